This is an optimization exercise on Yosys and OpenROAD, whose aim is small area, a short achievable clock period and few clock cycles per item, not a production implementation. Where RTL was checked, it was by simulation tests only, not by an equivalence proof against the original. The runs stand in the order in which they began. Some may have run side by side, so a run need not build on the results above it, and the first need not be the original design. Not every run is shown, and edits may drop behaviour that the tests do not exercise. Function not checked in runs 3 to 10, 14, 16, 24, 25 and 32: the RTL went through the layout flow alone. Power is estimated from default activity; no workload was simulated.

$ cat flow/run.sh
#!/bin/bash
# synth_recipe.tcl (not shown) runs the flow's synth.tcl, then flattens the netlist and writes it again
# the make line also repeats each setting of config.mk as NAME=value (left out here)
make -C /OpenROAD-flow-scripts/flow DESIGN_CONFIG=/design/flow/config.mk WORK_HOME=/design/flow/orfs CLKGATE_MAP_FILE= SYNTH_SCRIPT=/design/flow/synth_recipe.tcl finish
$ cat flow/constraint.sdc
create_clock -name core_clock -period 8.5 [get_ports {clk}]
set_input_delay 1.7000 -clock core_clock [delete_from_list [all_inputs] [get_ports {clk}]]
set_output_delay 1.7000 -clock core_clock [all_outputs]
set_load 0.01 [all_outputs]
$ cat flow/design.v
module math_expression_inverse #(
  parameter int W = 32
) (
  input  logic                  clk,
  input  logic                  reset,
  input  logic                  start,
  input  logic signed [2*W+3:0] q,
  input  logic                  rmd,
  input  logic signed [W-1:0]   a,
  input  logic signed [W-1:0]   b,
  input  logic signed [W-1:0]   d,
  output logic signed [W-1:0]   c,
  output logic                  valid,
  output logic                  busy,
  output logic                  err_div0,
  output logic                  inexact,
  output logic                  ovf
);
  localparam int NW = 2*W + 6;
  localparam int CW = $clog2(NW);
  typedef enum logic [2:0] {IDLE, PREP, DIV1, FIX1, DIV2, FIX2, DONE} state_t;
  state_t state, state_nxt;
  logic signed [2*W+3:0] q_r;
  logic                  rmd_r;
  logic signed [W-1:0]   a_r, b_r, d_r;
  logic [NW-1:0]         dvd, dvs, rem;
  logic [CW-1:0]         cnt;
  logic                  neg, div0;
  logic signed [W-1:0]   c_r;
  logic                  err_r, ovf_r;
  function automatic logic [NW-1:0] mag(input logic [NW-1:0] v);
    mag = v[NW-1] ? -v : v;
  endfunction
  logic signed [NW-1:0] q_x, d_x, a_x, b_x, n_s, d1_s;
  assign q_x  = NW'(q_r);
  assign d_x  = NW'(d_r);
  assign a_x  = NW'(a_r);
  assign b_x  = NW'(b_r);
  assign n_s  = (q_x <<< 1) + {{(NW-1){1'b0}}, rmd_r} + (d_x <<< 2);
  assign d1_s = a_x - b_x;
  logic [NW:0]   rem_sh;
  logic [NW+1:0] diff;
  logic          take;
  assign rem_sh = {rem, dvd[NW-1]};
  assign diff   = {1'b0, rem_sh} - {2'b00, dvs};
  assign take   = ~diff[NW+1];
  logic          last;
  logic [NW-1:0] y_v, ym1_v, cf_v;
  logic [NW-W:0] top;
  logic          ovf_v;
  assign last  = (cnt == CW'(NW-1));
  assign y_v   = neg ? -dvd : dvd;
  assign ym1_v = y_v - NW'(1);
  assign cf_v  = neg ? -dvd : dvd;
  assign top   = cf_v[NW-1:W-1];
  assign ovf_v = !((&top) || !(|top));
  always_ff @(posedge clk or posedge reset) begin
    if (reset) state <= IDLE;
    else       state <= state_nxt;
  end
  always_comb begin
    state_nxt = state;
    case (state)
      IDLE:    if (start) state_nxt = PREP;
      PREP:    state_nxt = (d1_s == '0) ? FIX2 : DIV1;
      DIV1:    if (last) state_nxt = FIX1;
      FIX1:    state_nxt = DIV2;
      DIV2:    if (last) state_nxt = FIX2;
      FIX2:    state_nxt = DONE;
      DONE:    state_nxt = IDLE;
      default: state_nxt = IDLE;
    endcase
  end
  always_ff @(posedge clk or posedge reset) begin
    if (reset) begin
      q_r <= '0; rmd_r <= 1'b0; a_r <= '0; b_r <= '0; d_r <= '0;
      dvd <= '0; dvs <= '0; rem <= '0; cnt <= '0;
      neg <= 1'b0; div0 <= 1'b0;
      c_r <= '0; err_r <= 1'b0; ovf_r <= 1'b0;
    end else begin
      case (state)
        IDLE: if (start) begin
          q_r <= q; rmd_r <= rmd; a_r <= a; b_r <= b; d_r <= d;
        end
        PREP: begin
          div0 <= (d1_s == '0);
          dvd  <= mag(n_s);
          dvs  <= mag(d1_s);
          rem  <= '0;
          cnt  <= '0;
          neg  <= n_s[NW-1] ^ d1_s[NW-1];
        end
        DIV1, DIV2: begin
          rem <= take ? diff[NW-1:0] : rem_sh[NW-1:0];
          dvd <= {dvd[NW-2:0], take};
          cnt <= cnt + CW'(1);
        end
        FIX1: begin
          dvd <= mag(ym1_v);
          dvs <= NW'(3);
          rem <= '0;
          cnt <= '0;
          neg <= ym1_v[NW-1];
        end
        FIX2: begin
          err_r <= div0;
          c_r   <= div0 ? '0 : cf_v[W-1:0];
          ovf_r <= !div0 && ovf_v;
        end
        default: ;
      endcase
    end
  end
  logic inx_acc, inx_r;
  always_ff @(posedge clk or posedge reset) begin
    if (reset) begin
      inx_acc <= 1'b0;
      inx_r   <= 1'b0;
    end else begin
      case (state)
        PREP:    inx_acc <= 1'b0;
        FIX1:    inx_acc <= |rem;
        FIX2:    inx_r   <= !div0 && (inx_acc || (|rem));
        default: ;
      endcase
    end
  end
  assign inexact  = inx_r;
  assign c        = c_r;
  assign err_div0 = err_r;
  assign ovf      = ovf_r;
  assign valid    = (state == DONE);
  assign busy     = (state != IDLE);
endmodule
$ cat flow/config.mk
export PLATFORM = sky130hd
export DESIGN_NAME = math_expression_inverse
export DESIGN_NICKNAME = math_expression_inverse
export VERILOG_FILES = /design/flow/design.v
export SDC_FILE = /design/flow/constraint.sdc
export NUM_CORES = 4
export LEC_CHECK = 0
export CAP_MARGIN = 20
export CORE_MARGIN = 2
export CORE_UTILIZATION = 40
export SLEW_MARGIN = 20
==> results of run 1 <==
cells by family after synthesis:
kind of cell / after synthesis / share of synthesized area, %
buffers and inverters: 453 / 4.76
muxes: 155 / 4.67
xor gates and xnor gates: 398 / 9.50
and+or+nand+nor: 1573 / 21.5
adders and majority gates: 178 / 6.10
AOI/OAI and AO/OA: 1385 / 24.7
DFF: 423 / 28.7
per-stage QoR:
| step | cells | util (%) |
|---|---|---|
| 6_report | 5836 | 45.5 |
| 5_1_grt | 5836 | 45.5 |
| 4_1_cts | 5836 | 45.5 |
| 3_5_place_dp | 5745 | 43.5 |
| 3_3_place_gp | 5745 | 43.5 |
| 2_1_floorplan | 4565 | - |
tightest hold or removal path, stage by stage, from the launching register on:
cell and delay [ns]:
dfrtp_1 0.34, nand2_1 0.04, o21ai_0 0.06
state kept, by name, summed over array words and instances, names as in the netlist:
signal and cells:
dvd 70, rmd_r 1, d_r 32, err_r 1
dvs 70, ovf_r 1, inx_r 1, q_r 68
neg 1, inx_acc 1, b_r 32, cnt 7
div0 1, c_r 32, a_r 32, state 3
rem 70
synthesized netlist by cell type (all sizes together) (35+ instances only):
cell / instances
and2: 40
nor2: 370
ha: 175
o21bai: 35
a211oi: 40
a21oi: 294
buf: 50
nor2b: 44
dfrtp: 423
inv: 188
o31ai: 63
clkbuf: 215
or3: 57
nor3: 125
a21o: 115
o22ai: 67
o21a: 43
o21ai: 358
nand3: 111
xor2: 162
and3: 52
nand2: 421
mux2: 136
nor4: 78
nand4: 83
xnor2: 236
a31oi: 54
worst min-delay path by stage:
stage          cells after the start  endpoint  slack (ns)     from
2_1_floorplan                      2   dvs[32]        0.45  dvs[32]
3_3_place_gp                       2   c_r[10]        0.46  c_r[10]
3_5_place_dp                       2   c_r[12]        0.47  c_r[12]
4_1_cts                            2   c_r[12]        0.48  c_r[12]
5_1_grt                            2    c_r[8]        0.51   c_r[8]
6_report                           2   c_r[19]        0.48  c_r[19]
routing by layer:
metal	vias to the layer above	GRT usage, %	wire length [µm]
li1	16900	-	-
met1	16900	39.2	60700
met2	1275	36.3	49900
met3	150	3.74	9180
met4	2	6.48	3110
met5	-	0	8
cell type report:
| type | instances | area, µm² | area share [%] |
|---|---|---|---|
| Multi-Input combinational cell | 3689 | 24600 | 59.1 |
| Sequential cell | 423 | 10600 | 25.4 |
| Timing Repair Buffer | 259 | 2490 | 5.99 |
| Tap cell | 1186 | 1480 | 3.57 |
| Clock buffer | 70 | 1460 | 3.51 |
| Inverter | 188 | 709 | 1.70 |
| Clock inverter | 21 | 302 | 0.725 |
==> flow_summary.yaml, run 1 <==
placed_design:
  place.gp.congestion: 0.983
  pre_cts_slack_ns: 1.43
  portBuffers: 204
  dpl_cell_area_um2: 39900
  dpl.hpwl_mm: 92.1
clocking:
  cts_root_buffer: "clkbuf_16"
  clkLatencyLatePin_ns: 0.66
  hold_buffers: 0
  post_cts_buffers: 0
  cts_resized: 0
  htree_levels: 2
  clk_pin_slew_worst_paths_ns: 0.06
  clock_sinks: 423
  clock_path_buffers: 3
  cts_buffers: 51
  cts_tree: "built"
detailed_routing:
  drt-total-wl_mm: 123
  drc_errors: 0
  drt_pass1_iterations: 6
  dr.first_iter.drc_count: 3430
  vias_per_cell: 6.04
  drt-wirelength-per-cell_um: 21.1
  vias: 35300
  antenna_left: 0
worst_setup_path:
  crit_start: "dvd[2]"
  cp_num_cells: 17
  crit_top_cell: "buf_4"
  r2r-end: "dvd[63]"
  rr_worst_depth: 17
  cp_data_required_time_ns: 9.02
  crit_chain: "nor3_1 > nand4_1 > buf_4 > o41ai_1 > xor2_1 > and2_1 > and4_1 > buf_4 > nand4_1 > buf_4 > nor4_2 > or2_2 > buf_12 > a41oi_1 > xor2_1 > a211oi_1 > or3_1"
  cp_max_fo: 37
  r2r_setup_slack_ns: 1.31
  max_stage_delay_ns: 0.98
  crit_type: "reg2reg"
  crit_buf_inv: 4
  slowest_stage: "nand4_1"
  crit_path_end_kind: "flip-flop"
  r2r_start: "dvd[2]"
  startpoint_type: "flip-flop"
  arrival_ns: 7.72
  critPathTopFamily: "simple AND/OR/NAND/NOR gates"
  setup.worst_path.end: "dvd[63]"
yosys:
  async_reset_ff_share_pct: 100
  synth_edf_count: 0
  ys_seq_elements: 423
  yosysTopAreaCell: "dfrtp_1"
  yosys.area.top_type_share_pct: 28.7
  synth_fp_nets: 4911
  syn_area_um2: 36900
  yosys_warnings: 1
  synthTopCellsByArea: "dfrtp_1 (29%), ha_1 (5.9%), xnor2_1 (5.6%), o21ai_0 (4.7%), nand2_1 (4.3%)"
  yosys.cell_types.count: 102
  netlist_instances: 4565
  synth_top_flop_cell: "dfrtp_1"
  syn_area_per_cell_um2: 8.08
  yosysSeqAreaShare_pct: 28.7
final_layout:
  num_antenna_cells: 0
  layout.nets: 4958
  layout_common_cells: "dfrtp_1 (422), nand2_1 (418), nor2_1 (365)"
  syn_to_final_growth_pct: 12.9
  mostFrequentLayoutCell: "dfrtp_1"
  fillers: 9185
  fin_area_um2: 41600
  drive_gt1_share_pct: 8.04
timing:
  grt_setup_unrepaired: "false"
  setup-tns-final_ns: 0
  fmax_mhz: 139
  slew_viol_final: 0
  min_period_over_period_pct: 84.6
  setup_violations: 0
  finalClockSkew_ns: 0.0410
  timing.slew.headroom_pct: 28.5
  finalWorstSetupSlack_ns: 1.31
  worst_pin_slew_ns: 1.07
  hold_violations: 0
  worst_hold_slack_ns: 0.476
  min_period_ns: 7.19
die:
  pin_count: 205
  num_rows: 111
  dieHeight_um: 308
  initial_utilization_pct: 40.3
  core_area_um2: 91500
  die-area_um2: 94600
  die_w_um: 308
global_routing:
  gr-total-overflow: 0
  grt_max_degree: 188
  grt_pass1_wl_mm: 192
  grt_antenna_before_repair: 3
  grt_pass1_vias: 32700
  grt.total_usage_pct: 25.4
job:
  cap_violations: 0
outcome:
  outcome: "no timing/DRC/antenna violations"
min_path:
  hold_class: "reg2reg"
Testbench counts, summed over its fixed seeds: cycles 258,934, jobs 1,920.
Power of run 1 is not shown: the default activity estimate is doubtful for this run.
==> inputs of run 2 (changes only) <==
==> flow/design.v (replaced) <==
module math_expression_inverse #(
  parameter int W = 32
) (
  input  logic                  clk,
  input  logic                  reset,
  input  logic                  start,
  input  logic signed [2*W+3:0] q,
  input  logic                  rmd,
  input  logic signed [W-1:0]   a,
  input  logic signed [W-1:0]   b,
  input  logic signed [W-1:0]   d,
  output logic signed [W-1:0]   c,
  output logic                  valid,
  output logic                  busy,
  output logic                  err_div0,
  output logic                  inexact,
  output logic                  ovf
);
  localparam int S  = 2;                       
  localparam int NB = 2*W + 6;                 
  localparam int L  = S * ((NB + S - 1) / S);  
  localparam int K  = 32;                      
  localparam int NC = L / S;                   
  localparam int CW = $clog2(NC + 1);
  localparam int TW = ((K > W + 1) ? K : W + 1) + 1;
  logic [L-1:0]  qr;      
  logic [W-1:0]  rr;      
  logic [W:0]    dx;      
  logic          sd;      
  logic          sn;      
  logic [CW-1:0] cnt;
  logic [1:0]    r3;      
  logic          ff;      
  logic          nz;      
  logic [NB-1:0] n_in;
  logic [W:0]    d1_in, dx_in;
  assign n_in  = {q[2*W+3], q, rmd} + {{(NB-W-2){d[W-1]}}, d, 2'b00};
  assign d1_in = {a[W-1], a} - {b[W-1], b};
  assign dx_in = d1_in[W] ? d1_in : ~d1_in;
  logic dc, div0, d_is1;
  assign dc    = ~sd;
  assign div0  = ~sd & (&dx);
  assign d_is1 = (&dx[W:1]) & (dx[0] == sd);
  logic first;
  assign first = (cnt == '0);
  logic [K-1:0]  t_top;
  logic [TW-1:0] d_t;
  logic          skip;
  assign t_top = qr[L-1 -: K] ^ {K{sn}};
  assign d_t   = TW'(t_top) + {{(TW-W-1){dx[W]}}, dx} + TW'(dc);
  assign skip  = first & d_t[TW-1];
  logic [S:0][W-1:0] rs;
  logic [S:0][1:0]   r3s;
  logic [S:0]        fs;
  logic [S-1:0]      q3, tk;
  always_comb begin
    rs[0]  = rr;
    r3s[0] = r3;
    fs[0]  = first ? d_is1 : ff;
    for (int i = 0; i < S; i++) begin
      logic          x;
      logic [W:0]    rsh;
      logic [W+1:0]  df;
      logic [2:0]    t;
      x      = qr[L-1-i] ^ sn;
      rsh    = {rs[i], x};
      df     = {1'b0, rsh} + {dx[W], dx} + (W+2)'(dc);
      tk[i]  = ~df[W+1];
      rs[i+1] = tk[i] ? df[W-1:0] : rsh[W-1:0];
      fs[i+1] = (fs[i] & x) | (&df);
      t      = {r3s[i], tk[i]};
      q3[S-1-i] = (t >= 3'd3);
      r3s[i+1]  = q3[S-1-i] ? 2'(t - 3'd3) : t[1:0];
    end
  end
  logic last;
  assign last  = (cnt == CW'(NC));
  assign valid = busy & (div0 | last);
  always_ff @(posedge clk or posedge reset) begin
    if (reset) busy <= 1'b0;
    else       busy <= busy ? ~valid : start;
  end
  always_ff @(posedge clk) begin
    if (!busy) begin
      qr  <= {{(L-NB){n_in[NB-1]}}, n_in};
      sn  <= n_in[NB-1];
      dx  <= dx_in;
      sd  <= d1_in[W];
      rr  <= '0;
      cnt <= '0;
      r3  <= '0;
      nz  <= 1'b0;
      ff  <= 1'b0;
    end else if (skip) begin
      qr  <= {qr[L-K-1:0], {K{1'b0}}};
      rr  <= W'(t_top);
      cnt <= CW'(K / S);
      ff  <= &d_t;
    end else begin
      qr  <= {qr[L-S-1:0], q3};
      rr  <= rs[S];
      cnt <= cnt + CW'(1);
      r3  <= r3s[S];
      nz  <= nz | (|tk);
      ff  <= fs[S];
    end
  end
  logic delta, inx1, sy, adj, inx2;
  logic [W:0] cs, kx;
  assign delta = sn & ff;
  assign inx1  = sn ? ~ff : (|rr);
  assign sy    = (sn ^ sd) | ~(nz | delta);
  always_comb begin
    if (sy) begin
      adj  = (r3 == 2'd2) | ((r3 == 2'd1) & delta);
      inx2 = ~(((r3 == 2'd2) & ~delta) | ((r3 == 2'd1) & delta));
      kx   = adj ? '0 : (W+1)'(1);
    end else begin
      adj  = (r3 == 2'd0) & ~delta;
      inx2 = ~(((r3 == 2'd1) & ~delta) | ((r3 == 2'd0) & delta));
      kx   = adj ? '1 : '0;
    end
  end
  assign cs = ({1'b0, qr[W-1:0]} ^ {(W+1){sy}}) + kx;
  assign c        = div0 ? '0 : cs[W-1:0];
  assign err_div0 = div0;
  assign inexact  = ~div0 & (inx1 | inx2);
  assign ovf      = ~div0 & ((|qr[L-1:W]) | (cs[W] ^ cs[W-1]));
endmodule
==> flow_summary.yaml, run 2 <==
worst_setup_path:
  crit_chain: "o211ai_1 > o31ai_4 > buf_4 > o21a_1 > a311oi_1 > ha_1 > inv_1 > fa_1 > nor2b_1 > o311ai_1 > a211oi_1 > or3_1 > o31ai_1 > o31ai_1 > a31oi_1 > o21bai_1 > a311o_1 > xor2_1 > xnor2_1 > a31oi_1 > clkdlybuf4s50_1"
  cp_num_cells: 21
  crit_type: "reg2out"
  cp_data_required_time_ns: 6.80
  max_stage_delay_ns: 0.66
  r2r_start: "sn"
  crit_path_end_kind: "output pin"
  cp_max_fo: 36
  arrival_ns: 5.88
  rr_worst_depth: 27
  startpoint_type: "flip-flop"
  critPathTopFamily: "compound AO/OA/AOI/OAI gates"
  slowest_stage: "edfxtp_1"
  crit_buf_inv: 3
  r2r_setup_slack_ns: 1.20
  r2r-end: "r3[1]"
outcome:
  outcome: "no timing/DRC/antenna violations"
global_routing:
  grt.total_usage_pct: 25.9
  grt_max_degree: 121
  grt_antenna_before_repair: 0
  grt_pass1_vias: 18900
  gr-total-overflow: 0
  grt_pass1_wl_mm: 104
timing:
  grt_setup_unrepaired: "false"
  min_period_over_period_pct: 89.2
  setup-tns-final_ns: 0
  setup_violations: 0
  hold_violations: 0
  min_period_ns: 7.58
  timing.slew.headroom_pct: 29.7
  slew_viol_final: 0
  fmax_mhz: 132
  finalClockSkew_ns: 0.0145
  worst_pin_slew_ns: 1.05
placed_design:
  dpl.hpwl_mm: 56.1
  portBuffers: 204
  place.gp.congestion: 0.987
yosys:
  yosys.area.top_type_share_pct: 14.8
  netlist_instances: 2617
  yosys_warnings: 1
  synth_adder_area_share_pct: 15.8
  synthTopCellsByArea: "ha_1 (15%), dfxtp_1 (11%), xnor2_1 (7.3%), a21oi_1 (6.7%), edfxtp_1 (5.3%)"
  ys_top_cells_by_count: "a21oi_1 (265), nand2_1 (253), ha_1 (234)"
  synth_edf_count: 35
  syn_area_um2: 19700
  yosysTopAreaCell: "ha_1"
  async_reset_ff_share_pct: 0.676
  synth_top_flop_cell: "dfxtp_1"
  synth_most_common_cell: "a21oi_1"
  yosys.cell_types.count: 97
  synth_fp_nets: 3028
  synth_compound_area_share_pct: 27.9
  synth_comb_area_leader: "compound AO/OA/AOI/OAI gates"
  synth_xor_area_share_pct: 12.7
  yosysSeqAreaShare_pct: 16.8
  syn_area_per_cell_um2: 7.54
  yosys.area_share.simple_pct: 20.0
  muxShareOfSynthArea_pct: 2.54
  ys_seq_elements: 148
detailed_routing:
  vias_per_cell: 5.85
  vias: 20100
  antenna_left: 0
  drt_pass1_iterations: 7
  drt-wirelength-per-cell_um: 19.8
  dr.first_iter.drc_count: 1605
  drc_errors: 0
  drt-total-wl_mm: 68.0
final_layout:
  largest_reg_flops: 70
  layout.nets: 3169
  layout_common_cells: "a21oi_1 (265), nand2_1 (252), ha_1 (234)"
  drive_gt1_share_pct: 4.62
  num_antenna_cells: 0
  regMostFlops: "qr"
  fillers: 4984
  reg_top3: "qr: 70 flops, dx: 33 flops, rr: 32 flops"
  mostFrequentLayoutCell: "a21oi_1"
  syn_to_final_growth_pct: 16.2
clocking:
  cts_resized: 0
  htree_levels: 4
  cts_buffers: 17
  cts_root_buffer: "clkbuf_16"
  hold_buffers: 0
  clk_pin_slew_worst_paths_ns: 0.07
  cts_tree: "built"
  clock_path_buffers: 2
  clock_sinks: 148
  clkLatencyLatePin_ns: 0.45
  post_cts_buffers: 0
die:
  pin_count: 205
  die-area_um2: 51100
  dieHeight_um: 226
  initial_utilization_pct: 40.4
  die_w_um: 226
  num_rows: 81
  core_area_um2: 48800
min_path:
  hold_class: "reg2reg"
  hold_end: "cnt[0]"
  whs_path_depth: 1
  worstHoldStart: "cnt[0]"
job:
  cap_violations: 0
-- run 2: changes by cell type after synthesis, moves of 78 or more --
cell | previous run | this run
nor2_1 | 369 | 188
dfrtp_1 | 423 | 1
clkbuf_1 | 215 | 69
dfxtp_1 | 0 | 112
nor3_1 | 121 | 43
nand2_1 | 421 | 253
o21ai_0 | 349 | 195
mux2_2 | 136 | 32
-- run 2: cells by family after synthesis --
logic type      count (synthesis)
compound gates                864
simple gates                  817
xor+xnor                      285
fa+ha+maj                     243
buf+inv                       213
flops                         148
mux                            46
other cells                     1
-- run 2: routing by layer --
layer | vias to the layer above | share of wire, % | GRT usage [%] | wire length (µm)
met5 | - | 0 | 0 | 0
met4 | 0 | 2.4 | 7.15 | 1650
met3 | 95 | 6.1 | 2.55 | 4140
met2 | 676 | 44 | 40.6 | 29800
met1 | 9446 | 48 | 37.6 | 32400
li1 | 9874 | - | - | -
-- run 2: per-stage QoR --
step | util, % | std cells | hold WS [ns] | worst slack, ns | instance area [µm²]
after floorplan | - | 2617 | 0.430 | 1.85 | 19700
after global placement | 45.8 | 3403 | 0.445 | 1.48 | 22400
after detailed placement | 45.8 | 3403 | 0.458 | 1.32 | 22400
after CTS | 46.9 | 3435 | 0.476 | 0.929 | 22900
after global routing | 46.9 | 3435 | 0.503 | 0.613 | 22900
final | 46.9 | 3435 | 0.482 | 0.916 | 22900
-- run 2: final cells by class --
type | instances | area (µm²) | share of cell area (%)
multi-input combinational | 2256 | 15600 | 68.2
sequential | 148 | 3320 | 14.5
timing repair buffer | 220 | 2160 | 9.44
tap | 664 | 831 | 3.63
inverter | 115 | 432 | 1.88
clock buffer | 18 | 429 | 1.87
clock inverter | 14 | 118 | 0.513
-- run 2: worst reg2reg max path, cell delays in order (launching register included) --
cell,delay [ns]
edfxtp_1,0.54
xor2_1,0.27
inv_1,0.13
fa_1,0.43
nor2b_1,0.17
o21a_1,0.15
o21a_1,0.15
o31a_1,0.30
nand4_1,0.12
and3_1,0.21
o41a_1,0.40
xnor2_4,0.47
buf_4,0.38
mux2_2,0.42
ha_1,0.34
a21oi_1,0.28
nand2_1,0.08
o22ai_1,0.18
a21o_1,0.18
o2111ai_1,0.26
a211oi_1,0.45
o31ai_1,0.19
xnor2_2,0.19
inv_1,0.14
ha_1,0.23
a221o_1,0.27
a21oi_1,0.17
a21oi_1,0.08
-- run 2: worst max-delay path by stage --
stage,to,startpoint
6_report,ovf,sd
5_1_grt,ovf,sd
4_1_cts,ovf,sd
3_5_place_dp,r3[1],sn
3_3_place_gp,r3[1],sn
2_1_floorplan,r3[1],sn
Testbench counts for the RTL of run 2, summed over its fixed seeds: cycles 42,547, jobs 1,920.
Power of run 2 is not shown: the default activity estimate is doubtful for this run.
==> inputs of run 3 (changes only) <==
--- a/flow/design.v
+++ b/flow/design.v
@@ -16,10 +16,10 @@
   output logic                  inexact,
   output logic                  ovf
 );
-  localparam int S  = 2;                       
+  localparam int S  = 3;                       
   localparam int NB = 2*W + 6;                 
   localparam int L  = S * ((NB + S - 1) / S);  
-  localparam int K  = 32;                      
+  localparam int K  = 33;                      
   localparam int NC = L / S;                   
   localparam int CW = $clog2(NC + 1);
   localparam int TW = ((K > W + 1) ? K : W + 1) + 1;
==> flow_summary.yaml, run 3 <==
die:
  initial_utilization_pct: 40.3
  dieHeight_um: 242
  die-area_um2: 58500
  core_area_um2: 56200
  die_w_um: 242
  num_rows: 87
  pin_count: 205
global_routing:
  gr-total-overflow: 0
  grt.total_usage_pct: 30.9
  grt_max_degree: 90
  grt_pass1_wl_mm: 142
  grt_pass1_vias: 24200
  grt_antenna_before_repair: 0
yosys:
  netlist_instances: 2993
  synth_most_common_cell: "nand2_1"
  synth_adder_area_share_pct: 15.8
  syn_area_per_cell_um2: 7.57
  muxShareOfSynthArea_pct: 3.88
  syn_area_um2: 22600
  yosys.cell_types.count: 106
  synth_top_flop_cell: "dfxtp_1"
  async_reset_ff_share_pct: 0.671
  synth_xor_area_share_pct: 11.1
  yosys.area.top_type_share_pct: 14.8
  ys_seq_elements: 149
  yosysTopAreaCell: "ha_1"
  yosys_warnings: 1
  synth_compound_area_share_pct: 28.7
  synthTopCellsByArea: "ha_1 (15%), dfxtp_1 (10%), xnor2_1 (6.7%), a21oi_1 (5.1%), nand2_1 (4.9%)"
  ys_top_cells_by_count: "nand2_1 (298), ha_1 (268), a21oi_1 (232)"
  synth_edf_count: 35
  yosys.area_share.simple_pct: 21.2
  yosysSeqAreaShare_pct: 14.7
  synth_fp_nets: 3440
  synth_comb_area_leader: "compound AO/OA/AOI/OAI gates"
clocking:
  cts_root_buffer: "clkbuf_16"
  htree_levels: 4
  clkLatencyLatePin_ns: 0.48
  cts_tree: "built"
  clk_pin_slew_worst_paths_ns: 0.07
  cts_buffers: 17
  clock_path_buffers: 2
  clock_sinks: 149
final_layout:
  syn_to_final_growth_pct: 33.6
  largest_reg_flops: 72
  reg_top3: "qr: 72 flops, dx: 33 flops, rr: 32 flops"
  num_antenna_cells: 0
  mostFrequentLayoutCell: "buf_4"
  drive_gt1_share_pct: 19.4
  fillers: 5465
  stdcell_count: 4329
  layout.nets: 4007
  layout_common_cells: "buf_4 (428), nand2_1 (281), ha_1 (244)"
  regMostFlops: "qr"
timing:
  slew_viol_final: 0
  fmax_mhz: 115
  finalWorstSetupSlack_ns: -0.221
  min_period_ns: 8.72
  worst_hold_slack_ns: 0.499
  min_period_over_period_pct: 103
  worst_pin_slew_ns: 1.03
  setup-tns-final_ns: -3.29
  hold_violations: 0
  timing.slew.headroom_pct: 31.2
  grt_setup_unrepaired: "true"
  setup_violations: 35
  finalClockSkew_ns: 0.0172
worst_setup_path:
  cp_data_required_time_ns: 8.80
  arrival_ns: 9.02
  max_stage_delay_ns: 0.47
  r2r_start: "sn"
  crit_type: "reg2reg"
  crit_path_end_kind: "flip-flop"
  cp_max_fo: 7
  startpoint_type: "flip-flop"
  slowest_stage: "edfxtp_1"
  crit_top_cell: "a211oi_4"
  rr_worst_depth: 37
  r2r-end: "rr[30]"
  r2r_setup_slack_ns: -0.22
min_path:
  whs_path_depth: 1
  hold_class: "reg2reg"
  worstHoldStart: "cnt[0]"
  hold_end: "cnt[0]"
outcome:
  outcome: "complete, but fails checks"
  check.faults: "negative setup slack"
detailed_routing:
  vias: 25800
  drc_errors: 0
  antenna_left: 0
  dr.first_iter.drc_count: 2175
  drt-total-wl_mm: 95.1
  drt-wirelength-per-cell_um: 22.0
  vias_per_cell: 5.96
  drt_pass1_iterations: 7
job:
  cap_violations: 0
placed_design:
  dp_cells: 4257
  portBuffers: 204
  dpl.hpwl_mm: 78.3
  place.gp.congestion: 1.02
[run 3: changes by cell type in the layout (fill, tap and decap cells not counted), moves of 19 or more]
cell and change:
nand2_1 +29, buf_4 +412, a21oi_1 -45, nor2_1 +35, ha_4 +21, o2bb2ai_1 +19, o21ai_0 -25, a31oi_1 +21
mux2i_1 +29, nand3_1 +25
[run 3: through the flow]
| step | utilization, % | cell area, µm² | worst slack, ns |
|---|---|---|---|
| after floorplan | - | 22900 | -0.0886 |
| after global placement | 50.7 | 28500 | -0.460 |
| after detailed placement | 50.8 | 28500 | -0.594 |
| after CTS | 53.1 | 29800 | -0.0377 |
| after global routing | 53.9 | 30300 | -0.494 |
| final | 53.9 | 30300 | -0.221 |
[run 3: worst max path at each step]
stage | start | end | slack, ns | depth (start not counted)
after global placement | sn | rr[30] | -0.46 | 37
after floorplan | sn | r3[1] | -0.09 | 42
after CTS | sn | r3[1] | -0.04 | 40
after detailed placement | sn | ff | -0.59 | 40
after global routing | sn | r3[1] | -0.49 | 39
final | sn | rr[30] | -0.22 | 37
[run 3: timing repair]
action | CTS | global route
resized for setup | 88 | 63
pin swaps | 59 | 44
hold buffers | 0 | 0
setup buffers | 18 | 18
setup endpoints to repair | 39 | 41
gates cloned | 3 | 2
[run 3: cell families (layout without fill, tap and decap cells)]
group,Yosys count,count (layout)
buffers and inverters,243,823
and+or+nand+nor,989,989
DFF,149,149
other,1,1
muxes,83,83
xor gates and xnor gates,284,284
adders and majority gates,279,279
AOI/OAI and AO/OA,965,965
[run 3: layout make-up]
type / instances / area (µm²) / share of cell area (%)
tap: 756 / 946 / 3.13
sequential: 149 / 3340 / 11.0
clock inverter: 15 / 158 / 0.521
inverter: 132 / 507 / 1.67
timing repair buffer: 659 / 5730 / 18.9
clock buffer: 17 / 425 / 1.41
multi-input combinational: 2601 / 19200 / 63.3
[run 3: routing by layer]
metal  global-route usage, %  share of wire [%]  routed length [µm]  vias up
met5                       0                  0                   0        -
met4                    9.44                3.4                3200        0
met3                    5.61                7.8                7460      175
met2                    47.9                 43               41000      994
met1                    43.4                 46               43400    12400
li1                        -                  -                   -    12300
[run 3: critical path, delay by kind of cell, from the launching register on]
family | cells | cell delay [ns]
xor gates and xnor gates | 2 | 0.41
muxes | 2 | 0.65
AOI/OAI and AO/OA | 17 | 3.71
adders and majority gates | 3 | 0.95
and+or+nand+nor | 8 | 1.52
DFF | 1 | 0.47
buffers and inverters | 5 | 0.81
Power of run 3 is not shown: default switching activity piles up to over one toggle a cycle in this logic, so the estimate is an artifact.
==> inputs of run 4 (changes only) <==
--- a/flow/design.v
+++ b/flow/design.v
@@ -16,10 +16,10 @@
   output logic                  inexact,
   output logic                  ovf
 );
-  localparam int S  = 3;                       
+  localparam int S  = 2;                       
   localparam int NB = 2*W + 6;                 
   localparam int L  = S * ((NB + S - 1) / S);  
-  localparam int K  = 33;                      
+  localparam int K  = 32;                      
   localparam int NC = L / S;                   
   localparam int CW = $clog2(NC + 1);
   localparam int TW = ((K > W + 1) ? K : W + 1) + 1;
@@ -47,7 +47,9 @@
   logic [TW-1:0] d_t;
   logic          skip;
   assign t_top = qr[L-1 -: K] ^ {K{sn}};
-  assign d_t   = TW'(t_top) + {{(TW-W-1){dx[W]}}, dx} + TW'(dc);
+  logic [TW:0]   d_tc;
+  assign d_tc  = {TW'(t_top), 1'b1} + {{(TW-W-1){dx[W]}}, dx, dc};    
+  assign d_t   = d_tc[TW:1];
   assign skip  = first & d_t[TW-1];
   logic [S:0][W-1:0] rs;
   logic [S:0][1:0]   r3s;
@@ -61,10 +63,12 @@
       logic          x;
       logic [W:0]    rsh;
       logic [W+1:0]  df;
+      logic [W+2:0]  dfc;
       logic [2:0]    t;
       x      = qr[L-1-i] ^ sn;
       rsh    = {rs[i], x};
-      df     = {1'b0, rsh} + {dx[W], dx} + (W+2)'(dc);
+      dfc    = {1'b0, rsh, 1'b1} + {dx[W], dx, dc};    
+      df     = dfc[W+2:1];
       tk[i]  = ~df[W+1];
       rs[i+1] = tk[i] ? df[W-1:0] : rsh[W-1:0];
       fs[i+1] = (fs[i] & x) | (&df);
==> flow_summary.yaml, run 4 <==
outcome:
  outcome: "no timing/DRC/antenna violations"
final_layout:
  regMostFlops: "qr"
  mostFrequentLayoutCell: "nand2_1"
  largest_reg_flops: 70
  syn_to_final_growth_pct: 16.2
  layout.area.seq_um2: 3320
  fillers: 5056
  reg_top3: "qr: 70 flops, dx: 33 flops, rr: 32 flops"
  layout_common_cells: "nand2_1 (268), ha_1 (238), a21oi_1 (236)"
  layout.nets: 3218
  drive_gt1_share_pct: 4.22
  multi_input_area_um2: 15900
detailed_routing:
  vias: 20600
  drt-wirelength-per-cell_um: 20.3
  dr.first_iter.drc_count: 1444
  antenna_left: 0
  drt-total-wl_mm: 70.9
  drc_errors: 0
  vias_per_cell: 5.90
  drt_pass1_iterations: 5
yosys:
  synth_edf_count: 35
  yosysTopAreaCell: "ha_1"
  ys_seq_elements: 148
  netlist_instances: 2677
  synth_fp_nets: 3089
  synthTopCellsByArea: "ha_1 (15%), dfxtp_1 (11%), xnor2_1 (6.8%), a21oi_1 (5.9%), edfxtp_1 (5.3%)"
  async_reset_ff_share_pct: 0.676
  syn_area_per_cell_um2: 7.45
  yosys.area.top_type_share_pct: 14.9
  syn_area_um2: 19900
  synth_most_common_cell: "nand2_1"
  yosysSeqAreaShare_pct: 16.6
  yosys_warnings: 1
  synth_top_flop_cell: "dfxtp_1"
  yosys.cell_types.count: 96
  ys_top_cells_by_count: "nand2_1 (270), ha_1 (238), a21oi_1 (236)"
min_path:
  whs_path_depth: 1
  hold_class: "reg2reg"
  worstHoldStart: "cnt[0]"
  hold_end: "cnt[0]"
timing:
  setup-tns-final_ns: 0
  min_period_ns: 7.93
  timing.slew.headroom_pct: 31.8
  hold_violations: 0
  finalClockSkew_ns: 0.0165
  worst_pin_slew_ns: 1.02
  grt_setup_unrepaired: "false"
  min_period_over_period_pct: 93.3
  fmax_mhz: 126
  setup_violations: 0
  slew_viol_final: 0
die:
  core_area_um2: 49100
  num_rows: 81
  die-area_um2: 51600
  die_w_um: 227
  initial_utilization_pct: 40.6
  dieHeight_um: 227
  pin_count: 205
placed_design:
  portBuffers: 204
  dpl.hpwl_mm: 58.0
  place.gp.congestion: 1.00
clocking:
  htree_levels: 4
  cts_tree: "built"
  clk_pin_slew_worst_paths_ns: 0.07
  cts_root_buffer: "clkbuf_16"
  clock_sinks: 148
  hold_buffers: 0
  clkLatencyLatePin_ns: 0.45
  clock_path_buffers: 2
  post_cts_buffers: 0
  cts_buffers: 17
  cts_resized: 0
worst_setup_path:
  startpoint_type: "flip-flop"
  r2r_setup_slack_ns: 1.10
  crit_type: "reg2out"
  arrival_ns: 6.23
  rr_worst_depth: 29
  crit_path_end_kind: "output pin"
  r2r-end: "ff"
  r2r_start: "sn"
  cp_max_fo: 32
  cp_data_required_time_ns: 6.80
global_routing:
  met3_usage_pct: 3.18
  busiest_layer: "met2"
  grt_pass1_wl_mm: 109
  grt_antenna_before_repair: 3
  grt.total_usage_pct: 27.0
  grt_pass1_vias: 19900
  grtUsageMet2_pct: 47.3
  gr-total-overflow: 0
  use_met1_pct: 34.1
  grt_max_degree: 84
job:
  cap_violations: 0
run 4: cell types whose count changed in the layout (fill, tap and decap cells not counted), moves of 19 or more:
| cell | previous run | this run |
|---|---|---|
| buf_4 | 428 | 17 |
| inv_1 | 128 | 90 |
| mux2i_1 | 42 | 14 |
| ha_4 | 21 | 0 |
| o21ai_1 | 19 | 40 |
| o2bb2ai_1 | 23 | 3 |
| xnor2_1 | 172 | 153 |
run 4: worst max-delay path, stage by stage (launching register included):
cell and delay [ns]:
edfxtp_1 0.69, o211ai_1 0.26, nand2_2 0.31, and2_1 0.17, buf_4 0.35, ha_1 0.32, a211oi_1 0.25, nor2_1 0.11
o41ai_1 0.65, o31a_1 0.31, o21ai_0 0.17, a31oi_1 0.35, a31oi_1 0.18, a31o_2 0.30, a21oi_1 0.17, xnor2_1 0.17
xnor2_1 0.18, a31oi_1 0.22, clkdlybuf4s50_1 0.61
run 4: worst max path at each step:
stage	from	to	cells past startpoint
after floorplan	sn	r3[1]	30
after global placement	sd	ovf	18
after detailed placement	sd	ovf	18
after CTS	sd	ovf	18
after global routing	sd	ovf	18
final	sd	ovf	18
run 4: layer usage:
metal	up-vias	routed length (µm)	part of all wire, %
li1	10100	-	-
met1	9712	31000	44
met2	598	34100	48
met3	134	3240	4.6
met4	2	2470	3.5
met5	-	13	0.018
run 4: cell type report:
cell class	instances	share of cell area (%)
Antenna cell	1	0.0108
Clock buffer	17	1.84
Clock inverter	15	0.767
Inverter	92	1.49
Multi-Input combinational cell	2324	68.4
Sequential cell	148	14.3
Tap cell	664	3.59
Timing Repair Buffer	223	9.54
run 4: cell families after synthesis:
group / share of synthesized area, %
other: 0.0188
buffers and inverters: 3.99
adders and majority gates: 15.5
xor gates and xnor gates: 11.8
and+or+nand+nor: 21.8
muxes: 2.06
AOI/OAI and AO/OA: 28.1
DFF: 16.6
run 4: metrics by stage:
stage / instance area, µm² / util [%] / cells / hold WS [ns] / setup slack (ns)
after floorplan: 19900 / - / 2677 / 0.430 / 1.81
after global placement: 22600 / 46.0 / 3451 / 0.447 / 1.26
after detailed placement: 22600 / 46.0 / 3451 / 0.457 / 1.13
after CTS: 23200 / 47.2 / 3483 / 0.486 / 0.607
after global routing: 23200 / 47.2 / 3483 / 0.530 / 0.127
final: 23200 / 47.2 / 3484 / 0.484 / 0.566
Power of run 4 is not shown: the default activity estimate is doubtful for this run.
==> inputs of run 5 (changes only) <==
--- a/flow/config.mk
+++ b/flow/config.mk
@@ -5,7 +5,9 @@
 export SDC_FILE = /design/flow/constraint.sdc
 export NUM_CORES = 4
 export LEC_CHECK = 0
+export ABC_CLOCK_PERIOD_IN_PS = 3500
 export CAP_MARGIN = 20
 export CORE_MARGIN = 2
 export CORE_UTILIZATION = 40
+export SETUP_SLACK_MARGIN = 4.5
 export SLEW_MARGIN = 20
==> flow_summary.yaml, run 5 <==
yosys:
  synth_comb_area_leader: "compound AO/OA/AOI/OAI gates"
  yosys.area.top_type_share_pct: 14.9
  synth_adder_area_share_pct: 15.5
  synth_most_common_cell: "nand2_1"
  netlist_instances: 2677
  synth_fp_nets: 3089
  synth_xor_area_share_pct: 11.8
  yosys.area_share.simple_pct: 21.8
  yosys.cell_types.count: 96
  async_reset_ff_share_pct: 0.676
  synth_edf_count: 35
  ys_seq_elements: 148
  yosys_warnings: 1
  synth_top_flop_cell: "dfxtp_1"
  yosysSeqAreaShare_pct: 16.6
  ys_top_cells_by_count: "nand2_1 (270), ha_1 (238), a21oi_1 (236)"
  synth_compound_area_share_pct: 28.1
  muxShareOfSynthArea_pct: 2.06
  yosysTopAreaCell: "ha_1"
  syn_area_um2: 19900
  synthTopCellsByArea: "ha_1 (15%), dfxtp_1 (11%), xnor2_1 (6.8%), a21oi_1 (5.9%), edfxtp_1 (5.3%)"
  syn_area_per_cell_um2: 7.45
timing:
  worst_pin_slew_ns: 0.867
  slew_viol_final: 0
  timing.slew.headroom_pct: 42.2
  setup-tns-final_ns: 0
  finalClockSkew_ns: 0.0180
  hold_violations: 0
  min_period_ns: 6.35
  grt_setup_unrepaired: "true"
  fmax_mhz: 157
  setup_violations: 0
  finalWorstSetupSlack_ns: 2.15
  min_period_over_period_pct: 74.7
placed_design:
  dp_cells: 3451
  dpl.hpwl_mm: 61.4
  pre_cts_slack_ns: 1.38
  portBuffers: 204
  dpl_cell_area_um2: 23000
  place.gp.congestion: 0.975
final_layout:
  fin_area_um2: 29400
  regMostFlops: "qr"
  reg_top3: "qr: 70 flops, dx: 33 flops, rr: 32 flops"
  layout.area.seq_um2: 3330
  fillers: 4417
  stdcell_count: 3753
  syn_to_final_growth_pct: 47.3
  layout_common_cells: "nand2_1 (239), nor2_1 (198), buf_4 (198)"
  multi_input_area_um2: 19500
  largest_reg_flops: 70
  mostFrequentLayoutCell: "nand2_1"
  drive_gt1_share_pct: 29.8
  layout.nets: 3486
die:
  pin_count: 205
  die_w_um: 227
  num_rows: 81
  initial_utilization_pct: 40.6
  die-area_um2: 51600
  core_area_um2: 49100
  dieHeight_um: 227
detailed_routing:
  dr.first_iter.drc_count: 2133
  antenna_left: 0
  vias: 23000
  drt_pass1_iterations: 8
  drt-total-wl_mm: 86.9
  vias_per_cell: 6.12
  drt-wirelength-per-cell_um: 23.2
  drc_errors: 0
worst_setup_path:
  startpoint_type: "flip-flop"
  crit_chain: "buf_4 > o211ai_1 > nand2_2 > buf_12 > xnor2_4 > ha_4 > a211oi_2 > nor2_2 > o41ai_4 > o31a_1 > o21ai_2 > a31oi_4 > a31oi_2 > a31o_2 > a21oi_4 > xnor2_2 > buf_4 > xnor2_1 > a31oi_1 > buf_2"
  crit_buf_inv: 4
  crit_top_cell: "buf_4"
  crit_type: "reg2out"
  max_stage_delay_ns: 0.46
  critPathTopFamily: "compound AO/OA/AOI/OAI gates"
  r2r-end: "ff"
  r2r_start: "sn"
  cp_data_required_time_ns: 6.80
  arrival_ns: 4.65
  r2r_setup_slack_ns: 2.25
  cp_max_fo: 7
  slowest_stage: "edfxtp_1"
  crit_path_end_kind: "output pin"
  rr_worst_depth: 30
clocking:
  cts_tree: "built"
  clock_path_buffers: 2
  clkLatencyLatePin_ns: 0.48
  cts_buffers: 17
  clock_sinks: 148
  clk_pin_slew_worst_paths_ns: 0.08
  htree_levels: 4
  cts_root_buffer: "clkbuf_16"
global_routing:
  grt.total_usage_pct: 31.6
  gr-total-overflow: 0
  grt_max_degree: 103
  grt_antenna_before_repair: 0
  grt_pass1_wl_mm: 126
  grt_pass1_vias: 21700
outcome:
  outcome: "no timing/DRC/antenna violations"
min_path:
  whs_path_depth: 1
  hold_end: "cnt[0]"
  worstHoldStart: "cnt[0]"
  hold_class: "reg2reg"
job:
  cap_violations: 0
## run 5: cell type report
cell class,count,area share (%)
repair buffers,487,16.0
multi-input cells,2328,66.5
clock inverters,14,0.524
well taps,664,2.83
clock buffers,18,1.53
flip-flops and latches,148,11.3
inverters,92,1.24
diodes,2,0.0170
## run 5: routing by layer
layer	routed length, µm	vias to the layer above	global-route usage [%]
met2	38800	972	49.4
met5	0	-	0
met3	6510	161	4.05
met4	2080	0	7.65
li1	-	10700	-
met1	39500	11200	45.9
## run 5: worst max path at each step
stage	from	end	slack, ns	cells after the start
floorplan	sn	r3[1]	2.44	30
global placement	sn	ovf	1.49	19
detailed placement	sn	rr[13]	1.38	26
CTS	sn	ovf	2.36	19
global route	sn	ovf	2.01	20
finish	sn	ovf	2.15	20
## run 5: what timing repair did
action	CTS	global route
gates resized for setup	712	295
gates cloned	16	4
setup endpoints to repair	182	180
pin swaps	241	184
hold buffers	0	0
setup buffers	175	73
## run 5: logic make-up after synthesis
kind of cell	count (synthesis)
AO/OA/AOI/OAI	868
multiplexers	38
flip-flops	148
AND/OR/NAND/NOR	905
adder cells (fa/ha/maj)	244
buffers and inverters	205
XOR/XNOR	268
other	1
## run 5: metrics by stage
step,hold slack (ns),util [%]
finish,0.491,59.9
global placement,0.452,46.9
CTS,0.499,56.1
detailed placement,0.465,46.9
floorplan,0.430,-
global route,0.524,59.9
Power of run 5 is not shown: the default activity estimate is doubtful for this run.
==> inputs of run 6 (changes only) <==
==> flow/design.v (replaced) <==
module math_expression_inverse #(
  parameter int W = 32
) (
  input  logic                  clk,
  input  logic                  reset,
  input  logic                  start,
  input  logic signed [2*W+3:0] q,
  input  logic                  rmd,
  input  logic signed [W-1:0]   a,
  input  logic signed [W-1:0]   b,
  input  logic signed [W-1:0]   d,
  output logic signed [W-1:0]   c,
  output logic                  valid,
  output logic                  busy,
  output logic                  err_div0,
  output logic                  inexact,
  output logic                  ovf
);
  localparam int NB = 2*W + 6;                 
  localparam int K  = 32;                      
  localparam int NC = NB / 2;                  
  localparam int CW = $clog2(NC + 1);
  localparam logic [1:0] PREP = 2'd0, FIRST = 2'd1, RUN = 2'd2;
  logic [1:0]    st;
  logic [NB-1:0] qr;      
  logic [W-1:0]  rr;      
  logic [W:0]    dx;      
  logic [W+2:0]  d3;      
  logic          sd;      
  logic          sn;      
  logic [CW-1:0] cnt;
  logic [1:0]    r3;      
  logic          ff;      
  logic          nz;      
  logic          nz3;     
  logic [W-1:0]  qm;      
  logic          sy_r, sel_r, div0_r;
  logic dc;
  assign dc = ~sd;
  logic [NB-1:0] n_s;
  logic [W:0]    d1_s;
  assign n_s  = qr + {{(NB-W-2){rr[W-1]}}, rr, 2'b00};
  assign d1_s = dx - d3[W:0];
  logic [K-1:0] t_top;
  logic [W+1:0] d_t;
  logic         skip, d_is1;
  assign t_top = {qr[NB-1 -: 2], qr[NB-3 -: K-2] ^ {(K-2){sn}}};
  assign d_t   = {2'b00, t_top} + {dx[W], dx} + (W+2)'(dc);
  assign skip  = (st == FIRST) & d_t[W+1];
  assign d_is1 = (&dx[W:1]) & (dx[0] == sd);
  logic          x1, x2;
  logic [W:0]    rsh;            
  logic [W+1:0]  rsh4;           
  logic [W+1:0]  df1;            
  logic [W+3:0]  dfa, dfc;       
  logic          t1, t2, t3;
  assign x1   = qr[NB-1];
  assign x2   = qr[NB-2];
  assign rsh  = {rr, x1};
  assign rsh4 = {rr, x1, x2};
  assign df1  = {1'b0, rsh} + {dx[W], dx} + (W+2)'(dc);
  assign dfa  = {2'b00, rsh4} + {{3{dx[W]}}, dx} + (W+4)'(dc);
  assign dfc  = {2'b00, rsh4} + {d3[W+2], d3} + (W+4)'(dc);
  assign t1   = ~dfa[W+3];
  assign t2   = ~df1[W+1];
  assign t3   = ~dfc[W+3] & ((st != FIRST) | d_is1);
  logic [1:0]   y;               
  logic [W-1:0] r_nx;
  logic         f_nx;
  always_comb begin
    if (t3) begin
      y = 2'd3; r_nx = dfc[W-1:0];            f_nx = ff & x1 & x2;
    end else if (t2) begin
      y = 2'd2; r_nx = {df1[W-2:0], x2};      f_nx = &dfc;
    end else if (t1) begin
      y = 2'd1; r_nx = dfa[W-1:0];            f_nx = (&df1) & x2;
    end else begin
      y = 2'd0; r_nx = {rr[W-3:0], x1, x2};   f_nx = &dfa;
    end
  end
  logic       qa, qb;
  logic [1:0] r3b;
  always_comb begin
    case ({r3, y})
      4'd0:  {qa, qb, r3b} = {2'd0, 2'd0};
      4'd1:  {qa, qb, r3b} = {2'd0, 2'd1};
      4'd2:  {qa, qb, r3b} = {2'd0, 2'd2};
      4'd3:  {qa, qb, r3b} = {2'd1, 2'd0};
      4'd4:  {qa, qb, r3b} = {2'd1, 2'd1};
      4'd5:  {qa, qb, r3b} = {2'd1, 2'd2};
      4'd6:  {qa, qb, r3b} = {2'd2, 2'd0};
      4'd7:  {qa, qb, r3b} = {2'd2, 2'd1};
      4'd8:  {qa, qb, r3b} = {2'd2, 2'd2};
      4'd9:  {qa, qb, r3b} = {2'd3, 2'd0};
      4'd10: {qa, qb, r3b} = {2'd3, 2'd1};
      4'd11: {qa, qb, r3b} = {2'd3, 2'd2};
      default: {qa, qb, r3b} = 4'd0;       
    endcase
  end
  logic delta_nx, sy_nx, sel_nx, nz_nx;
  assign nz_nx    = nz | (|y);
  assign delta_nx = sn & f_nx;
  assign sy_nx    = (sn ^ sd) | ~(nz_nx | delta_nx);
  assign sel_nx   = sy_nx ? ~((r3b == 2'd2) | ((r3b == 2'd1) & delta_nx))
                          :  ((r3b == 2'd0) & ~delta_nx);
  logic last;
  assign last  = (cnt == CW'(NC));
  assign valid = busy & (((st == RUN) & div0_r) | last);
  always_ff @(posedge clk or posedge reset) begin
    if (reset) busy <= 1'b0;
    else       busy <= busy ? ~valid : start;
  end
  always_ff @(posedge clk) begin
    if (!busy) begin
      st  <= PREP;
      qr  <= {q[2*W+3], q, rmd};
      rr  <= d;
      dx  <= {a[W-1], a};
      d3  <= {{2{b[W-1]}}, b[W-1], b};
      cnt <= '0;
      r3  <= '0;
      nz  <= 1'b0;
      nz3 <= 1'b0;
      qm  <= '1;
    end else if (st == PREP) begin
      st  <= FIRST;
      qr  <= {1'b0, n_s[NB-2] ^ n_s[NB-1], n_s[NB-3:0]};
      sn  <= n_s[NB-1];
      rr  <= '0;
      sd  <= d1_s[W];
      dx  <= d1_s[W] ? d1_s : ~d1_s;
      d3  <= d1_s[W] ? -(W+3)'(3) : -(W+3)'(4);
    end else if (skip) begin
      st  <= RUN;
      qr  <= {qr[NB-K-1 -: 2] ^ {2{sn}}, qr[NB-K-3:0], {K{1'b0}}};
      rr  <= W'(t_top);
      cnt <= CW'(K / 2);
      ff  <= &d_t;
      div0_r <= ~sd & (&dx);
      d3  <= {dx[W], dx, dc} + {{2{dx[W]}}, dx} + (W+3)'(dc);
    end else begin
      if (st == FIRST) begin
        div0_r <= ~sd & (&dx);
        d3  <= {dx[W], dx, dc} + {{2{dx[W]}}, dx} + (W+3)'(dc);    
      end
      st  <= RUN;
      qr  <= {qr[NB-3 -: 2] ^ {2{sn}}, qr[NB-5:0], qa, qb};
      qm  <= (qa | qb) ? {qr[W-3:0], qb ? {qa, 1'b0} : 2'b01} : {qm[W-3:0], 2'b11};
      rr  <= r_nx;
      cnt <= cnt + CW'(1);
      r3  <= r3b;
      nz  <= nz_nx;
      nz3 <= nz3 | qa | qb;
      ff  <= f_nx;
      sy_r  <= sy_nx;
      sel_r <= sel_nx;
    end
  end
  logic         delta, inx1, inx2, hi;
  logic [W-1:0] v;
  assign delta = sn & ff;
  assign inx1  = sn ? ~ff : (|rr);
  assign inx2  = sy_r ? ~(((r3 == 2'd2) & ~delta) | ((r3 == 2'd1) & delta))
                      : ~(((r3 == 2'd1) & ~delta) | ((r3 == 2'd0) & delta));
  assign hi    = (|(qr[NB-1 -: 2] ^ {2{sn}})) | (|qr[NB-3:W]);
  assign v     = sel_r ? qm : qr[W-1:0];
  assign c        = div0_r ? '0 : (v ^ {W{sy_r}});
  assign err_div0 = div0_r;
  assign inexact  = ~div0_r & (inx1 | inx2);
  assign ovf      = ~div0_r & (hi | (v[W-1] & (~sel_r | nz3)));
endmodule
--- a/flow/config.mk
+++ b/flow/config.mk
@@ -5,9 +5,8 @@
 export SDC_FILE = /design/flow/constraint.sdc
 export NUM_CORES = 4
 export LEC_CHECK = 0
-export ABC_CLOCK_PERIOD_IN_PS = 3500
 export CAP_MARGIN = 20
 export CORE_MARGIN = 2
 export CORE_UTILIZATION = 40
-export SETUP_SLACK_MARGIN = 4.5
+export SETUP_SLACK_MARGIN = 4.3
 export SLEW_MARGIN = 20
==> flow_summary.yaml, run 6 <==
outcome:
  outcome: "no timing/DRC/antenna violations"
yosys:
  yosys_warnings: 1
  ys_top_cells_by_count: "nor2_1 (323), a21oi_1 (314), ha_1 (264)"
  syn_area_um2: 26200
  yosys.cell_types.count: 108
  yosys.area.top_type_share_pct: 12.6
  synth_fp_nets: 3791
  ys_seq_elements: 221
  async_reset_ff_share_pct: 0.452
  yosysSeqAreaShare_pct: 19.8
  netlist_instances: 3348
  synth_top_flop_cell: "dfxtp_1"
  yosysTopAreaCell: "ha_1"
  synthTopCellsByArea: "ha_1 (13%), dfxtp_1 (11%), edfxtp_1 (8.7%), a21oi_1 (6.0%), xnor2_1 (5.8%)"
  synth_edf_count: 76
  synth_most_common_cell: "nor2_1"
  syn_area_per_cell_um2: 7.81
final_layout:
  fin_area_um2: 32600
  fillers: 6275
  num_antenna_cells: 0
  regMostFlops: "qr"
  reg_top3: "qr: 70 flops, d3: 35 flops, dx: 33 flops"
  mostFrequentLayoutCell: "nor2_1"
  drive_gt1_share_pct: 14.2
  syn_to_final_growth_pct: 24.7
  layout.nets: 4026
  layout.area.seq_um2: 5250
  largest_reg_flops: 70
  multi_input_area_um2: 21000
  layout_common_cells: "nor2_1 (319), a21oi_1 (294), nand2_1 (250)"
worst_setup_path:
  crit_chain: "ha_1 > a21oi_1 > o21ai_0 > a21o_1 > a31oi_1 > mux2i_1 > nand3_1 > nor4_4 > nand4_1 > nor4_2 > nand4_1 > nand2_2 > nand3_4 > o311a_1"
  crit_type: "reg2reg"
  cp_max_fo: 6
  slowest_stage: "dfxtp_1"
  cp_data_required_time_ns: 8.88
  r2r-end: "sel_r"
  startpoint_type: "flip-flop"
  crit_path_end_kind: "flip-flop"
  r2r_start: "rr[23]"
  r2r_setup_slack_ns: 3.92
  arrival_ns: 4.96
  rr_worst_depth: 14
  max_stage_delay_ns: 0.76
  crit_top_cell: "nand4_1"
  crit_buf_inv: 0
  critPathTopFamily: "simple AND/OR/NAND/NOR gates"
die:
  initial_utilization_pct: 40.5
  core_area_um2: 64600
  die_w_um: 260
  num_rows: 93
  pin_count: 205
  dieHeight_um: 260
  die-area_um2: 67500
min_path:
  hold_class: "reg2reg"
  hold_end: "qm[30]"
  whs_path_depth: 2
  worstHoldStart: "qm[30]"
timing:
  hold_violations: 0
  min_period_ns: 4.58
  finalWorstSetupSlack_ns: 3.92
  min_period_over_period_pct: 53.9
  setup_violations: 0
  timing.slew.headroom_pct: 35.3
  setup-tns-final_ns: 0
  finalClockSkew_ns: 0.0339
  worst_pin_slew_ns: 0.967
  slew_viol_final: 0
  grt_setup_unrepaired: "true"
  fmax_mhz: 218
  worst_hold_slack_ns: 0.497
clocking:
  cts_buffers: 29
  cts_root_buffer: "clkbuf_16"
  clock_path_buffers: 3
  clkLatencyLatePin_ns: 0.63
  cts_tree: "built"
  clock_sinks: 221
  hold_buffers: 0
  htree_levels: 1
  clk_pin_slew_worst_paths_ns: 0.06
global_routing:
  grt_pass1_vias: 25800
  grt.total_usage_pct: 33.8
  grt_max_degree: 168
  grt_antenna_before_repair: 3
  gr-total-overflow: 0
  grt_pass1_wl_mm: 171
placed_design:
  place.gp.congestion: 1.01
  portBuffers: 204
  pre_cts_slack_ns: 2.79
  dpl.hpwl_mm: 87.5
  dpl_cell_area_um2: 28900
detailed_routing:
  vias_per_cell: 6.34
  drt-wirelength-per-cell_um: 27.2
  drc_errors: 0
  antenna_left: 0
  dr.first_iter.drc_count: 3408
  drt_pass1_iterations: 6
  drt-total-wl_mm: 121
  vias: 28300
job:
  cap_violations: 0
[run 6: cells by family after synthesis]
| group | Yosys count | share of synthesized area, % |
|---|---|---|
| compound gates | 1133 | 29.1 |
| xor+xnor | 319 | 10.8 |
| fa+ha+maj | 275 | 13.5 |
| buf+inv | 293 | 4.36 |
| flops | 221 | 19.8 |
| mux | 121 | 4.82 |
| simple gates | 986 | 17.7 |
[run 6: cell type report]
| class | count | area share, % |
|---|---|---|
| flip-flops and latches | 221 | 16.1 |
| multi-input cells | 2835 | 64.3 |
| clock buffers | 40 | 2.44 |
| inverters | 120 | 1.41 |
| well taps | 855 | 3.28 |
| repair buffers | 376 | 12.1 |
| clock inverters | 14 | 0.406 |
[run 6: how the worst max path moves through the flow]
| stage | slack, ns | cells past startpoint | endpoint | from |
|---|---|---|---|---|
| 6_report | 3.92 | 14 | sel_r | rr[23] |
| 3_3_place_gp | 2.76 | 15 | qm[0] | sn |
| 3_5_place_dp | 2.79 | 16 | sel_r | sn |
| 5_1_grt | 3.94 | 16 | sel_r | sd |
| 4_1_cts | 4.04 | 17 | ff | sn |
| 2_1_floorplan | 4.31 | 15 | sel_r | dx[0] |
[run 6: timing repair]
action | CTS | global route
resized for setup | 156 | 160
gates cloned | 7 | 11
setup buffers | 64 | 66
pin swaps | 38 | 48
setup endpoints to repair | 220 | 180
[run 6: per-layer routing]
metal / up-vias / track usage (%) / routed length (µm)
met5: - / 0 / 41
met4: 6 / 12.5 / 5270
met3: 281 / 6.60 / 13300
met2: 1486 / 49.1 / 49500
met1: 13600 / 49.1 / 53200
li1: 12900 / - / -
[run 6: metrics by stage]
step	instances	utilization, %
after CTS	4384	48.3
after global routing	4461	50.5
after detailed placement	4259	44.7
after floorplan	3348	-
after global placement	4258	44.7
final	4461	50.5
[run 6: worst min-delay path, cell delays in order, from the launching register on]
cell,delay (ns)
dfxtp_1,0.32
nand2_1,0.05
o211ai_1,0.07
Power of run 6 is left out: the tool's default activity adds up to more than one toggle a clock period on the data nets, which glitch-free logic cannot reach.
==> inputs of run 7 (changes only) <==
--- a/flow/config.mk
+++ b/flow/config.mk
@@ -8,5 +8,5 @@
 export CAP_MARGIN = 20
 export CORE_MARGIN = 2
 export CORE_UTILIZATION = 40
-export SETUP_SLACK_MARGIN = 4.3
+export SETUP_SLACK_MARGIN = 3.8
 export SLEW_MARGIN = 20
==> flow_summary.yaml, run 7 <==
die:
  die-area_um2: 67500
  core_area_um2: 64600
  dieHeight_um: 260
  initial_utilization_pct: 40.5
  die_w_um: 260
  pin_count: 205
  num_rows: 93
timing:
  worst_pin_slew_ns: 0.975
  finalClockSkew_ns: 0.0286
  min_period_ns: 4.72
  fmax_mhz: 212
  setup-tns-final_ns: 0
  setup_violations: 0
  worst_hold_slack_ns: 0.500
  hold_violations: 0
  timing.slew.headroom_pct: 34.8
  grt_setup_unrepaired: "true"
  min_period_over_period_pct: 55.5
  slew_viol_final: 0
  finalWorstSetupSlack_ns: 3.78
detailed_routing:
  vias: 27500
  drc_errors: 0
  drt-wirelength-per-cell_um: 26.6
  dr.first_iter.drc_count: 3068
  vias_per_cell: 6.29
  drt_pass1_iterations: 6
  drt-total-wl_mm: 116
  antenna_left: 0
yosys:
  synth_top_flop_cell: "dfxtp_1"
  synth_most_common_cell: "nor2_1"
  yosysTopAreaCell: "ha_1"
  syn_area_um2: 26200
  ys_seq_elements: 221
  synthTopCellsByArea: "ha_1 (13%), dfxtp_1 (11%), edfxtp_1 (8.7%), a21oi_1 (6.0%), xnor2_1 (5.8%)"
  yosysSeqAreaShare_pct: 19.8
  yosys.cell_types.count: 108
  ys_top_cells_by_count: "nor2_1 (323), a21oi_1 (314), ha_1 (264)"
  yosys_warnings: 1
  yosys.area.top_type_share_pct: 12.6
  netlist_instances: 3348
  synth_edf_count: 76
  synth_fp_nets: 3791
  syn_area_per_cell_um2: 7.81
  async_reset_ff_share_pct: 0.452
final_layout:
  reg_top3: "qr: 70 flops, d3: 35 flops, dx: 33 flops"
  syn_to_final_growth_pct: 18.0
  finish.utilization_pct: 47.8
  mostFrequentLayoutCell: "nor2_1"
  regMostFlops: "qr"
  num_antenna_cells: 0
  largest_reg_flops: 70
  layout.nets: 3935
  fillers: 6426
  layout_common_cells: "nor2_1 (321), a21oi_1 (307), ha_1 (262)"
  drive_gt1_share_pct: 8.91
clocking:
  htree_levels: 1
  cts_tree: "built"
  clock_sinks: 221
  clk_pin_slew_worst_paths_ns: 0.07
  cts_root_buffer: "clkbuf_16"
  clock_path_buffers: 3
  cts_buffers: 29
  clkLatencyLatePin_ns: 0.61
min_path:
  hold_class: "reg2reg"
placed_design:
  pre_cts_slack_ns: 2.63
  portBuffers: 204
  dpl.hpwl_mm: 88.4
  place.gp.congestion: 1.06
worst_setup_path:
  cp_max_fo: 3
  startpoint_type: "flip-flop"
  crit_path_end_kind: "flip-flop"
  arrival_ns: 5.06
  cp_data_required_time_ns: 8.84
  crit_type: "reg2reg"
job:
  cap_violations: 0
global_routing:
  gr-total-overflow: 0
  grt_pass1_wl_mm: 168
  grt_antenna_before_repair: 1
  grt_pass1_vias: 25100
  grt.total_usage_pct: 33.1
  grt_max_degree: 85
outcome:
  outcome: "no timing/DRC/antenna violations"
==> run 7: cell counts after synthesis <==
Identical to the previous run, type by type.
==> run 7: critical path, stage by stage, from the launching register on <==
cell and delay [ns]:
edfxtp_1 0.42, buf_4 0.19, fa_2 0.43, fa_2 0.45, a21oi_1 0.17, nor2_1 0.05, nor2_1 0.11, xnor2_1 0.26
nand2_1 0.13, nor4_2 0.35, o2111ai_1 0.21, or4_1 0.55, nor4_2 0.28, a41oi_1 0.21, nand2_2 0.16, nand3_4 0.12
o311a_1 0.35
==> run 7: stage by stage <==
| stage | instances | cell area [µm²] |
|---|---|---|
| after detailed placement | 4265 | 28900 |
| after floorplan | 3348 | 26200 |
| after global routing | 4369 | 30900 |
| final | 4369 | 30900 |
| after CTS | 4341 | 30300 |
| after global placement | 4265 | 28900 |
==> run 7: worst paths after layout <==
check / from / to / slack [ns] / cells after the start
max: dx[0] / sel_r / 3.78 / 16
min: qm[6] / qm[6] / 0.50 / 2
max reg2reg: dx[0] / sel_r / 3.78 / 16
min reg2reg: qm[6] / qm[6] / 0.50 / 2
max in group asynchronous: reset / busy / 7.16 / 2
min in group asynchronous: reset / busy / 1.24 / 2
==> run 7: cells by family after synthesis <==
family	count (synthesis)	share of synthesized area, %
adder cells (fa/ha/maj)	275	13.5
AO/OA/AOI/OAI	1133	29.1
buffers and inverters	293	4.36
flip-flops	221	19.8
AND/OR/NAND/NOR	986	17.7
XOR/XNOR	319	10.8
multiplexers	121	4.82
==> run 7: repair_timing <==
action | CTS | global route
gates cloned | 1 | 3
resized for setup | 46 | 79
hold buffers | 0 | 0
endpoints found under the setup margin | 174 | 139
pin swaps | 5 | 31
setup buffers | 22 | 25
hold endpoints to repair | 0 | 0
==> run 7: cell type report <==
| class | instances | area [µm²] | share of cell area, % |
|---|---|---|---|
| clock buffers | 46 | 872 | 2.82 |
| multi-input cells | 2836 | 20400 | 66.1 |
| repair buffers | 284 | 2780 | 9.00 |
| clock inverters | 7 | 91.3 | 0.296 |
| well taps | 855 | 1070 | 3.46 |
| inverters | 120 | 458 | 1.48 |
| flip-flops and latches | 221 | 5210 | 16.9 |
==> run 7: layer usage <==
layer / track usage [%] / part of all wire, % / up-vias
li1: - / - / 12800
met1: 49.4 / 45 / 13100
met2: 47.0 / 40 / 1359
met3: 5.02 / 9.6 / 253
met4: 13.5 / 4.8 / 2
met5: 0 / 0.0095 / -
Power of run 7 is left out for the same reason.
==> inputs of run 8 (changes only) <==
--- a/flow/design.v
+++ b/flow/design.v
@@ -43,11 +43,10 @@
   assign d1_s = dx - d3[W:0];
   logic [K-1:0] t_top;
   logic [W+1:0] d_t;
-  logic         skip, d_is1;
+  logic         skip;
   assign t_top = {qr[NB-1 -: 2], qr[NB-3 -: K-2] ^ {(K-2){sn}}};
   assign d_t   = {2'b00, t_top} + {dx[W], dx} + (W+2)'(dc);
   assign skip  = (st == FIRST) & d_t[W+1];
-  assign d_is1 = (&dx[W:1]) & (dx[0] == sd);
   logic          x1, x2;
   logic [W:0]    rsh;            
   logic [W+1:0]  rsh4;           
@@ -63,46 +62,57 @@
   assign dfc  = {2'b00, rsh4} + {d3[W+2], d3} + (W+4)'(dc);
   assign t1   = ~dfa[W+3];
   assign t2   = ~df1[W+1];
-  assign t3   = ~dfc[W+3] & ((st != FIRST) | d_is1);
+  assign t3   = ~dfc[W+3];
+  function automatic logic ones(input logic [W+3:0] a, input logic [W+3:0] b, input logic ci);
+    ones = &(~(a ^ b) ~^ {a[W+2:0] & b[W+2:0], ci});
+  endfunction
+  logic [3:0] fk;                
+  assign fk[0] = ones({2'b00, rsh4}, {{3{dx[W]}}, dx}, dc);
+  assign fk[1] = ones({3'b000, rsh}, {{3{dx[W]}}, dx}, dc) & x2;
+  assign fk[2] = ones({2'b00, rsh4}, {d3[W+2], d3}, dc);
+  assign fk[3] = ff & x1 & x2;
+  logic [3:0][1:0] q3k, r3k;
+  logic [3:0]      selk, syk;
+  always_comb begin
+    for (int k = 0; k < 4; k++) begin
+      logic [3:0] t;
+      logic       dl, sy_k;
+      t = {r3, 2'(k)};
+      case (t)
+        4'd0:  {q3k[k], r3k[k]} = {2'd0, 2'd0};
+        4'd1:  {q3k[k], r3k[k]} = {2'd0, 2'd1};
+        4'd2:  {q3k[k], r3k[k]} = {2'd0, 2'd2};
+        4'd3:  {q3k[k], r3k[k]} = {2'd1, 2'd0};
+        4'd4:  {q3k[k], r3k[k]} = {2'd1, 2'd1};
+        4'd5:  {q3k[k], r3k[k]} = {2'd1, 2'd2};
+        4'd6:  {q3k[k], r3k[k]} = {2'd2, 2'd0};
+        4'd7:  {q3k[k], r3k[k]} = {2'd2, 2'd1};
+        4'd8:  {q3k[k], r3k[k]} = {2'd2, 2'd2};
+        4'd9:  {q3k[k], r3k[k]} = {2'd3, 2'd0};
+        4'd10: {q3k[k], r3k[k]} = {2'd3, 2'd1};
+        4'd11: {q3k[k], r3k[k]} = {2'd3, 2'd2};
+        default: {q3k[k], r3k[k]} = 4'd0;     
+      endcase
+      dl      = sn & fk[k];
+      sy_k    = (sn ^ sd) | ~(nz | (k != 0) | dl);
+      syk[k]  = sy_k;
+      selk[k] = sy_k ? ~((r3k[k] == 2'd2) | ((r3k[k] == 2'd1) & dl))
+                     :  ((r3k[k] == 2'd0) & ~dl);
+    end
+  end
   logic [1:0]   y;               
   logic [W-1:0] r_nx;
-  logic         f_nx;
-  always_comb begin
-    if (t3) begin
-      y = 2'd3; r_nx = dfc[W-1:0];            f_nx = ff & x1 & x2;
-    end else if (t2) begin
-      y = 2'd2; r_nx = {df1[W-2:0], x2};      f_nx = &dfc;
-    end else if (t1) begin
-      y = 2'd1; r_nx = dfa[W-1:0];            f_nx = (&df1) & x2;
-    end else begin
-      y = 2'd0; r_nx = {rr[W-3:0], x1, x2};   f_nx = &dfa;
-    end
-  end
-  logic       qa, qb;
+  assign y    = t3 ? 2'd3 : t2 ? 2'd2 : t1 ? 2'd1 : 2'd0;
+  assign r_nx = t3 ? dfc[W-1:0] : t2 ? {df1[W-2:0], x2} : t1 ? dfa[W-1:0] : {rr[W-3:0], x1, x2};
+  logic       qa, qb, f_nx, sy_nx, sel_nx;
   logic [1:0] r3b;
-  always_comb begin
-    case ({r3, y})
-      4'd0:  {qa, qb, r3b} = {2'd0, 2'd0};
-      4'd1:  {qa, qb, r3b} = {2'd0, 2'd1};
-      4'd2:  {qa, qb, r3b} = {2'd0, 2'd2};
-      4'd3:  {qa, qb, r3b} = {2'd1, 2'd0};
-      4'd4:  {qa, qb, r3b} = {2'd1, 2'd1};
-      4'd5:  {qa, qb, r3b} = {2'd1, 2'd2};
-      4'd6:  {qa, qb, r3b} = {2'd2, 2'd0};
-      4'd7:  {qa, qb, r3b} = {2'd2, 2'd1};
-      4'd8:  {qa, qb, r3b} = {2'd2, 2'd2};
-      4'd9:  {qa, qb, r3b} = {2'd3, 2'd0};
-      4'd10: {qa, qb, r3b} = {2'd3, 2'd1};
-      4'd11: {qa, qb, r3b} = {2'd3, 2'd2};
-      default: {qa, qb, r3b} = 4'd0;       
-    endcase
-  end
-  logic delta_nx, sy_nx, sel_nx, nz_nx;
+  assign {qa, qb} = q3k[y];
+  assign r3b      = r3k[y];
+  assign f_nx     = fk[y];
+  assign sy_nx    = syk[y];
+  assign sel_nx   = selk[y];
+  logic nz_nx;
   assign nz_nx    = nz | (|y);
-  assign delta_nx = sn & f_nx;
-  assign sy_nx    = (sn ^ sd) | ~(nz_nx | delta_nx);
-  assign sel_nx   = sy_nx ? ~((r3b == 2'd2) | ((r3b == 2'd1) & delta_nx))
-                          :  ((r3b == 2'd0) & ~delta_nx);
   logic last;
   assign last  = (cnt == CW'(NC));
   assign valid = busy & (((st == RUN) & div0_r) | last);
@@ -129,7 +139,7 @@
       rr  <= '0;
       sd  <= d1_s[W];
       dx  <= d1_s[W] ? d1_s : ~d1_s;
-      d3  <= d1_s[W] ? -(W+3)'(3) : -(W+3)'(4);
+      d3  <= -(W+3)'(4);
     end else if (skip) begin
       st  <= RUN;
       qr  <= {qr[NB-K-1 -: 2] ^ {2{sn}}, qr[NB-K-3:0], {K{1'b0}}};
--- a/flow/config.mk
+++ b/flow/config.mk
@@ -8,5 +8,5 @@
 export CAP_MARGIN = 20
 export CORE_MARGIN = 2
 export CORE_UTILIZATION = 40
-export SETUP_SLACK_MARGIN = 3.8
+export SETUP_SLACK_MARGIN = 4.4
 export SLEW_MARGIN = 20
==> flow_summary.yaml, run 8 <==
outcome:
  outcome: "no timing/DRC/antenna violations"
yosys:
  yosys.cell_types.count: 84
  syn_area_um2: 27800
  yosys.area.top_type_share_pct: 12.4
  synth_edf_count: 76
  synth_most_common_cell: "nor2_1"
  ys_top_cells_by_count: "nor2_1 (314), a21oi_1 (294), inv_1 (277)"
  synth_top_flop_cell: "dfxtp_1"
  synthTopCellsByArea: "ha_1 (12%), dfxtp_1 (10%), edfxtp_1 (8.2%), fa_1 (7.3%), a21oi_1 (5.3%)"
  yosysTopAreaCell: "ha_1"
  syn_area_per_cell_um2: 7.91
  async_reset_ff_share_pct: 0.452
  ys_seq_elements: 221
  yosysSeqAreaShare_pct: 18.7
  synth_fp_nets: 4055
  yosys_warnings: 1
  netlist_instances: 3511
worst_setup_path:
  rr_worst_depth: 14
  cp_data_required_time_ns: 9.00
  arrival_ns: 4.82
  r2r-end: "ff"
  crit_type: "reg2reg"
  startpoint_type: "flip-flop"
  r2r_setup_slack_ns: 4.18
  r2r_start: "sn"
  crit_path_end_kind: "flip-flop"
  cp_max_fo: 5
job:
  cap_violations: 0
clocking:
  clock_path_buffers: 3
  clkLatencyLatePin_ns: 0.63
  clk_pin_slew_worst_paths_ns: 0.06
  clock_sinks: 221
  hold_buffers: 0
  cts_buffers: 31
  htree_levels: 1
  cts_tree: "built"
  cts_root_buffer: "clkbuf_16"
detailed_routing:
  vias_per_cell: 6.10
  drc_errors: 0
  dr.first_iter.drc_count: 3101
  drt_pass1_iterations: 7
  vias: 28700
  antenna_left: 0
  drt-wirelength-per-cell_um: 26.5
  drt-total-wl_mm: 124
timing:
  fmax_mhz: 231
  worst_pin_slew_ns: 1.05
  hold_violations: 0
  min_period_over_period_pct: 50.8
  setup-tns-final_ns: 0
  min_period_ns: 4.32
  timing.slew.headroom_pct: 29.0
  finalClockSkew_ns: 0.0107
  grt_setup_unrepaired: "true"
  setup_violations: 0
  slew_viol_final: 0
global_routing:
  gr-total-overflow: 0
  grt_antenna_before_repair: 5
  grt_max_degree: 96
  grt.total_usage_pct: 33.7
  grt_pass1_vias: 27000
  grt_pass1_wl_mm: 178
final_layout:
  layout_common_cells: "nor2_1 (311), a21oi_1 (283), inv_1 (272)"
  regMostFlops: "qr"
  fin_area_um2: 33800
  reg_top3: "qr: 70 flops, d3: 35 flops, dx: 33 flops"
  layout.nets: 4281
  largest_reg_flops: 70
  drive_gt1_share_pct: 11.1
  syn_to_final_growth_pct: 21.6
  mostFrequentLayoutCell: "nor2_1"
die:
  num_rows: 96
  pin_count: 205
  dieHeight_um: 268
  die_w_um: 268
  initial_utilization_pct: 40.4
  die-area_um2: 71600
  core_area_um2: 68700
placed_design:
  dpl_cell_area_um2: 30700
  dpl.hpwl_mm: 94.4
  portBuffers: 204
  place.gp.congestion: 1.01
min_path:
  worstHoldStart: "qm[30]"
  hold_class: "reg2reg"
  hold_end: "qm[30]"
  whs_path_depth: 2
## run 8: cell types whose count changed in the layout (fill, tap and decap cells not counted), moves of 22 or more
cell             before  now
a21o_1              140   85
buf_4                66  113
o21ai_0             150  206
o211ai_1             67   41
o21bai_1             46   23
clkdlybuf4s50_1     203  173
fa_1                  5   97
mux2i_1              80   58
dfxtp_1             131  104
a21oi_1             307  283
inv_1               114  272
## run 8: cells by family after synthesis
| group | synth area share, % |
|---|---|
| buffers and inverters | 6.09 |
| adder cells (fa/ha/maj) | 19.7 |
| flip-flops | 18.7 |
| XOR/XNOR | 10.0 |
| AND/OR/NAND/NOR | 16.9 |
| multiplexers | 3.73 |
| AO/OA/AOI/OAI | 24.9 |
## run 8: routing by layer
| layer | routed length, µm | vias to the layer above | GRT usage (%) |
|---|---|---|---|
| met5 | 13 | - | 0 |
| li1 | - | 13200 | - |
| met3 | 14100 | 242 | 10.1 |
| met1 | 52200 | 13800 | 45.7 |
| met2 | 53200 | 1369 | 50.8 |
| met4 | 4680 | 2 | 11.7 |
## run 8: repair_timing
action	4_1_cts	5_1_grt
setup endpoints to repair	227	152
pin swaps	22	19
gates cloned	8	2
gates resized for setup	189	104
setup buffers	69	31
## run 8: final cells by class
class                   count  area, µm²
well taps                 931       1160
clock buffers              47        866
flip-flops and latches    221       5260
diodes                      2       5.00
fillers                  6866      34900
repair buffers            348       3550
multi-input cells        2857      21800
inverters                 278       1060
clock inverters            11        118
## run 8: worst max-delay path by stage
stage / start / end
after floorplan: sn / ff
after global placement: sn / rr[18]
after detailed placement: sn / rr[18]
after CTS: sn / ff
after global routing: sn / ff
final: sn / ff
## run 8: critical path, stage by stage, from the launching register on
cell and delay, ns:
edfxtp_1 0.44, buf_12 0.17, xnor2_4 0.14, fa_2 0.37, fa_2 0.37, nand2b_1 0.18, a21boi_2 0.16, o21ai_1 0.12
a211o_1 0.35, o211ai_1 0.45, o31a_1 0.22, mux2_2 0.35, or4_4 0.56, nor4_4 0.14, a31o_1 0.16
## run 8: per-stage QoR
step | instances | hold slack (ns) | setup slack [ns] | util [%]
after floorplan | 3511 | 0.426 | 4.41 | -
after global placement | 4524 | 0.480 | 3.02 | 44.6
after detailed placement | 4525 | 0.486 | 2.87 | 44.7
after CTS | 4660 | 0.493 | 4.28 | 48.2
after global routing | 4693 | 0.527 | 4.05 | 49.2
final | 4695 | 0.494 | 4.18 | 49.2
Power of run 8 is left out for the same reason.
==> inputs of run 9 (changes only) <==
--- a/flow/config.mk
+++ b/flow/config.mk
@@ -8,5 +8,5 @@
 export CAP_MARGIN = 20
 export CORE_MARGIN = 2
 export CORE_UTILIZATION = 40
-export SETUP_SLACK_MARGIN = 4.4
+export SETUP_SLACK_MARGIN = 4.0
 export SLEW_MARGIN = 20
==> flow_summary.yaml, run 9 <==
detailed_routing:
  drt-total-wl_mm: 120
  antenna_left: 0
  met2RoutedLength_mm: 51.3
  dr.max_layer_used: "met4"
  dr.first_iter.drc_count: 2960
  drt_pass1_iterations: 6
  drt-met1-wl_mm: 54.6
  drt-wirelength-per-cell_um: 25.9
  drc_errors: 0
  vias: 28100
  vias_per_cell: 6.08
  met3_length_mm: 10.4
clocking:
  cts_root_buffer: "clkbuf_16"
  htree_levels: 1
  cts_buffers: 31
  clk_pin_slew_worst_paths_ns: 0.06
  clock_sinks: 221
  clkLatencyLatePin_ns: 0.63
  hold_buffers: 0
  cts_tree: "built"
  clock_path_buffers: 3
yosys:
  synth_fp_nets: 4055
  yosys.cell_types.count: 84
  yosys_warnings: 1
  synth_top_flop_cell: "dfxtp_1"
  netlist_instances: 3511
  ys_top_cells_by_count: "nor2_1 (314), a21oi_1 (294), inv_1 (277)"
  synthTopCellsByArea: "ha_1 (12%), dfxtp_1 (10%), edfxtp_1 (8.2%), fa_1 (7.3%), a21oi_1 (5.3%)"
  yosysTopAreaCell: "ha_1"
  yosysSeqAreaShare_pct: 18.7
  yosys.area.top_type_share_pct: 12.4
  syn_area_per_cell_um2: 7.91
  synth_most_common_cell: "nor2_1"
  ys_seq_elements: 221
  synth_edf_count: 76
  async_reset_ff_share_pct: 0.452
  syn_area_um2: 27800
die:
  die-area_um2: 71600
  die_w_um: 268
  core_area_um2: 68700
  pin_count: 205
  dieHeight_um: 268
  initial_utilization_pct: 40.4
  num_rows: 96
placed_design:
  place.gp.congestion: 1.02
  dpl.hpwl_mm: 94.7
  portBuffers: 204
worst_setup_path:
  startpoint_type: "flip-flop"
  cp_data_required_time_ns: 8.98
  r2r-end: "ff"
  crit_path_end_kind: "flip-flop"
  crit_type: "reg2reg"
  r2r_start: "sn"
  r2r_setup_slack_ns: 3.99
  arrival_ns: 5.00
  cp_max_fo: 5
  rr_worst_depth: 16
global_routing:
  grt_pass1_vias: 26400
  grt_pass1_wl_mm: 174
  gr-total-overflow: 0
  grt.total_usage_pct: 32.4
  grt_antenna_before_repair: 1
  grt_max_degree: 135
timing:
  setup-tns-final_ns: 0
  finalClockSkew_ns: 0.0180
  grt_setup_unrepaired: "true"
  worst_pin_slew_ns: 1.18
  timing.slew.headroom_pct: 20.5
  slew_viol_final: 0
  hold_violations: 0
  setup_violations: 0
  fmax_mhz: 222
  min_period_over_period_pct: 53.1
  min_period_ns: 4.51
job:
  cap_violations: 0
final_layout:
  mostFrequentLayoutCell: "nor2_1"
  syn_to_final_growth_pct: 17.1
  drive_gt1_share_pct: 7.09
  largest_reg_flops: 70
  regMostFlops: "qr"
  layout.nets: 4215
  reg_top3: "qr: 70 flops, d3: 35 flops, dx: 33 flops"
  num_antenna_cells: 0
  layout_common_cells: "nor2_1 (311), a21oi_1 (289), inv_1 (276)"
min_path:
  hold_end: "nz"
  worstHoldStart: "nz"
  whs_path_depth: 2
  hold_class: "reg2reg"
outcome:
  outcome: "no timing/DRC/antenna violations"
-- run 9: cell counts after synthesis --
Identical to the previous run, type by type.
-- run 9: layer usage --
layer / global-route usage, % / vias to the layer above
met4: 7.82 / 0
met1: 47.6 / 13600
li1: - / 13100
met5: 0 / -
met2: 49.5 / 1270
met3: 4.92 / 201
-- run 9: layout make-up --
class                   count  area (µm²)
fillers                  6998       36200
multi-input cells        2856       21200
flip-flops and latches    221        5230
repair buffers            283        2830
well taps                 931        1160
inverters                 278        1050
clock buffers              36         825
clock inverters            21         240
-- run 9: how the worst max path moves through the flow --
stage | depth (start not counted) | to | slack, ns | from
CTS | 15 | ff | 3.85 | sn
global route | 16 | ff | 3.91 | sn
floorplan | 16 | ff | 4.02 | sn
finish | 16 | ff | 3.99 | sn
detailed placement | 13 | rr[18] | 3.36 | sn
global placement | 14 | qm[11] | 3.37 | rr[4]
-- run 9: through the flow --
step	utilization, %	cell area [µm²]	setup WS [ns]	hold slack (ns)	std cells
CTS	46.6	32000	3.85	0.486	4595
finish	47.3	32500	3.99	0.484	4626
global placement	44.7	30700	3.37	0.473	4527
floorplan	-	27800	4.02	0.426	3511
detailed placement	44.7	30700	3.36	0.473	4528
global route	47.3	32500	3.91	0.522	4626
-- run 9: kinds of logic (layout without fill, tap and decap cells) --
logic type                 after synthesis  in the layout  synth area share (%)
adders and majority gates              376            376                  19.7
buffers and inverters                  434            618                  6.09
muxes                                  100            100                  3.73
AOI/OAI and AO/OA                     1068           1068                  24.9
and+or+nand+nor                        995            995                  16.9
xor gates and xnor gates               317            317                  10.0
DFF                                    221            221                  18.7
-- run 9: worst max-delay path, cell delays in order, from the launching register on --
cell and delay (ns):
edfxtp_1 0.41, buf_4 0.17, buf_12 0.14, xnor2_2 0.16, fa_2 0.39, fa_1 0.45
a211o_1 0.27, a221o_1 0.31, a2111oi_4 0.22, o2111ai_2 0.15, nor4_1 0.25, o311ai_1 0.18
a221oi_1 0.24, nand4_1 0.13, or4_4 0.59, nor4_4 0.15, a31o_1 0.16
-- run 9: repair_timing --
action,in CTS,in global routing
gates resized for setup,51,54
setup buffers,9,27
cloned,1,4
endpoints found under the setup margin,182,175
pin swaps,1,12
Power of run 9 is left out for the same reason.
==> inputs of run 10 (changes only) <==
--- a/flow/design.v
+++ b/flow/design.v
@@ -37,10 +37,14 @@
   logic          sy_r, sel_r, div0_r;
   logic dc;
   assign dc = ~sd;
+  function automatic logic ones(input logic [W+3:0] a, input logic [W+3:0] b, input logic ci);
+    ones = &(~(a ^ b) ~^ {a[W+2:0] & b[W+2:0], ci});
+  endfunction
   logic [NB-1:0] n_s;
   logic [W:0]    d1_s;
-  assign n_s  = qr + {{(NB-W-2){rr[W-1]}}, rr, 2'b00};
-  assign d1_s = dx - d3[W:0];
+  logic n_co, d1_co;
+  mei_add #(.N(NB)) u_n (.a(qr), .b({{(NB-W-2){rr[W-1]}}, rr, 2'b00}), .ci(1'b0), .s(n_s), .co(n_co));
+  mei_add #(.N(W+1)) u_d1 (.a(dx), .b(~d3[W:0]), .ci(1'b1), .s(d1_s), .co(d1_co));
   logic [K-1:0] t_top;
   logic [W+1:0] d_t;
   logic         skip;
@@ -63,9 +67,6 @@
   assign t1   = ~dfa[W+3];
   assign t2   = ~df1[W+1];
   assign t3   = ~dfc[W+3];
-  function automatic logic ones(input logic [W+3:0] a, input logic [W+3:0] b, input logic ci);
-    ones = &(~(a ^ b) ~^ {a[W+2:0] & b[W+2:0], ci});
-  endfunction
   logic [3:0] fk;                
   assign fk[0] = ones({2'b00, rsh4}, {{3{dx[W]}}, dx}, dc);
   assign fk[1] = ones({3'b000, rsh}, {{3{dx[W]}}, dx}, dc) & x2;
@@ -113,6 +114,9 @@
   assign sel_nx   = selk[y];
   logic nz_nx;
   assign nz_nx    = nz | (|y);
+  logic [W+2:0] d3_s;
+  logic         d3_co;
+  mei_add #(.N(W+3)) u_d3 (.a({dx[W], dx, dc}), .b({{2{dx[W]}}, dx}), .ci(dc), .s(d3_s), .co(d3_co));
   logic last;
   assign last  = (cnt == CW'(NC));
   assign valid = busy & (((st == RUN) & div0_r) | last);
@@ -145,13 +149,13 @@
       qr  <= {qr[NB-K-1 -: 2] ^ {2{sn}}, qr[NB-K-3:0], {K{1'b0}}};
       rr  <= W'(t_top);
       cnt <= CW'(K / 2);
-      ff  <= &d_t;
+      ff  <= ones({2'b00, t_top}, {{3{dx[W]}}, dx}, dc);
       div0_r <= ~sd & (&dx);
-      d3  <= {dx[W], dx, dc} + {{2{dx[W]}}, dx} + (W+3)'(dc);
+      d3  <= d3_s;
     end else begin
       if (st == FIRST) begin
         div0_r <= ~sd & (&dx);
-        d3  <= {dx[W], dx, dc} + {{2{dx[W]}}, dx} + (W+3)'(dc);    
+        d3  <= d3_s;
       end
       st  <= RUN;
       qr  <= {qr[NB-3 -: 2] ^ {2{sn}}, qr[NB-5:0], qa, qb};
@@ -179,3 +183,33 @@
   assign inexact  = ~div0_r & (inx1 | inx2);
   assign ovf      = ~div0_r & (hi | (v[W-1] & (~sel_r | nz3)));
 endmodule
+module mei_add #(
+  parameter int N = 8
+) (
+  input  logic [N-1:0] a,
+  input  logic [N-1:0] b,
+  input  logic         ci,
+  output logic [N-1:0] s,
+  output logic         co
+);
+  logic [N-1:0] p0, g0, p, g;
+  always_comb begin
+    p0 = a ^ b;
+    g0 = a & b;
+    p  = p0;
+    g  = g0;
+    g[0] = g0[0] | (p0[0] & ci);
+    for (int i = 1; i <= $clog2(N); i++)
+      for (int j = 2**i - 1; j < N; j += 2**i) begin
+        g[j] = g[j] | (p[j] & g[j - 2**(i-1)]);
+        p[j] = p[j] & p[j - 2**(i-1)];
+      end
+    for (int i = $clog2(N); i > 0; i--)
+      for (int j = 2**i + 2**(i-1) - 1; j < N; j += 2**i) begin
+        g[j] = g[j] | (p[j] & g[j - 2**(i-1)]);
+        p[j] = p[j] & p[j - 2**(i-1)];
+      end
+    s  = p0 ^ {g[N-2:0], ci};
+    co = g[N-1];
+  end
+endmodule
==> flow_summary.yaml, run 10 <==
outcome:
  outcome: "no timing/DRC/antenna violations"
detailed_routing:
  drt_pass1_iterations: 6
  dr.first_iter.drc_count: 2262
  drc_errors: 0
  vias: 24300
  antenna_left: 0
  drt-total-wl_mm: 107
  vias_per_cell: 6.06
  drt-wirelength-per-cell_um: 26.7
clocking:
  clock_path_buffers: 3
  clock_sinks: 221
  cts_root_buffer: "clkbuf_16"
  cts_tree: "built"
  hold_buffers: 0
  cts_buffers: 29
  clk_pin_slew_worst_paths_ns: 0.06
  clkLatencyLatePin_ns: 0.60
  htree_levels: 1
yosys:
  synthTopCellsByArea: "fa_1 (14%), ha_1 (13%), dfxtp_1 (11%), edfxtp_1 (8.9%), xor2_1 (4.9%)"
  yosys_warnings: 4
  netlist_instances: 2926
  yosys.area_share.simple_pct: 14.2
  ys_seq_elements: 221
  ys_top_cells_by_count: "ha_1 (274), nand2_1 (240), nor2_1 (236)"
  synth_fp_nets: 3547
  synth_edf_count: 76
  yosys.cell_types.count: 84
  syn_area_per_cell_um2: 8.81
  synth_comb_area_leader: "adder cells"
  yosysSeqAreaShare_pct: 20.1
  async_reset_ff_share_pct: 0.452
  synth_most_common_cell: "ha_1"
  yosysTopAreaCell: "fa_1"
  synth_compound_area_share_pct: 20.1
  yosys.area.top_type_share_pct: 13.9
  muxShareOfSynthArea_pct: 4.42
  syn_area_um2: 25800
  synth_top_flop_cell: "dfxtp_1"
  synth_adder_area_share_pct: 27.2
  synth_xor_area_share_pct: 9.14
worst_setup_path:
  crit_path_end_kind: "flip-flop"
  crit_chain: "ha_1 > a21o_1 > a21o_1 > a21oi_1 > o21ai_0 > a21o_1 > a21oi_1 > o211ai_1 > a22oi_2 > a21oi_2 > a31oi_4 > fa_1 > xnor2_1 > xnor2_1 > xor2_1 > nand2_1 > o21ai_0 > o21ai_0"
  cp_max_fo: 12
  critPathTopFamily: "compound AO/OA/AOI/OAI gates"
  cp_data_required_time_ns: 8.96
  slowest_stage: "dfxtp_4"
  startpoint_type: "flip-flop"
  arrival_ns: 4.94
  crit_buf_inv: 0
  max_stage_delay_ns: 0.54
  crit_type: "reg2reg"
timing:
  timing.slew.headroom_pct: 22.3
  slew_viol_final: 0
  grt_setup_unrepaired: "true"
  finalClockSkew_ns: 0.0181
  worst_pin_slew_ns: 1.16
  hold_violations: 0
  min_period_ns: 4.48
  fmax_mhz: 223
  min_period_over_period_pct: 52.7
  setup-tns-final_ns: 0
  setup_violations: 0
global_routing:
  gr-total-overflow: 0
  grt.total_usage_pct: 31.3
  grt_max_degree: 84
  grt_antenna_before_repair: 1
  grt_pass1_wl_mm: 156
  grt_pass1_vias: 24100
final_layout:
  fillers: 6009
  layout.nets: 3755
  layout_common_cells: "ha_1 (271), nand2_1 (237), nor2_1 (232)"
  drive_gt1_share_pct: 9.26
  mostFrequentLayoutCell: "ha_1"
  reg_top3: "qr: 70 flops, d3: 35 flops, dx: 33 flops"
  syn_to_final_growth_pct: 19.6
  stdcell_count: 4010
  largest_reg_flops: 70
  regMostFlops: "qr"
die:
  die-area_um2: 66500
  core_area_um2: 64100
  num_rows: 93
  dieHeight_um: 258
  die_w_um: 258
  pin_count: 205
  initial_utilization_pct: 40.2
placed_design:
  place.gp.congestion: 0.995
  portBuffers: 204
  dpl.hpwl_mm: 82.1
  dp_cells: 3893
min_path:
  hold_class: "reg2reg"
job:
  cap_violations: 0
[run 10: cell count changes in the layout (fill, tap and decap cells not counted), moves of 24 or more]
cell	delta
nand2_1	-29
fa_1	+78
o21ai_0	-99
nor2_1	-79
inv_1	-93
o31ai_1	+24
o21a_1	-26
buf_4	+26
a221oi_1	-29
a21oi_1	-123
xnor2_1	-27
nand3_1	-43
[run 10: timing repair]
item	in CTS	in global routing
pin swaps	10	14
resized for setup	94	37
gates cloned	2	1
hold endpoints to repair	0	0
setup buffers	23	39
endpoints found under the setup margin	144	74
[run 10: cell type report]
cell class	instances	area [µm²]	area share, %
Antenna cell	2	5.00	0.0162
Clock buffer	39	863	2.80
Clock inverter	11	67.6	0.219
Inverter	191	742	2.41
Multi-Input combinational cell	2382	19800	64.4
Sequential cell	221	5240	17.0
Tap cell	855	1070	3.47
Timing Repair Buffer	309	2990	9.70
[run 10: kinds of logic (layout without fill, tap and decap cells)]
kind of cell | after synthesis | in the layout
other | 0 | 2
AOI/OAI and AO/OA | 770 | 771
adders and majority gates | 453 | 453
and+or+nand+nor | 777 | 778
muxes | 111 | 111
DFF | 221 | 221
buffers and inverters | 325 | 550
xor gates and xnor gates | 269 | 269
[run 10: tightest hold or removal path, cell delays in order (launching register included)]
cell and delay, ns:
dfxtp_1 0.32, nand2_1 0.05, o211ai_1 0.08
[run 10: per-stage QoR]
stage          util, %  worst slack (ns)  hold slack, ns  instance area, µm²
5_1_grt           48.1              3.95           0.496               30800
4_1_cts           47.2              3.99           0.486               30300
2_1_floorplan        -              3.99           0.455               25800
3_5_place_dp      44.8              2.25           0.472               28700
6_report          48.1              4.02           0.486               30800
3_3_place_gp      44.8              2.46           0.467               28700
[run 10: per-layer routing]
metal	GRT usage [%]	vias to the layer above	wire, µm
met5	0	-	0
met3	4.36	257	7510
li1	-	11000	-
met4	14.0	0	5740
met1	40.9	11900	44900
met2	51.3	1107	48900
[run 10: final timing paths]
path                             start     end  slack (ns)  cells after the start
worst min-delay path            qm[30]  qm[30]        0.49                      2
min in group asynchronous        reset    busy        1.24                      2
worst max-delay path            rr[31]  qr[68]        4.02                     18
worst min register to register  qm[30]  qm[30]        0.49                      2
worst max register to register  rr[31]  qr[68]        4.02                     18
max in group asynchronous        reset    busy        7.16                      2
Power of run 10 is left out for the same reason.
==> inputs of run 11 (changes only) <==
--- a/flow/design.v
+++ b/flow/design.v
@@ -143,7 +143,7 @@
       rr  <= '0;
       sd  <= d1_s[W];
       dx  <= d1_s[W] ? d1_s : ~d1_s;
-      d3  <= -(W+3)'(4);
+      d3  <= ~((W+3)'(3));    
     end else if (skip) begin
       st  <= RUN;
       qr  <= {qr[NB-K-1 -: 2] ^ {2{sn}}, qr[NB-K-3:0], {K{1'b0}}};
==> flow_summary.yaml, run 11 <==
worst_setup_path:
  rr_worst_depth: 15
  cp_max_fo: 21
  r2r_start: "qr[68]"
  crit_type: "reg2reg"
  startpoint_type: "flip-flop"
  setup.worst_path.end: "qm[0]"
  cp_data_required_time_ns: 9.00
  r2r_setup_slack_ns: 4.03
  crit_path_end_kind: "flip-flop"
  crit_start: "qr[68]"
  arrival_ns: 4.97
  r2r-end: "qm[0]"
final_layout:
  syn_to_final_growth_pct: 20.5
  mostFrequentLayoutCell: "nor2_1"
  layout.area.seq_um2: 5260
  layout_common_cells: "nor2_1 (287), ha_1 (271), clkdlybuf4s50_1 (203)"
  reg_top3: "qr: 70 flops, d3: 35 flops, dx: 33 flops"
  fillers: 6109
  drive_gt1_share_pct: 10.1
  regMostFlops: "qr"
  largest_reg_flops: 70
  multi_input_area_um2: 19500
  layout.nets: 3750
placed_design:
  place.gp.congestion: 0.997
  portBuffers: 204
  pre_cts_slack_ns: 2.96
  dpl.hpwl_mm: 82.2
timing:
  setup_violations: 0
  min_period_over_period_pct: 52.6
  fmax_mhz: 224
  slew_viol_final: 0
  finalClockSkew_ns: 0.0306
  hold_violations: 0
  timing.slew.headroom_pct: 34.4
  min_period_ns: 4.47
  finalWorstSetupSlack_ns: 4.03
  setup-tns-final_ns: 0
  grt_setup_unrepaired: "true"
  worst_hold_slack_ns: 0.482
  worst_pin_slew_ns: 0.984
global_routing:
  grtUsageMet2_pct: 54.0
  grt_max_degree: 93
  busiest_layer: "met2"
  gr-total-overflow: 0
  use_met1_pct: 41.1
  grt_pass1_vias: 24000
  grt_pass1_wl_mm: 156
  met3_usage_pct: 3.29
  grt.total_usage_pct: 31.6
  grt_antenna_before_repair: 0
yosys:
  synth_edf_count: 76
  netlist_instances: 2895
  syn_area_um2: 25600
  ys_top_cells_by_count: "nor2_1 (288), ha_1 (274), nand2_1 (207)"
  yosys.cell_types.count: 92
  yosys_warnings: 4
  syn_area_per_cell_um2: 8.83
  synth_top_flop_cell: "dfxtp_1"
  yosysTopAreaCell: "fa_1"
  synthTopCellsByArea: "fa_1 (14%), ha_1 (13%), dfxtp_1 (11%), edfxtp_1 (8.9%), xnor2_1 (5.4%)"
  yosys.area.top_type_share_pct: 14.0
  synth_fp_nets: 3516
  synth_most_common_cell: "nor2_1"
  ys_seq_elements: 221
  async_reset_ff_share_pct: 0.452
  yosysSeqAreaShare_pct: 20.3
clocking:
  clock_path_buffers: 3
  clkLatencyLatePin_ns: 0.64
  cts_root_buffer: "clkbuf_16"
  clk_pin_slew_worst_paths_ns: 0.06
  cts_buffers: 31
  cts_tree: "built"
  clock_sinks: 221
  htree_levels: 1
outcome:
  outcome: "no timing/DRC/antenna violations"
detailed_routing:
  vias_per_cell: 6.02
  drt-total-wl_mm: 107
  drt-wirelength-per-cell_um: 26.8
  drc_errors: 0
  drt_pass1_iterations: 5
  dr.first_iter.drc_count: 1953
  vias: 24100
  antenna_left: 0
die:
  core_area_um2: 63100
  dieHeight_um: 257
  initial_utilization_pct: 40.5
  num_rows: 92
  die-area_um2: 65900
  die_w_um: 257
  pin_count: 205
job:
  cap_violations: 0
min_path:
  hold_class: "reg2reg"
  worstHoldStart: "qm[30]"
## run 11: cell type report
| cell class | instances | share of cell area, % |
|---|---|---|
| inverter | 184 | 2.29 |
| antenna | 1 | 0.00813 |
| tap | 846 | 3.44 |
| clock buffer | 42 | 2.85 |
| clock inverter | 14 | 0.683 |
| timing repair buffer | 328 | 10.3 |
| sequential | 221 | 17.1 |
| multi-input combinational | 2363 | 63.3 |
## run 11: worst min path at each step
| stage | slack, ns | to | depth (start not counted) |
|---|---|---|---|
| after floorplan | 0.44 | nz3 | 2 |
| after global placement | 0.47 | qm[30] | 2 |
| after detailed placement | 0.47 | qm[30] | 2 |
| after CTS | 0.49 | qm[30] | 2 |
| after global routing | 0.53 | qm[30] | 2 |
| final | 0.48 | qm[30] | 2 |
## run 11: what timing repair did
action                                  CTS  global route
gates resized for setup                  74            57
hold buffers                              0             0
gates cloned                              0             3
endpoints found under the setup margin  145            79
endpoints found under the hold margin     0             0
setup buffers                            30            55
pin swaps                                 3            15
## run 11: metrics by stage
stage | instance area, µm² | std cells | utilization, %
final | 30800 | 3999 | 48.8
after global routing | 30800 | 3998 | 48.8
after CTS | 30100 | 3940 | 47.7
after detailed placement | 28500 | 3854 | 45.1
after global placement | 28500 | 3854 | 45.1
after floorplan | 25600 | 2895 | -
## run 11: routing by layer
metal | routed length (µm) | vias to the layer above | part of all wire, %
li1 | - | 10900 | -
met1 | 44600 | 12100 | 42
met2 | 51300 | 899 | 48
met3 | 6220 | 212 | 5.8
met4 | 4910 | 0 | 4.6
met5 | 0 | - | 0
## run 11: worst max-delay path, cell delays in order, from the launching register on
cell        delay [ns]
dfxtp_4           0.46
clkinvlp_4        0.25
fa_1              0.50
and3b_1           0.26
or4b_1            0.14
o211ai_1          0.20
o211ai_1          0.43
a21oi_2           0.16
o31ai_4           0.38
buf_6             0.31
o21ai_0           0.15
and2_1            0.21
ha_4              0.19
buf_16            0.16
or3_1             0.35
o32a_2            0.20
## run 11: cell families (layout without fill, tap and decap cells)
family | after synthesis | in the layout | share of synthesized area (%)
AOI/OAI and AO/OA | 731 | 731 | 19.1
xor gates and xnor gates | 311 | 311 | 10.7
adders and majority gates | 453 | 453 | 27.4
buffers and inverters | 311 | 568 | 4.73
DFF | 221 | 221 | 20.3
muxes | 94 | 94 | 3.80
other | 0 | 1 | 0
and+or+nand+nor | 774 | 774 | 14.0
Testbench counts for the RTL of run 11, summed over its fixed seeds: cycles 44,605, jobs 1,920.
Power of run 11 is left out for the same reason.
==> inputs of run 12 (changes only) <==
--- a/flow/config.mk
+++ b/flow/config.mk
@@ -7,6 +7,6 @@
 export LEC_CHECK = 0
 export CAP_MARGIN = 20
 export CORE_MARGIN = 2
-export CORE_UTILIZATION = 40
+export CORE_UTILIZATION = 60
 export SETUP_SLACK_MARGIN = 4.0
 export SLEW_MARGIN = 20
==> flow_summary.yaml, run 12 <==
global_routing:
  grt_pass1_vias: 24600
  grt_antenna_before_repair: 3
  grtUsageMet2_pct: 71.2
  met3_usage_pct: 9.07
  busiest_layer: "met2"
  grt_max_degree: 117
  gr-total-overflow: 0
  grt_pass1_wl_mm: 149
  use_met1_pct: 56.4
  grt.total_usage_pct: 44.9
die:
  die_w_um: 210
  core_area_um2: 41900
  initial_utilization_pct: 60.9
  pin_count: 205
  num_rows: 75
  die-area_um2: 44300
  dieHeight_um: 210
timing:
  min_period_over_period_pct: 52.8
  setup_violations: 0
  slew_viol_final: 0
  min_period_ns: 4.49
  grt_setup_unrepaired: "true"
  fmax_mhz: 223
  hold_violations: 0
  finalClockSkew_ns: 0.0248
  setup-tns-final_ns: 0
  timing.slew.headroom_pct: 25.7
  worst_pin_slew_ns: 1.11
final_layout:
  layout_common_cells: "nor2_1 (287), ha_1 (271), clkdlybuf4s50_1 (203)"
  largest_reg_flops: 70
  drive_gt1_share_pct: 8.37
  regMostFlops: "qr"
  layout.nets: 3705
  reg_top3: "qr: 70 flops, d3: 35 flops, dx: 33 flops"
  syn_to_final_growth_pct: 16.7
  mostFrequentLayoutCell: "nor2_1"
yosys:
  synth_edf_count: 76
  ys_top_cells_by_count: "nor2_1 (288), ha_1 (274), nand2_1 (207)"
  yosys_warnings: 4
  syn_area_per_cell_um2: 8.83
  synth_most_common_cell: "nor2_1"
  syn_area_um2: 25600
  yosysTopAreaCell: "fa_1"
  yosys.cell_types.count: 92
  synth_top_flop_cell: "dfxtp_1"
  netlist_instances: 2895
  ys_seq_elements: 221
  synth_fp_nets: 3516
  yosys.area.top_type_share_pct: 14.0
  synthTopCellsByArea: "fa_1 (14%), ha_1 (13%), dfxtp_1 (11%), edfxtp_1 (8.9%), xnor2_1 (5.4%)"
  yosysSeqAreaShare_pct: 20.3
  async_reset_ff_share_pct: 0.452
clocking:
  clk_pin_slew_worst_paths_ns: 0.06
  cts_buffers: 29
  clock_sinks: 221
  cts_tree: "built"
  htree_levels: 1
  clock_path_buffers: 3
  cts_root_buffer: "clkbuf_16"
  clkLatencyLatePin_ns: 0.61
worst_setup_path:
  r2r_start: "sn"
  cp_data_required_time_ns: 8.96
  crit_top_cell: "buf_12"
  r2r-end: "rr[6]"
  r2r_setup_slack_ns: 4.01
  startpoint_type: "flip-flop"
  max_stage_delay_ns: 0.44
  crit_buf_inv: 4
  rr_worst_depth: 16
  critPathTopFamily: "compound AO/OA/AOI/OAI gates"
  arrival_ns: 4.95
  crit_path_end_kind: "flip-flop"
  cp_max_fo: 40
  slowest_stage: "fa_1"
  crit_type: "reg2reg"
  crit_chain: "buf_12 > xor2_2 > ha_1 > inv_1 > fa_1 > a21boi_0 > a311oi_1 > nand3_1 > a31oi_1 > o21ai_1 > mux2i_4 > buf_12 > nand2_1 > inv_4 > nand2_2 > o221ai_1"
min_path:
  worstHoldStart: "qm[9]"
  whs_path_depth: 2
  hold_end: "qm[9]"
  hold_class: "reg2reg"
detailed_routing:
  drt_pass1_iterations: 9
  vias_per_cell: 6.85
  antenna_left: 0
  drc_errors: 0
  vias: 25000
  dr.first_iter.drc_count: 2954
  drt-total-wl_mm: 101
  drt-wirelength-per-cell_um: 27.6
placed_design:
  dpl.hpwl_mm: 75.7
  place.gp.congestion: 1.01
  portBuffers: 204
job:
  cap_violations: 0
outcome:
  outcome: "no timing/DRC/antenna violations"
[run 12: cell counts after synthesis]
No cell type changed its count.
[run 12: kinds of logic (layout without fill, tap and decap cells)]
kind of cell,count (synthesis),count (layout),share of synthesized area (%)
AOI/OAI and AO/OA,731,731,19.1
xor gates and xnor gates,311,311,10.7
adders and majority gates,453,453,27.4
buffers and inverters,311,522,4.73
DFF,221,221,20.3
muxes,94,94,3.80
other,0,1,0
and+or+nand+nor,774,774,14.0
[run 12: cell type report]
cell class | count | area [µm²]
Clock inverter | 13 | 105
Inverter | 184 | 712
Sequential cell | 221 | 5240
Antenna cell | 1 | 2.50
Multi-Input combinational cell | 2363 | 19400
Timing Repair Buffer | 285 | 2820
Fill cell | 3196 | 12100
Clock buffer | 40 | 861
Tap cell | 539 | 674
[run 12: stage by stage]
stage | hold slack (ns) | setup WS [ns] | instances | area (µm²) | utilization, %
2_1_floorplan | 0.442 | 4.19 | 2895 | 25600 | -
3_3_place_gp | 0.474 | 3.30 | 3544 | 28100 | 66.9
3_5_place_dp | 0.485 | 3.21 | 3544 | 28100 | 66.9
4_1_cts | 0.500 | 3.98 | 3612 | 29300 | 70.0
5_1_grt | 0.519 | 3.91 | 3645 | 29800 | 71.1
6_report | 0.503 | 4.01 | 3646 | 29800 | 71.1
[run 12: layer usage]
layer | part of all wire (%) | vias to the layer above
met1 | 36 | 12100
met3 | 11 | 408
met2 | 45 | 1729
li1 | - | 10800
met4 | 7.5 | 0
met5 | 0 | -
[run 12: how the worst max path moves through the flow]
stage	start	to	slack, ns	depth (start not counted)
5_1_grt	rr[31]	qr[68]	3.91	19
3_5_place_dp	dx[6]	qm[17]	3.21	14
6_report	sn	rr[6]	4.01	16
3_3_place_gp	rr[4]	qm[7]	3.30	14
4_1_cts	qr[69]	qm[0]	3.98	16
2_1_floorplan	dx[5]	qm[23]	4.19	18
[run 12: worst register-to-register path, cell delays in order (launching register included)]
cell      delay (ns)
edfxtp_1        0.38
buf_12          0.29
xor2_2          0.28
ha_1            0.18
inv_1           0.05
fa_1            0.44
a21boi_0        0.15
a311oi_1        0.24
nand3_1         0.19
a31oi_1         0.21
o21ai_1         0.19
mux2i_4         0.28
buf_12          0.25
nand2_1         0.27
inv_4           0.27
nand2_2         0.26
o221ai_1        0.43
[run 12: repair_timing]
action                                  4_1_cts  5_1_grt
hold buffers                                  0        0
pin swaps                                     2        6
gates cloned                                  0        2
endpoints found under the setup margin       78       83
gates resized for setup                      52       51
setup buffers                                15       30
Power of run 12 is left out for the same reason.
==> inputs of run 13 (changes only) <==
--- a/flow/config.mk
+++ b/flow/config.mk
@@ -7,6 +7,7 @@
 export LEC_CHECK = 0
 export CAP_MARGIN = 20
 export CORE_MARGIN = 2
-export CORE_UTILIZATION = 60
+export CORE_UTILIZATION = 40
+export CTS_BUF_LIST = sky130_fd_sc_hd__clkbuf_8
 export SETUP_SLACK_MARGIN = 4.0
 export SLEW_MARGIN = 20
==> flow_summary.yaml, run 13 <==
min_path:
  hold_class: "reg2reg"
  worstHoldStart: "qm[30]"
  whs_path_depth: 2
  hold_end: "qm[30]"
die:
  pin_count: 205
  die-area_um2: 65900
  dieHeight_um: 257
  num_rows: 92
  core_area_um2: 63100
  die_w_um: 257
  initial_utilization_pct: 40.5
job:
  cap_violations: 0
yosys:
  yosys.cell_types.count: 92
  synth_xor_area_share_pct: 10.7
  ys_top_cells_by_count: "nor2_1 (288), ha_1 (274), nand2_1 (207)"
  syn_area_um2: 25600
  yosysSeqAreaShare_pct: 20.3
  ys_seq_elements: 221
  yosys.area.top_type_share_pct: 14.0
  yosysTopAreaCell: "fa_1"
  synth_fp_nets: 3516
  muxShareOfSynthArea_pct: 3.80
  async_reset_ff_share_pct: 0.452
  synth_comb_area_leader: "adder cells"
  netlist_instances: 2895
  yosys.area_share.simple_pct: 14.0
  synth_top_flop_cell: "dfxtp_1"
  yosys_warnings: 4
  synth_most_common_cell: "nor2_1"
  synth_adder_area_share_pct: 27.4
  synth_compound_area_share_pct: 19.1
  synth_edf_count: 76
  syn_area_per_cell_um2: 8.83
  synthTopCellsByArea: "fa_1 (14%), ha_1 (13%), dfxtp_1 (11%), edfxtp_1 (8.9%), xnor2_1 (5.4%)"
detailed_routing:
  drc_errors: 0
  dr.first_iter.drc_count: 1927
  drt_pass1_iterations: 5
  drt-wirelength-per-cell_um: 26.5
  vias: 24100
  vias_per_cell: 5.98
  antenna_left: 0
  drt-total-wl_mm: 107
worst_setup_path:
  r2r-end: "qr[68]"
  crit_path_end_kind: "output pin"
  cp_max_fo: 8
  crit_type: "reg2out"
  r2r_start: "qr[3]"
  r2r_setup_slack_ns: 4.06
  arrival_ns: 2.76
  startpoint_type: "flip-flop"
  rr_worst_depth: 18
  cp_data_required_time_ns: 6.80
global_routing:
  grt.total_usage_pct: 31.7
  grt_pass1_wl_mm: 156
  grt_antenna_before_repair: 0
  gr-total-overflow: 0
  grt_pass1_vias: 24100
  grt_max_degree: 93
clocking:
  cts_tree: "built"
  clkLatencyLatePin_ns: 0.65
  clock_path_buffers: 3
  cts_root_buffer: "clkbuf_8"
  cts_buffers: 47
  clk_pin_slew_worst_paths_ns: 0.06
  htree_levels: 2
  clock_sinks: 221
timing:
  timing.slew.headroom_pct: 34.1
  finalClockSkew_ns: 0.0405
  min_period_over_period_pct: 52.4
  finalWorstSetupSlack_ns: 4.04
  setup_violations: 0
  hold_violations: 0
  worst_pin_slew_ns: 0.988
  min_period_ns: 4.46
  fmax_mhz: 224
  setup-tns-final_ns: 0
  grt_setup_unrepaired: "true"
  slew_viol_final: 0
final_layout:
  layout.nets: 3773
  fillers: 6118
  layout_common_cells: "nor2_1 (287), ha_1 (271), clkdlybuf4s50_1 (203)"
  layout.area.seq_um2: 5260
  largest_reg_flops: 70
  syn_to_final_growth_pct: 19.9
  multi_input_area_um2: 19500
  mostFrequentLayoutCell: "nor2_1"
  regMostFlops: "qr"
  drive_gt1_share_pct: 10.5
  reg_top3: "qr: 70 flops, d3: 35 flops, dx: 33 flops"
placed_design:
  pre_cts_slack_ns: 2.96
  place.gp.congestion: 0.997
  portBuffers: 204
  dpl.hpwl_mm: 82.2
outcome:
  outcome: "no timing/DRC/antenna violations"
-- run 13: changes by cell type in the layout (fill, tap and decap cells not counted), sizes merged --
cell and delta:
bufinv +1, clkbuf +16, buf +49, inv +10
clkinv +5
-- run 13: area by class of cell --
| cell class | count | share of cell area, % |
|---|---|---|
| timing repair buffer | 335 | 10.4 |
| sequential | 221 | 17.2 |
| inverter | 184 | 2.31 |
| clock inverter | 29 | 0.584 |
| antenna | 1 | 0.00817 |
| clock buffer | 55 | 2.47 |
| tap | 846 | 3.45 |
| multi-input combinational | 2363 | 63.6 |
-- run 13: cell families (layout without fill, tap and decap cells) --
logic type,count (synthesis),after routing
compound gates,731,731
xor+xnor,311,311
fa+ha+maj,453,453
buf+inv,311,603
flops,221,221
mux,94,94
other cells,0,1
simple gates,774,774
-- run 13: per-stage QoR --
step           cell area, µm²  std cells  utilization (%)  hold slack, ns
3_3_place_gp            28500       3854             45.1           0.472
4_1_cts                 29900       3963             47.4           0.489
5_1_grt                 30600       4033             48.6           0.526
6_report                30600       4034             48.6           0.488
3_5_place_dp            28500       3854             45.1           0.475
2_1_floorplan           25600       2895                -           0.442
-- run 13: per-layer routing --
| layer | share of wire, % | vias to the layer above | GRT usage [%] |
|---|---|---|---|
| met1 | 41 | 11900 | 40.6 |
| met5 | 0 | - | 0 |
| met3 | 6.2 | 255 | 3.90 |
| li1 | - | 10900 | - |
| met4 | 5.4 | 0 | 14.9 |
| met2 | 47 | 1000 | 53.0 |
-- run 13: worst max-delay path, cell delays in order, from the launching register on --
cell	delay (ns)
dfxtp_4	0.41
clkinvlp_4	0.18
buf_4	0.13
buf_4	0.18
nand3_1	0.19
a2111oi_4	0.43
nor2_1	0.07
clkdlybuf4s50_1	0.50
-- run 13: how the worst max path moves through the flow --
stage,startpoint,to,slack [ns],cells after the start
CTS,rr[31],inexact,3.99,6
global placement,qr[68],qm[4],3.05,13
floorplan,dx[5],qm[23],4.19,18
finish,qr[68],ovf,4.04,7
global route,rr[28],qr[68],3.90,18
detailed placement,qr[68],qm[6],2.96,13
-- run 13: timing repair --
action                     in CTS  in global routing
gates resized for setup        76                 50
pin swaps                       4                 12
setup endpoints to repair     139                 84
hold buffers                    0                  0
setup buffers                  25                 69
cloned                          0                  1
Power of run 13 is left out for the same reason.
==> inputs of run 14 (changes only) <==
--- a/flow/design.v
+++ b/flow/design.v
@@ -61,9 +61,10 @@
   assign x2   = qr[NB-2];
   assign rsh  = {rr, x1};
   assign rsh4 = {rr, x1, x2};
-  assign df1  = {1'b0, rsh} + {dx[W], dx} + (W+2)'(dc);
-  assign dfa  = {2'b00, rsh4} + {{3{dx[W]}}, dx} + (W+4)'(dc);
-  assign dfc  = {2'b00, rsh4} + {d3[W+2], d3} + (W+4)'(dc);
+  logic df1_co, dfa_co, dfc_co;
+  mei_add #(.N(W+2)) u_s1 (.a({1'b0, rsh}), .b({dx[W], dx}), .ci(dc), .s(df1), .co(df1_co));
+  mei_add #(.N(W+4)) u_sa (.a({2'b00, rsh4}), .b({{3{dx[W]}}, dx}), .ci(dc), .s(dfa), .co(dfa_co));
+  mei_add #(.N(W+4)) u_sc (.a({2'b00, rsh4}), .b({d3[W+2], d3}), .ci(dc), .s(dfc), .co(dfc_co));
   assign t1   = ~dfa[W+3];
   assign t2   = ~df1[W+1];
   assign t3   = ~dfc[W+3];
--- a/flow/config.mk
+++ b/flow/config.mk
@@ -8,6 +8,5 @@
 export CAP_MARGIN = 20
 export CORE_MARGIN = 2
 export CORE_UTILIZATION = 40
-export CTS_BUF_LIST = sky130_fd_sc_hd__clkbuf_8
 export SETUP_SLACK_MARGIN = 4.0
 export SLEW_MARGIN = 20
==> flow_summary.yaml, run 14 <==
outcome:
  outcome: "no timing/DRC/antenna violations"
global_routing:
  grt.total_usage_pct: 30.5
  grt_antenna_before_repair: 3
  gr-total-overflow: 0
  grt_pass1_vias: 22300
  grt_pass1_wl_mm: 143
  grt_max_degree: 86
timing:
  slew_viol_final: 0
  grt_setup_unrepaired: "true"
  min_period_over_period_pct: 52.0
  setup-tns-final_ns: 0
  finalClockSkew_ns: 0.0208
  timing.slew.headroom_pct: 29.0
  setup_violations: 0
  fmax_mhz: 226
  min_period_ns: 4.42
  worst_pin_slew_ns: 1.06
  hold_violations: 0
worst_setup_path:
  arrival_ns: 4.91
  r2r_setup_slack_ns: 4.08
  crit_chain: "inv_4 > buf_6 > fa_2 > fa_2 > nand3b_1 > nand4_1 > o21ai_4 > o41ai_4 > buf_4 > a211o_1 > a31o_4 > a31o_4 > a31o_4 > a31o_4 > fa_1 > mux2i_1 > nand2_1 > a221oi_4 > o2bb2ai_1"
  rr_worst_depth: 19
  crit_top_cell: "a31o_4"
  cp_data_required_time_ns: 8.99
  cp_max_fo: 5
  crit_start: "dx[0]"
  r2r-end: "rr[30]"
  slowest_stage: "o41ai_4"
  r2r_start: "dx[0]"
  setup.worst_path.end: "rr[30]"
  crit_path_end_kind: "flip-flop"
  startpoint_type: "flip-flop"
  max_stage_delay_ns: 0.45
  crit_type: "reg2reg"
clocking:
  clkLatencyLatePin_ns: 0.62
  cts_tree: "built"
  clk_pin_slew_worst_paths_ns: 0.07
  clock_sinks: 221
  htree_levels: 1
  cts_buffers: 30
  clock_path_buffers: 3
  cts_root_buffer: "clkbuf_16"
die:
  initial_utilization_pct: 40.5
  num_rows: 90
  die-area_um2: 63300
  pin_count: 205
  die_w_um: 252
  core_area_um2: 60500
  dieHeight_um: 252
detailed_routing:
  vias: 22000
  drt-met1-wl_mm: 40.2
  drt-total-wl_mm: 98.2
  dr.first_iter.drc_count: 1794
  vias_per_cell: 6.01
  antenna_left: 0
  met3_length_mm: 6.84
  dr.max_layer_used: "met5"
  drt-wirelength-per-cell_um: 26.8
  drc_errors: 0
  met2RoutedLength_mm: 44.9
  drt_pass1_iterations: 5
yosys:
  yosys_warnings: 6
  synth_fp_nets: 3242
  async_reset_ff_share_pct: 0.452
  synth_edf_count: 76
  synth_most_common_cell: "ha_1"
  yosysSeqAreaShare_pct: 21.2
  synth_top_flop_cell: "dfxtp_1"
  syn_area_per_cell_um2: 9.35
  yosys.cell_types.count: 68
  netlist_instances: 2622
  ys_top_cells_by_count: "ha_1 (272), nor2_1 (240), nand2_1 (187)"
  yosysTopAreaCell: "fa_1"
  synthTopCellsByArea: "fa_1 (15%), ha_1 (14%), dfxtp_1 (12%), edfxtp_1 (9.3%), xor2_1 (5.1%)"
  syn_area_um2: 24500
  ys_seq_elements: 221
  yosys.area.top_type_share_pct: 14.7
min_path:
  hold_class: "reg2reg"
placed_design:
  portBuffers: 204
  place.gp.congestion: 0.990
  dpl.hpwl_mm: 75.1
final_layout:
  multi_input_area_um2: 18700
  largest_reg_flops: 70
  finish.utilization_pct: 49.0
  syn_to_final_growth_pct: 21.0
  layout.nets: 3480
  drive_gt1_share_pct: 11.7
  mostFrequentLayoutCell: "ha_1"
  regMostFlops: "qr"
  layout_common_cells: "ha_1 (268), nor2_1 (236), clkdlybuf4s50_1 (203)"
  layout.area.seq_um2: 5250
  reg_top3: "qr: 70 flops, d3: 35 flops, dx: 33 flops"
  fillers: 5628
job:
  cap_violations: 0
-- run 14: cell types whose count changed after synthesis, sizes merged, moves of 13 or more --
cell | before | now
a211oi | 21 | 34
a21oi | 193 | 150
a221o | 1 | 27
a311oi | 15 | 1
a31o | 10 | 26
a31oi | 96 | 72
inv | 184 | 158
nand2 | 207 | 187
nand3 | 56 | 38
nor2 | 288 | 240
nor3 | 32 | 18
o211ai | 64 | 45
xnor2 | 159 | 109
xnor3 | 0 | 32
-- run 14: cells by family after synthesis --
family	Yosys count	synth area share, %
AOI/OAI and AO/OA	653	17.8
and+or+nand+nor	635	11.7
adders and majority gates	452	28.6
xor gates and xnor gates	284	12.1
buffers and inverters	280	4.49
DFF	221	21.2
muxes	97	4.09
-- run 14: routing by layer --
metal  vias to the layer above  global-route usage, %
li1                       9934                      -
met3                       246                   4.02
met2                       979                   50.2
met4                         4                   15.7
met1                     10900                   39.3
met5                         -                      0
-- run 14: worst min path at each step --
stage,start,end,slack [ns],cells after the start
final,qm[30],qm[30],0.50,2
after detailed placement,nz3,nz3,0.47,1
after global routing,qm[30],qm[30],0.52,2
after floorplan,qm[30],qm[30],0.45,2
after global placement,qm[30],qm[30],0.47,2
after CTS,qm[30],qm[30],0.49,2
-- run 14: through the flow --
step	setup slack, ns	instance area, µm²	instances	hold slack [ns]
floorplan	4.05	24500	2622	0.455
global placement	2.85	27400	3523	0.471
detailed placement	2.72	27400	3523	0.474
CTS	4.00	29200	3639	0.491
global route	3.95	29700	3664	0.518
finish	4.08	29700	3665	0.495
-- run 14: area by class of cell --
type	instances	share of cell area [%]
Multi-Input combinational cell	2122	63.2
Sequential cell	221	17.7
Timing Repair Buffer	327	10.5
Tap cell	782	3.30
Clock buffer	39	2.75
Inverter	158	2.04
Clock inverter	15	0.557
Antenna cell	1	0.00844
-- run 14: worst max-delay path, delay by kind of cell (launching register included) --
kind            cells  cell delay, ns
simple gates        3            0.47
mux                 1            0.14
compound gates      9            1.73
buf+inv             3            0.41
flops               1            0.43
fa+ha+maj           3            1.10
-- run 14: timing repair --
| action | in CTS | in global routing |
|---|---|---|
| hold buffers | 0 | 0 |
| endpoints found under the setup margin | 181 | 95 |
| gates resized for setup | 88 | 67 |
| cloned | 2 | 2 |
| pin swaps | 22 | 38 |
| setup buffers | 60 | 23 |
| hold endpoints to repair | 0 | 0 |
Power of run 14 is left out for the same reason.
==> inputs of run 15 (changes only) <==
--- a/flow/design.v
+++ b/flow/design.v
@@ -49,7 +49,8 @@
   logic [W+1:0] d_t;
   logic         skip;
   assign t_top = {qr[NB-1 -: 2], qr[NB-3 -: K-2] ^ {(K-2){sn}}};
-  assign d_t   = {2'b00, t_top} + {dx[W], dx} + (W+2)'(dc);
+  logic         d_t_co;
+  mei_add #(.N(W+2)) u_t (.a({2'b00, t_top}), .b({dx[W], dx}), .ci(dc), .s(d_t), .co(d_t_co));
   assign skip  = (st == FIRST) & d_t[W+1];
   logic          x1, x2;
   logic [W:0]    rsh;            
--- a/flow/config.mk
+++ b/flow/config.mk
@@ -8,5 +8,6 @@
 export CAP_MARGIN = 20
 export CORE_MARGIN = 2
 export CORE_UTILIZATION = 40
+export CTS_BUF_LIST = sky130_fd_sc_hd__clkbuf_8
 export SETUP_SLACK_MARGIN = 4.0
 export SLEW_MARGIN = 20
==> flow_summary.yaml, run 15 <==
global_routing:
  grt.total_usage_pct: 30.6
  busiest_layer: "met2"
  grt_antenna_before_repair: 2
  met3_usage_pct: 3.53
  grt_pass1_wl_mm: 146
  gr-total-overflow: 0
  grt_pass1_vias: 23500
  grt_max_degree: 89
  grtUsageMet2_pct: 51.6
  use_met1_pct: 38.4
worst_setup_path:
  startpoint_type: "flip-flop"
  arrival_ns: 4.91
  cp_max_fo: 5
  cp_data_required_time_ns: 8.97
  r2r_setup_slack_ns: 4.06
  crit_type: "reg2reg"
  crit_path_end_kind: "flip-flop"
clocking:
  cts_tree: "built"
  clock_path_buffers: 3
  hold_buffers: 0
  clkLatencyLatePin_ns: 0.65
  htree_levels: 2
  cts_buffers: 44
  clock_sinks: 221
  clk_pin_slew_worst_paths_ns: 0.08
  cts_root_buffer: "clkbuf_8"
yosys:
  synth_most_common_cell: "ha_1"
  yosys.area.top_type_share_pct: 14.4
  synthTopCellsByArea: "fa_1 (14%), ha_1 (14%), dfxtp_1 (12%), edfxtp_1 (9.1%), xor2_1 (5.8%)"
  synth_fp_nets: 3367
  netlist_instances: 2748
  syn_area_um2: 25000
  ys_seq_elements: 221
  yosys.cell_types.count: 88
  ys_top_cells_by_count: "ha_1 (271), nor2_1 (266), nand2_1 (183)"
  yosys_warnings: 6
  synth_top_flop_cell: "dfxtp_1"
  synth_edf_count: 76
  yosysTopAreaCell: "fa_1"
  yosysSeqAreaShare_pct: 20.8
  syn_area_per_cell_um2: 9.08
  async_reset_ff_share_pct: 0.452
detailed_routing:
  drt_pass1_iterations: 6
  vias_per_cell: 5.93
  drt-total-wl_mm: 98.9
  vias: 22800
  antenna_left: 0
  drc_errors: 0
  dr.first_iter.drc_count: 1903
  drt-wirelength-per-cell_um: 25.7
outcome:
  outcome: "no timing/DRC/antenna violations"
die:
  pin_count: 205
  num_rows: 91
  dieHeight_um: 254
  core_area_um2: 61700
  initial_utilization_pct: 40.4
  die_w_um: 254
  die-area_um2: 64400
timing:
  fmax_mhz: 225
  setup_violations: 0
  slew_viol_final: 0
  timing.slew.headroom_pct: 25.3
  hold_violations: 0
  grt_setup_unrepaired: "false"
  min_period_ns: 4.44
  finalClockSkew_ns: 0.0292
  min_period_over_period_pct: 52.3
  worst_pin_slew_ns: 1.11
  setup-tns-final_ns: 0
placed_design:
  dpl_cell_area_um2: 27800
  dp_cells: 3698
  place.gp.congestion: 0.965
  portBuffers: 204
  dpl.hpwl_mm: 77.6
final_layout:
  layout_common_cells: "ha_1 (267), nor2_1 (263), clkdlybuf4s50_1 (203)"
  fin_area_um2: 29800
  syn_to_final_growth_pct: 19.3
  largest_reg_flops: 70
  stdcell_count: 3844
  layout.nets: 3591
  mostFrequentLayoutCell: "ha_1"
  drive_gt1_share_pct: 11.3
  regMostFlops: "qr"
  reg_top3: "qr: 70 flops, d3: 35 flops, dx: 33 flops"
min_path:
  hold_class: "reg2reg"
job:
  cap_violations: 0
[run 15: worst paths after layout]
check	start	to	cells past startpoint
max	dx[0]	rr[31]	16
min	nz3	nz3	2
max reg2reg	dx[0]	rr[31]	16
min reg2reg	nz3	nz3	2
max in group asynchronous	reset	busy	2
min in group asynchronous	reset	busy	2
[run 15: repair_timing]
item / 4_1_cts / 5_1_grt
resized for setup: 74 / 45
setup buffers: 27 / 38
cloned: 0 / 0
pin swaps: 9 / 15
endpoints found under the setup margin: 115 / 75
[run 15: cell families after synthesis]
| kind of cell | count (synthesis) | synth area share, % |
|---|---|---|
| fa+ha+maj | 451 | 28.0 |
| simple gates | 727 | 13.6 |
| xor+xnor | 286 | 10.2 |
| mux | 128 | 5.29 |
| flops | 221 | 20.8 |
| compound gates | 640 | 17.5 |
| buf+inv | 295 | 4.71 |
[run 15: critical path, cell delays in order (launching register included)]
cell      delay, ns
edfxtp_1       0.48
inv_2          0.19
fa_1           0.23
fa_2           0.25
nand3b_1       0.14
nand4_1        0.14
nand4_1        0.19
o311ai_4       0.13
a31o_4         0.29
a31o_2         0.27
a31o_2         0.27
a31o_2         0.26
fa_1           0.43
xnor2_1        0.15
a21oi_1        0.09
mux2i_1        0.47
o211ai_1       0.26
[run 15: layer usage]
layer / share of wire, % / up-vias / wire length [µm]
met5: 0.013 / - / 13
met1: 41 / 11400 / 40900
met2: 47 / 841 / 46600
li1: - / 10400 / -
met4: 6.1 / 2 / 6020
met3: 5.5 / 233 / 5430
[run 15: per-stage QoR]
stage	setup slack, ns	util [%]	hold WS [ns]
2_1_floorplan	3.95	-	0.425
3_3_place_gp	2.89	45.1	0.439
3_5_place_dp	2.81	45.1	0.457
4_1_cts	3.94	47.4	0.472
5_1_grt	4.00	48.2	0.514
6_report	4.06	48.2	0.476
[run 15: cell type report]
cell class / instances / area [µm²]
diodes: 1 / 2.50
well taps: 837 / 1050
repair buffers: 309 / 2940
fillers: 5980 / 32000
clock buffers: 53 / 729
clock inverters: 27 / 135
flip-flops and latches: 221 / 5240
inverters: 164 / 633
multi-input cells: 2232 / 19000
Testbench counts for the RTL of run 15, summed over its fixed seeds: cycles 44,605, jobs 1,920.
Power of run 15 is left out for the same reason.
==> inputs of run 16 (changes only) <==
--- a/flow/design.v
+++ b/flow/design.v
@@ -49,8 +49,7 @@
   logic [W+1:0] d_t;
   logic         skip;
   assign t_top = {qr[NB-1 -: 2], qr[NB-3 -: K-2] ^ {(K-2){sn}}};
-  logic         d_t_co;
-  mei_add #(.N(W+2)) u_t (.a({2'b00, t_top}), .b({dx[W], dx}), .ci(dc), .s(d_t), .co(d_t_co));
+  assign d_t   = {2'b00, t_top} + {dx[W], dx} + (W+2)'(dc);
   assign skip  = (st == FIRST) & d_t[W+1];
   logic          x1, x2;
   logic [W:0]    rsh;            
==> flow/flow/run.sh (new file) <==
#!/bin/bash
# The standard layout, with the port buffers made from the smallest buffer cell
# (buf_1) instead of the cell buffer_ports picks by default. Every port is still buffered.
set -euo pipefail
cd "$(dirname "$0")/.."
export BUFFER_PORTS_ARGS="-buffer_cell sky130_fd_sc_hd__buf_1"
bash standard.sh > flow_standard.log 2>&1
==> flow/standard.sh (new file) <==
#!/bin/bash
# synth_recipe.tcl (not shown) runs the flow's synth.tcl, then flattens the netlist and writes it again
# the make line also repeats each setting of config.mk as NAME=value (left out here)
make -C /OpenROAD-flow-scripts/flow DESIGN_CONFIG=/design/flow/config.mk WORK_HOME=/design/flow/orfs CLKGATE_MAP_FILE= SYNTH_SCRIPT=/design/flow/synth_recipe.tcl "${@:-finish}"
removed: flow/run.sh
==> flow_summary.yaml, run 16 <==
final_layout:
  syn_to_final_growth_pct: 15.6
  mostFrequentLayoutCell: "ha_1"
  num_antenna_cells: 0
  multi_input_area_um2: 18700
  regMostFlops: "qr"
  layout.area.seq_um2: 5240
  fillers: 5814
  largest_reg_flops: 70
  layout.nets: 3501
  fin_area_um2: 28300
  layout_common_cells: "ha_1 (271), nor2_1 (236), buf_1 (204)"
  reg_top3: "qr: 70 flops, d3: 35 flops, dx: 33 flops"
  drive_gt1_share_pct: 12.2
yosys:
  synth_most_common_cell: "ha_1"
  ys_seq_elements: 221
  yosysTopAreaCell: "fa_1"
  netlist_instances: 2622
  syn_area_um2: 24500
  yosys.area.top_type_share_pct: 14.7
  synthTopCellsByArea: "fa_1 (15%), ha_1 (14%), dfxtp_1 (12%), edfxtp_1 (9.3%), xor2_1 (5.1%)"
  synth_fp_nets: 3242
  yosysSeqAreaShare_pct: 21.2
  synth_edf_count: 76
  syn_area_per_cell_um2: 9.35
  synth_top_flop_cell: "dfxtp_1"
  yosys.cell_types.count: 68
  async_reset_ff_share_pct: 0.452
  ys_top_cells_by_count: "ha_1 (272), nor2_1 (240), nand2_1 (187)"
  yosys_warnings: 6
timing:
  slew_viol_final: 0
  finalClockSkew_ns: 0.0307
  grt_setup_unrepaired: "true"
  hold_violations: 0
  min_period_ns: 4.47
  worst_hold_slack_ns: 0.491
  worst_pin_slew_ns: 1.12
  setup-tns-final_ns: 0
  setup_violations: 0
  timing.slew.headroom_pct: 24.6
  fmax_mhz: 224
  min_period_over_period_pct: 52.6
detailed_routing:
  drt-total-wl_mm: 97.7
  dr.first_iter.drc_count: 1807
  vias: 21800
  drc_errors: 0
  dr.max_layer_used: "met4"
  met2RoutedLength_mm: 44.8
  antenna_left: 0
  drt-met1-wl_mm: 41.2
  met3_length_mm: 5.83
  vias_per_cell: 5.90
  drt-wirelength-per-cell_um: 26.4
  drt_pass1_iterations: 7
die:
  pin_count: 205
  core_area_um2: 60500
  die_w_um: 252
  num_rows: 90
  dieHeight_um: 252
  initial_utilization_pct: 40.5
  die-area_um2: 63300
global_routing:
  grt_antenna_before_repair: 1
  grt_pass1_wl_mm: 144
  grt.total_usage_pct: 30.7
  gr-total-overflow: 0
  grt_pass1_vias: 22400
  grt_max_degree: 79
worst_setup_path:
  cp_max_fo: 7
  crit_buf_inv: 0
  critPathTopFamily: "simple AND/OR/NAND/NOR gates"
  crit_chain: "ha_1 > nand4_1 > or4_1 > or3_1 > nand3_4 > a221oi_4 > a21oi_2 > a31oi_2 > fa_1 > xnor2_1 > xnor2_1 > xnor2_1 > o21ai_0 > o32ai_1"
  r2r_setup_slack_ns: 4.03
  crit_path_end_kind: "flip-flop"
  arrival_ns: 5.00
  slowest_stage: "or4_1"
  crit_top_cell: "xnor2_1"
  startpoint_type: "flip-flop"
  max_stage_delay_ns: 0.75
  cp_data_required_time_ns: 9.03
  crit_type: "reg2reg"
placed_design:
  place.gp.congestion: 0.970
  portBuffers: 204
  dpl.hpwl_mm: 75.5
  dpl_cell_area_um2: 26100
clocking:
  htree_levels: 2
  cts_buffers: 47
  cts_tree: "built"
  clk_pin_slew_worst_paths_ns: 0.06
  clock_path_buffers: 3
  clock_sinks: 221
  clkLatencyLatePin_ns: 0.65
  cts_root_buffer: "clkbuf_8"
job:
  cap_violations: 0
outcome:
  outcome: "no timing/DRC/antenna violations"
min_path:
  hold_class: "reg2reg"
## run 16: per-stage QoR
step                      setup WS [ns]  utilization (%)  instances
after global routing               3.88             46.8       3701
after CTS                          3.97             45.9       3664
after detailed placement           2.80             43.1       3522
after global placement             2.91             43.1       3521
after floorplan                    4.05                -       2622
final                              4.03             46.8       3701
## run 16: cell type report
| type | instances | share of cell area, % |
|---|---|---|
| Multi-Input combinational cell | 2121 | 65.9 |
| Clock inverter | 35 | 0.813 |
| Inverter | 158 | 2.13 |
| Sequential cell | 221 | 18.5 |
| Timing Repair Buffer | 332 | 6.70 |
| Tap cell | 782 | 3.45 |
| Clock buffer | 52 | 2.53 |
## run 16: logic make-up (layout without fill, tap and decap cells)
logic type                 Yosys count  in the layout  synth area share, %
AOI/OAI and AO/OA                  653            653                 17.8
muxes                               97             97                 4.09
buffers and inverters              280            577                 4.49
DFF                                221            221                 21.2
and+or+nand+nor                    635            635                 11.7
adders and majority gates          452            452                 28.6
xor gates and xnor gates           284            284                 12.1
## run 16: final timing paths
path	depth (start not counted)	start	to
min reg2reg	1	nz3	nz3
max in group asynchronous	2	reset	busy
min in group asynchronous	2	reset	busy
max	14	rr[30]	qr[68]
max reg2reg	14	rr[30]	qr[68]
min	1	nz3	nz3
## run 16: layer usage
layer / vias to the layer above / track usage, %
met2: 865 / 50.2
met3: 230 / 4.14
li1: 9959 / -
met5: - / 0
met1: 10800 / 39.6
met4: 0 / 15.7
## run 16: what timing repair did
action / 4_1_cts / 5_1_grt
hold buffers: 0 / 0
hold endpoints to repair: 0 / 0
setup buffers: 54 / 35
gates cloned: 1 / 2
resized for setup: 70 / 67
endpoints found under the setup margin: 179 / 95
pin swaps: 14 / 35
Power of run 16 is left out for the same reason.
==> inputs of run 17 (changes only) <==
--- a/flow/design.v
+++ b/flow/design.v
@@ -49,7 +49,8 @@
   logic [W+1:0] d_t;
   logic         skip;
   assign t_top = {qr[NB-1 -: 2], qr[NB-3 -: K-2] ^ {(K-2){sn}}};
-  assign d_t   = {2'b00, t_top} + {dx[W], dx} + (W+2)'(dc);
+  logic         d_t_co;
+  mei_add #(.N(W+2)) u_t (.a({2'b00, t_top}), .b({dx[W], dx}), .ci(dc), .s(d_t), .co(d_t_co));
   assign skip  = (st == FIRST) & d_t[W+1];
   logic          x1, x2;
   logic [W:0]    rsh;            
==> flow_summary.yaml, run 17 <==
outcome:
  outcome: "no timing/DRC/antenna violations"
global_routing:
  grt_pass1_wl_mm: 146
  grt_antenna_before_repair: 0
  grt_pass1_vias: 23200
  gr-total-overflow: 0
  grt.total_usage_pct: 30.4
  grt_max_degree: 92
timing:
  min_period_ns: 4.47
  setup-tns-final_ns: 0
  setup_violations: 0
  slew_viol_final: 0
  worst_pin_slew_ns: 0.965
  timing.slew.headroom_pct: 35.4
  grt_setup_unrepaired: "true"
  fmax_mhz: 224
  finalClockSkew_ns: 0.0227
  hold_violations: 0
  min_period_over_period_pct: 52.6
detailed_routing:
  drt_pass1_iterations: 6
  drt-total-wl_mm: 99.2
  drt-wirelength-per-cell_um: 25.9
  drc_errors: 0
  vias_per_cell: 5.96
  vias: 22800
  dr.first_iter.drc_count: 2139
  antenna_left: 0
die:
  initial_utilization_pct: 40.4
  core_area_um2: 61700
  num_rows: 91
  die_w_um: 254
  die-area_um2: 64400
  pin_count: 205
  dieHeight_um: 254
placed_design:
  portBuffers: 204
  dpl.hpwl_mm: 76.6
  place.gp.congestion: 0.968
clocking:
  cts_buffers: 46
  cts_root_buffer: "clkbuf_8"
  cts_tree: "built"
  clock_sinks: 221
  clock_path_buffers: 3
  clk_pin_slew_worst_paths_ns: 0.06
  htree_levels: 2
  clkLatencyLatePin_ns: 0.65
yosys:
  ys_seq_elements: 221
  synth_top_flop_cell: "dfxtp_1"
  synthTopCellsByArea: "fa_1 (14%), ha_1 (14%), dfxtp_1 (12%), edfxtp_1 (9.1%), xor2_1 (5.8%)"
  yosys_warnings: 6
  netlist_instances: 2748
  synth_fp_nets: 3367
  yosys.area.top_type_share_pct: 14.4
  synth_most_common_cell: "ha_1"
  yosysSeqAreaShare_pct: 20.8
  ys_top_cells_by_count: "ha_1 (271), nor2_1 (266), nand2_1 (183)"
  yosys.cell_types.count: 88
  syn_area_um2: 25000
  async_reset_ff_share_pct: 0.452
  syn_area_per_cell_um2: 9.08
  yosysTopAreaCell: "fa_1"
  synth_edf_count: 76
worst_setup_path:
  slowest_stage: "nor4_1"
  crit_path_end_kind: "output pin"
  max_stage_delay_ns: 0.60
  crit_chain: "nor4_1 > and4_1 > nand4_1 > nor4_4 > a311oi_2 > buf_1"
  startpoint_type: "flip-flop"
  arrival_ns: 2.77
  crit_type: "reg2out"
  cp_max_fo: 9
  cp_data_required_time_ns: 6.80
final_layout:
  largest_reg_flops: 70
  mostFrequentLayoutCell: "ha_1"
  num_antenna_cells: 0
  regMostFlops: "qr"
  syn_to_final_growth_pct: 13.7
  layout.nets: 3576
  reg_top3: "qr: 70 flops, d3: 35 flops, dx: 33 flops"
  layout_common_cells: "ha_1 (267), nor2_1 (264), buf_1 (204)"
  drive_gt1_share_pct: 10.2
min_path:
  hold_class: "reg2reg"
job:
  cap_violations: 0
==> run 17: changes by cell type after synthesis, moves of 11 or more <==
cell      before  now
a211oi_1      34    9
a21o_1        78   44
a21oi_1      150  163
a221o_1       27   43
a31o_1         0   12
a31oi_1       72   85
mux2i_1       72  100
nor2_1       240  266
nor2b_1        5   17
nor3_1        18   53
o21ai_1       16    3
xnor2_1      107  118
xnor3_1       32    1
xor2_1       143  166
==> run 17: layout make-up <==
class | count | area [µm²]
Clock buffer | 52 | 716
Clock inverter | 30 | 196
Tap cell | 837 | 1050
Inverter | 164 | 632
Timing Repair Buffer | 291 | 1570
Sequential cell | 221 | 5220
Fill cell | 6094 | 33300
Multi-Input combinational cell | 2233 | 19000
==> run 17: path summary, 6_finish.rpt <==
check | depth (start not counted) | slack (ns) | end | start
worst max-delay path | 6 | 4.03 | inexact | rr[14]
worst min-delay path | 2 | 0.47 | nz3 | nz3
worst max register to register | 18 | 4.11 | dx[22] | dx[0]
worst min register to register | 2 | 0.47 | nz3 | nz3
max in group asynchronous | 2 | 7.55 | busy | reset
min in group asynchronous | 2 | 0.85 | busy | reset
==> run 17: kinds of logic (layout without fill, tap and decap cells) <==
group                      count (synthesis)  count (layout)  synth area share (%)
and+or+nand+nor                          727             727                  13.6
muxes                                    128             128                  5.29
buffers and inverters                    295             537                  4.71
xor gates and xnor gates                 286             286                  10.2
AOI/OAI and AO/OA                        640             641                  17.5
DFF                                      221             221                  20.8
adders and majority gates                451             451                  28.0
==> run 17: metrics by stage <==
stage	area (µm²)	hold WS, ns	instances	utilization, %	setup WS (ns)
finish	28400	0.475	3828	46.0	4.03
global route	28400	0.482	3828	46.0	3.89
CTS	27800	0.466	3797	45.1	3.97
detailed placement	26500	0.452	3694	43.0	2.79
global placement	26500	0.440	3694	43.0	2.88
floorplan	25000	0.425	2748	-	3.95
==> run 17: timing repair <==
action                                  CTS  global route
hold buffers                              0             0
pin swaps                                 5            16
gates resized for setup                  42            56
endpoints found under the setup margin  113            90
setup buffers                            21            27
cloned                                    0             4
==> run 17: metal layers <==
metal  vias to the layer above  routed length [µm]  GRT usage (%)
li1                      10300                   -              -
met1                     11300               41400           39.5
met2                       992               45600           49.5
met3                       225                6760           4.26
met4                         0                5480           15.0
met5                         -                   0              0
==> run 17: critical path, delay by kind of cell (launching register included) <==
| kind | cells | cell delay [ns] |
|---|---|---|
| AOI/OAI and AO/OA | 1 | 0.10 |
| DFF | 1 | 0.51 |
| and+or+nand+nor | 4 | 1.33 |
| buffers and inverters | 1 | 0.18 |
Testbench counts for the RTL of run 17, summed over its fixed seeds: cycles 44,605, jobs 1,920.
Power of run 17 is left out for the same reason.
==> inputs of run 18 (changes only) <==
==> flow/run.sh (new file) <==
#!/bin/bash
# synth_recipe.tcl (not shown) runs the flow's synth.tcl, then flattens the netlist and writes it again
# the make line also repeats each setting of config.mk as NAME=value (left out here)
make -C /OpenROAD-flow-scripts/flow DESIGN_CONFIG=/design/flow/config.mk WORK_HOME=/design/flow/orfs CLKGATE_MAP_FILE= SYNTH_SCRIPT=/design/flow/synth_recipe.tcl finish
--- a/flow/config.mk
+++ b/flow/config.mk
@@ -9,5 +9,5 @@
 export CORE_MARGIN = 2
 export CORE_UTILIZATION = 40
 export CTS_BUF_LIST = sky130_fd_sc_hd__clkbuf_8
-export SETUP_SLACK_MARGIN = 4.0
+export SETUP_SLACK_MARGIN = 3.4
 export SLEW_MARGIN = 20
removed: flow/flow/run.sh
removed: flow/standard.sh
==> flow_summary.yaml, run 18 <==
timing:
  grt_setup_unrepaired: "true"
  worst_pin_slew_ns: 1.04
  fmax_mhz: 203
  setup-tns-final_ns: 0
  min_period_over_period_pct: 58.0
  finalClockSkew_ns: 0.0356
  timing.slew.headroom_pct: 30.3
  min_period_ns: 4.93
  setup_violations: 0
  worst_hold_slack_ns: 0.466
  hold_violations: 0
  slew_viol_final: 0
yosys:
  synth_most_common_cell: "ha_1"
  synth_fp_nets: 3367
  yosysSeqAreaShare_pct: 20.8
  ys_seq_elements: 221
  yosysTopAreaCell: "fa_1"
  syn_area_um2: 25000
  synth_edf_count: 76
  netlist_instances: 2748
  ys_top_cells_by_count: "ha_1 (271), nor2_1 (266), nand2_1 (183)"
  yosys.cell_types.count: 88
  synthTopCellsByArea: "fa_1 (14%), ha_1 (14%), dfxtp_1 (12%), edfxtp_1 (9.1%), xor2_1 (5.8%)"
  async_reset_ff_share_pct: 0.452
  yosys.area.top_type_share_pct: 14.4
  syn_area_per_cell_um2: 9.08
  synth_top_flop_cell: "dfxtp_1"
  yosys_warnings: 6
final_layout:
  regMostFlops: "qr"
  finish.utilization_pct: 47.0
  drive_gt1_share_pct: 7.38
  layout.nets: 3537
  mostFrequentLayoutCell: "ha_1"
  reg_top3: "qr: 70 flops, d3: 35 flops, dx: 33 flops"
  syn_to_final_growth_pct: 16.2
  largest_reg_flops: 70
  stdcell_count: 3791
  layout_common_cells: "ha_1 (269), nor2_1 (264), clkdlybuf4s50_1 (204)"
  fillers: 6045
min_path:
  hold_class: "reg2reg"
  whs_path_depth: 2
placed_design:
  dpl.hpwl_mm: 77.9
  portBuffers: 204
  dp_cells: 3698
  place.gp.congestion: 0.981
die:
  num_rows: 91
  dieHeight_um: 254
  die-area_um2: 64400
  core_area_um2: 61700
  pin_count: 205
  initial_utilization_pct: 40.4
  die_w_um: 254
worst_setup_path:
  startpoint_type: "flip-flop"
  cp_data_required_time_ns: 6.80
  cp_max_fo: 7
  arrival_ns: 3.23
  rr_worst_depth: 14
  crit_path_end_kind: "output pin"
  crit_type: "reg2out"
detailed_routing:
  drc_errors: 0
  drt-total-wl_mm: 98.9
  dr.first_iter.drc_count: 1751
  vias_per_cell: 5.93
  drt_pass1_iterations: 5
  antenna_left: 0
  vias: 22500
  drt-wirelength-per-cell_um: 26.1
clocking:
  cts_tree: "built"
  htree_levels: 2
  clk_pin_slew_worst_paths_ns: 0.06
  clkLatencyLatePin_ns: 0.65
  cts_root_buffer: "clkbuf_8"
  hold_buffers: 0
  clock_sinks: 221
  clock_path_buffers: 3
  cts_buffers: 46
job:
  cap_violations: 0
global_routing:
  grt_antenna_before_repair: 2
  grt.total_usage_pct: 30.8
  grt_pass1_vias: 23000
  gr-total-overflow: 0
  grt_max_degree: 92
  grt_pass1_wl_mm: 147
outcome:
  outcome: "no timing/DRC/antenna violations"
run 18: cell count changes in the layout (fill, tap and decap cells not counted), sizes merged:
cell and change:
inv +5, clkbuf +3, buf -239, clkdlybuf4s50 +204, clkinvlp -3, o21a -1
diode +1, clkinv -7
run 18: kinds of logic (layout without fill, tap and decap cells):
kind of cell	Yosys count	count (layout)	share of synthesized area, %
other	0	1	0
multiplexers	128	128	5.29
XOR/XNOR	286	286	10.2
buffers and inverters	295	500	4.71
AO/OA/AOI/OAI	640	640	17.5
AND/OR/NAND/NOR	727	727	13.6
flip-flops	221	221	20.8
adder cells (fa/ha/maj)	451	451	28.0
run 18: worst max-delay path: stages, from the launching register on:
cell	delay (ns)
dfxtp_1	0.38
inv_1	0.13
ha_1	0.32
mux2i_1	0.36
nor4_2	0.10
nand4_1	0.19
nor4_2	0.09
a311oi_2	0.40
clkdlybuf4s50_1	0.63
run 18: metal layers:
layer  wire length, µm  global-route usage (%)
met2             46300                    51.1
met3              5900                    3.86
met1             41300                    39.6
met5                13                       0
met4              5450                    15.4
run 18: final timing paths:
kind | endpoint | slack [ns] | startpoint
worst min-delay path | nz3 | 0.47 | nz3
worst max register to register | rr[31] | 3.61 | sn
max in group asynchronous | busy | 7.19 | reset
worst min register to register | nz3 | 0.47 | nz3
min in group asynchronous | busy | 1.21 | reset
worst max-delay path | inexact | 3.57 | r3[0]
run 18: area by class of cell:
cell class | count | area [µm²] | area share (%)
timing repair buffer | 253 | 2450 | 8.44
multi-input combinational | 2232 | 18700 | 64.6
inverter | 164 | 616 | 2.12
clock buffer | 58 | 798 | 2.75
tap | 837 | 1050 | 3.61
sequential | 221 | 5200 | 17.9
antenna | 1 | 2.50 | 0.00863
clock inverter | 25 | 156 | 0.539
run 18: metrics by stage:
stage	setup WS [ns]	cell area (µm²)
after CTS	3.42	28900
after global placement	3.11	27800
after global routing	3.33	29000
after floorplan	3.65	25000
after detailed placement	2.93	27800
final	3.57	29000
run 18: what timing repair did:
| action | 4_1_cts | 5_1_grt |
|---|---|---|
| endpoints found under the hold margin | 0 | 0 |
| pin swaps | 1 | 0 |
| setup endpoints to repair | 51 | 49 |
| gates resized for setup | 5 | 11 |
| setup buffers | 6 | 3 |
Power of run 18 is left out for the same reason.
==> inputs of run 19 (changes only) <==
--- a/flow/config.mk
+++ b/flow/config.mk
@@ -9,5 +9,5 @@
 export CORE_MARGIN = 2
 export CORE_UTILIZATION = 40
 export CTS_BUF_LIST = sky130_fd_sc_hd__clkbuf_8
-export SETUP_SLACK_MARGIN = 3.4
+export SETUP_SLACK_MARGIN = 4.4
 export SLEW_MARGIN = 20
==> flow_summary.yaml, run 19 <==
min_path:
  hold_class: "reg2reg"
  whs_path_depth: 2
  hold_end: "nz3"
  worstHoldStart: "nz3"
detailed_routing:
  drt-total-wl_mm: 103
  vias_per_cell: 5.92
  drt-wirelength-per-cell_um: 26.0
  drt_pass1_iterations: 5
  dr.first_iter.drc_count: 2070
  drc_errors: 0
  antenna_left: 0
  vias: 23500
yosys:
  yosys.area.top_type_share_pct: 14.4
  ys_seq_elements: 221
  yosysSeqAreaShare_pct: 20.8
  syn_area_per_cell_um2: 9.08
  netlist_instances: 2748
  yosysTopAreaCell: "fa_1"
  synth_fp_nets: 3367
  yosys_warnings: 6
  synthTopCellsByArea: "fa_1 (14%), ha_1 (14%), dfxtp_1 (12%), edfxtp_1 (9.1%), xor2_1 (5.8%)"
  synth_edf_count: 76
  async_reset_ff_share_pct: 0.452
  synth_top_flop_cell: "dfxtp_1"
  syn_area_um2: 25000
  yosys.cell_types.count: 88
  synth_most_common_cell: "ha_1"
  ys_top_cells_by_count: "ha_1 (271), nor2_1 (266), nand2_1 (183)"
clocking:
  clk_pin_slew_worst_paths_ns: 0.08
  htree_levels: 2
  clkLatencyLatePin_ns: 0.63
  cts_root_buffer: "clkbuf_8"
  hold_buffers: 0
  cts_buffers: 45
  clock_path_buffers: 3
  cts_tree: "built"
  clock_sinks: 221
global_routing:
  grt_pass1_vias: 23700
  grt_antenna_before_repair: 5
  grt_max_degree: 134
  grt.total_usage_pct: 31.3
  grt_pass1_wl_mm: 150
  gr-total-overflow: 0
placed_design:
  dpl.hpwl_mm: 76.3
  place.gp.congestion: 0.981
  portBuffers: 204
die:
  die-area_um2: 64400
  core_area_um2: 61700
  die_w_um: 254
  num_rows: 91
  dieHeight_um: 254
  pin_count: 205
  initial_utilization_pct: 40.4
worst_setup_path:
  max_stage_delay_ns: 0.43
  r2r_setup_slack_ns: 4.23
  r2r-end: "qm[30]"
  crit_type: "reg2out"
  critPathTopFamily: "simple AND/OR/NAND/NOR gates"
  crit_top_cell: "nor4_4"
  rr_worst_depth: 16
  startpoint_type: "flip-flop"
  r2r_start: "sd"
  cp_data_required_time_ns: 6.80
  crit_buf_inv: 2
  slowest_stage: "edfxtp_1"
  cp_max_fo: 2
  crit_chain: "buf_12 > mux2i_4 > nor4_4 > nand4_1 > nor4_4 > a311oi_2 > buf_2"
  arrival_ns: 2.60
  crit_path_end_kind: "output pin"
timing:
  finalClockSkew_ns: 0.0185
  min_period_over_period_pct: 50.6
  setup-tns-final_ns: 0
  hold_violations: 0
  worst_pin_slew_ns: 1.04
  slew_viol_final: 0
  grt_setup_unrepaired: "true"
  timing.slew.headroom_pct: 29.7
  setup_violations: 0
  fmax_mhz: 232
  min_period_ns: 4.30
final_layout:
  layout.nets: 3706
  layout_common_cells: "ha_1 (262), nor2_1 (258), buf_4 (185)"
  mostFrequentLayoutCell: "ha_1"
  syn_to_final_growth_pct: 26.7
  reg_top3: "qr: 70 flops, d3: 35 flops, dx: 33 flops"
  drive_gt1_share_pct: 18.1
  regMostFlops: "qr"
  largest_reg_flops: 70
outcome:
  outcome: "no timing/DRC/antenna violations"
job:
  cap_violations: 0
==> run 19: changes by cell type in the layout (fill, tap and decap cells not counted), sizes merged <==
cell | before | now
buf | 49 | 212
clkdlybuf4s50 | 204 | 178
dlygate4sd2 | 0 | 18
clkbuf | 58 | 67
dlymetal6s2s | 0 | 6
inv | 180 | 174
clkinvlp | 1 | 5
bufbuf | 0 | 2
clkinv | 6 | 4
diode | 1 | 3
bufinv | 2 | 3
nor2 | 266 | 267
==> run 19: stage by stage <==
step	util (%)	hold slack (ns)	worst slack [ns]	cells	instance area [µm²]
after floorplan	-	0.425	4.41	2748	25000
after global placement	45.1	0.449	2.79	3694	27800
after detailed placement	45.1	0.457	2.69	3694	27800
after CTS	49.3	0.474	4.10	3880	30400
after global routing	51.2	0.525	4.16	3963	31600
final	51.2	0.469	4.20	3963	31600
==> run 19: timing repair <==
action / 4_1_cts / 5_1_grt
setup endpoints to repair: 198 / 120
cloned: 2 / 5
pin swaps: 49 / 83
hold endpoints to repair: 0 / 0
setup buffers: 101 / 75
resized for setup: 189 / 130
==> run 19: logic make-up (layout without fill, tap and decap cells) <==
family          count (synthesis)  count (layout)  share of synthesized area, %
compound gates                640             640                          17.5
buf+inv                       295             669                          4.71
fa+ha+maj                     451             451                          28.0
xor+xnor                      286             286                          10.2
other cells                     0               3                             0
simple gates                  727             728                          13.6
flops                         221             221                          20.8
mux                           128             128                          5.29
==> run 19: worst register-to-register path, delay by kind of cell (launching register included) <==
family | cells | cell delay, ns
AO/OA/AOI/OAI | 5 | 1.24
adder cells (fa/ha/maj) | 3 | 1.00
buffers and inverters | 2 | 0.32
flip-flops | 1 | 0.44
multiplexers | 2 | 0.47
AND/OR/NAND/NOR | 4 | 0.63
==> run 19: final cells by class <==
| cell class | instances | area (µm²) |
|---|---|---|
| Antenna cell | 3 | 7.51 |
| Clock buffer | 61 | 840 |
| Clock inverter | 22 | 174 |
| Fill cell | 5817 | 30100 |
| Inverter | 164 | 646 |
| Multi-Input combinational cell | 2233 | 19600 |
| Sequential cell | 221 | 5260 |
| Tap cell | 837 | 1050 |
| Timing Repair Buffer | 422 | 4010 |
==> run 19: worst max-delay path by stage <==
stage / slack, ns / startpoint / to / depth (start not counted)
floorplan: 4.41 / rr[31] / qr[68] / 18
global placement: 2.79 / qr[68] / qm[5] / 16
detailed placement: 2.69 / qr[68] / qm[6] / 16
CTS: 4.10 / sy_r / inexact / 7
global route: 4.16 / sd / qm[24] / 16
finish: 4.20 / sy_r / inexact / 7
==> run 19: per-layer routing <==
layer  vias to the layer above  share of wire [%]  global-route usage (%)
met1                     11700                 41                    40.0
met4                         2                5.3                    14.7
met5                         -              0.014                       0
met3                       235                5.8                    3.52
li1                      10600                  -                       -
met2                       914                 48                    52.8
Power of run 19 is left out for the same reason.
==> inputs of run 20 (changes only) <==
--- a/flow/design.v
+++ b/flow/design.v
@@ -56,7 +56,7 @@
   logic [W:0]    rsh;            
   logic [W+1:0]  rsh4;           
   logic [W+1:0]  df1;            
-  logic [W+3:0]  dfa, dfc;       
+  logic [W+2:0]  dfa, dfc;       
   logic          t1, t2, t3;
   assign x1   = qr[NB-1];
   assign x2   = qr[NB-2];
@@ -64,11 +64,11 @@
   assign rsh4 = {rr, x1, x2};
   logic df1_co, dfa_co, dfc_co;
   mei_add #(.N(W+2)) u_s1 (.a({1'b0, rsh}), .b({dx[W], dx}), .ci(dc), .s(df1), .co(df1_co));
-  mei_add #(.N(W+4)) u_sa (.a({2'b00, rsh4}), .b({{3{dx[W]}}, dx}), .ci(dc), .s(dfa), .co(dfa_co));
-  mei_add #(.N(W+4)) u_sc (.a({2'b00, rsh4}), .b({d3[W+2], d3}), .ci(dc), .s(dfc), .co(dfc_co));
-  assign t1   = ~dfa[W+3];
+  mei_add #(.N(W+3)) u_sa (.a({1'b0, rsh4}), .b({{2{dx[W]}}, dx}), .ci(dc), .s(dfa), .co(dfa_co));
+  mei_add #(.N(W+3)) u_sc (.a({1'b0, rsh4}), .b(d3), .ci(dc), .s(dfc), .co(dfc_co));
+  assign t1   = ~dfa[W+2];
   assign t2   = ~df1[W+1];
-  assign t3   = ~dfc[W+3];
+  assign t3   = ~dfc[W+2];
   logic [3:0] fk;                
   assign fk[0] = ones({2'b00, rsh4}, {{3{dx[W]}}, dx}, dc);
   assign fk[1] = ones({3'b000, rsh}, {{3{dx[W]}}, dx}, dc) & x2;
@@ -128,48 +128,47 @@
   end
   always_ff @(posedge clk) begin
     if (!busy) begin
+      dx <= {a[W-1], a};
+    end else if (st == PREP) begin
+      dx <= d1_s[W] ? d1_s : ~d1_s;
+      sd <= d1_s[W];
+      sn <= n_s[NB-1];
+    end
+  end
+  always_ff @(posedge clk) begin
+    div0_r <= ~sd & (&dx);
+    sy_r   <= sy_nx;
+    sel_r  <= sel_nx;
+    ff     <= skip ? ones({2'b00, t_top}, {{3{dx[W]}}, dx}, dc) : f_nx;
+    if (!busy) begin
       st  <= PREP;
       qr  <= {q[2*W+3], q, rmd};
       rr  <= d;
-      dx  <= {a[W-1], a};
       d3  <= {{2{b[W-1]}}, b[W-1], b};
-      cnt <= '0;
+    end else if (st == PREP) begin
+      st  <= FIRST;
+      qr  <= {1'b0, n_s[NB-2] ^ n_s[NB-1], n_s[NB-3:0]};
+      rr  <= '0;
+      d3  <= ~((W+3)'(3));    
+    end else begin
+      st  <= RUN;
+      qr  <= skip ? {qr[NB-K-1 -: 2] ^ {2{sn}}, qr[NB-K-3:0], {K{1'b0}}}
+                  : {qr[NB-3 -: 2] ^ {2{sn}}, qr[NB-5:0], qa, qb};
+      rr  <= skip ? W'(t_top) : r_nx;
+      d3  <= d3_s;            
+    end
+    if (!busy || st == PREP || skip) begin
+      cnt <= (busy && skip) ? CW'(K / 2) : '0;
       r3  <= '0;
       nz  <= 1'b0;
       nz3 <= 1'b0;
       qm  <= '1;
-    end else if (st == PREP) begin
-      st  <= FIRST;
-      qr  <= {1'b0, n_s[NB-2] ^ n_s[NB-1], n_s[NB-3:0]};
-      sn  <= n_s[NB-1];
-      rr  <= '0;
-      sd  <= d1_s[W];
-      dx  <= d1_s[W] ? d1_s : ~d1_s;
-      d3  <= ~((W+3)'(3));    
-    end else if (skip) begin
-      st  <= RUN;
-      qr  <= {qr[NB-K-1 -: 2] ^ {2{sn}}, qr[NB-K-3:0], {K{1'b0}}};
-      rr  <= W'(t_top);
-      cnt <= CW'(K / 2);
-      ff  <= ones({2'b00, t_top}, {{3{dx[W]}}, dx}, dc);
-      div0_r <= ~sd & (&dx);
-      d3  <= d3_s;
     end else begin
-      if (st == FIRST) begin
-        div0_r <= ~sd & (&dx);
-        d3  <= d3_s;
-      end
-      st  <= RUN;
-      qr  <= {qr[NB-3 -: 2] ^ {2{sn}}, qr[NB-5:0], qa, qb};
-      qm  <= (qa | qb) ? {qr[W-3:0], qb ? {qa, 1'b0} : 2'b01} : {qm[W-3:0], 2'b11};
-      rr  <= r_nx;
       cnt <= cnt + CW'(1);
       r3  <= r3b;
       nz  <= nz_nx;
       nz3 <= nz3 | qa | qb;
-      ff  <= f_nx;
-      sy_r  <= sy_nx;
-      sel_r <= sel_nx;
+      qm  <= (qa | qb) ? {qr[W-3:0], qb ? {qa, 1'b0} : 2'b01} : {qm[W-3:0], 2'b11};
     end
   end
   logic         delta, inx1, inx2, hi;
==> flow/flow/run.sh (new file) <==
#!/bin/bash
# The standard layout, with the port buffers made from the smallest buffer cell
# (buf_1) instead of the cell buffer_ports picks by default. Every port is still buffered.
set -euo pipefail
cd "$(dirname "$0")/.."
export BUFFER_PORTS_ARGS="-buffer_cell sky130_fd_sc_hd__buf_1"
bash standard.sh > flow_standard.log 2>&1
==> flow/standard.sh (new file) <==
#!/bin/bash
# synth_recipe.tcl (not shown) runs the flow's synth.tcl, then flattens the netlist and writes it again
# the make line also repeats each setting of config.mk as NAME=value (left out here)
make -C /OpenROAD-flow-scripts/flow DESIGN_CONFIG=/design/flow/config.mk WORK_HOME=/design/flow/orfs CLKGATE_MAP_FILE= SYNTH_SCRIPT=/design/flow/synth_recipe.tcl "${@:-finish}"
--- a/flow/config.mk
+++ b/flow/config.mk
@@ -9,5 +9,6 @@
 export CORE_MARGIN = 2
 export CORE_UTILIZATION = 40
 export CTS_BUF_LIST = sky130_fd_sc_hd__clkbuf_8
-export SETUP_SLACK_MARGIN = 4.4
+export SETUP_SLACK_MARGIN = 4.0
 export SLEW_MARGIN = 20
+export TNS_END_PERCENT = 10
removed: flow/run.sh
==> flow_summary.yaml, run 20 <==
clocking:
  clk_pin_slew_worst_paths_ns: 0.06
  clkLatencyLatePin_ns: 0.65
  hold_buffers: 0
  htree_levels: 2
  cts_tree: "built"
  clock_sinks: 221
  cts_root_buffer: "clkbuf_8"
  cts_buffers: 44
  clock_path_buffers: 3
placed_design:
  place.gp.congestion: 0.959
  dp_cells: 3627
  portBuffers: 204
  dpl.hpwl_mm: 74.3
  dpl_cell_area_um2: 25900
yosys:
  ys_seq_elements: 221
  yosysTopAreaCell: "dfxtp_1"
  yosysSeqAreaShare_pct: 19.7
  synth_fp_nets: 3357
  synthTopCellsByArea: "dfxtp_1 (15%), fa_1 (15%), ha_1 (14%), xor2_1 (5.4%), xnor2_1 (4.8%)"
  synth_adder_area_share_pct: 28.6
  async_reset_ff_share_pct: 0.452
  synth_edf_count: 37
  synth_comb_area_leader: "adder cells"
  yosys.area_share.simple_pct: 12.3
  syn_area_per_cell_um2: 8.90
  synth_xor_area_share_pct: 10.2
  ys_top_cells_by_count: "nor2_1 (274), ha_1 (269), a21oi_1 (228)"
  synth_compound_area_share_pct: 18.7
  yosys.cell_types.count: 78
  netlist_instances: 2740
  synth_top_flop_cell: "dfxtp_1"
  synth_most_common_cell: "nor2_1"
  yosys_warnings: 5
  yosys.area.top_type_share_pct: 15.0
  muxShareOfSynthArea_pct: 5.89
  syn_area_um2: 24400
timing:
  hold_violations: 0
  worst_pin_slew_ns: 1.07
  slew_viol_final: 0
  worst_hold_slack_ns: 0.451
  timing.slew.headroom_pct: 27.8
  finalClockSkew_ns: 0.0224
  setup-tns-final_ns: 0
  setup_violations: 0
  min_period_over_period_pct: 53.7
  grt_setup_unrepaired: "true"
  fmax_mhz: 219
  min_period_ns: 4.57
worst_setup_path:
  crit_path_end_kind: "flip-flop"
  rr_worst_depth: 15
  startpoint_type: "flip-flop"
  crit_type: "reg2reg"
  cp_data_required_time_ns: 9.04
  arrival_ns: 5.10
  cp_max_fo: 49
final_layout:
  reg_top3: "qr: 70 flops, d3: 35 flops, dx: 33 flops"
  fillers: 6025
  layout.nets: 3553
  fin_area_um2: 27600
  drive_gt1_share_pct: 10.2
  layout_common_cells: "nor2_1 (267), ha_1 (265), a21oi_1 (227)"
  mostFrequentLayoutCell: "nor2_1"
  layout.area.seq_um2: 4870
  multi_input_area_um2: 18700
  num_antenna_cells: 0
  syn_to_final_growth_pct: 13.0
  stdcell_count: 3749
  regMostFlops: "qr"
  largest_reg_flops: 70
die:
  num_rows: 90
  die-area_um2: 62900
  die_w_um: 251
  pin_count: 205
  initial_utilization_pct: 40.4
  dieHeight_um: 251
  core_area_um2: 60400
detailed_routing:
  vias: 22100
  drt_pass1_iterations: 6
  antenna_left: 0
  drt-wirelength-per-cell_um: 25.0
  vias_per_cell: 5.89
  drt-total-wl_mm: 93.7
  dr.first_iter.drc_count: 1523
  drc_errors: 0
min_path:
  hold_class: "reg2reg"
  whs_path_depth: 1
global_routing:
  gr-total-overflow: 0
  grt_pass1_wl_mm: 139
  grt_antenna_before_repair: 1
  grt_pass1_vias: 22300
  grt_max_degree: 76
  grt.total_usage_pct: 29.3
job:
  cap_violations: 0
outcome:
  outcome: "no timing/DRC/antenna violations"
[run 20: changes by cell type after synthesis, sizes merged, moves of 39 or more]
cell,delta
nand2,-74
a21oi,+64
a21o,+58
o21ai,+43
dfxtp,+39
edfxtp,-39
[run 20: cells by family after synthesis]
family                     after synthesis
adders and majority gates              449
DFF                                    221
muxes                                  137
buffers and inverters                  292
and+or+nand+nor                        641
xor gates and xnor gates               285
AOI/OAI and AO/OA                      715
[run 20: cell type report]
cell class	count	area share [%]
multi-input combinational	2227	68.0
tap	782	3.55
timing repair buffer	285	5.30
clock inverter	24	0.654
clock buffer	53	2.65
sequential	221	17.7
inverter	157	2.16
[run 20: repair_timing]
action / in CTS / in global routing
setup buffers: 6 / 39
pin swaps: 5 / 16
resized for setup: 52 / 53
endpoints found under the setup margin: 149 / 130
[run 20: path summary, 6_finish.rpt]
path / startpoint / end / slack [ns]
min in group asynchronous: reset / busy / 0.85
setup / recovery: sn / qr[33] / 3.93
hold / removal: cnt[0] / cnt[0] / 0.45
setup reg to reg: sn / qr[33] / 3.93
max in group asynchronous: reset / busy / 7.54
hold reg to reg: cnt[0] / cnt[0] / 0.45
[run 20: per-layer routing]
metal / vias to the layer above / wire (µm) / track usage [%]
met4: 0 / 4920 / 13.2
met5: - / 0 / 0
met3: 209 / 5760 / 3.97
li1: 10200 / - / -
met1: 10800 / 39900 / 38.2
met2: 822 / 43100 / 48.5
[run 20: metrics by stage]
step / setup WS [ns] / util, %
floorplan: 4.20 / -
global placement: 3.04 / 42.9
detailed placement: 2.99 / 42.9
CTS: 3.79 / 44.8
global route: 3.80 / 45.7
finish: 3.93 / 45.7
[run 20: worst max-delay path, stage by stage, from the launching register on]
cell and delay, ns:
edfxtp_1 0.34, clkbuf_8 0.39, xor2_1 0.41, ha_1 0.23, inv_1 0.05, fa_1 0.37, o21ai_0 0.11, a31oi_1 0.12
o21ai_0 0.22, a21oi_1 0.25, o41ai_4 0.49, buf_12 0.32, buf_8 0.35, mux2i_1 0.22, o21ai_0 0.18, mux2_2 0.34
Testbench counts for the RTL of run 20, summed over its fixed seeds: cycles 44,605, jobs 1,920.
Power of run 20 is left out for the same reason.
==> inputs of run 21 (changes only) <==
--- a/flow/config.mk
+++ b/flow/config.mk
@@ -7,8 +7,8 @@
 export LEC_CHECK = 0
 export CAP_MARGIN = 20
 export CORE_MARGIN = 2
-export CORE_UTILIZATION = 40
+export CORE_UTILIZATION = 55
 export CTS_BUF_LIST = sky130_fd_sc_hd__clkbuf_8
+export PLACE_DENSITY = 0.75
 export SETUP_SLACK_MARGIN = 4.0
 export SLEW_MARGIN = 20
-export TNS_END_PERCENT = 10
==> flow_summary.yaml, run 21 <==
timing:
  worst_pin_slew_ns: 1.23
  finalWorstSetupSlack_ns: 4.05
  setup-tns-final_ns: 0
  finalClockSkew_ns: 0.0517
  fmax_mhz: 225
  grt_setup_unrepaired: "true"
  hold_violations: 0
  timing.slew.headroom_pct: 17.1
  slew_viol_final: 0
  min_period_ns: 4.45
  setup_violations: 0
  min_period_over_period_pct: 52.4
yosys:
  async_reset_ff_share_pct: 0.452
  synth_top_flop_cell: "dfxtp_1"
  netlist_instances: 2740
  yosys.area.top_type_share_pct: 15.0
  synthTopCellsByArea: "dfxtp_1 (15%), fa_1 (15%), ha_1 (14%), xor2_1 (5.4%), xnor2_1 (4.8%)"
  syn_area_per_cell_um2: 8.90
  yosysTopAreaCell: "dfxtp_1"
  yosys_warnings: 5
  synth_edf_count: 37
  yosys.cell_types.count: 78
  synth_most_common_cell: "nor2_1"
  ys_seq_elements: 221
  syn_area_um2: 24400
  synth_fp_nets: 3357
  ys_top_cells_by_count: "nor2_1 (274), ha_1 (269), a21oi_1 (228)"
  yosysSeqAreaShare_pct: 19.7
global_routing:
  gr-total-overflow: 0
  grt_pass1_vias: 22900
  grt_pass1_wl_mm: 135
  grt_max_degree: 90
  grt_antenna_before_repair: 1
  grt.total_usage_pct: 38.4
detailed_routing:
  drc_errors: 0
  antenna_left: 0
  drt-wirelength-per-cell_um: 25.1
  dr.first_iter.drc_count: 2351
  vias_per_cell: 6.41
  drt_pass1_iterations: 6
  drt-total-wl_mm: 89.3
  vias: 22800
worst_setup_path:
  cp_data_required_time_ns: 9.04
  crit_path_end_kind: "flip-flop"
  cp_max_fo: 9
  arrival_ns: 4.99
  crit_type: "reg2reg"
  startpoint_type: "flip-flop"
placed_design:
  portBuffers: 204
  dpl.hpwl_mm: 68.7
  place.gp.congestion: 1.00
  pre_cts_slack_ns: 2.70
  dpl_cell_area_um2: 25700
clocking:
  clk_pin_slew_worst_paths_ns: 0.07
  hold_buffers: 0
  cts_tree: "built"
  cts_root_buffer: "clkbuf_8"
  clock_path_buffers: 3
  htree_levels: 2
  cts_buffers: 44
  clkLatencyLatePin_ns: 0.67
  clock_sinks: 221
final_layout:
  regMostFlops: "qr"
  reg_top3: "qr: 70 flops, d3: 35 flops, dx: 33 flops"
  drive_gt1_share_pct: 10.3
  layout_common_cells: "nor2_1 (269), ha_1 (263), a21oi_1 (227)"
  fin_area_um2: 27400
  syn_to_final_growth_pct: 12.4
  fillers: 3809
  layout.nets: 3552
  finish.utilization_pct: 62.2
  largest_reg_flops: 70
  mostFrequentLayoutCell: "nor2_1"
die:
  initial_utilization_pct: 55.4
  core_area_um2: 44000
  dieHeight_um: 215
  die_w_um: 215
  die-area_um2: 46000
  num_rows: 77
  pin_count: 205
outcome:
  outcome: "no timing/DRC/antenna violations"
job:
  cap_violations: 0
min_path:
  hold_class: "reg2reg"
run 21: cell counts after synthesis:
Identical to the previous run, type by type.
run 21: final cells by class:
cell class | count | area (µm²) | area share, %
multi-input cells | 2227 | 18800 | 68.8
flip-flops and latches | 221 | 4850 | 17.7
repair buffers | 284 | 1470 | 5.38
clock buffers | 54 | 743 | 2.71
well taps | 592 | 741 | 2.70
inverters | 157 | 598 | 2.18
clock inverters | 25 | 143 | 0.521
diodes | 1 | 2.50 | 0.00913
run 21: final timing paths:
path                         from     end  slack [ns]  depth (start not counted)
setup / recovery            rr[5]  qr[68]        4.05                         17
hold / removal             cnt[0]  cnt[0]        0.44                          1
setup reg to reg            rr[5]  qr[68]        4.05                         17
hold reg to reg            cnt[0]  cnt[0]        0.44                          1
max in group asynchronous   reset    busy        7.55                          2
min in group asynchronous   reset    busy        0.85                          2
run 21: metal layers:
layer  track usage (%)  wire length, µm  part of all wire [%]
met4              24.6             6140                   6.9
met1              47.7            35000                    39
met3              6.09             6930                   7.8
met2              62.3            41200                    46
met5                 0                0                     0
run 21: cells by family after synthesis:
logic type | count (synthesis) | share of synthesized area [%]
AO/OA/AOI/OAI | 715 | 18.7
adder cells (fa/ha/maj) | 449 | 28.6
multiplexers | 137 | 5.89
AND/OR/NAND/NOR | 641 | 12.3
buffers and inverters | 292 | 4.65
XOR/XNOR | 285 | 10.2
flip-flops | 221 | 19.7
run 21: timing repair:
| item | CTS | global route |
|---|---|---|
| pin swaps | 12 | 23 |
| hold endpoints to repair | 0 | 0 |
| endpoints found under the setup margin | 130 | 79 |
| resized for setup | 65 | 46 |
| setup buffers | 14 | 25 |
| gates cloned | 1 | 0 |
run 21: critical path: stages, from the launching register on:
cell	delay (ns)
dfxtp_1	0.75
ha_1	0.31
a21oi_1	0.10
a21o_1	0.23
o31a_1	0.35
o21ai_4	0.20
a31o_4	0.21
a31oi_4	0.12
or4_4	0.58
a31oi_4	0.22
a31oi_4	0.15
fa_2	0.40
xnor2_2	0.15
xnor2_2	0.18
xor2_1	0.16
nand2_1	0.06
o21ai_1	0.11
o21ai_1	0.07
run 21: through the flow:
step	instances	hold WS [ns]
after floorplan	2740	0.413
after global placement	3441	0.428
after detailed placement	3441	0.431
after CTS	3535	0.443
after global routing	3560	0.481
final	3561	0.442
Power of run 21 is left out for the same reason.
==> inputs of run 22 (changes only) <==
--- a/flow/config.mk
+++ b/flow/config.mk
@@ -7,8 +7,7 @@
 export LEC_CHECK = 0
 export CAP_MARGIN = 20
 export CORE_MARGIN = 2
-export CORE_UTILIZATION = 55
+export CORE_UTILIZATION = 40
 export CTS_BUF_LIST = sky130_fd_sc_hd__clkbuf_8
-export PLACE_DENSITY = 0.75
 export SETUP_SLACK_MARGIN = 4.0
 export SLEW_MARGIN = 20
==> flow_summary.yaml, run 22 <==
final_layout:
  reg_top3: "qr: 70 flops, d3: 35 flops, dx: 33 flops"
  mostFrequentLayoutCell: "nor2_1"
  finish.utilization_pct: 46.0
  num_antenna_cells: 0
  layout_common_cells: "nor2_1 (267), ha_1 (264), a21oi_1 (226)"
  regMostFlops: "qr"
  drive_gt1_share_pct: 11.1
  stdcell_count: 3763
  syn_to_final_growth_pct: 13.8
  largest_reg_flops: 70
  layout.nets: 3567
worst_setup_path:
  arrival_ns: 4.96
  crit_chain: "ha_4 > fa_2 > a21o_1 > a31o_4 > nand3_2 > a21o_1 > o31a_1 > o21ai_4 > a31o_4 > a31oi_4 > or4_4 > a31oi_4 > a31oi_4 > fa_2 > xnor2_2 > xnor2_2 > xor2_1 > nand2_1 > o21ai_1 > o21ai_0"
  crit_path_end_kind: "flip-flop"
  cp_data_required_time_ns: 9.00
  max_stage_delay_ns: 0.57
  startpoint_type: "flip-flop"
  rr_worst_depth: 20
  crit_type: "reg2reg"
  cp_max_fo: 4
  crit_top_cell: "a31oi_4"
  r2r_start: "qr[2]"
  r2r-end: "qr[68]"
  r2r_setup_slack_ns: 4.04
  slowest_stage: "or4_4"
global_routing:
  grt_antenna_before_repair: 1
  gr-total-overflow: 0
  grt_pass1_wl_mm: 140
  grt.total_usage_pct: 29.4
  grt_pass1_vias: 22400
  grt_max_degree: 76
yosys:
  synth_edf_count: 37
  syn_area_um2: 24400
  yosys_warnings: 5
  yosys.cell_types.count: 78
  yosysSeqAreaShare_pct: 19.7
  synth_top_flop_cell: "dfxtp_1"
  synthTopCellsByArea: "dfxtp_1 (15%), fa_1 (15%), ha_1 (14%), xor2_1 (5.4%), xnor2_1 (4.8%)"
  netlist_instances: 2740
  async_reset_ff_share_pct: 0.452
  synth_most_common_cell: "nor2_1"
  ys_top_cells_by_count: "nor2_1 (274), ha_1 (269), a21oi_1 (228)"
  syn_area_per_cell_um2: 8.90
  synth_fp_nets: 3357
  yosys.area.top_type_share_pct: 15.0
  yosysTopAreaCell: "dfxtp_1"
  ys_seq_elements: 221
outcome:
  outcome: "no timing/DRC/antenna violations"
detailed_routing:
  vias: 22200
  antenna_left: 0
  vias_per_cell: 5.89
  dr.first_iter.drc_count: 1564
  drt-total-wl_mm: 93.7
  drt_pass1_iterations: 8
  drc_errors: 0
  drt-wirelength-per-cell_um: 24.9
clocking:
  clkLatencyLatePin_ns: 0.66
  clock_sinks: 221
  clk_pin_slew_worst_paths_ns: 0.06
  hold_buffers: 0
  htree_levels: 2
  clock_path_buffers: 3
  cts_tree: "built"
  cts_buffers: 44
  cts_root_buffer: "clkbuf_8"
timing:
  slew_viol_final: 0
  hold_violations: 0
  finalClockSkew_ns: 0.0199
  timing.slew.headroom_pct: 28.8
  fmax_mhz: 224
  min_period_over_period_pct: 52.5
  worst_pin_slew_ns: 1.06
  min_period_ns: 4.46
  setup_violations: 0
  grt_setup_unrepaired: "true"
  setup-tns-final_ns: 0
min_path:
  hold_end: "cnt[0]"
  whs_path_depth: 1
  worstHoldStart: "cnt[0]"
  hold_class: "reg2reg"
job:
  cap_violations: 0
placed_design:
  place.gp.congestion: 0.959
  dp_cells: 3627
  dpl.hpwl_mm: 74.3
  portBuffers: 204
die:
  dieHeight_um: 251
  initial_utilization_pct: 40.4
  pin_count: 205
  die-area_um2: 62900
  die_w_um: 251
  core_area_um2: 60400
  num_rows: 90
run 22: cell types whose count changed in the layout (fill, tap and decap cells not counted), sizes merged:
| cell | change |
|---|---|
| diode | -1 |
| bufbuf | -1 |
| clkinv | +1 |
| buf | +16 |
| clkbuf | -1 |
| inv | -3 |
| bufinv | +1 |
run 22: area by class of cell:
class                           instances  area (µm²)
Clock buffer                           53         729
Clock inverter                         24         180
Tap cell                              782         978
Timing Repair Buffer                  299        1550
Fill cell                            6002       32600
Multi-Input combinational cell       2227       18800
Sequential cell                       221        4870
Inverter                              157         602
run 22: kinds of logic (layout without fill, tap and decap cells):
kind of cell	Yosys count	count (layout)	synth area share, %
adders and majority gates	449	449	28.6
and+or+nand+nor	641	641	12.3
DFF	221	221	19.7
muxes	137	137	5.89
xor gates and xnor gates	285	285	10.2
AOI/OAI and AO/OA	715	715	18.7
buffers and inverters	292	533	4.65
run 22: per-stage QoR:
stage | hold WS, ns | cell area, µm² | setup WS [ns]
global placement | 0.431 | 25900 | 3.04
finish | 0.453 | 27700 | 4.04
CTS | 0.450 | 27200 | 3.79
detailed placement | 0.437 | 25900 | 2.99
floorplan | 0.413 | 24400 | 4.20
global route | 0.514 | 27700 | 3.86
run 22: how the worst max path moves through the flow:
| stage | startpoint | end | slack [ns] | cells past startpoint |
|---|---|---|---|---|
| 2_1_floorplan | rr[0] | qr[68] | 4.20 | 20 |
| 3_3_place_gp | rr[0] | qr[68] | 3.04 | 20 |
| 3_5_place_dp | rr[0] | qr[68] | 2.99 | 20 |
| 4_1_cts | qr[2] | qr[68] | 3.79 | 20 |
| 5_1_grt | qr[2] | qr[68] | 3.86 | 20 |
| 6_report | qr[2] | qr[68] | 4.04 | 20 |
run 22: critical path, delay by kind of cell (launching register included):
kind / cells / cell delay, ns
AND/OR/NAND/NOR: 3 / 0.71
XOR/XNOR: 3 / 0.51
AO/OA/AOI/OAI: 11 / 1.94
adder cells (fa/ha/maj): 3 / 0.75
flip-flops: 1 / 0.37
run 22: timing repair:
action	CTS	global route
pin swaps	6	22
endpoints found under the setup margin	149	100
gates cloned	0	0
setup buffers	18	41
resized for setup	64	59
run 22: layer usage:
layer	global-route usage, %	wire [µm]
met5	0	0
met4	13.2	4690
met3	3.78	5640
met2	48.7	43400
met1	38.5	40000
Power of run 22 is left out for the same reason.
==> inputs of run 23 (changes only) <==
--- a/flow/config.mk
+++ b/flow/config.mk
@@ -9,5 +9,5 @@
 export CORE_MARGIN = 2
 export CORE_UTILIZATION = 40
 export CTS_BUF_LIST = sky130_fd_sc_hd__clkbuf_8
-export SETUP_SLACK_MARGIN = 4.0
+export SETUP_SLACK_MARGIN = 3.7
 export SLEW_MARGIN = 20
==> flow_summary.yaml, run 23 <==
global_routing:
  grt_pass1_wl_mm: 139
  grt_antenna_before_repair: 1
  grt_pass1_vias: 22300
  gr-total-overflow: 0
  grt_max_degree: 76
  grt.total_usage_pct: 29.3
yosys:
  synth_most_common_cell: "nor2_1"
  syn_area_per_cell_um2: 8.90
  netlist_instances: 2740
  synth_edf_count: 37
  syn_area_um2: 24400
  ys_top_cells_by_count: "nor2_1 (274), ha_1 (269), a21oi_1 (228)"
  synth_top_flop_cell: "dfxtp_1"
  synthTopCellsByArea: "dfxtp_1 (15%), fa_1 (15%), ha_1 (14%), xor2_1 (5.4%), xnor2_1 (4.8%)"
  ys_seq_elements: 221
  yosysSeqAreaShare_pct: 19.7
  yosys_warnings: 5
  yosysTopAreaCell: "dfxtp_1"
  async_reset_ff_share_pct: 0.452
  synth_fp_nets: 3357
  yosys.area.top_type_share_pct: 15.0
  yosys.cell_types.count: 78
final_layout:
  finish.utilization_pct: 44.9
  drive_gt1_share_pct: 8.41
  mostFrequentLayoutCell: "nor2_1"
  regMostFlops: "qr"
  stdcell_count: 3719
  reg_top3: "qr: 70 flops, d3: 35 flops, dx: 33 flops"
  fin_area_um2: 27100
  syn_to_final_growth_pct: 11.2
  largest_reg_flops: 70
  layout.nets: 3522
  layout_common_cells: "nor2_1 (268), ha_1 (267), a21oi_1 (228)"
clocking:
  clock_sinks: 221
  hold_buffers: 0
  cts_tree: "built"
  clkLatencyLatePin_ns: 0.66
  clock_path_buffers: 3
  clk_pin_slew_worst_paths_ns: 0.06
  htree_levels: 2
  cts_buffers: 44
  cts_root_buffer: "clkbuf_8"
timing:
  worst_pin_slew_ns: 1.06
  timing.slew.headroom_pct: 29.0
  min_period_over_period_pct: 56.5
  min_period_ns: 4.80
  hold_violations: 0
  finalClockSkew_ns: 0.0316
  setup-tns-final_ns: 0
  fmax_mhz: 208
  slew_viol_final: 0
  grt_setup_unrepaired: "true"
  setup_violations: 0
worst_setup_path:
  crit_type: "reg2reg"
  r2r_setup_slack_ns: 3.70
  crit_path_end_kind: "flip-flop"
  cp_data_required_time_ns: 8.99
  cp_max_fo: 5
  rr_worst_depth: 19
  r2r_start: "qr[5]"
  r2r-end: "qr[68]"
  crit_start: "qr[5]"
  setup.worst_path.end: "qr[68]"
  startpoint_type: "flip-flop"
  arrival_ns: 5.29
outcome:
  outcome: "no timing/DRC/antenna violations"
job:
  cap_violations: 0
detailed_routing:
  drt-wirelength-per-cell_um: 24.9
  vias_per_cell: 5.89
  drt_pass1_iterations: 6
  dr.first_iter.drc_count: 1510
  antenna_left: 0
  vias: 21900
  drc_errors: 0
  drt-total-wl_mm: 92.8
die:
  die_w_um: 251
  dieHeight_um: 251
  core_area_um2: 60400
  initial_utilization_pct: 40.4
  pin_count: 205
  num_rows: 90
  die-area_um2: 62900
placed_design:
  dpl.hpwl_mm: 74.3
  portBuffers: 204
  dp_cells: 3627
  place.gp.congestion: 0.959
  dpl_cell_area_um2: 25900
min_path:
  hold_class: "reg2reg"
[run 23: final cells by class]
type,count,area (µm²)
Fill cell,6045,33200
Multi-Input combinational cell,2227,18600
Sequential cell,221,4840
Timing Repair Buffer,254,1170
Tap cell,782,978
Clock buffer,53,729
Inverter,157,592
Clock inverter,24,180
Antenna cell,1,2.50
[run 23: how the worst min path moves through the flow]
| stage | startpoint | endpoint | slack [ns] | cells after the start |
|---|---|---|---|---|
| 2_1_floorplan | cnt[0] | cnt[0] | 0.41 | 1 |
| 3_3_place_gp | cnt[0] | cnt[0] | 0.43 | 1 |
| 3_5_place_dp | cnt[0] | cnt[0] | 0.44 | 1 |
| 4_1_cts | cnt[0] | cnt[0] | 0.45 | 1 |
| 5_1_grt | cnt[0] | cnt[0] | 0.51 | 1 |
| 6_report | cnt[0] | cnt[0] | 0.45 | 1 |
[run 23: cell families after synthesis]
group	synth area share, %
compound gates	18.7
mux	5.89
xor+xnor	10.2
fa+ha+maj	28.6
simple gates	12.3
flops	19.7
buf+inv	4.65
[run 23: worst max-delay path, cell delays in order (launching register included)]
cell and delay (ns):
dfxtp_1 0.66, ha_1 0.26, a21o_1 0.12, a31o_2 0.11, nand3_1 0.09, a21o_1 0.22, o31a_1 0.32, o21ai_4 0.20
a31o_4 0.22, a31oi_2 0.15, or4_4 0.58, a31oi_4 0.27, a31oi_4 0.15, fa_1 0.41, xnor2_1 0.16, xnor2_1 0.24
xor2_1 0.20, nand2_1 0.07, o21ai_0 0.11, o21ai_0 0.09
[run 23: repair_timing]
item	4_1_cts	5_1_grt
hold endpoints to repair	0	0
setup buffers	2	12
pin swaps	0	10
endpoints found under the setup margin	117	92
gates resized for setup	31	27
[run 23: metrics by stage]
stage	setup slack, ns	hold slack, ns
2_1_floorplan	4.20	0.413
3_3_place_gp	3.04	0.431
3_5_place_dp	2.99	0.437
4_1_cts	3.57	0.450
5_1_grt	3.55	0.514
6_report	3.70	0.451
[run 23: layer usage]
metal / share of wire, % / track usage, % / vias to the layer above
met2: 46 / 48.3 / 767
met5: 0 / 0 / -
met1: 43 / 38.3 / 10800
li1: - / - / 10200
met4: 5.0 / 13.3 / 0
met3: 5.8 / 3.74 / 191
Power of run 23 is left out for the same reason.
==> inputs of run 24 (changes only) <==
--- a/flow/design.v
+++ b/flow/design.v
@@ -40,18 +40,21 @@
   function automatic logic ones(input logic [W+3:0] a, input logic [W+3:0] b, input logic ci);
     ones = &(~(a ^ b) ~^ {a[W+2:0] & b[W+2:0], ci});
   endfunction
+  logic [W:0]    d1_s;
+  logic          d1_co;
+  mei_add #(.N(W+1)) u_d1 (.a({a[W-1], a}), .b(~{b[W-1], b}), .ci(1'b1), .s(d1_s), .co(d1_co));
   logic [NB-1:0] n_s;
-  logic [W:0]    d1_s;
-  logic n_co, d1_co;
+  logic          n_co, n_sg;
   mei_add #(.N(NB)) u_n (.a(qr), .b({{(NB-W-2){rr[W-1]}}, rr, 2'b00}), .ci(1'b0), .s(n_s), .co(n_co));
-  mei_add #(.N(W+1)) u_d1 (.a(dx), .b(~d3[W:0]), .ci(1'b1), .s(d1_s), .co(d1_co));
-  logic [K-1:0] t_top;
+  assign n_sg = n_s[NB-1];
   logic [W+1:0] d_t;
-  logic         skip;
-  assign t_top = {qr[NB-1 -: 2], qr[NB-3 -: K-2] ^ {(K-2){sn}}};
-  logic         d_t_co;
-  mei_add #(.N(W+2)) u_t (.a({2'b00, t_top}), .b({dx[W], dx}), .ci(dc), .s(d_t), .co(d_t_co));
-  assign skip  = (st == FIRST) & d_t[W+1];
+  logic         d_t_co, first, restore, f_top, d_is1, d_is2;
+  mei_add #(.N(W+2)) u_t (.a({2'b00, rr}), .b({dx[W], dx}), .ci(dc), .s(d_t), .co(d_t_co));
+  assign first   = (st == FIRST);
+  assign restore = first & ~d_t[W+1];
+  assign f_top   = ones({4'b0000, rr}, {{3{dx[W]}}, dx}, dc);      
+  assign d_is1   = (&dx[W:1]) & (dx[0] == sd);                     
+  assign d_is2   = (&dx[W:2]) & (dx[1] == sd) & (dx[0] != sd);     
   logic          x1, x2;
   logic [W:0]    rsh;            
   logic [W+1:0]  rsh4;           
@@ -73,7 +76,7 @@
   assign fk[0] = ones({2'b00, rsh4}, {{3{dx[W]}}, dx}, dc);
   assign fk[1] = ones({3'b000, rsh}, {{3{dx[W]}}, dx}, dc) & x2;
   assign fk[2] = ones({2'b00, rsh4}, {d3[W+2], d3}, dc);
-  assign fk[3] = ff & x1 & x2;
+  assign fk[3] = (first ? f_top : ff) & x1 & x2;
   logic [3:0][1:0] q3k, r3k;
   logic [3:0]      selk, syk;
   always_comb begin
@@ -121,54 +124,61 @@
   mei_add #(.N(W+3)) u_d3 (.a({dx[W], dx, dc}), .b({{2{dx[W]}}, dx}), .ci(dc), .s(d3_s), .co(d3_co));
   logic last;
   assign last  = (cnt == CW'(NC));
-  assign valid = busy & (((st == RUN) & div0_r) | last);
+  assign valid = busy & (((st != PREP) & div0_r) | last);
   always_ff @(posedge clk or posedge reset) begin
     if (reset) busy <= 1'b0;
     else       busy <= busy ? ~valid : start;
   end
   always_ff @(posedge clk) begin
     if (!busy) begin
-      dx <= {a[W-1], a};
-    end else if (st == PREP) begin
       dx <= d1_s[W] ? d1_s : ~d1_s;
       sd <= d1_s[W];
-      sn <= n_s[NB-1];
-    end
+    end
+    if (st == PREP) sn <= n_sg;
   end
   always_ff @(posedge clk) begin
     div0_r <= ~sd & (&dx);
     sy_r   <= sy_nx;
     sel_r  <= sel_nx;
-    ff     <= skip ? ones({2'b00, t_top}, {{3{dx[W]}}, dx}, dc) : f_nx;
+    d3     <= d3_s;           
     if (!busy) begin
       st  <= PREP;
       qr  <= {q[2*W+3], q, rmd};
       rr  <= d;
-      d3  <= {{2{b[W-1]}}, b[W-1], b};
     end else if (st == PREP) begin
       st  <= FIRST;
-      qr  <= {1'b0, n_s[NB-2] ^ n_s[NB-1], n_s[NB-3:0]};
-      rr  <= '0;
-      d3  <= ~((W+3)'(3));    
+      qr  <= {n_s[NB-K-1 -: 2] ^ {2{n_sg}}, n_s[NB-K-3:0], {K{1'b0}}};
+      rr  <= n_s[NB-1 -: K] ^ {K{n_sg}};
+    end else if (restore) begin
+      st  <= RUN;
+      qr  <= {rr[K-3 -: 2], rr[K-5:0] ^ {(K-4){sn}}, qr[NB-1 -: 2] ^ {2{sn}}, qr[NB-3:K], 2'b00};
+      rr  <= {{(W-1){1'b0}}, rr[K-2] & ~d_is1};
     end else begin
       st  <= RUN;
-      qr  <= skip ? {qr[NB-K-1 -: 2] ^ {2{sn}}, qr[NB-K-3:0], {K{1'b0}}}
-                  : {qr[NB-3 -: 2] ^ {2{sn}}, qr[NB-5:0], qa, qb};
-      rr  <= skip ? W'(t_top) : r_nx;
-      d3  <= d3_s;            
-    end
-    if (!busy || st == PREP || skip) begin
-      cnt <= (busy && skip) ? CW'(K / 2) : '0;
+      qr  <= {qr[NB-3 -: 2] ^ {2{sn}}, qr[NB-5:0], qa, qb};
+      rr  <= r_nx;
+    end
+    if (!busy || st == PREP) begin
+      cnt <= (busy) ? CW'(K / 2) : '0;
       r3  <= '0;
       nz  <= 1'b0;
       nz3 <= 1'b0;
       qm  <= '1;
+      ff  <= 1'b0;
+    end else if (restore) begin
+      cnt <= CW'(1);
+      r3  <= {1'b0, rr[K-2] & d_is1};
+      nz  <= rr[K-2] & d_is1;
+      nz3 <= 1'b0;
+      qm  <= '1;
+      ff  <= d_is1 | (d_is2 & rr[K-2]);
     end else begin
       cnt <= cnt + CW'(1);
       r3  <= r3b;
       nz  <= nz_nx;
       nz3 <= nz3 | qa | qb;
       qm  <= (qa | qb) ? {qr[W-3:0], qb ? {qa, 1'b0} : 2'b01} : {qm[W-3:0], 2'b11};
+      ff  <= f_nx;
     end
   end
   logic         delta, inx1, inx2, hi;
--- a/flow/config.mk
+++ b/flow/config.mk
@@ -9,5 +9,5 @@
 export CORE_MARGIN = 2
 export CORE_UTILIZATION = 40
 export CTS_BUF_LIST = sky130_fd_sc_hd__clkbuf_8
-export SETUP_SLACK_MARGIN = 3.7
+export SETUP_SLACK_MARGIN = 4.0
 export SLEW_MARGIN = 20
==> flow_summary.yaml, run 24 <==
yosys:
  syn_area_um2: 23000
  synth_most_common_cell: "ha_1"
  ys_seq_elements: 221
  syn_area_per_cell_um2: 9.53
  yosys.cell_types.count: 75
  synth_top_flop_cell: "dfxtp_1"
  synth_fp_nets: 3036
  ys_top_cells_by_count: "ha_1 (270), nor2_1 (221), dfxtp_1 (185)"
  yosys_warnings: 5
  async_reset_ff_share_pct: 0.452
  yosys.area.top_type_share_pct: 16.1
  netlist_instances: 2418
  yosysSeqAreaShare_pct: 20.7
  yosysTopAreaCell: "dfxtp_1"
  synthTopCellsByArea: "dfxtp_1 (16%), fa_1 (16%), ha_1 (15%), xnor2_1 (6.1%), xor2_1 (5.7%)"
  synth_edf_count: 35
clocking:
  clk_pin_slew_worst_paths_ns: 0.06
  clock_path_buffers: 3
  cts_root_buffer: "clkbuf_8"
  hold_buffers: 0
  cts_tree: "built"
  clock_sinks: 221
  clkLatencyLatePin_ns: 0.68
  cts_buffers: 45
  htree_levels: 2
placed_design:
  place.gp.congestion: 0.959
  portBuffers: 204
  dpl.hpwl_mm: 70.2
job:
  cap_violations: 0
final_layout:
  syn_to_final_growth_pct: 16.8
  reg_top3: "qr: 70 flops, d3: 35 flops, dx: 33 flops"
  fillers: 5536
  drive_gt1_share_pct: 11.8
  num_antenna_cells: 0
  layout_common_cells: "ha_1 (263), nor2_1 (220), buf_1 (204)"
  layout.area.seq_um2: 4830
  regMostFlops: "qr"
  largest_reg_flops: 70
  multi_input_area_um2: 17800
  layout.nets: 3293
  mostFrequentLayoutCell: "ha_1"
timing:
  timing.slew.headroom_pct: 23.0
  min_period_over_period_pct: 55.4
  worst_pin_slew_ns: 1.15
  setup_violations: 0
  slew_viol_final: 0
  finalClockSkew_ns: 0.0485
  setup-tns-final_ns: 0
  hold_violations: 0
  fmax_mhz: 212
  min_period_ns: 4.71
  grt_setup_unrepaired: "true"
worst_setup_path:
  cp_data_required_time_ns: 9.02
  critPathTopFamily: "compound AO/OA/AOI/OAI gates"
  crit_type: "reg2reg"
  r2r-end: "rr[16]"
  crit_chain: "ha_4 > fa_2 > a21oi_4 > o21ai_2 > a31o_2 > a31oi_4 > o31a_1 > nor3_4 > a41oi_2 > o31ai_4 > a41oi_2 > a211o_1 > fa_2 > xnor2_4 > xnor2_4 > buf_12 > buf_12 > xor2_1 > a22o_1 > a221o_1"
  max_stage_delay_ns: 0.40
  rr_worst_depth: 20
  crit_start: "rr[0]"
  setup.worst_path.end: "rr[16]"
  cp_num_cells: 20
  crit_buf_inv: 2
  cp_max_fo: 9
  r2r_setup_slack_ns: 3.79
  r2r_start: "rr[0]"
  crit_path_end_kind: "flip-flop"
  slowest_stage: "fa_2"
  arrival_ns: 5.23
  startpoint_type: "flip-flop"
detailed_routing:
  dr.first_iter.drc_count: 1645
  antenna_left: 0
  drt_pass1_iterations: 6
  drt-total-wl_mm: 91.1
  drc_errors: 0
  drt-wirelength-per-cell_um: 26.3
  vias: 20500
  vias_per_cell: 5.90
global_routing:
  gr-total-overflow: 0
  grt_pass1_vias: 20500
  grt_antenna_before_repair: 0
  grt.total_usage_pct: 29.6
  grt_pass1_wl_mm: 130
  grt_max_degree: 81
die:
  num_rows: 87
  dieHeight_um: 244
  die-area_um2: 59500
  initial_utilization_pct: 40.6
  core_area_um2: 56700
  die_w_um: 244
  pin_count: 205
min_path:
  hold_class: "reg2reg"
outcome:
  outcome: "no timing/DRC/antenna violations"
==> run 24: changes by cell type in the layout (fill, tap and decap cells not counted), sizes merged, moves of 33 or more <==
cell and delta:
a21oi -139, o21ai -93, o211ai +33, nor3 -42, nor2 -53, buf +51
==> run 24: per-layer routing <==
| metal | up-vias | track usage (%) | routed length, µm |
|---|---|---|---|
| met1 | 10200 | 37.8 | 37400 |
| met3 | 214 | 4.76 | 6440 |
| met4 | 0 | 14.0 | 4880 |
| li1 | 9231 | - | - |
| met5 | - | 0 | 0 |
| met2 | 831 | 48.8 | 42400 |
==> run 24: area by class of cell <==
cell class                      instances  area share [%]
Timing Repair Buffer                  307            6.59
Inverter                              144            2.03
Clock buffer                           54            2.76
Tap cell                              756            3.51
Clock inverter                         30            1.01
Sequential cell                       221            18.0
Multi-Input combinational cell       1956            66.1
==> run 24: worst register-to-register path: cells and delay by family (launching register included) <==
kind | cells | cell delay [ns]
buf+inv | 2 | 0.30
xor+xnor | 3 | 0.46
fa+ha+maj | 3 | 0.77
flops | 1 | 0.38
compound gates | 11 | 2.46
simple gates | 1 | 0.20
==> run 24: kinds of logic after synthesis <==
logic type / synth area share, %
compound gates: 15.9
xor+xnor: 11.8
fa+ha+maj: 30.3
buf+inv: 4.13
flops: 20.7
mux: 4.99
other cells: 0.0163
simple gates: 12.0
==> run 24: how the worst min path moves through the flow <==
stage          from  slack [ns]   to  cells past startpoint
3_5_place_dp    nz3        0.45  nz3                      2
4_1_cts         nz3        0.46  nz3                      2
2_1_floorplan   nz3        0.43  nz3                      2
5_1_grt         nz3        0.49  nz3                      2
3_3_place_gp    nz3        0.45  nz3                      2
6_report        nz3        0.45  nz3                      2
==> run 24: stage by stage <==
stage / hold WS (ns) / cells / setup WS, ns / instance area (µm²) / utilization (%)
floorplan: 0.426 / 2418 / 4.05 / 23100 / -
global placement: 0.445 / 3324 / 2.98 / 24800 / 43.7
detailed placement: 0.448 / 3324 / 2.84 / 24800 / 43.7
CTS: 0.457 / 3445 / 3.71 / 26500 / 46.7
global route: 0.490 / 3468 / 3.68 / 26900 / 47.5
finish: 0.455 / 3468 / 3.79 / 26900 / 47.5
==> run 24: repair_timing <==
item	CTS	global route
endpoints found under the setup margin	112	137
setup buffers	33	20
resized for setup	78	48
gates cloned	4	3
pin swaps	37	36
Power of run 24 is not shown: the default activity estimate is doubtful for this run.
==> inputs of run 25 (changes only) <==
--- a/flow/design.v
+++ b/flow/design.v
@@ -43,10 +43,21 @@
   logic [W:0]    d1_s;
   logic          d1_co;
   mei_add #(.N(W+1)) u_d1 (.a({a[W-1], a}), .b(~{b[W-1], b}), .ci(1'b1), .s(d1_s), .co(d1_co));
-  logic [NB-1:0] n_s;
-  logic          n_co, n_sg;
-  mei_add #(.N(NB)) u_n (.a(qr), .b({{(NB-W-2){rr[W-1]}}, rr, 2'b00}), .ci(1'b0), .s(n_s), .co(n_co));
-  assign n_sg = n_s[NB-1];
+  localparam int NL = W + 2;
+  logic [NB-1:0]    n_s;
+  logic [NL-1:0]    n_lo;
+  logic [NB-NL-1:0] qh, qh_p1, qh_m1, n_hi;
+  logic             n_c, n_inc, n_dec, n_sg, qh_p1_co, qh_m1_co;
+  mei_add #(.N(NL)) u_n (.a(qr[NL-1:0]), .b({rr, 2'b00}), .ci(1'b0), .s(n_lo), .co(n_c));
+  assign qh    = qr[NB-1:NL];
+  assign n_inc = n_c & ~rr[W-1];
+  assign n_dec = ~n_c & rr[W-1];
+  mei_add #(.N(NB-NL)) u_nh (.a(qh), .b({(NB-NL){n_dec}}), .ci(n_inc), .s(n_hi), .co(qh_p1_co));
+  assign qh_p1 = '0;
+  assign qh_m1 = '0;
+  assign qh_m1_co = 1'b0;
+  assign n_s   = {n_hi, n_lo};
+  assign n_sg  = qh[NB-NL-1] ^ ((~|qh) & n_dec) ^ ((&qh) & n_inc);
   logic [W+1:0] d_t;
   logic         d_t_co, first, restore, f_top, d_is1, d_is2;
   mei_add #(.N(W+2)) u_t (.a({2'b00, rr}), .b({dx[W], dx}), .ci(dc), .s(d_t), .co(d_t_co));
==> flow_summary.yaml, run 25 <==
yosys:
  async_reset_ff_share_pct: 0.452
  ys_seq_elements: 221
  yosysTopAreaCell: "dfxtp_1"
  synthTopCellsByArea: "dfxtp_1 (16%), fa_1 (16%), ha_1 (15%), xor2_1 (6.9%), xnor2_1 (4.8%)"
  synth_most_common_cell: "ha_1"
  yosys_warnings: 5
  synth_top_flop_cell: "dfxtp_1"
  synth_edf_count: 35
  netlist_instances: 2391
  yosys.area.top_type_share_pct: 16.1
  ys_top_cells_by_count: "ha_1 (268), dfxtp_1 (185), fa_1 (181), xor2_1 (181), inv_1 (141)"
  yosysSeqAreaShare_pct: 20.8
  synth_fp_nets: 3008
  syn_area_um2: 22900
  syn_area_per_cell_um2: 9.59
  yosys.cell_types.count: 80
min_path:
  whs_path_depth: 1
  hold_class: "reg2reg"
final_layout:
  drive_gt1_share_pct: 12.9
  fillers: 5403
  fin_area_um2: 26700
  largest_reg_flops: 70
  reg_top3: "qr: 70 flops, d3: 35 flops, dx: 33 flops"
  regMostFlops: "qr"
  layout_common_cells: "ha_1 (251), buf_1 (203), xor2_1 (176)"
  layout.nets: 3248
  mostFrequentLayoutCell: "ha_1"
  syn_to_final_growth_pct: 16.4
clocking:
  cts_root_buffer: "clkbuf_8"
  cts_tree: "built"
  clk_pin_slew_worst_paths_ns: 0.07
  clkLatencyLatePin_ns: 0.66
  cts_buffers: 44
  clock_sinks: 221
  htree_levels: 2
  clock_path_buffers: 3
global_routing:
  use_met1_pct: 36.3
  grt_pass1_vias: 20800
  gr-total-overflow: 0
  grt_pass1_wl_mm: 131
  grtUsageMet2_pct: 50.9
  grt.total_usage_pct: 29.6
  grt_max_degree: 64
  met3_usage_pct: 4.16
  grt_antenna_before_repair: 1
  busiest_layer: "met2"
timing:
  timing.slew.headroom_pct: 17.9
  min_period_over_period_pct: 66.6
  finalClockSkew_ns: 0.0391
  min_period_ns: 5.66
  setup-tns-final_ns: 0
  slew_viol_final: 0
  setup_violations: 0
  hold_violations: 0
  grt_setup_unrepaired: "true"
  worst_pin_slew_ns: 1.23
  fmax_mhz: 177
job:
  cap_violations: 0
worst_setup_path:
  crit_type: "reg2reg"
  cp_max_fo: 12
  rr_worst_depth: 22
  crit_start: "rr[28]"
  startpoint_type: "flip-flop"
  crit_chain: "ha_1 > nand4_1 > o211ai_1 > a211oi_2 > a311o_2 > or2_4 > fa_2 > fa_2 > nor2b_1 > o21ai_1 > a211o_1 > nand3_2 > o211a_4 > o31a_1 > a211oi_2 > o21ai_2 > buf_4 > nand3_4 > a31o_4 > fa_2 > xnor2_1 > a221o_1"
  crit_top_cell: "fa_2"
  crit_path_end_kind: "flip-flop"
  cp_data_required_time_ns: 9.03
  setup.worst_path.end: "rr[30]"
  r2r_start: "rr[28]"
  r2r_setup_slack_ns: 2.84
  arrival_ns: 6.19
  r2r-end: "rr[30]"
  max_stage_delay_ns: 0.66
  slowest_stage: "dfxtp_2"
detailed_routing:
  vias: 20400
  antenna_left: 0
  drt_pass1_iterations: 6
  drt-total-wl_mm: 89.9
  dr.first_iter.drc_count: 1397
  vias_per_cell: 5.96
  drc_errors: 0
  drt-wirelength-per-cell_um: 26.3
placed_design:
  dpl_cell_area_um2: 24700
  portBuffers: 204
  dpl.hpwl_mm: 68.5
  place.gp.congestion: 0.973
die:
  initial_utilization_pct: 40.6
  dieHeight_um: 243
  core_area_um2: 56500
  num_rows: 87
  die-area_um2: 59300
  die_w_um: 243
  pin_count: 205
outcome:
  outcome: "no timing/DRC/antenna violations"
==> run 25: changes by cell type in the layout (fill, tap and decap cells not counted), moves of 29 or more <==
cell	before	now
o22a_1	1	30
o221ai_1	0	33
xor2_1	146	176
mux2i_1	105	74
nor2_1	220	125
nor3_1	20	51
o211ai_1	37	6
==> run 25: what timing repair did <==
action                     CTS  global route
hold buffers                 0             0
setup buffers               40            14
cloned                       4             1
setup endpoints to repair  105           101
resized for setup           91            69
pin swaps                   43            47
==> run 25: how the worst min path moves through the flow <==
stage / start / endpoint / slack [ns]
after floorplan: qm[8] / qm[10] / 0.44
after global placement: qm[28] / qm[30] / 0.45
after detailed placement: qm[14] / qm[16] / 0.45
after CTS: qm[14] / qm[16] / 0.47
after global routing: qm[5] / qm[7] / 0.48
final: qm[5] / qm[7] / 0.46
==> run 25: cells by family after synthesis <==
family	count (synthesis)	share of synthesized area (%)
simple gates	537	11.9
xor+xnor	308	11.8
mux	82	3.62
compound gates	551	17.2
flops	221	20.8
other cells	1	0.0163
buf+inv	242	4.24
fa+ha+maj	449	30.4
==> run 25: worst max-delay path: cells and delay by family (launching register included) <==
family          cells  cell delay, ns
buf+inv             1            0.14
fa+ha+maj           4            1.49
xor+xnor            1            0.06
simple gates        5            0.81
flops               1            0.66
compound gates     11            2.38
==> run 25: stage by stage <==
step                      setup WS, ns  utilization (%)  cells  hold WS [ns]
after floorplan                   2.74                -   2391         0.436
after global placement            1.98             43.6   3282         0.447
after detailed placement          1.89             43.6   3282         0.454
after CTS                         2.85             46.5   3406         0.467
after global routing              2.63             47.2   3421         0.480
final                             2.84             47.3   3422         0.464
==> run 25: area by class of cell <==
class                           instances  area, µm²  share of cell area, %
Clock buffer                           54        743                   2.78
Multi-Input combinational cell       1932      17900                   67.1
Tap cell                              756        946                   3.54
Timing Repair Buffer                  288       1510                   5.66
Inverter                              144        549                   2.06
Antenna cell                            1       2.50                0.00937
Clock inverter                         26        148                  0.553
Sequential cell                       221       4890                   18.3
==> run 25: routing by layer <==
layer	wire length [µm]	up-vias
met1	36500	10100
met5	12	-
met4	5190	2
li1	-	9196
met2	42700	888
met3	5540	260
Power of run 25 is not shown: the default activity estimate is doubtful for this run.
==> inputs of run 26 (changes only) <==
--- a/flow/design.v
+++ b/flow/design.v
@@ -50,12 +50,11 @@
   logic             n_c, n_inc, n_dec, n_sg, qh_p1_co, qh_m1_co;
   mei_add #(.N(NL)) u_n (.a(qr[NL-1:0]), .b({rr, 2'b00}), .ci(1'b0), .s(n_lo), .co(n_c));
   assign qh    = qr[NB-1:NL];
+  mei_add #(.N(NB-NL)) u_np (.a(qh), .b('0), .ci(1'b1), .s(qh_p1), .co(qh_p1_co));
+  mei_add #(.N(NB-NL)) u_nm (.a(qh), .b('1), .ci(1'b0), .s(qh_m1), .co(qh_m1_co));
   assign n_inc = n_c & ~rr[W-1];
   assign n_dec = ~n_c & rr[W-1];
-  mei_add #(.N(NB-NL)) u_nh (.a(qh), .b({(NB-NL){n_dec}}), .ci(n_inc), .s(n_hi), .co(qh_p1_co));
-  assign qh_p1 = '0;
-  assign qh_m1 = '0;
-  assign qh_m1_co = 1'b0;
+  assign n_hi  = n_inc ? qh_p1 : n_dec ? qh_m1 : qh;
   assign n_s   = {n_hi, n_lo};
   assign n_sg  = qh[NB-NL-1] ^ ((~|qh) & n_dec) ^ ((&qh) & n_inc);
   logic [W+1:0] d_t;
==> flow_summary.yaml, run 26 <==
outcome:
  outcome: "no timing/DRC/antenna violations"
yosys:
  synthTopCellsByArea: "dfxtp_1 (16%), ha_1 (15%), fa_1 (14%), mux2i_1 (6.3%), xnor2_1 (5.7%)"
  synth_top_flop_cell: "dfxtp_1"
  yosysSeqAreaShare_pct: 20.3
  synth_most_common_cell: "ha_1"
  synth_xor_area_share_pct: 10.4
  yosys.cell_types.count: 86
  ys_seq_elements: 221
  synth_edf_count: 35
  synth_comb_area_leader: "adder cells"
  synth_compound_area_share_pct: 15.5
  yosys_warnings: 5
  syn_area_per_cell_um2: 9.20
  muxShareOfSynthArea_pct: 7.54
  async_reset_ff_share_pct: 0.452
  yosys.area.top_type_share_pct: 15.7
  netlist_instances: 2557
  synth_adder_area_share_pct: 28.3
  syn_area_um2: 23500
  synth_fp_nets: 3160
  ys_top_cells_by_count: "ha_1 (273), dfxtp_1 (185), nor2_1 (176)"
  yosysTopAreaCell: "dfxtp_1"
  yosys.area_share.simple_pct: 13.4
timing:
  min_period_ns: 4.47
  fmax_mhz: 224
  setup-tns-final_ns: 0
  hold_violations: 0
  setup_violations: 0
  min_period_over_period_pct: 52.6
  finalClockSkew_ns: 0.0518
  grt_setup_unrepaired: "true"
  slew_viol_final: 0
  worst_pin_slew_ns: 1.10
  timing.slew.headroom_pct: 26.2
detailed_routing:
  drc_errors: 0
  drt-wirelength-per-cell_um: 25.2
  drt_pass1_iterations: 6
  vias: 21400
  antenna_left: 0
  vias_per_cell: 5.96
  dr.first_iter.drc_count: 1806
  drt-total-wl_mm: 90.4
final_layout:
  regMostFlops: "qr"
  largest_reg_flops: 70
  syn_to_final_growth_pct: 14.0
  layout_common_cells: "ha_1 (272), buf_1 (204), dfxtp_1 (175)"
  stdcell_count: 3585
  layout.nets: 3385
  fillers: 5789
  drive_gt1_share_pct: 9.86
  fin_area_um2: 26800
  mostFrequentLayoutCell: "ha_1"
  reg_top3: "qr: 70 flops, d3: 35 flops, dx: 33 flops"
job:
  cap_violations: 0
placed_design:
  portBuffers: 204
  dp_cells: 3460
  place.gp.congestion: 0.959
  dpl_cell_area_um2: 25200
  dpl.hpwl_mm: 69.2
worst_setup_path:
  rr_worst_depth: 15
  cp_num_cells: 5
  slowest_stage: "or4_1"
  crit_buf_inv: 1
  r2r-end: "rr[25]"
  critPathTopFamily: "simple AND/OR/NAND/NOR gates"
  crit_type: "reg2out"
  crit_start: "qr[58]"
  cp_data_required_time_ns: 6.80
  cp_max_fo: 6
  arrival_ns: 2.77
  r2r_setup_slack_ns: 4.05
  startpoint_type: "flip-flop"
  crit_path_end_kind: "output pin"
  r2r_start: "dx[0]"
  setup.worst_path.end: "ovf"
  max_stage_delay_ns: 0.60
  crit_chain: "or4_1 > nand2b_1 > nor4_4 > a41oi_2 > buf_1"
clocking:
  clk_pin_slew_worst_paths_ns: 0.06
  htree_levels: 2
  cts_root_buffer: "clkbuf_8"
  clock_path_buffers: 3
  cts_buffers: 45
  cts_tree: "built"
  clkLatencyLatePin_ns: 0.66
  hold_buffers: 0
  clock_sinks: 221
global_routing:
  grt.total_usage_pct: 29.3
  gr-total-overflow: 0
  grt_antenna_before_repair: 5
  grt_pass1_vias: 21500
  grt_max_degree: 81
  grt_pass1_wl_mm: 133
power_and_ir_drop:
  leakagePower_uw: 0.0116
  power.density_nw_per_um2: 422
  peakVddDrop_mv: 0.185
die:
  pin_count: 205
  die-area_um2: 60800
  die_w_um: 247
  num_rows: 88
  initial_utilization_pct: 40.6
  core_area_um2: 57900
  dieHeight_um: 247
min_path:
  hold_class: "reg2reg"
## run 26: worst min path at each step
stage,from,to,slack [ns],cells past startpoint
finish,qm[26],qm[28],0.49,2
global route,qm[26],qm[28],0.50,2
CTS,qm[6],qm[8],0.49,2
detailed placement,cnt[0],cnt[0],0.46,1
global placement,cnt[0],cnt[0],0.46,1
floorplan,cnt[0],cnt[0],0.44,1
## run 26: worst reg2reg max path, stage by stage (launching register included)
cell       delay, ns
edfxtp_1        0.44
inv_1           0.17
fa_1            0.48
fa_1            0.41
nand3b_1        0.22
a211oi_2        0.37
o2111ai_2       0.26
nand4bb_1       0.21
and2_1          0.14
or2_1           0.14
a31o_2          0.21
a31o_2          0.19
a31o_1          0.17
fa_2            0.49
a221oi_2        0.27
o221ai_1        0.15
## run 26: area by class of cell
| cell class | instances | area [µm²] | share of cell area (%) |
|---|---|---|---|
| Multi-Input combinational cell | 2073 | 18000 | 67.1 |
| Sequential cell | 221 | 4800 | 17.9 |
| Timing Repair Buffer | 289 | 1470 | 5.48 |
| Tap cell | 765 | 957 | 3.57 |
| Clock buffer | 57 | 785 | 2.93 |
| Inverter | 151 | 582 | 2.17 |
| Clock inverter | 27 | 213 | 0.793 |
| Timing Repair inverter | 1 | 5.00 | 0.0187 |
| Antenna cell | 1 | 2.50 | 0.00933 |
## run 26: kinds of logic (layout without fill, tap and decap cells)
group                    Yosys count  count (layout)
AND/OR/NAND/NOR                  647             651
AO/OA/AOI/OAI                    531             532
adder cells (fa/ha/maj)          435             435
XOR/XNOR                         280             280
buffers and inverters            268             525
flip-flops                       221             221
multiplexers                     174             174
other                              1               2
## run 26: per-stage QoR
stage,util (%),power [µW],worst slack [ns],hold WS [ns]
2_1_floorplan,-,7000,3.94,0.438
3_3_place_gp,43.5,9410,3.40,0.463
3_5_place_dp,43.5,9530,3.37,0.465
4_1_cts,45.6,11000,3.96,0.489
5_1_grt,46.3,12000,3.94,0.503
6_report,46.3,11300,4.03,0.493
## run 26: routing by layer
| layer | part of all wire, % | wire (µm) | GRT usage [%] |
|---|---|---|---|
| met4 | 4.8 | 4350 | 12.3 |
| met1 | 41 | 36800 | 37.0 |
| met2 | 48 | 43500 | 50.5 |
| met3 | 6.3 | 5690 | 3.17 |
| met5 | 0.014 | 13 | 0 |
## run 26: power by group
part / total [µW] / switching (µW) / internal [µW]
Sequential: 2180 / 674 / 1510
Clock: 1260 / 555 / 701
Combinational: 7870 / 4680 / 3190
## run 26: repair_timing
| item | CTS | global route |
|---|---|---|
| endpoints found under the setup margin | 89 | 109 |
| resized for setup | 37 | 39 |
| setup buffers | 5 | 28 |
| cloned | 4 | 3 |
| pin swaps | 4 | 12 |
Testbench counts for the RTL of run 26, summed over its fixed seeds: cycles 42,890, jobs 1,920.
==> inputs of run 27 (changes only) <==
--- a/flow/config.mk
+++ b/flow/config.mk
@@ -9,5 +9,5 @@
 export CORE_MARGIN = 2
 export CORE_UTILIZATION = 40
 export CTS_BUF_LIST = sky130_fd_sc_hd__clkbuf_8
-export SETUP_SLACK_MARGIN = 4.0
+export SETUP_SLACK_MARGIN = 4.2
 export SLEW_MARGIN = 20
==> flow_summary.yaml, run 27 <==
yosys:
  synth_adder_area_share_pct: 28.3
  syn_area_um2: 23500
  synth_fp_nets: 3160
  synth_comb_area_leader: "adder cells"
  netlist_instances: 2557
  syn_area_per_cell_um2: 9.20
  yosys.area.top_type_share_pct: 15.7
  synth_compound_area_share_pct: 15.5
  yosys.cell_types.count: 86
  synth_top_flop_cell: "dfxtp_1"
  synth_most_common_cell: "ha_1"
  ys_seq_elements: 221
  yosys.area_share.simple_pct: 13.4
  synth_edf_count: 35
  muxShareOfSynthArea_pct: 7.54
  yosys_warnings: 5
  async_reset_ff_share_pct: 0.452
  synthTopCellsByArea: "dfxtp_1 (16%), ha_1 (15%), fa_1 (14%), mux2i_1 (6.3%), xnor2_1 (5.7%)"
  synth_xor_area_share_pct: 10.4
  yosysTopAreaCell: "dfxtp_1"
  ys_top_cells_by_count: "ha_1 (273), dfxtp_1 (185), nor2_1 (176)"
  yosysSeqAreaShare_pct: 20.3
timing:
  min_period_ns: 4.27
  setup_violations: 0
  finalWorstSetupSlack_ns: 4.23
  fmax_mhz: 234
  finalClockSkew_ns: 0.0586
  timing.slew.headroom_pct: 28.0
  hold_violations: 0
  worst_pin_slew_ns: 1.07
  slew_viol_final: 0
  setup-tns-final_ns: 0
  min_period_over_period_pct: 50.3
  grt_setup_unrepaired: "true"
worst_setup_path:
  crit_chain: "buf_6 > inv_4 > ha_4 > or4_4 > o211ai_1 > a21oi_2 > a31oi_4 > and2_4 > nand2_4 > a21o_1 > a21o_1 > a21o_1 > a31oi_2 > fa_2 > xor2_1"
  crit_top_cell: "a21o_1"
  cp_data_required_time_ns: 8.87
  slowest_stage: "or4_4"
  crit_path_end_kind: "flip-flop"
  startpoint_type: "input pin"
  arrival_ns: 4.64
  crit_type: "in2reg"
  max_stage_delay_ns: 0.50
  r2r_setup_slack_ns: 4.26
  cp_max_fo: 2
power_and_ir_drop:
  pwr-share-comb_pct: 69.9
  p_switching_uw: 5980
  power_frac_seq_pct: 19.6
  sw_frac_of_total_pct: 52.0
  p_int_uw: 5510
  leakagePower_uw: 0.0119
  power.density_nw_per_um2: 418
  peakVddDrop_mv: 0.177
  p_clk_share_pct: 10.6
  finalPower_uw: 11500
global_routing:
  grt_max_degree: 77
  grt_antenna_before_repair: 0
  grt_pass1_vias: 21400
  grt.total_usage_pct: 29.6
  met3_usage_pct: 3.58
  use_met1_pct: 37.4
  gr-total-overflow: 0
  grt_pass1_wl_mm: 134
  busiest_layer: "met2"
  grtUsageMet2_pct: 50.1
placed_design:
  pre_cts_slack_ns: 3.19
  place.gp.congestion: 0.970
  portBuffers: 204
  dp_cells: 3460
  dpl.hpwl_mm: 70.6
clocking:
  clk_pin_slew_worst_paths_ns: 0.06
  cts_buffers: 45
  clock_path_buffers: 3
  hold_buffers: 0
  clkLatencyLatePin_ns: 0.68
  clock_sinks: 221
  cts_root_buffer: "clkbuf_8"
  htree_levels: 2
  cts_tree: "built"
detailed_routing:
  drt_pass1_iterations: 5
  drt-total-wl_mm: 91.9
  dr.first_iter.drc_count: 1780
  drt-wirelength-per-cell_um: 25.4
  vias: 21300
  antenna_left: 0
  drc_errors: 0
  vias_per_cell: 5.88
die:
  initial_utilization_pct: 40.6
  die-area_um2: 60800
  die_w_um: 247
  pin_count: 205
  core_area_um2: 57900
  dieHeight_um: 247
  num_rows: 88
job:
  cap_violations: 0
final_layout:
  finish.utilization_pct: 47.4
  multi_input_area_um2: 18300
  reg_top3: "qr: 70 flops, d3: 35 flops, dx: 33 flops"
  fillers: 5697
  layout.area.seq_um2: 4820
  layout.nets: 3416
  drive_gt1_share_pct: 12.8
  stdcell_count: 3614
  num_antenna_cells: 0
  mostFrequentLayoutCell: "ha_1"
  largest_reg_flops: 70
  regMostFlops: "qr"
  syn_to_final_growth_pct: 16.8
  layout_common_cells: "ha_1 (268), buf_1 (199), nor2_1 (174)"
min_path:
  hold_class: "reg2reg"
outcome:
  outcome: "no timing/DRC/antenna violations"
==> run 27: logic make-up (layout without fill, tap and decap cells) <==
logic type | count (synthesis) | after routing
buffers and inverters | 268 | 558
and+or+nand+nor | 647 | 649
DFF | 221 | 221
xor gates and xnor gates | 280 | 280
adders and majority gates | 435 | 435
other | 1 | 1
muxes | 174 | 174
AOI/OAI and AO/OA | 531 | 531
==> run 27: power groups by stage <==
| stage | registers [µW] | logic, µW | clock network (µW) |
|---|---|---|---|
| after CTS | 2210 | 7660 | 1230 |
| after global placement | 2200 | 7290 | 0 |
| final | 2250 | 8030 | 1210 |
| after detailed placement | 2210 | 7370 | 0 |
| after floorplan | 2030 | 4970 | 0 |
| after global routing | 2300 | 8670 | 1280 |
==> run 27: layout make-up <==
type	count	share of cell area (%)
Multi-Input combinational cell	2070	66.4
Sequential cell	221	17.5
Timing Repair Buffer	324	6.89
Tap cell	765	3.48
Clock buffer	57	2.85
Inverter	151	2.13
Clock inverter	26	0.669
==> run 27: path summary, 6_finish.rpt <==
check	from	depth (start not counted)	to
worst max register to register	qr[34]	14	rr[30]
min in group asynchronous	reset	2	busy
worst max-delay path	b[5]	15	dx[22]
worst min-delay path	cnt[0]	1	cnt[0]
worst min register to register	cnt[0]	1	cnt[0]
max in group asynchronous	reset	2	busy
==> run 27: metal layers <==
metal	wire length, µm	up-vias
li1	-	9712
met1	37500	10500
met2	43700	879
met4	4870	0
met5	0	-
met3	5910	211
==> run 27: per-stage QoR <==
step	instance area (µm²)	hold slack, ns
after floorplan	23600	0.438
after global placement	25200	0.465
after detailed placement	25200	0.463
after CTS	26800	0.488
after global routing	27500	0.509
final	27500	0.488
==> run 27: what timing repair did <==
item | CTS | global route
setup buffers | 35 | 31
pin swaps | 21 | 35
gates cloned | 1 | 4
gates resized for setup | 97 | 98
setup endpoints to repair | 127 | 108
==> run 27: worst max-delay path, delay by kind of cell <==
kind | cells | cell delay [ns]
simple gates | 3 | 0.74
xor+xnor | 1 | 0.14
compound gates | 7 | 1.25
fa+ha+maj | 2 | 0.65
buf+inv | 2 | 0.14
==> inputs of run 28 (changes only) <==
--- a/flow/config.mk
+++ b/flow/config.mk
@@ -8,6 +8,6 @@
 export CAP_MARGIN = 20
 export CORE_MARGIN = 2
 export CORE_UTILIZATION = 40
-export CTS_BUF_LIST = sky130_fd_sc_hd__clkbuf_8
-export SETUP_SLACK_MARGIN = 4.2
+export CTS_BUF_LIST = sky130_fd_sc_hd__clkbuf_4 sky130_fd_sc_hd__clkbuf_8
+export SETUP_SLACK_MARGIN = 4.0
 export SLEW_MARGIN = 20
==> flow_summary.yaml, run 28 <==
outcome:
  outcome: "no timing/DRC/antenna violations"
min_path:
  worstHoldStart: "qm[26]"
  hold_class: "reg2reg"
die:
  dieHeight_um: 247
  num_rows: 88
  initial_utilization_pct: 40.6
  die_w_um: 247
  die-area_um2: 60800
  core_area_um2: 57900
  pin_count: 205
clocking:
  cts_buffers: 45
  hold_buffers: 0
  clkLatencyLatePin_ns: 0.66
  clock_sinks: 221
  cts_tree: "built"
  clk_pin_slew_worst_paths_ns: 0.06
  clock_path_buffers: 3
  cts_root_buffer: "clkbuf_8"
  htree_levels: 2
job:
  cap_violations: 0
global_routing:
  grt_max_degree: 81
  gr-total-overflow: 0
  grt.total_usage_pct: 29.3
  grt_pass1_wl_mm: 133
  grt_pass1_vias: 21500
  grt_antenna_before_repair: 5
detailed_routing:
  drt-wirelength-per-cell_um: 25.2
  vias: 21400
  drt_pass1_iterations: 6
  vias_per_cell: 5.96
  antenna_left: 0
  dr.first_iter.drc_count: 1792
  drc_errors: 0
  drt-total-wl_mm: 90.5
yosys:
  async_reset_ff_share_pct: 0.452
  netlist_instances: 2557
  synth_fp_nets: 3160
  synth_top_flop_cell: "dfxtp_1"
  ys_top_cells_by_count: "ha_1 (273), dfxtp_1 (185), nor2_1 (176)"
  synth_most_common_cell: "ha_1"
  yosysTopAreaCell: "dfxtp_1"
  ys_seq_elements: 221
  yosys_warnings: 5
  synth_edf_count: 35
  syn_area_per_cell_um2: 9.20
  yosys.area.top_type_share_pct: 15.7
  syn_area_um2: 23500
  yosysSeqAreaShare_pct: 20.3
  synthTopCellsByArea: "dfxtp_1 (16%), ha_1 (15%), fa_1 (14%), mux2i_1 (6.3%), xnor2_1 (5.7%)"
  yosys.cell_types.count: 86
worst_setup_path:
  r2r_start: "dx[0]"
  arrival_ns: 2.78
  crit_type: "reg2out"
  cp_data_required_time_ns: 6.80
  slowest_stage: "or4_1"
  cp_max_fo: 6
  crit_chain: "or4_1 > nand2b_1 > nor4_4 > a41oi_2 > buf_1"
  startpoint_type: "flip-flop"
  crit_path_end_kind: "output pin"
  critPathTopFamily: "simple AND/OR/NAND/NOR gates"
  max_stage_delay_ns: 0.60
  crit_buf_inv: 1
  crit_start: "qr[58]"
final_layout:
  drive_gt1_share_pct: 10.3
  reg_top3: "qr: 70 flops, d3: 35 flops, dx: 33 flops"
  regMostFlops: "qr"
  largest_reg_flops: 70
  finish.utilization_pct: 46.4
  layout_common_cells: "ha_1 (272), buf_1 (204), dfxtp_1 (175)"
  fin_area_um2: 26900
  mostFrequentLayoutCell: "ha_1"
  fillers: 5784
  layout.nets: 3385
  syn_to_final_growth_pct: 14.2
placed_design:
  pre_cts_slack_ns: 3.37
  dpl_cell_area_um2: 25200
  place.gp.congestion: 0.959
  portBuffers: 204
  dpl.hpwl_mm: 69.2
timing:
  fmax_mhz: 223
  setup-tns-final_ns: 0
  slew_viol_final: 0
  worst_pin_slew_ns: 1.06
  hold_violations: 0
  min_period_over_period_pct: 52.7
  grt_setup_unrepaired: "true"
  timing.slew.headroom_pct: 28.9
  finalClockSkew_ns: 0.0537
  setup_violations: 0
  finalWorstSetupSlack_ns: 4.02
  min_period_ns: 4.48
power_and_ir_drop:
  power.density_nw_per_um2: 423
  leakagePower_uw: 0.0116
  peakVddDrop_mv: 0.184
## run 28: changes by cell type in the layout (fill, tap and decap cells not counted), sizes merged
| cell | before | now |
|---|---|---|
| buf | 318 | 289 |
| bufinv | 2 | 3 |
| inv | 163 | 149 |
| nand3 | 93 | 94 |
| bufbuf | 1 | 0 |
| or3 | 4 | 5 |
| or2 | 8 | 7 |
| nand2 | 164 | 165 |
| clkbuf | 62 | 69 |
| clkinv | 7 | 10 |
| diode | 0 | 1 |
| o32a | 1 | 2 |
## run 28: cell type report
class / count / area [µm²] / area share [%]
diodes: 1 / 2.50 / 0.00931
clock buffers: 69 / 875 / 3.25
clock inverters: 15 / 168 / 0.624
inverters: 151 / 582 / 2.16
multi-input cells: 2073 / 18000 / 67.0
flip-flops and latches: 221 / 4800 / 17.9
well taps: 765 / 957 / 3.56
repair buffers: 289 / 1470 / 5.47
repair inverters: 1 / 5.00 / 0.0186
## run 28: path summary, 6_finish.rpt
kind | slack, ns | cells after the start | end
max | 4.02 | 5 | ovf
min | 0.49 | 2 | qm[28]
max reg2reg | 4.04 | 15 | rr[25]
min reg2reg | 0.49 | 2 | qm[28]
max in group asynchronous | 7.56 | 2 | busy
min in group asynchronous | 0.84 | 2 | busy
## run 28: timing repair
item,4_1_cts,5_1_grt
gates cloned,4,3
pin swaps,4,12
gates resized for setup,37,40
setup buffers,5,28
hold endpoints to repair,0,0
endpoints found under the setup margin,89,109
## run 28: worst register-to-register path: stages (launching register included)
cell and delay (ns):
edfxtp_1 0.44, inv_1 0.17, fa_1 0.48, fa_1 0.41
nand3b_1 0.22, a211oi_2 0.37, o2111ai_2 0.25, nand4bb_1 0.20
and2_1 0.14, or2_1 0.14, a31o_2 0.21, a31o_2 0.19
a31o_1 0.18, fa_2 0.49, a221oi_2 0.27, o221ai_1 0.15
## run 28: cells by family (layout without fill, tap and decap cells)
kind of cell	count (synthesis)	in the layout	share of synthesized area, %
AO/OA/AOI/OAI	531	532	15.5
XOR/XNOR	280	280	10.4
adder cells (fa/ha/maj)	435	435	28.3
buffers and inverters	268	525	4.55
flip-flops	221	221	20.3
multiplexers	174	174	7.54
other	1	2	0.0159
AND/OR/NAND/NOR	647	651	13.4
## run 28: report_power, final
part	internal [µW]	switching, µW
Combinational	3200	4680
Sequential	1510	673
Clock	754	556
## run 28: metrics by stage
stage	hold WS, ns	total power, µW	std cells
2_1_floorplan	0.438	7000	2557
3_3_place_gp	0.463	9410	3460
3_5_place_dp	0.465	9530	3460
4_1_cts	0.489	11100	3553
5_1_grt	0.504	12100	3585
6_report	0.490	11400	3585
## run 28: metal layers
| layer | routed length, µm | GRT usage (%) | up-vias |
|---|---|---|---|
| met3 | 5880 | 3.21 | 188 |
| met1 | 36800 | 36.9 | 10600 |
| met2 | 43600 | 50.5 | 923 |
| li1 | - | - | 9662 |
| met4 | 4250 | 12.4 | 2 |
| met5 | 13 | 0 | - |
==> inputs of run 29 (changes only) <==
--- a/flow/config.mk
+++ b/flow/config.mk
@@ -7,7 +7,8 @@
 export LEC_CHECK = 0
 export CAP_MARGIN = 20
 export CORE_MARGIN = 2
-export CORE_UTILIZATION = 40
-export CTS_BUF_LIST = sky130_fd_sc_hd__clkbuf_4 sky130_fd_sc_hd__clkbuf_8
+export CORE_UTILIZATION = 55
+export CTS_BUF_LIST = sky130_fd_sc_hd__clkbuf_4
+export PLACE_DENSITY = 0.75
 export SETUP_SLACK_MARGIN = 4.0
 export SLEW_MARGIN = 20
==> flow_summary.yaml, run 29 <==
clocking:
  clk_pin_slew_worst_paths_ns: 0.07
  clock_path_buffers: 3
  htree_levels: 3
  cts_buffers: 69
  cts_tree: "built"
  clkLatencyLatePin_ns: 0.83
  cts_root_buffer: "clkbuf_4"
  hold_buffers: 0
  clock_sinks: 221
yosys:
  yosys_warnings: 5
  synth_compound_area_share_pct: 15.5
  async_reset_ff_share_pct: 0.452
  muxShareOfSynthArea_pct: 7.54
  synthTopCellsByArea: "dfxtp_1 (16%), ha_1 (15%), fa_1 (14%), mux2i_1 (6.3%), xnor2_1 (5.7%)"
  synth_most_common_cell: "ha_1"
  synth_comb_area_leader: "adder cells"
  synth_xor_area_share_pct: 10.4
  yosysSeqAreaShare_pct: 20.3
  synth_adder_area_share_pct: 28.3
  yosys.area.top_type_share_pct: 15.7
  ys_seq_elements: 221
  syn_area_um2: 23500
  synth_top_flop_cell: "dfxtp_1"
  syn_area_per_cell_um2: 9.20
  yosys.area_share.simple_pct: 13.4
  ys_top_cells_by_count: "ha_1 (273), dfxtp_1 (185), nor2_1 (176)"
  netlist_instances: 2557
  synth_fp_nets: 3160
  yosysTopAreaCell: "dfxtp_1"
  yosys.cell_types.count: 86
  synth_edf_count: 35
detailed_routing:
  drc_errors: 0
  vias_per_cell: 6.40
  antenna_left: 0
  dr.first_iter.drc_count: 1997
  drt_pass1_iterations: 6
  drt-total-wl_mm: 87.3
  drt-wirelength-per-cell_um: 25.8
  vias: 21600
final_layout:
  layout_common_cells: "ha_1 (271), buf_1 (204), nor2_1 (175)"
  reg_top3: "qr: 70 flops, d3: 35 flops, dx: 33 flops"
  mostFrequentLayoutCell: "ha_1"
  largest_reg_flops: 70
  regMostFlops: "qr"
  layout.nets: 3393
  finish.utilization_pct: 62.7
  syn_to_final_growth_pct: 11.9
  drive_gt1_share_pct: 10.4
power_and_ir_drop:
  pwr-share-comb_pct: 69.9
  p_int_uw: 5280
  p_switching_uw: 5880
  sw_frac_of_total_pct: 52.7
  power_frac_seq_pct: 19.5
  peakVddDrop_mv: 0.178
  p_clk_share_pct: 10.6
  finalPower_uw: 11200
  leakagePower_uw: 0.0115
  power.density_nw_per_um2: 423
placed_design:
  dpl.hpwl_mm: 67.6
  place.gp.congestion: 1.02
  portBuffers: 204
job:
  cap_violations: 0
timing:
  finalClockSkew_ns: 0.0505
  grt_setup_unrepaired: "true"
  slew_viol_final: 0
  setup-tns-final_ns: 0
  worst_pin_slew_ns: 1.11
  min_period_over_period_pct: 52.3
  setup_violations: 0
  min_period_ns: 4.45
  fmax_mhz: 225
  hold_violations: 0
  timing.slew.headroom_pct: 25.4
outcome:
  outcome: "no timing/DRC/antenna violations"
die:
  pin_count: 205
  initial_utilization_pct: 56.0
  core_area_um2: 42000
  die-area_um2: 44400
  num_rows: 75
  die_w_um: 211
  dieHeight_um: 211
min_path:
  hold_class: "reg2reg"
worst_setup_path:
  crit_type: "reg2out"
  startpoint_type: "flip-flop"
  crit_path_end_kind: "output pin"
  cp_data_required_time_ns: 6.80
  cp_max_fo: 11
  arrival_ns: 2.75
global_routing:
  grt_pass1_wl_mm: 130
  gr-total-overflow: 0
  grt.total_usage_pct: 39.2
  grt_antenna_before_repair: 2
  grt_max_degree: 78
  grt_pass1_vias: 21400
run 29: cell type report:
class                           count  area (µm²)
Inverter                          151         574
Fill cell                        3651       15700
Timing Repair Buffer              278        1390
Tap cell                          539         674
Multi-Input combinational cell   2069       18000
Antenna cell                        3        7.51
Clock inverter                     28         216
Clock buffer                       94         706
Sequential cell                   221        4800
run 29: cell families (layout without fill, tap and decap cells):
family,after synthesis,count (layout)
AO/OA/AOI/OAI,531,531
XOR/XNOR,280,280
adder cells (fa/ha/maj),435,435
buffers and inverters,268,551
flip-flops,221,221
multiplexers,174,174
other,1,4
AND/OR/NAND/NOR,647,648
run 29: worst paths after layout:
check | from | end | slack, ns | cells after the start
max in group asynchronous | reset | busy | 7.72 | 2
min | cnt[0] | cnt[0] | 0.48 | 1
min in group asynchronous | reset | busy | 0.69 | 2
min reg2reg | cnt[0] | cnt[0] | 0.48 | 1
max | rr[8] | inexact | 4.05 | 7
max reg2reg | qr[34] | rr[30] | 4.08 | 14
run 29: power groups by stage:
stage	combinational, µW	sequential [µW]	clock, µW
3_3_place_gp	7240	2150	0
2_1_floorplan	4970	2030	0
4_1_cts	7460	2140	1200
3_5_place_dp	7370	2150	0
6_report	7790	2180	1180
5_1_grt	8370	2210	1260
run 29: metrics by stage:
stage	std cells	hold WS (ns)	cell area (µm²)	worst slack (ns)
floorplan	2557	0.438	23500	3.94
global placement	3238	0.465	24900	3.44
detailed placement	3238	0.459	24900	3.31
CTS	3368	0.481	26100	4.00
global route	3381	0.513	26300	3.96
finish	3383	0.481	26300	4.05
run 29: worst max-delay path: stages, from the launching register on:
cell and delay (ns):
dfxtp_1 0.39, buf_4 0.26, nor4_2 0.35, and4_1 0.23, nand4_1 0.16, nor4_2 0.23, a311oi_2 0.11, buf_1 0.20
run 29: timing repair:
item	CTS	global route
gates resized for setup	40	46
cloned	0	1
endpoints found under the setup margin	93	87
setup buffers	8	11
pin swaps	3	17
run 29: per-layer routing:
metal  wire length (µm)  GRT usage (%)  vias to the layer above
met2              40900           64.6                     1158
li1                   -              -                     9708
met3               7580           6.32                      224
met1              34100           49.5                    10500
met5                  0              0                        -
met4               4680           20.8                        0
==> inputs of run 30 (changes only) <==
--- a/flow/config.mk
+++ b/flow/config.mk
@@ -7,8 +7,7 @@
 export LEC_CHECK = 0
 export CAP_MARGIN = 20
 export CORE_MARGIN = 2
-export CORE_UTILIZATION = 55
+export CORE_UTILIZATION = 40
 export CTS_BUF_LIST = sky130_fd_sc_hd__clkbuf_4
-export PLACE_DENSITY = 0.75
-export SETUP_SLACK_MARGIN = 4.0
+export SETUP_SLACK_MARGIN = 4.2
 export SLEW_MARGIN = 20
==> flow_summary.yaml, run 30 <==
yosys:
  yosys.area.top_type_share_pct: 15.7
  netlist_instances: 2557
  yosys_warnings: 5
  yosysSeqAreaShare_pct: 20.3
  syn_area_um2: 23500
  async_reset_ff_share_pct: 0.452
  synth_top_flop_cell: "dfxtp_1"
  syn_area_per_cell_um2: 9.20
  ys_seq_elements: 221
  synth_most_common_cell: "ha_1"
  synth_fp_nets: 3160
  synthTopCellsByArea: "dfxtp_1 (16%), ha_1 (15%), fa_1 (14%), mux2i_1 (6.3%), xnor2_1 (5.7%)"
  yosysTopAreaCell: "dfxtp_1"
  ys_top_cells_by_count: "ha_1 (273), dfxtp_1 (185), nor2_1 (176)"
  yosys.cell_types.count: 86
  synth_edf_count: 35
final_layout:
  mostFrequentLayoutCell: "ha_1"
  layout.nets: 3451
  stdcell_count: 3662
  syn_to_final_growth_pct: 17.0
  layout_common_cells: "ha_1 (270), buf_1 (203), nor2_1 (173)"
  largest_reg_flops: 70
  regMostFlops: "qr"
  reg_top3: "qr: 70 flops, d3: 35 flops, dx: 33 flops"
  drive_gt1_share_pct: 14.4
power_and_ir_drop:
  p_int_uw: 5520
  p_switching_uw: 6030
  p_clk_share_pct: 9.6
  finalPower_uw: 11500
  power_frac_seq_pct: 19.6
  peakVddDrop_mv: 0.186
  sw_frac_of_total_pct: 52.2
  leakagePower_uw: 0.0119
  power.density_nw_per_um2: 419
  pwr-share-comb_pct: 70.8
die:
  dieHeight_um: 247
  die-area_um2: 60800
  pin_count: 205
  num_rows: 88
  core_area_um2: 57900
  initial_utilization_pct: 40.6
  die_w_um: 247
clocking:
  clk_pin_slew_worst_paths_ns: 0.07
  htree_levels: 3
  clkLatencyLatePin_ns: 0.86
  clock_path_buffers: 3
  cts_root_buffer: "clkbuf_4"
  cts_tree: "built"
  clock_sinks: 221
  cts_buffers: 66
  hold_buffers: 0
detailed_routing:
  dr.first_iter.drc_count: 1837
  vias: 21500
  drc_errors: 0
  antenna_left: 0
  drt-total-wl_mm: 92.8
  drt-wirelength-per-cell_um: 25.3
  vias_per_cell: 5.87
  drt_pass1_iterations: 6
timing:
  slew_viol_final: 0
  worst_pin_slew_ns: 1.17
  setup_violations: 0
  fmax_mhz: 232
  setup-tns-final_ns: 0
  min_period_ns: 4.32
  timing.slew.headroom_pct: 21.5
  finalClockSkew_ns: 0.100
  min_period_over_period_pct: 50.8
  finalWorstSetupSlack_ns: 4.18
  grt_setup_unrepaired: "true"
  hold_violations: 0
min_path:
  hold_class: "reg2reg"
  worstHoldStart: "qm[22]"
  whs_path_depth: 2
  hold_end: "qm[24]"
global_routing:
  grt_pass1_wl_mm: 134
  gr-total-overflow: 0
  grt_max_degree: 77
  grt_antenna_before_repair: 1
  grt.total_usage_pct: 29.7
  grt_pass1_vias: 21500
worst_setup_path:
  r2r_start: "sd"
  rr_worst_depth: 17
  slowest_stage: "dfxtp_4"
  crit_path_end_kind: "output pin"
  crit_type: "reg2out"
  cp_max_fo: 5
  crit_chain: "buf_12 > nor4_4 > and4_1 > nand4_1 > nor4_2 > a311oi_2 > buf_2"
  critPathTopFamily: "simple AND/OR/NAND/NOR gates"
  cp_data_required_time_ns: 6.80
  max_stage_delay_ns: 0.36
  r2r_setup_slack_ns: 4.27
  arrival_ns: 2.62
  r2r-end: "qm[25]"
  startpoint_type: "flip-flop"
  crit_buf_inv: 2
placed_design:
  dpl.hpwl_mm: 70.6
  portBuffers: 204
  dp_cells: 3460
  pre_cts_slack_ns: 3.19
  place.gp.congestion: 0.970
job:
  cap_violations: 0
outcome:
  outcome: "no timing/DRC/antenna violations"
-- run 30: cells by family after synthesis --
kind of cell / synth area share [%]
AND/OR/NAND/NOR: 13.4
AO/OA/AOI/OAI: 15.5
adder cells (fa/ha/maj): 28.3
XOR/XNOR: 10.4
buffers and inverters: 4.55
flip-flops: 20.3
multiplexers: 7.54
other: 0.0159
-- run 30: worst reg2reg max path: cells and delay by family (launching register included) --
| kind | cells | cell delay (ns) |
|---|---|---|
| AOI/OAI and AO/OA | 5 | 1.23 |
| buffers and inverters | 6 | 1.08 |
| adders and majority gates | 2 | 0.77 |
| and+or+nand+nor | 4 | 0.62 |
| DFF | 1 | 0.42 |
-- run 30: how the worst max path moves through the flow --
| stage | start | end | cells after the start |
|---|---|---|---|
| floorplan | a[5] | dx[26] | 11 |
| global placement | dx[0] | rr[17] | 13 |
| detailed placement | rr[5] | rr[17] | 12 |
| CTS | rr[26] | inexact | 7 |
| global route | sd | qm[14] | 17 |
| finish | rr[25] | inexact | 7 |
-- run 30: timing repair --
item                                   CTS  global route
endpoints found under the hold margin    0             0
resized for setup                      114            90
setup endpoints to repair               95           116
pin swaps                               24            27
setup buffers                           38            38
gates cloned                             1             8
-- run 30: cell type report --
cell class | count | area [µm²]
antenna | 1 | 2.50
clock buffer | 94 | 706
clock inverter | 22 | 155
fill | 5719 | 30400
inverter | 151 | 588
multi-input combinational | 2070 | 18200
sequential | 221 | 4840
tap | 765 | 957
timing repair buffer | 337 | 2060
timing repair inverter | 1 | 5.00
-- run 30: per-layer routing --
| metal | GRT usage, % | routed length, µm |
|---|---|---|
| met5 | 0 | 0 |
| met3 | 3.94 | 6160 |
| met4 | 14.6 | 5200 |
| met1 | 37.3 | 37400 |
| met2 | 50.0 | 44000 |
-- run 30: metrics by stage --
stage / hold slack, ns / instance area (µm²) / utilization, %
3_5_place_dp: 0.463 / 25200 / 43.5
4_1_cts: 0.486 / 26800 / 46.3
2_1_floorplan: 0.438 / 23600 / -
6_report: 0.479 / 27500 / 47.5
3_3_place_gp: 0.465 / 25200 / 43.5
5_1_grt: 0.501 / 27500 / 47.5
-- run 30: power groups by stage --
stage          clock network, µW  logic, µW  registers, µW
3_5_place_dp                   0       7370           2210
5_1_grt                     1190       8820           2310
3_3_place_gp                   0       7290           2200
6_report                    1110       8170           2270
4_1_cts                     1140       7690           2230
2_1_floorplan                  0       4970           2030
==> inputs of run 31 (changes only) <==
--- a/flow/config.mk
+++ b/flow/config.mk
@@ -9,5 +9,5 @@
 export CORE_MARGIN = 2
 export CORE_UTILIZATION = 40
 export CTS_BUF_LIST = sky130_fd_sc_hd__clkbuf_4
-export SETUP_SLACK_MARGIN = 4.2
+export SETUP_SLACK_MARGIN = 4.0
 export SLEW_MARGIN = 20
==> flow_summary.yaml, run 31 <==
global_routing:
  grt_pass1_wl_mm: 132
  grt.total_usage_pct: 29.2
  grt_pass1_vias: 21700
  grt_antenna_before_repair: 6
  grt_max_degree: 81
  gr-total-overflow: 0
final_layout:
  regMostFlops: "qr"
  layout.nets: 3408
  mostFrequentLayoutCell: "ha_1"
  layout_common_cells: "ha_1 (271), buf_1 (203), nor2_1 (174)"
  syn_to_final_growth_pct: 13.3
  largest_reg_flops: 70
  drive_gt1_share_pct: 11.3
  fin_area_um2: 26700
  finish.utilization_pct: 46.0
  reg_top3: "qr: 70 flops, d3: 35 flops, dx: 33 flops"
yosys:
  async_reset_ff_share_pct: 0.452
  syn_area_um2: 23500
  synth_compound_area_share_pct: 15.5
  synthTopCellsByArea: "dfxtp_1 (16%), ha_1 (15%), fa_1 (14%), mux2i_1 (6.3%), xnor2_1 (5.7%)"
  synth_edf_count: 35
  synth_top_flop_cell: "dfxtp_1"
  synth_most_common_cell: "ha_1"
  ys_top_cells_by_count: "ha_1 (273), dfxtp_1 (185), nor2_1 (176)"
  synth_adder_area_share_pct: 28.3
  yosysTopAreaCell: "dfxtp_1"
  yosys.cell_types.count: 86
  yosys.area_share.simple_pct: 13.4
  synth_fp_nets: 3160
  yosys.area.top_type_share_pct: 15.7
  synth_xor_area_share_pct: 10.4
  yosysSeqAreaShare_pct: 20.3
  ys_seq_elements: 221
  netlist_instances: 2557
  yosys_warnings: 5
  synth_comb_area_leader: "adder cells"
  muxShareOfSynthArea_pct: 7.54
  syn_area_per_cell_um2: 9.20
timing:
  setup-tns-final_ns: 0
  worst_pin_slew_ns: 0.989
  fmax_mhz: 225
  min_period_over_period_pct: 52.3
  hold_violations: 0
  finalClockSkew_ns: 0.0683
  slew_viol_final: 0
  min_period_ns: 4.45
  worst_hold_slack_ns: 0.470
  grt_setup_unrepaired: "true"
  timing.slew.headroom_pct: 33.4
  setup_violations: 0
placed_design:
  dpl.hpwl_mm: 69.2
  dpl_cell_area_um2: 25200
  place.gp.congestion: 0.959
  portBuffers: 204
detailed_routing:
  drc_errors: 0
  dr.first_iter.drc_count: 1650
  drt-wirelength-per-cell_um: 24.7
  drt-total-wl_mm: 89.6
  antenna_left: 0
  drt_pass1_iterations: 5
  vias_per_cell: 5.89
  vias: 21400
worst_setup_path:
  rr_worst_depth: 15
  r2r-end: "rr[25]"
  r2r_setup_slack_ns: 4.11
  crit_start: "rr[30]"
  crit_type: "reg2out"
  startpoint_type: "flip-flop"
  arrival_ns: 2.75
  max_stage_delay_ns: 0.49
  cp_max_fo: 10
  cp_data_required_time_ns: 6.80
  crit_path_end_kind: "output pin"
  setup.worst_path.end: "inexact"
  crit_chain: "nor4_1 > and4_1 > nand4_1 > nor4_2 > a311oi_2 > buf_2"
  r2r_start: "sd"
  slowest_stage: "nor4_1"
job:
  cap_violations: 0
clocking:
  cts_tree: "built"
  clkLatencyLatePin_ns: 0.84
  clk_pin_slew_worst_paths_ns: 0.06
  clock_path_buffers: 3
  cts_buffers: 70
  clock_sinks: 221
  cts_root_buffer: "clkbuf_4"
  hold_buffers: 0
  htree_levels: 3
die:
  dieHeight_um: 247
  num_rows: 88
  core_area_um2: 57900
  pin_count: 205
  die_w_um: 247
  initial_utilization_pct: 40.6
  die-area_um2: 60800
power_and_ir_drop:
  leakagePower_uw: 0.0115
  power.density_nw_per_um2: 414
  peakVddDrop_mv: 0.194
outcome:
  outcome: "no timing/DRC/antenna violations"
min_path:
  hold_class: "reg2reg"
==> run 31: worst max-delay path: cells and delay by family (launching register included) <==
| kind | cells | cell delay [ns] |
|---|---|---|
| compound gates | 1 | 0.12 |
| simple gates | 4 | 1.13 |
| flops | 1 | 0.48 |
| buf+inv | 1 | 0.23 |
==> run 31: final cells by class <==
cell class | instances | area, µm²
fillers | 5813 | 31300
diodes | 1 | 2.50
multi-input cells | 2071 | 18000
well taps | 765 | 957
repair buffers | 289 | 1460
inverters | 151 | 582
flip-flops and latches | 221 | 4800
clock buffers | 98 | 736
clock inverters | 29 | 128
repair inverters | 1 | 5.00
==> run 31: kinds of logic after synthesis <==
kind of cell | Yosys count
AO/OA/AOI/OAI | 531
XOR/XNOR | 280
adder cells (fa/ha/maj) | 435
buffers and inverters | 268
flip-flops | 221
multiplexers | 174
other | 1
AND/OR/NAND/NOR | 647
==> run 31: repair_timing <==
| action | in CTS | in global routing |
|---|---|---|
| endpoints found under the hold margin | 0 | 0 |
| cloned | 2 | 2 |
| pin swaps | 4 | 9 |
| setup endpoints to repair | 91 | 78 |
| setup buffers | 6 | 28 |
| resized for setup | 40 | 39 |
==> run 31: worst min-delay path by stage <==
stage / from / to / slack, ns / cells past startpoint
5_1_grt: qm[26] / qm[28] / 0.49 / 2
2_1_floorplan: cnt[0] / cnt[0] / 0.44 / 1
4_1_cts: qm[26] / qm[28] / 0.46 / 2
3_3_place_gp: cnt[0] / cnt[0] / 0.46 / 1
6_report: qm[26] / qm[28] / 0.47 / 2
3_5_place_dp: cnt[0] / cnt[0] / 0.46 / 1
==> run 31: power by group <==
group / leakage, µW / switching [µW] / internal [µW]
clock: 0.000514 / 556 / 536
sequential: 0.00188 / 682 / 1510
combinational: 0.00915 / 4590 / 3160
==> run 31: metrics by stage <==
| stage | setup slack (ns) | power, µW | instances |
|---|---|---|---|
| after floorplan | 3.94 | 7000 | 2557 |
| after global placement | 3.40 | 9410 | 3460 |
| after detailed placement | 3.37 | 9530 | 3460 |
| after CTS | 3.87 | 10800 | 3595 |
| after global routing | 3.89 | 11800 | 3626 |
| final | 4.05 | 11000 | 3626 |
==> run 31: routing by layer <==
layer  GRT usage [%]  wire length (µm)
met3            4.46              6060
met2            50.2             43300
met5               0                44
met1            36.0             36200
met4            13.0              4050
==> inputs of run 32 (changes only) <==
--- a/flow/design.v
+++ b/flow/design.v
@@ -30,11 +30,10 @@
   logic          sn;      
   logic [CW-1:0] cnt;
   logic [1:0]    r3;      
-  logic          ff;      
   logic          nz;      
   logic          nz3;     
   logic [W-1:0]  qm;      
-  logic          sy_r, sel_r, div0_r;
+  logic          div0_r, inx_r, ovf_r;
   logic dc;
   assign dc = ~sd;
   function automatic logic ones(input logic [W+3:0] a, input logic [W+3:0] b, input logic ci);
@@ -58,13 +57,11 @@
   assign n_s   = {n_hi, n_lo};
   assign n_sg  = qh[NB-NL-1] ^ ((~|qh) & n_dec) ^ ((&qh) & n_inc);
   logic [W+1:0] d_t;
-  logic         d_t_co, first, restore, f_top, d_is1, d_is2;
+  logic         d_t_co, first, restore, d_is1;
   mei_add #(.N(W+2)) u_t (.a({2'b00, rr}), .b({dx[W], dx}), .ci(dc), .s(d_t), .co(d_t_co));
   assign first   = (st == FIRST);
   assign restore = first & ~d_t[W+1];
-  assign f_top   = ones({4'b0000, rr}, {{3{dx[W]}}, dx}, dc);      
   assign d_is1   = (&dx[W:1]) & (dx[0] == sd);                     
-  assign d_is2   = (&dx[W:2]) & (dx[1] == sd) & (dx[0] != sd);     
   logic          x1, x2;
   logic [W:0]    rsh;            
   logic [W+1:0]  rsh4;           
@@ -82,17 +79,10 @@
   assign t1   = ~dfa[W+2];
   assign t2   = ~df1[W+1];
   assign t3   = ~dfc[W+2];
-  logic [3:0] fk;                
-  assign fk[0] = ones({2'b00, rsh4}, {{3{dx[W]}}, dx}, dc);
-  assign fk[1] = ones({3'b000, rsh}, {{3{dx[W]}}, dx}, dc) & x2;
-  assign fk[2] = ones({2'b00, rsh4}, {d3[W+2], d3}, dc);
-  assign fk[3] = (first ? f_top : ff) & x1 & x2;
   logic [3:0][1:0] q3k, r3k;
-  logic [3:0]      selk, syk;
   always_comb begin
     for (int k = 0; k < 4; k++) begin
       logic [3:0] t;
-      logic       dl, sy_k;
       t = {r3, 2'(k)};
       case (t)
         4'd0:  {q3k[k], r3k[k]} = {2'd0, 2'd0};
@@ -109,31 +99,24 @@
         4'd11: {q3k[k], r3k[k]} = {2'd3, 2'd2};
         default: {q3k[k], r3k[k]} = 4'd0;     
       endcase
-      dl      = sn & fk[k];
-      sy_k    = (sn ^ sd) | ~(nz | (k != 0) | dl);
-      syk[k]  = sy_k;
-      selk[k] = sy_k ? ~((r3k[k] == 2'd2) | ((r3k[k] == 2'd1) & dl))
-                     :  ((r3k[k] == 2'd0) & ~dl);
     end
   end
   logic [1:0]   y;               
   logic [W-1:0] r_nx;
   assign y    = t3 ? 2'd3 : t2 ? 2'd2 : t1 ? 2'd1 : 2'd0;
   assign r_nx = t3 ? dfc[W-1:0] : t2 ? {df1[W-2:0], x2} : t1 ? dfa[W-1:0] : {rr[W-3:0], x1, x2};
-  logic       qa, qb, f_nx, sy_nx, sel_nx;
+  logic       qa, qb;
   logic [1:0] r3b;
   assign {qa, qb} = q3k[y];
   assign r3b      = r3k[y];
-  assign f_nx     = fk[y];
-  assign sy_nx    = syk[y];
-  assign sel_nx   = selk[y];
   logic nz_nx;
   assign nz_nx    = nz | (|y);
   logic [W+2:0] d3_s;
   logic         d3_co;
   mei_add #(.N(W+3)) u_d3 (.a({dx[W], dx, dc}), .b({{2{dx[W]}}, dx}), .ci(dc), .s(d3_s), .co(d3_co));
-  logic last;
-  assign last  = (cnt == CW'(NC));
+  logic fin, last;
+  assign fin   = (cnt == CW'(NC));
+  assign last  = (cnt == CW'(NC + 1));
   assign valid = busy & (((st != PREP) & div0_r) | last);
   always_ff @(posedge clk or posedge reset) begin
     if (reset) busy <= 1'b0;
@@ -148,8 +131,6 @@
   end
   always_ff @(posedge clk) begin
     div0_r <= ~sd & (&dx);
-    sy_r   <= sy_nx;
-    sel_r  <= sel_nx;
     d3     <= d3_s;           
     if (!busy) begin
       st  <= PREP;
@@ -174,35 +155,45 @@
       nz  <= 1'b0;
       nz3 <= 1'b0;
       qm  <= '1;
-      ff  <= 1'b0;
     end else if (restore) begin
       cnt <= CW'(1);
       r3  <= {1'b0, rr[K-2] & d_is1};
       nz  <= rr[K-2] & d_is1;
       nz3 <= 1'b0;
       qm  <= '1;
-      ff  <= d_is1 | (d_is2 & rr[K-2]);
+    end else if (fin) begin
+      cnt <= cnt + CW'(1);
+      qm  <= c_fin;
     end else begin
       cnt <= cnt + CW'(1);
       r3  <= r3b;
       nz  <= nz_nx;
       nz3 <= nz3 | qa | qb;
       qm  <= (qa | qb) ? {qr[W-3:0], qb ? {qa, 1'b0} : 2'b01} : {qm[W-3:0], 2'b11};
-      ff  <= f_nx;
-    end
-  end
-  logic         delta, inx1, inx2, hi;
-  logic [W-1:0] v;
-  assign delta = sn & ff;
-  assign inx1  = sn ? ~ff : (|rr);
-  assign inx2  = sy_r ? ~(((r3 == 2'd2) & ~delta) | ((r3 == 2'd1) & delta))
-                      : ~(((r3 == 2'd1) & ~delta) | ((r3 == 2'd0) & delta));
+    end
+    inx_r <= inx_fin;
+    ovf_r <= ovf_fin;
+  end
+  logic         eq, delta, sy, sel, inx1, inx2, hi;
+  logic [W-1:0] v, c_fin;
+  logic         inx_fin, ovf_fin;
+  assign eq    = ones({4'b0000, rr}, {{3{dx[W]}}, dx}, dc);      
+  assign delta = sn & eq;
+  assign sy    = (sn ^ sd) | ~(nz | delta);
+  assign sel   = sy ? ~((r3 == 2'd2) | ((r3 == 2'd1) & delta))
+                    :  ((r3 == 2'd0) & ~delta);
+  assign inx1  = sn ? ~eq : (|rr);
+  assign inx2  = sy ? ~(((r3 == 2'd2) & ~delta) | ((r3 == 2'd1) & delta))
+                    : ~(((r3 == 2'd1) & ~delta) | ((r3 == 2'd0) & delta));
   assign hi    = (|(qr[NB-1 -: 2] ^ {2{sn}})) | (|qr[NB-3:W]);
-  assign v     = sel_r ? qm : qr[W-1:0];
-  assign c        = div0_r ? '0 : (v ^ {W{sy_r}});
+  assign v     = sel ? qm : qr[W-1:0];
+  assign c_fin   = v ^ {W{sy}};
+  assign inx_fin = inx1 | inx2;
+  assign ovf_fin = hi | (v[W-1] & (~sel | nz3));
+  assign c        = div0_r ? '0 : qm;
   assign err_div0 = div0_r;
-  assign inexact  = ~div0_r & (inx1 | inx2);
-  assign ovf      = ~div0_r & (hi | (v[W-1] & (~sel_r | nz3)));
+  assign inexact  = ~div0_r & inx_r;
+  assign ovf      = ~div0_r & ovf_r;
 endmodule
 module mei_add #(
   parameter int N = 8
==> flow_summary.yaml, run 32 <==
die:
  pin_count: 205
  initial_utilization_pct: 40.3
  core_area_um2: 55000
  die_w_um: 240
  dieHeight_um: 240
  num_rows: 86
  die-area_um2: 57400
global_routing:
  grt_pass1_vias: 20200
  grt.total_usage_pct: 27.3
  grt_pass1_wl_mm: 119
  gr-total-overflow: 0
  grt_antenna_before_repair: 3
  grt_max_degree: 79
worst_setup_path:
  crit_type: "reg2reg"
  startpoint_type: "flip-flop"
  cp_data_required_time_ns: 9.18
  cp_max_fo: 8
  crit_path_end_kind: "flip-flop"
  crit_chain: "inv_4 > fa_2 > inv_2 > fa_2 > nor2b_2 > o31a_1 > o41ai_4 > o211ai_1 > a31oi_1 > a21oi_2 > xor2_2 > buf_6 > buf_4 > nand2_4 > mux2i_4 > ha_4 > clkbuf_16 > mux2i_1 > nand2_1 > o21ai_0 > nand2_1"
  crit_start: "sd"
  r2r_start: "sd"
  critPathTopFamily: "compound AO/OA/AOI/OAI gates"
  r2r_setup_slack_ns: 3.91
  slowest_stage: "edfxtp_1"
  crit_buf_inv: 5
  max_stage_delay_ns: 0.43
  arrival_ns: 5.27
yosys:
  ys_seq_elements: 220
  synth_top_flop_cell: "dfxtp_1"
  yosysSeqAreaShare_pct: 21.5
  synth_most_common_cell: "ha_1"
  netlist_instances: 2488
  yosysTopAreaCell: "dfxtp_1"
  synthTopCellsByArea: "dfxtp_1 (17%), ha_1 (15%), fa_1 (10%), xnor2_1 (6.6%), mux2i_1 (5.7%)"
  synth_edf_count: 35
  yosys.cell_types.count: 73
  syn_area_per_cell_um2: 8.92
  async_reset_ff_share_pct: 0.455
  synth_fp_nets: 3037
  ys_top_cells_by_count: "ha_1 (266), nand2_1 (214), dfxtp_1 (184)"
  yosys_warnings: 5
  yosys.area.top_type_share_pct: 16.6
  syn_area_um2: 22200
final_layout:
  reg_top3: "qr: 70 flops, d3: 35 flops, dx: 33 flops"
  mostFrequentLayoutCell: "ha_1"
  layout.area.seq_um2: 4780
  fin_area_um2: 25400
  layout_common_cells: "ha_1 (265), nand2_1 (211), buf_1 (204)"
  layout.nets: 3281
  largest_reg_flops: 70
  syn_to_final_growth_pct: 14.7
  regMostFlops: "qr"
  multi_input_area_um2: 16700
  finish.utilization_pct: 46.3
  fillers: 5433
  drive_gt1_share_pct: 10.6
timing:
  worst_pin_slew_ns: 1.18
  worst_hold_slack_ns: 0.499
  grt_setup_unrepaired: "true"
  setup-tns-final_ns: 0
  min_period_ns: 4.59
  timing.slew.headroom_pct: 20.7
  slew_viol_final: 0
  finalClockSkew_ns: 0.0606
  min_period_over_period_pct: 54.0
  hold_violations: 0
  setup_violations: 0
  fmax_mhz: 218
  finalWorstSetupSlack_ns: 3.91
detailed_routing:
  antenna_left: 0
  drt-total-wl_mm: 78.1
  vias: 20000
  drt_pass1_iterations: 5
  drt-wirelength-per-cell_um: 22.1
  dr.first_iter.drc_count: 1400
  drc_errors: 0
  vias_per_cell: 5.67
power_and_ir_drop:
  leakagePower_uw: 0.0115
  power.density_nw_per_um2: 424
  peakVddDrop_mv: 0.189
placed_design:
  pre_cts_slack_ns: 2.37
  portBuffers: 204
  dpl_cell_area_um2: 23800
  dpl.hpwl_mm: 59.3
  place.gp.congestion: 0.953
min_path:
  hold_class: "reg2reg"
  worstHoldStart: "cnt[0]"
clocking:
  clock_path_buffers: 3
  clock_sinks: 220
  hold_buffers: 0
  cts_tree: "built"
  clk_pin_slew_worst_paths_ns: 0.07
  cts_root_buffer: "clkbuf_4"
  htree_levels: 3
  cts_buffers: 69
  clkLatencyLatePin_ns: 0.85
outcome:
  outcome: "no timing/DRC/antenna violations"
job:
  cap_violations: 0
run 32: where the power goes:
group	internal, µW	switching (µW)
Sequential	1500	684
Combinational	3280	4200
Clock	595	536
run 32: final cells by class:
type	instances	share of cell area [%]
antenna	5	0.0492
clock buffer	99	2.92
clock inverter	20	0.541
inverter	139	2.07
multi-input combinational	2017	65.8
sequential	220	18.8
tap	748	3.68
timing repair buffer	285	6.10
run 32: cell families (layout without fill, tap and decap cells):
family / count (synthesis) / in the layout / synth area share (%)
simple gates: 607 / 607 / 13.0
fa+ha+maj: 381 / 381 / 25.4
xor+xnor: 264 / 264 / 10.4
compound gates: 602 / 602 / 17.7
buf+inv: 251 / 543 / 4.46
other cells: 1 / 6 / 0.0169
mux: 162 / 162 / 7.51
flops: 220 / 220 / 21.5
run 32: final timing paths:
kind,end,depth (start not counted)
worst max-delay path,qm[18],21
worst min-delay path,cnt[0],1
worst max register to register,qm[18],21
worst min register to register,cnt[0],1
max in group asynchronous,busy,2
min in group asynchronous,busy,2
run 32: metrics by stage:
step / instances / power [µW]
2_1_floorplan: 2488 / 6900
3_3_place_gp: 3369 / 8870
3_5_place_dp: 3369 / 8990
4_1_cts: 3507 / 10400
5_1_grt: 3532 / 11600
6_report: 3533 / 10800
run 32: repair_timing:
action,4_1_cts,5_1_grt
gates resized for setup,39,49
pin swaps,11,21
setup buffers,18,18
setup endpoints to repair,92,82
endpoints found under the hold margin,0,0
cloned,1,3
run 32: routing by layer:
layer	vias up	wire, µm	global-route usage (%)
met5	-	0	0
met4	0	3250	11.3
met3	167	4730	4.24
met2	741	36300	44.8
met1	9709	33800	35.6
li1	9420	-	-
==> inputs of run 33 (changes only) <==
==> flow/design.v: back to that of run 26 <==
--- a/flow/config.mk
+++ b/flow/config.mk
@@ -8,6 +8,6 @@
 export CAP_MARGIN = 20
 export CORE_MARGIN = 2
 export CORE_UTILIZATION = 40
-export CTS_BUF_LIST = sky130_fd_sc_hd__clkbuf_4
+export CTS_BUF_LIST = sky130_fd_sc_hd__clkbuf_2
 export SETUP_SLACK_MARGIN = 4.0
 export SLEW_MARGIN = 20
==> flow_summary.yaml, run 33 <==
outcome:
  outcome: "no timing/DRC/antenna violations"
clocking:
  clock_path_buffers: 3
  htree_levels: 3
  clock_sinks: 221
  cts_tree: "built"
  cts_buffers: 68
  clkLatencyLatePin_ns: 1.07
  clk_pin_slew_worst_paths_ns: 0.10
  cts_root_buffer: "clkbuf_2"
  hold_buffers: 0
detailed_routing:
  vias_per_cell: 5.94
  dr.first_iter.drc_count: 1751
  antenna_left: 0
  drt-wirelength-per-cell_um: 25.0
  drt_pass1_iterations: 6
  drt-total-wl_mm: 90.6
  drc_errors: 0
  vias: 21600
yosys:
  yosysTopAreaCell: "dfxtp_1"
  yosys.cell_types.count: 86
  synth_edf_count: 35
  yosys.area.top_type_share_pct: 15.7
  yosys_warnings: 5
  syn_area_per_cell_um2: 9.20
  syn_area_um2: 23500
  synth_most_common_cell: "ha_1"
  synth_fp_nets: 3160
  yosysSeqAreaShare_pct: 20.3
  async_reset_ff_share_pct: 0.452
  netlist_instances: 2557
  ys_top_cells_by_count: "ha_1 (273), dfxtp_1 (185), nor2_1 (176)"
  ys_seq_elements: 221
  synthTopCellsByArea: "dfxtp_1 (16%), ha_1 (15%), fa_1 (14%), mux2i_1 (6.3%), xnor2_1 (5.7%)"
  synth_top_flop_cell: "dfxtp_1"
timing:
  worst_pin_slew_ns: 1.01
  finalWorstSetupSlack_ns: 3.92
  worst_hold_slack_ns: 0.433
  hold_violations: 0
  setup-tns-final_ns: 0
  timing.slew.headroom_pct: 32.0
  grt_setup_unrepaired: "true"
  fmax_mhz: 219
  finalClockSkew_ns: 0.0846
  slew_viol_final: 0
  setup_violations: 0
  min_period_over_period_pct: 53.8
  min_period_ns: 4.58
power_and_ir_drop:
  finalPower_uw: 11000
  p_clk_share_pct: 7.9
  p_int_uw: 5110
  p_switching_uw: 5930
  power_frac_seq_pct: 20.0
  sw_frac_of_total_pct: 53.7
  leakagePower_uw: 0.0116
  power.density_nw_per_um2: 413
  pwr-share-comb_pct: 72.1
  peakVddDrop_mv: 0.173
final_layout:
  largest_reg_flops: 70
  syn_to_final_growth_pct: 13.7
  layout_common_cells: "ha_1 (270), buf_1 (203), nor2_1 (174)"
  mostFrequentLayoutCell: "ha_1"
  fin_area_um2: 26700
  reg_top3: "qr: 70 flops, d3: 35 flops, dx: 33 flops"
  regMostFlops: "qr"
  drive_gt1_share_pct: 12.2
  layout.nets: 3417
worst_setup_path:
  crit_path_end_kind: "output pin"
  max_stage_delay_ns: 0.51
  cp_max_fo: 10
  critPathTopFamily: "simple AND/OR/NAND/NOR gates"
  arrival_ns: 2.88
  cp_data_required_time_ns: 6.80
  slowest_stage: "dfxtp_2"
  crit_type: "reg2out"
  startpoint_type: "flip-flop"
  crit_chain: "nor4_4 > and4_1 > nand4_1 > nor4_2 > a311oi_2 > buf_2"
  crit_buf_inv: 1
global_routing:
  grt_pass1_vias: 21600
  grt_antenna_before_repair: 6
  grt.total_usage_pct: 29.0
  grt_max_degree: 81
  gr-total-overflow: 0
  grt_pass1_wl_mm: 132
die:
  initial_utilization_pct: 40.6
  die-area_um2: 60800
  num_rows: 88
  die_w_um: 247
  dieHeight_um: 247
  pin_count: 205
  core_area_um2: 57900
job:
  cap_violations: 0
min_path:
  hold_class: "in2async"
placed_design:
  place.gp.congestion: 0.959
  pre_cts_slack_ns: 3.37
  dpl_cell_area_um2: 25200
  dpl.hpwl_mm: 69.2
  portBuffers: 204
-- run 33: cell types whose count changed after synthesis, moves of 16 or more --
| cell | change |
|---|---|
| nand3_1 | +51 |
| nand2_1 | -50 |
| a21oi_1 | -49 |
| fa_1 | +47 |
| nor2b_1 | -43 |
| a21o_1 | -41 |
| nor2_1 | +37 |
| xor2_1 | +30 |
| o21ai_0 | -25 |
| mux2i_1 | +21 |
| a31o_2 | +19 |
| a211oi_1 | -18 |
| o211ai_1 | -17 |
| o22ai_1 | +16 |
-- run 33: final timing paths --
check                       start      end  slack (ns)  depth (start not counted)
hold reg to reg            qm[26]   qm[28]        0.44                          2
hold / removal              reset     busy        0.43                          2
setup / recovery           rr[30]  inexact        3.92                          6
setup reg to reg            dx[0]   rr[25]        4.07                         15
min in group core_clock    qm[26]   qm[28]        0.44                          2
max in group asynchronous   reset     busy        7.97                          2
-- run 33: metal layers --
metal | up-vias | track usage, % | share of wire (%)
li1 | 9748 | - | -
met1 | 10700 | 35.8 | 41
met2 | 900 | 49.4 | 48
met3 | 231 | 4.29 | 6.9
met4 | 2 | 13.5 | 4.9
met5 | - | 0 | 0.014
-- run 33: per-stage QoR --
stage               instances  util (%)
global route             3630      46.2
detailed placement       3460      43.5
global placement         3460      43.5
finish                   3630      46.2
floorplan                2557         -
CTS                      3584      45.0
-- run 33: repair_timing --
action                                  CTS  global route
resized for setup                        46            82
pin swaps                                 5            20
gates cloned                              0             7
endpoints found under the setup margin  123            88
setup buffers                             5            37
-- run 33: layout make-up --
| class | count | area (µm²) |
|---|---|---|
| repair buffers | 299 | 1630 |
| multi-input cells | 2073 | 18100 |
| well taps | 765 | 957 |
| fillers | 5809 | 31200 |
| clock inverters | 27 | 145 |
| clock buffers | 92 | 460 |
| inverters | 151 | 586 |
| flip-flops and latches | 221 | 4830 |
| diodes | 2 | 5.00 |
-- run 33: power by group through the flow --
stage	Sequential [µW]	Combinational [µW]	Clock [µW]
floorplan	2030	4970	0
global placement	2160	7250	0
detailed placement	2170	7360	0
CTS	2160	7500	895
global route	2250	8580	947
finish	2210	7950	872
-- run 33: worst reg2reg max path, stage by stage (launching register included) --
cell and delay (ns):
edfxtp_1 0.50, inv_2 0.12, fa_1 0.46, fa_1 0.41, nand3b_1 0.22, a211oi_2 0.37
o2111ai_2 0.23, nand4bb_1 0.20, and2_1 0.14, or2_1 0.14, a31o_2 0.21, a31o_2 0.19
a31o_1 0.17, fa_2 0.49, a221oi_2 0.27, o221ai_1 0.16
-- run 33: cell families (layout without fill, tap and decap cells) --
| family | after synthesis | count (layout) | share of synthesized area [%] |
|---|---|---|---|
| buffers and inverters | 268 | 569 | 4.55 |
| flip-flops | 221 | 221 | 20.3 |
| AND/OR/NAND/NOR | 647 | 651 | 13.4 |
| multiplexers | 174 | 174 | 7.54 |
| AO/OA/AOI/OAI | 531 | 532 | 15.5 |
| XOR/XNOR | 280 | 280 | 10.4 |
| other | 1 | 3 | 0.0159 |
| adder cells (fa/ha/maj) | 435 | 435 | 28.3 |
Testbench counts for the RTL of run 33, summed over its fixed seeds: cycles 42,890, jobs 1,920.

[afterwards: timing with drivers on the ports]
The flow's constraints put no driver on any port. The routed layouts listed below were extracted and timed again, unchanged, in two steps.
Step 1, drivers: a clkbuf_16 drives clk and a buf_2 each remaining input, both assumed.
Step 2, shift: input delay + t, output delay - t, t = (earliest + latest rising clock arrival at the registers) / 2. This alone moves slack from input paths to output paths.
Slacks: no drivers / after step 1 / after step 2; pairs: no drivers / after step 1.
run	shift t [ns]	setup slack, ns	latest minus earliest clock arrival (ns)	worst data-port slew with drivers (ns)	cell pins on the clock port's net
run 1	0.704	1.305 / 1.305 / 1.305	0.041 / 0.041	0.10	1
run 2	0.490	0.916 / 0.867 / 1.200	0.014 / 0.014	0.08	1
run 3	0.533	-0.221 / -0.221 / -0.221	0.018 / 0.018	0.13	1
run 4	0.496	0.566 / 0.514 / 1.010	0.019 / 0.019	0.07	1
run 5	0.520	2.149 / 2.096 / 2.252	0.018 / 0.018	0.11	1
run 6	0.672	3.919 / 3.919 / 3.919	0.034 / 0.034	0.08	1
run 7	0.653	3.783 / 3.783 / 3.783	0.028 / 0.029	0.07	1
run 8	0.684	4.178 / 4.167 / 4.178	0.011 / 0.010	0.06	1
run 9	0.690	3.987 / 3.982 / 3.987	0.018 / 0.018	0.05	1
run 10	0.655	4.020 / 4.013 / 4.020	0.018 / 0.019	0.05	1
run 11	0.689	4.029 / 3.964 / 4.029	0.031 / 0.030	0.07	1
run 12	0.653	4.011 / 3.982 / 4.011	0.024 / 0.024	0.10	1
run 13	0.696	4.043 / 3.979 / 4.059	0.040 / 0.040	0.08	1
run 14	0.671	4.083 / 4.049 / 4.083	0.020 / 0.021	0.06	1
run 15	0.696	4.057 / 4.027 / 4.057	0.029 / 0.029	0.07	1
run 16	0.698	4.026 / 4.026 / 4.026	0.031 / 0.031	0.12	1
run 17	0.700	4.026 / 3.967 / 4.109	0.022 / 0.022	0.07	1
run 18	0.693	3.569 / 3.510 / 3.612	0.036 / 0.036	0.08	1
run 19	0.684	4.198 / 4.137 / 4.231	0.019 / 0.019	0.11	1
run 20	0.702	3.933 / 3.933 / 3.933	0.022 / 0.023	0.07	1
run 21	0.702	4.048 / 4.001 / 4.048	0.052 / 0.051	0.11	1
run 22	0.705	4.040 / 4.035 / 4.040	0.019 / 0.020	0.07	1
run 23	0.703	3.701 / 3.701 / 3.701	0.032 / 0.031	0.07	1
run 24	0.712	3.790 / 3.790 / 3.481	0.049 / 0.048	0.05	1
run 25	0.704	2.841 / 2.841 / 2.841	0.039 / 0.039	0.07	1
run 26	0.693	4.031 / 3.975 / 3.443	0.052 / 0.052	0.06	1
run 27	0.705	4.226 / 4.219 / 3.548	0.058 / 0.059	0.05	1
run 28	0.691	4.017 / 3.963 / 3.444	0.054 / 0.053	0.06	1
run 29	0.863	4.055 / 3.998 / 3.378	0.051 / 0.051	0.05	1
run 30	0.874	4.182 / 4.123 / 3.458	0.100 / 0.100	0.05	1
run 31	0.869	4.051 / 3.992 / 3.366	0.068 / 0.068	0.06	1
run 32	0.877	3.908 / 3.908 / 3.469	0.061 / 0.061	0.05	1
run 33	1.089	3.925 / 3.868 / 3.364	0.084 / 0.084	0.06	1
For run 30, which loses most, drivers alone change the setup slack by -0.059 ns; drivers and shift together by -0.724 ns.
